Context: an optimization exercise on an open-source flow, tuned for a short achievable clock period and few clock cycles. The choices shown serve that exercise and are no tape-out recipe. RTL that was checked went through simulation tests only; none was proved equivalent to the original. Runs are listed by start time; runs that overlapped did not see each other's results, and the first one shown may already differ from the original design. Some runs may be left out. An edit can pass the tests and still lose a function that they never use. No functional check of the RTL was part of run 2. Power is estimated from default activity; no workload was simulated.

===== flow/config.mk =====
export PLATFORM = sky130hd
export DESIGN_NAME = dm_cache_wt
export DESIGN_NICKNAME = dm_cache_wt
export VERILOG_FILES = /design/flow/design.v
export SDC_FILE = /design/flow/constraint.sdc
export NUM_CORES = 4
export LEC_CHECK = 0
export CAP_MARGIN = 20
export CORE_MARGIN = 2
export CORE_UTILIZATION = 40
export SLEW_MARGIN = 20

===== flow/constraint.sdc =====
create_clock -name core_clock -period 6.0 [get_ports {clk}]
set_input_delay 1.2000 -clock core_clock [delete_from_list [all_inputs] [get_ports {clk}]]
set_output_delay 1.2000 -clock core_clock [all_outputs]
set_load 0.01 [all_outputs]

===== flow/design.v =====
module dm_cache_wt #(
  parameter int ADDR_W  = 13,
  parameter int INDEX_W = 6
) (
  input  logic              clk,
  input  logic              reset,
  input  logic [ADDR_W-1:0] addr_from_cpu,
  input  logic              rreq_from_cpu,
  input  logic              wreq_from_cpu,
  input  logic [7:0]        wdata_from_cpu,
  output logic [7:0]        rdata_to_cpu,
  output logic              hit_to_cpu,
  output logic              rreq_to_mem,
  output logic [ADDR_W-1:0] raddr_to_mem,
  input  logic [31:0]       rdata_from_mem,
  input  logic              rvalid_from_mem,
  output logic              wreq_to_mem,
  output logic [ADDR_W-1:0] waddr_to_mem,
  output logic [7:0]        wdata_to_mem
);
  localparam int TAG_W = ADDR_W - INDEX_W - 2;
  localparam int LINES = 1 << INDEX_W;
  typedef enum logic [1:0] {
    IDLE,
    MISS_REQ,
    MISS_WAIT,
    REFILL
  } state_t;
  state_t state, state_next;
  logic [LINES-1:0] valid;
  logic [TAG_W-1:0] tag_array  [LINES];
  logic [31:0]      data_array [LINES];
  logic [TAG_W-1:0]   miss_tag;
  logic [INDEX_W-1:0] miss_index;
  logic [31:0]        refill_data;
  logic [TAG_W-1:0]   req_tag;
  logic [INDEX_W-1:0] req_index;
  logic [1:0]         req_offset;
  logic [31:0]        req_line;
  logic               in_idle;
  logic               lookup_hit;
  logic               start_miss;
  logic               issue_write;
  assign req_tag    = addr_from_cpu[ADDR_W-1 -: TAG_W];
  assign req_index  = addr_from_cpu[INDEX_W+1:2];
  assign req_offset = addr_from_cpu[1:0];
  assign req_line   = data_array[req_index];
  assign in_idle     = (state == IDLE);
  assign lookup_hit  = valid[req_index] && (tag_array[req_index] == req_tag);
  assign start_miss  = in_idle && rreq_from_cpu && !wreq_from_cpu && !lookup_hit;
  assign issue_write = in_idle && wreq_from_cpu;
  assign hit_to_cpu   = !reset && in_idle && (rreq_from_cpu || wreq_from_cpu) && lookup_hit;
  assign rdata_to_cpu = hit_to_cpu ? req_line[{req_offset, 3'b000} +: 8] : 8'h00;
  assign rreq_to_mem  = !reset && (state == MISS_REQ);
  assign raddr_to_mem = {miss_tag, miss_index, 2'b00};
  always_comb begin
    state_next = state;
    unique case (state)
      IDLE:      if (start_miss)      state_next = MISS_REQ;
      MISS_REQ:                       state_next = MISS_WAIT;
      MISS_WAIT: if (rvalid_from_mem) state_next = REFILL;
      REFILL:                         state_next = IDLE;
      default:                        state_next = IDLE;
    endcase
  end
  always_ff @(posedge clk) begin
    if (reset) begin
      state        <= IDLE;
      valid        <= '0;
      miss_tag     <= '0;
      miss_index   <= '0;
      wreq_to_mem  <= 1'b0;
      waddr_to_mem <= '0;
      wdata_to_mem <= 8'h00;
    end else begin
      state       <= state_next;
      wreq_to_mem <= issue_write;
      if (issue_write) begin
        waddr_to_mem <= addr_from_cpu;
        wdata_to_mem <= wdata_from_cpu;
      end
      if (start_miss) begin
        miss_tag   <= req_tag;
        miss_index <= req_index;
      end
      if (state == REFILL) valid[miss_index] <= 1'b1;
    end
  end
  always_ff @(posedge clk) begin
    if (state == MISS_WAIT && rvalid_from_mem) refill_data <= rdata_from_mem;
    if (state == REFILL) begin
      tag_array[miss_index]  <= miss_tag;
      data_array[miss_index] <= refill_data;
    end else if (issue_write && lookup_hit) begin
      data_array[req_index][{req_offset, 3'b000} +: 8] <= wdata_from_cpu;
    end
  end
endmodule

===== flow/run.sh =====
#!/bin/bash
# synth_recipe.tcl (not shown) runs the flow's synth.tcl, then flattens the netlist and writes it again
# the make line also repeats each setting of config.mk as NAME=value (left out here)
make -C /OpenROAD-flow-scripts/flow DESIGN_CONFIG=/design/flow/config.mk WORK_HOME=/design/flow/orfs CLKGATE_MAP_FILE= SYNTH_SCRIPT=/design/flow/synth_recipe.tcl finish

==> results of run 1 <==
## power breakdown
group | leakage [uW] | internal (uW) | total (uW) | switching [uW]
sequential | 0.0224 | 19500 | 19600 | 67.1
combinational | 0.0100 | 1150 | 3110 | 1960
clock | 0.00406 | 9190 | 15800 | 6630
## routing by layer
| layer | vias up | global-route usage | share of wire |
|---|---|---|---|
| li1 | 20600 | - | - |
| met1 | 27100 | 0.292 | 0.40 |
| met2 | 2114 | 0.330 | 0.47 |
| met3 | 476 | 0.0503 | 0.085 |
| met4 | 22 | 0.0868 | 0.045 |
| met5 | - | 0 | 0.00058 |
## worst max-delay path, stage by stage
cell	delay (ns)
sky130_fd_sc_hd__buf_16	0.15
sky130_fd_sc_hd__buf_16	0.17
sky130_fd_sc_hd__buf_12	0.12
sky130_fd_sc_hd__buf_12	0.16
sky130_fd_sc_hd__mux4_2	0.53
sky130_fd_sc_hd__mux4_2	0.54
sky130_fd_sc_hd__mux4_2	0.65
sky130_fd_sc_hd__mux4_2	0.58
sky130_fd_sc_hd__and3_2	0.29
sky130_fd_sc_hd__dlygate4sd2_1	0.29
## cell type report
class,count,area [um2]
fill,20000,130000
antenna,6,15.0
clock buffer,351,7520
sequential,2499,74100
tap,3220,4030
multi-input combinational,1908,23600
clock inverter,111,759
inverter,45,176
timing repair buffer,577,6080
## worst max-delay path by stage
stage / from / to / slack (ns) / cells after the start
3_3_place_gp: addr_from_cpu[2] / rdata_to_cpu[3] / -1.04 / 13
3_5_place_dp: addr_from_cpu[2] / rdata_to_cpu[4] / -0.98 / 15
4_1_cts: addr_from_cpu[2] / rdata_to_cpu[1] / -0.08 / 12
5_1_grt: addr_from_cpu[2] / rdata_to_cpu[3] / 0.01 / 12
2_1_floorplan: addr_from_cpu[2] / data_array[0][0]$_DFFE_PP_ / -0.83 / 11
6_report: addr_from_cpu[2] / rdata_to_cpu[6] / 0.06 / 10
## registers in the layout, indices dropped and copies added, names as in the netlist
name,count
wdata_to_mem,8
refill_data,32
miss_tag,5
data_array,2048
miss_index,6
valid,64
waddr_to_mem,13
tag_array,320
wreq_to_mem,1
state,2
## placed cells by master, fill, tap and decap left out, drive strengths merged, types with 3 or more instances in the layout
cell	synthesis	final
edfxtp	2400	2400
mux4	747	747
nor2	538	538
buf	142	487
clkbuf	158	351
a21oi	114	114
mux2i	113	113
dfxtp	99	99
clkinv	0	95
clkdlybuf4s50	0	85
nand2	84	84
o21ai	50	50
nand3	47	47
inv	45	46
nor2b	21	21
mux2	21	21
a211oi	20	20
nand4	15	15
and2	14	14
or3b	11	11
a22oi	11	11
or3	10	10
nor3	10	10
nand2b	9	9
ha	9	9
bufinv	0	9
a221oi	7	7
a31oi	7	7
diode	0	6
clkinvlp	0	6
nand3b	5	5
nor3b	5	5
o22ai	4	4
and3	4	4
dlygate4sd2	0	3
## what timing repair did
action                     in CTS  in global routing
setup buffers                  18                  0
gates cloned                    2                  0
pin swaps                       5                  5
setup endpoints to repair       8                  2
gates resized for setup        46                  6
## stage by stage
step / cell area, um2 / std cells / power [uW] / setup TNS [ns] / utilization
floorplan: 98700 / 4752 / 21500 / -106.58 / -
global placement: 107000 / 8228 / 22900 / -12.12 / 0.437
detailed placement: 107000 / 8228 / 23000 / -15.86 / 0.437
CTS: 116000 / 8710 / 38800 / -0.0829 / 0.473
global route: 116000 / 8711 / 39600 / 0 / 0.473
finish: 116000 / 8717 / 38500 / 0 / 0.473
## cell families (layout without fill, tap and decap cells)
group	Yosys count	count (layout)	synth area share
DFF	2499	2499	0.750
muxes	881	881	0.184
and+or+nand+nor	781	781	0.0336
buffers and inverters	345	1084	0.0164
AOI/OAI and AO/OA	231	231	0.0138
adders and majority gates	9	9	0.00114
xor gates and xnor gates	4	4	0.000355
other	1	8	0.0000380
==> report_table.html, run 1 <==
<table>
<tr><th>Metric</th><th>Value</th></tr>
<tr><th colspan="2">Floorplanning</th></tr>
<tr><td>Rows</td><td>182</td></tr>
<tr><td>Die H</td><td>501 um</td></tr>
<tr><td>Die Area</td><td>0.251 mm2</td></tr>
<tr><td>Core Box Area</td><td>0.246 mm2</td></tr>
<tr><td>Initial Utilization</td><td>0.402</td></tr>
<tr><td>Die boundary width</td><td>501 um</td></tr>
<tr><td>I/O pin total</td><td>103</td></tr>
<tr><th colspan="2">Clock tree</th></tr>
<tr><td>Clock sink count</td><td>2499</td></tr>
<tr><td>Htree depth</td><td>5</td></tr>
<tr><td>Clk slew on worst S/H paths</td><td>0.06 ns</td></tr>
<tr><td>CTS max path bufs</td><td>4</td></tr>
<tr><td>Inserted Clock Buffers</td><td>275</td></tr>
<tr><td>Number of buffers added to fix hold violations after cts</td><td>0</td></tr>
<tr><td>CTS tree</td><td>built</td></tr>
<tr><td>Clock insertion delay at the later pin of the skew report</td><td>0.93 ns</td></tr>
<tr><td>Clock root buffer</td><td>sky130_fd_sc_hd__clkbuf_16</td></tr>
<tr><th colspan="2">Yosys</th></tr>
<tr><td>Warnings, synthesis</td><td>1</td></tr>
<tr><td>Post-synthesis instance area</td><td>0.0987 mm2</td></tr>
<tr><td>Most used flip-flop cell after synthesis</td><td>sky130_fd_sc_hd__edfxtp_1</td></tr>
<tr><td>Share of synthesized area occupied by flip-flops and latches</td><td>0.750</td></tr>
<tr><td>Post-synth top area share</td><td>0.730</td></tr>
<tr><td>Avg Synthesized Cell Area</td><td>20.8 um2</td></tr>
<tr><td>Leading cell types by count after synthesis</td><td>sky130_fd_sc_hd__edfxtp_1, sky130_fd_sc_hd__mux4_2, sky130_fd_sc_hd__nor2_1</td></tr>
<tr><td>Synthesized flop and latch total</td><td>2499</td></tr>
<tr><td>Syn Inst Count</td><td>4751</td></tr>
<tr><td>Distinct cells, synth</td><td>59</td></tr>
<tr><td>Cell accounting for the most synthesized area</td><td>sky130_fd_sc_hd__edfxtp_1</td></tr>
<tr><td>Number of enable-type register cells in the synthesized netlist</td><td>2400</td></tr>
<tr><td>Synth area leaders</td><td>sky130_fd_sc_hd__edfxtp_1, sky130_fd_sc_hd__mux4_2, sky130_fd_sc_hd__nor2_1, sky130_fd_sc_hd__dfxtp_1, sky130_fd_sc_hd__mux2i_1</td></tr>
<tr><td>Most numerous cell in the Yosys netlist</td><td>sky130_fd_sc_hd__edfxtp_1</td></tr>
<tr><td>Share of flip-flops with an asynchronous set or reset after synthesis</td><td>0</td></tr>
<tr><th colspan="2">Min path</th></tr>
<tr><td>Number of instances on the worst hold path</td><td>2</td></tr>
<tr><td>Classification of the worst-slack hold path</td><td>flip-flop to flip-flop</td></tr>
<tr><td>Launch instance of the worst min-delay path</td><td>waddr_to_mem[4]$_SDFFE_PP0P_</td></tr>
<tr><td>Worst Hold Path EP</td><td>waddr_to_mem[4]$_SDFFE_PP0P_</td></tr>
<tr><th colspan="2">GRT</th></tr>
<tr><td>Maximum number of pins on one net before global-route repair</td><td>88</td></tr>
<tr><td>Aggregate global-route resource usage</td><td>0.213</td></tr>
<tr><td>Vias in the first global route</td><td>50700</td></tr>
<tr><td>Number of antenna violations at the first check in global routing</td><td>8</td></tr>
<tr><td>Grt ovf</td><td>0</td></tr>
<tr><td>Global-route wire length before repair</td><td>379 mm</td></tr>
<tr><th colspan="2">Place</th></tr>
<tr><td>Detail Placement HPWL</td><td>179 mm</td></tr>
<tr><td>Weighted congestion at the end of routability-driven global placement</td><td>0.896</td></tr>
<tr><td>Pre-CTS worst setup slack</td><td>-0.979 ns</td></tr>
<tr><td>Number of buffer cells added on primary ports</td><td>100</td></tr>
<tr><th colspan="2">Flow run</th></tr>
<tr><td>Max Cap Violations</td><td>0</td></tr>
<tr><th colspan="2">STA</th></tr>
<tr><td>Worst slew margin relative to its limit</td><td>0.230</td></tr>
<tr><td>Final hold slack</td><td>0.454 ns</td></tr>
<tr><td>Final hold vios</td><td>0</td></tr>
<tr><td>Minimum clock period</td><td>5.94 ns</td></tr>
<tr><td>Setup-failing EPs final</td><td>0</td></tr>
<tr><td>Fraction of the cycle the final worst path needs</td><td>0.990</td></tr>
<tr><td>RSZ-0062 raised after global routing</td><td>no</td></tr>
<tr><td>Slew @ Worst Pin</td><td>1.15 ns</td></tr>
<tr><td>Final setup skew</td><td>0.0683 ns</td></tr>
<tr><td>Setup WS post-layout</td><td>0.0607 ns</td></tr>
<tr><td>Max Clock Freq</td><td>168 MHz</td></tr>
<tr><td>Final count of pins violating max slew</td><td>0</td></tr>
<tr><th colspan="2">Critical path</th></tr>
<tr><td>Data arrival time of the critical path</td><td>4.74 ns</td></tr>
<tr><td>Critical path capture point type</td><td>output pin</td></tr>
<tr><td>Critical path required time</td><td>4.80 ns</td></tr>
<tr><td>Number of cells on the worst reg-to-reg path</td><td>13</td></tr>
<tr><td>Setup Crit Path Kind</td><td>input pin to output pin</td></tr>
<tr><td>Reg-to-reg critical path startpoint</td><td>tag_array[28][1]$_DFFE_PP_</td></tr>
<tr><td>Setup slack of the worst register-to-register path</td><td>1.13 ns</td></tr>
<tr><td>Critical path startpoint category</td><td>input pin</td></tr>
<tr><td>Critical Path Fanout Max</td><td>12</td></tr>
<tr><td>Capture instance of the worst register-to-register path</td><td>data_array[43][25]$_DFFE_PP_</td></tr>
<tr><th colspan="2">Power and ir drop</th></tr>
<tr><td>LEAKAGE</td><td>0.0365 uW</td></tr>
<tr><td>Peak supply drop</td><td>0.000284 V</td></tr>
<tr><td>Power per cell area</td><td>331 mW/mm2</td></tr>
<tr><th colspan="2">Drt</th></tr>
<tr><td>Routed via count divided by cell count</td><td>5.77</td></tr>
<tr><td>Wirelength per Cell</td><td>30.8 um</td></tr>
<tr><td>Number of routed nets with antenna violations</td><td>0</td></tr>
<tr><td>Post-detailed-routing wire length</td><td>268 mm</td></tr>
<tr><td>Residual DRC count</td><td>0</td></tr>
<tr><td>Number of DRC markers in iteration 0</td><td>5742</td></tr>
<tr><td>Via count</td><td>50300</td></tr>
<tr><td>Number of detailed-routing iterations run before antenna repair</td><td>5</td></tr>
<tr><th colspan="2">Cells and area</th></tr>
<tr><td>Final layout net count</td><td>5373</td></tr>
<tr><td>Layout Area Growth over Synthesis</td><td>17.8%</td></tr>
<tr><td>Share of cells above drive strength 1</td><td>0.308</td></tr>
<tr><th colspan="2">Outcome</th></tr>
<tr><td>Outcome</td><td>no timing/DRC/antenna violations</td></tr>
</table>
Testbench counts, summed over its fixed seeds: cycles 56,587.
==> run 2: changes to the inputs <==
==> flow/design.v (replaced) <==
module dm_cache_wt #(
  parameter int ADDR_W  = 13,
  parameter int INDEX_W = 6
) (
  input  logic              clk,
  input  logic              reset,
  input  logic [ADDR_W-1:0] addr_from_cpu,
  input  logic              rreq_from_cpu,
  input  logic              wreq_from_cpu,
  input  logic [7:0]        wdata_from_cpu,
  output logic [7:0]        rdata_to_cpu,
  output logic              hit_to_cpu,
  output logic              rreq_to_mem,
  output logic [ADDR_W-1:0] raddr_to_mem,
  input  logic [31:0]       rdata_from_mem,
  input  logic              rvalid_from_mem,
  output logic              wreq_to_mem,
  output logic [ADDR_W-1:0] waddr_to_mem,
  output logic [7:0]        wdata_to_mem
);
  localparam int TAG_W = ADDR_W - INDEX_W - 2;
  localparam int LINES = 1 << INDEX_W;
  logic [LINES-1:0] valid;
  logic [TAG_W-1:0] tag_array  [LINES];
  logic [31:0]      data_array [LINES];
  logic waiting;
  logic [TAG_W-1:0]   req_tag;
  logic [INDEX_W-1:0] req_index;
  logic [1:0]         req_offset;
  logic [31:0]        req_line;
  logic               lookup_hit;
  logic               fill;
  assign req_tag    = addr_from_cpu[ADDR_W-1 -: TAG_W];
  assign req_index  = addr_from_cpu[INDEX_W+1:2];
  assign req_offset = addr_from_cpu[1:0];
  assign req_line   = waiting ? rdata_from_mem : data_array[req_index];
  assign lookup_hit = valid[req_index] && (tag_array[req_index] == req_tag);
  assign fill       = waiting && rvalid_from_mem;
  assign hit_to_cpu   = waiting ? rvalid_from_mem : lookup_hit;
  assign rdata_to_cpu = req_line[{req_offset, 3'b000} +: 8];
  assign rreq_to_mem  = rreq_from_cpu && !waiting && !lookup_hit;
  assign raddr_to_mem = {addr_from_cpu[ADDR_W-1:2], 2'b00};
  assign wreq_to_mem  = wreq_from_cpu && !reset;
  assign waddr_to_mem = addr_from_cpu;
  assign wdata_to_mem = wdata_from_cpu;
  always_ff @(posedge clk) begin
    if (reset) begin
      waiting <= 1'b0;
      valid   <= '0;
    end else begin
      if (rreq_to_mem) waiting <= 1'b1;
      else if (rvalid_from_mem) waiting <= 1'b0;
      if (fill) valid[req_index] <= 1'b1;
    end
  end
  always_ff @(posedge clk) begin
    if (fill) begin
      tag_array[req_index]  <= req_tag;
      data_array[req_index] <= rdata_from_mem;
    end else if (wreq_from_cpu && lookup_hit) begin
      data_array[req_index][{req_offset, 3'b000} +: 8] <= wdata_from_cpu;
    end
  end
endmodule
==> run 2 against run 1 <==
  * Now fails the layout checks on setup timing
  * Sequential share of layout area increased by 1.8 points
  * Critical path depth increased by 3
  * Largest power group unchanged
  * Synthesized cell count increased by 15%
  * Wire length increased by 19%
  * Combinational power decreased by 27%
==> report_table.html, run 2 <==
<table>
<tr><th>Metric</th><th>Value</th></tr>
<tr><th colspan="2">Outcome</th></tr>
<tr><td>Outcome</td><td>complete, but fails checks</td></tr>
<tr><td>Violated Checks</td><td>setup timing</td></tr>
<tr><th colspan="2">Drt</th></tr>
<tr><td>Wirelength per Cell</td><td>34.2 um (+11%)</td></tr>
<tr><td>Routed via count divided by cell count</td><td>6.29 (+9.0%)</td></tr>
<tr><td>Number of routed nets with antenna violations</td><td>0 (unchanged)</td></tr>
<tr><td>Post-detailed-routing wire length</td><td>321 mm (+19%)</td></tr>
<tr><td>Number of DRC markers in iteration 0</td><td>8936 (+56%)</td></tr>
<tr><td>Residual DRC count</td><td>0 (unchanged)</td></tr>
<tr><td>Number of detailed-routing iterations run before antenna repair</td><td>8 (+3)</td></tr>
<tr><td>Via count</td><td>59100 (+17%)</td></tr>
<tr><th colspan="2">Yosys</th></tr>
<tr><td>Avg Synthesized Cell Area</td><td>17.0 um2 (-18%)</td></tr>
<tr><td>Post-synthesis instance area</td><td>0.0924 mm2 (-6.4%)</td></tr>
<tr><td>Synthesized flop and latch total</td><td>2433 (-2.6%)</td></tr>
<tr><td>Leading cell types by count after synthesis</td><td>sky130_fd_sc_hd__edfxtp_1, sky130_fd_sc_hd__a22oi_1, sky130_fd_sc_hd__nor2_1</td></tr>
<tr><td>Syn Inst Count</td><td>5447 (+15%)</td></tr>
<tr><td>Number of enable-type register cells in the synthesized netlist</td><td>2368 (-1.3%)</td></tr>
<tr><td>Most used flip-flop cell after synthesis</td><td>sky130_fd_sc_hd__edfxtp_1</td></tr>
<tr><td>Most numerous cell in the Yosys netlist</td><td>sky130_fd_sc_hd__edfxtp_1</td></tr>
<tr><td>Distinct cells, synth</td><td>84 (+42%)</td></tr>
<tr><td>Cell accounting for the most synthesized area</td><td>sky130_fd_sc_hd__edfxtp_1</td></tr>
<tr><td>Share of flip-flops with an asynchronous set or reset after synthesis</td><td>0 (unchanged)</td></tr>
<tr><td>Warnings, synthesis</td><td>1 (unchanged)</td></tr>
<tr><td>Share of synthesized area occupied by flip-flops and latches</td><td>0.784 (+0.0334)</td></tr>
<tr><td>Synth area leaders</td><td>sky130_fd_sc_hd__edfxtp_1, sky130_fd_sc_hd__a22oi_1, sky130_fd_sc_hd__nor2_1, sky130_fd_sc_hd__a221oi_1, sky130_fd_sc_hd__dfxtp_1</td></tr>
<tr><td>Post-synth top area share</td><td>0.770 (+0.0394)</td></tr>
<tr><th colspan="2">GRT</th></tr>
<tr><td>Global-route wire length before repair</td><td>441 mm (+16%)</td></tr>
<tr><td>Vias in the first global route</td><td>55500 (+9.4%)</td></tr>
<tr><td>Number of antenna violations at the first check in global routing</td><td>17 (+9)</td></tr>
<tr><td>Grt ovf</td><td>0 (unchanged)</td></tr>
<tr><td>Aggregate global-route resource usage</td><td>0.266 (+0.0531)</td></tr>
<tr><td>Maximum number of pins on one net before global-route repair</td><td>67 (-24%)</td></tr>
<tr><th colspan="2">Place</th></tr>
<tr><td>Detail Placement HPWL</td><td>209 mm (+17%)</td></tr>
<tr><td>Weighted congestion at the end of routability-driven global placement</td><td>0.955 (+6.6%)</td></tr>
<tr><td>Cell count after placement</td><td>8921 (+8.4%)</td></tr>
<tr><td>Number of buffer cells added on primary ports</td><td>100 (unchanged)</td></tr>
<tr><th colspan="2">STA</th></tr>
<tr><td>Max Clock Freq</td><td>165 MHz (-1.7%)</td></tr>
<tr><td>Final count of pins violating max slew</td><td>0 (unchanged)</td></tr>
<tr><td>Final hold vios</td><td>0 (unchanged)</td></tr>
<tr><td>Final hold slack</td><td>0.465 ns (+0.0103 ns)</td></tr>
<tr><td>Worst slew margin relative to its limit</td><td>0.308 (+0.0785)</td></tr>
<tr><td>Minimum clock period</td><td>6.04 ns (+0.104 ns)</td></tr>
<tr><td>Final setup skew</td><td>0.0791 ns (+0.0108 ns)</td></tr>
<tr><td>Setup-failing EPs final</td><td>4 (+4)</td></tr>
<tr><td>Slew @ Worst Pin</td><td>1.03 ns (-0.117 ns)</td></tr>
<tr><td>Setup WS post-layout</td><td>-0.0430 ns (-0.104 ns)</td></tr>
<tr><td>Fraction of the cycle the final worst path needs</td><td>1.01 (+0.0173)</td></tr>
<tr><td>RSZ-0062 raised after global routing</td><td>yes</td></tr>
<tr><th colspan="2">Floorplanning</th></tr>
<tr><td>Initial Utilization</td><td>0.402 (about the same)</td></tr>
<tr><td>I/O pin total</td><td>103 (unchanged)</td></tr>
<tr><td>Core Box Area</td><td>0.230 mm2 (-6.4%)</td></tr>
<tr><td>Die boundary width</td><td>485 um (-3.2%)</td></tr>
<tr><td>Die H</td><td>485 um (-3.2%)</td></tr>
<tr><td>Rows</td><td>176 (-3.3%)</td></tr>
<tr><td>Die Area</td><td>0.235 mm2 (-6.3%)</td></tr>
<tr><th colspan="2">Critical path</th></tr>
<tr><td>Data arrival time of the critical path</td><td>4.84 ns (+0.10 ns)</td></tr>
<tr><td>Critical path startpoint category</td><td>input pin</td></tr>
<tr><td>Critical Path Fanout Max</td><td>37 (+25)</td></tr>
<tr><td>Worst Setup SP</td><td>addr_from_cpu[2]</td></tr>
<tr><td>Reg-to-reg critical path startpoint</td><td>tag_array[38][1]$_DFFE_PP_</td></tr>
<tr><td>Setup Crit Path Kind</td><td>input pin to output pin</td></tr>
<tr><td>Critical path capture point type</td><td>output pin</td></tr>
<tr><td>Critical path required time</td><td>4.80 ns (about the same)</td></tr>
<tr><th colspan="2">Min path</th></tr>
<tr><td>Launch instance of the worst min-delay path</td><td>valid[17]$_SDFFE_PP0P_</td></tr>
<tr><td>Classification of the worst-slack hold path</td><td>flip-flop to flip-flop</td></tr>
<tr><th colspan="2">Clock tree</th></tr>
<tr><td>Clock insertion delay at the later pin of the skew report</td><td>0.90 ns (-0.03 ns)</td></tr>
<tr><td>Clock sink count</td><td>2433 (-2.6%)</td></tr>
<tr><td>Number of buffers added to fix hold violations after cts</td><td>0 (unchanged)</td></tr>
<tr><td>CTS max path bufs</td><td>3 (-1)</td></tr>
<tr><td>Htree depth</td><td>4 (-1)</td></tr>
<tr><td>Clk slew on worst S/H paths</td><td>0.06 ns (about the same)</td></tr>
<tr><td>Clock root buffer</td><td>sky130_fd_sc_hd__clkbuf_16</td></tr>
<tr><td>CTS tree</td><td>built</td></tr>
<tr><td>Inserted Clock Buffers</td><td>233 (-15%)</td></tr>
<tr><th colspan="2">Power and ir drop</th></tr>
<tr><td>Peak supply drop</td><td>0.000312 V (+10%)</td></tr>
<tr><td>LEAKAGE</td><td>0.0353 uW (-3.3%)</td></tr>
<tr><td>Power per cell area</td><td>324 mW/mm2 (-2.3%)</td></tr>
<tr><th colspan="2">Cells and area</th></tr>
<tr><td>Leading cell type in the layout, fill and taps excluded</td><td>sky130_fd_sc_hd__edfxtp_1</td></tr>
<tr><td>Commonest non-fill, non-tap cells in the layout</td><td>sky130_fd_sc_hd__edfxtp_1, sky130_fd_sc_hd__buf_4, sky130_fd_sc_hd__a22oi_1</td></tr>
<tr><td>Largest registers</td><td>data_array x2048, tag_array x320, valid x64</td></tr>
<tr><td>Final layout net count</td><td>6199 (+15%)</td></tr>
<tr><td>Post-layout instance count excluding filler cells</td><td>9382 (+7.6%)</td></tr>
<tr><td>Top register by number of flip-flops</td><td>data_array</td></tr>
<tr><td>Largest register FFs</td><td>2048 (unchanged)</td></tr>
<tr><td>Share of cells above drive strength 1</td><td>0.209 (-0.0994)</td></tr>
<tr><td>Layout Area Growth over Synthesis</td><td>19.6%</td></tr>
<tr><th colspan="2">Flow run</th></tr>
<tr><td>Max Cap Violations</td><td>0 (unchanged)</td></tr>
</table>
## run 2: critical path: stages
cell                              delay (ns)
sky130_fd_sc_hd__clkbuf_8               0.19
sky130_fd_sc_hd__buf_12                 0.18
sky130_fd_sc_hd__nor3_2                 0.35
sky130_fd_sc_hd__buf_4                  0.21
sky130_fd_sc_hd__buf_12                 0.18
sky130_fd_sc_hd__buf_12                 0.25
sky130_fd_sc_hd__a22oi_1                0.15
sky130_fd_sc_hd__a41oi_1                0.47
sky130_fd_sc_hd__nor4_2                 0.12
sky130_fd_sc_hd__nand3_1                0.18
sky130_fd_sc_hd__o211ai_1               0.28
sky130_fd_sc_hd__nand4_1                0.36
sky130_fd_sc_hd__clkdlybuf4s50_1        0.60
## run 2: final timing paths
| check | to | slack [ns] | cells past startpoint |
|---|---|---|---|
| worst min-delay path | valid[17]$_SDFFE_PP0P_ | 0.46 | 2 |
| worst max register to register | data_array[27][7]$_DFFE_PP_ | 1.70 | 13 |
| worst min register to register | valid[17]$_SDFFE_PP0P_ | 0.46 | 2 |
| worst max-delay path | rdata_to_cpu[6] | -0.04 | 13 |
## run 2: routing by layer
metal  part of all wire  GRT usage
met1               0.37      0.361
met2               0.44      0.397
met3               0.13     0.0723
met4              0.056      0.129
met5            0.00040          0
## run 2: kinds of logic (layout without fill, tap and decap cells)
kind of cell	count (synthesis)	count (layout)	synth area share
flops	2433	2433	0.784
compound gates	1498	1498	0.121
simple gates	822	822	0.0404
buf+inv	450	1336	0.0210
mux	232	232	0.0328
xor+xnor	7	7	0.000664
fa+ha+maj	4	4	0.000542
other cells	1	24	0.0000406
## run 2: repair_timing
| item | 4_1_cts | 5_1_grt |
|---|---|---|
| resized for setup | 25 | 26 |
| hold endpoints to repair | 0 | 0 |
| pin swaps | 9 | 12 |
| setup buffers | 8 | 1 |
| setup endpoints to repair | 7 | 10 |
## run 2: cell type report
class | instances | area (um2)
Clock buffer | 294 | 6110
Clock inverter | 138 | 1550
Fill cell | 19300 | 119000
Tap cell | 3026 | 3790
Antenna cell | 22 | 55.1
Multi-Input combinational cell | 2565 | 18400
Sequential cell | 2433 | 72400
Inverter | 23 | 86.3
Timing Repair Buffer | 881 | 8130
## run 2: metrics by stage
step | TNS (ns) | area, um2 | setup WS, ns | power, uW | util
floorplan | 0 | 92400 | 0.596 | 20000 | -
global placement | -1.23 | 102000 | -0.343 | 21200 | 0.446
detailed placement | -1.26 | 102000 | -0.384 | 21200 | 0.446
CTS | -0.0613 | 110000 | -0.0613 | 35800 | 0.480
global route | -0.0333 | 110000 | -0.0209 | 36600 | 0.480
finish | -0.0982 | 111000 | -0.0430 | 35800 | 0.481
## run 2: power breakdown
part           internal, uW  switching, uW  total (uW)
combinational           721           1560        2280
clock                  8420           6440       14900
sequential            18700           7.96       18700
==> run 3: changes to the inputs <==
--- a/flow/design.v
+++ b/flow/design.v
@@ -27,17 +27,44 @@
   logic [TAG_W-1:0]   req_tag;
   logic [INDEX_W-1:0] req_index;
   logic [1:0]         req_offset;
-  logic [31:0]        req_line;
-  logic               lookup_hit;
-  logic               fill;
   assign req_tag    = addr_from_cpu[ADDR_W-1 -: TAG_W];
   assign req_index  = addr_from_cpu[INDEX_W+1:2];
   assign req_offset = addr_from_cpu[1:0];
-  assign req_line   = waiting ? rdata_from_mem : data_array[req_index];
-  assign lookup_hit = valid[req_index] && (tag_array[req_index] == req_tag);
-  assign fill       = waiting && rvalid_from_mem;
+  logic [7:0]       dec_lo, dec_hi;
+  logic [3:0]       dec_off;
+  logic [LINES-1:0] sel_line;
+  always_comb begin
+    for (int k = 0; k < 8; k++) begin
+      dec_lo[k] = (req_index[2:0] == 3'(k));
+      dec_hi[k] = (req_index[5:3] == 3'(k));
+    end
+    for (int k = 0; k < 4; k++) dec_off[k] = (req_offset == 2'(k));
+    for (int i = 0; i < LINES; i++) sel_line[i] = dec_hi[i / 8] && dec_lo[i % 8];
+  end
+  logic [LINES-1:0] match;
+  logic             lookup_hit;
+  logic [31:0]      cache_word;
+  always_comb begin
+    lookup_hit = 1'b0;
+    cache_word = '0;
+    for (int i = 0; i < LINES; i++) begin
+      match[i]   = valid[i] && (tag_array[i] == req_tag);
+      lookup_hit = lookup_hit | (sel_line[i] & match[i]);
+      cache_word = cache_word | ({32{sel_line[i]}} & data_array[i]);
+    end
+  end
+  logic [7:0] byte_out;
+  always_comb begin
+    byte_out = '0;
+    for (int k = 0; k < 4; k++)
+      byte_out = byte_out
+               | ({8{dec_off[k] & !waiting}} & cache_word[8*k +: 8])
+               | ({8{dec_off[k] &  waiting}} & rdata_from_mem[8*k +: 8]);
+  end
+  logic fill;
+  assign fill = waiting && rvalid_from_mem;
   assign hit_to_cpu   = waiting ? rvalid_from_mem : lookup_hit;
-  assign rdata_to_cpu = req_line[{req_offset, 3'b000} +: 8];
+  assign rdata_to_cpu = byte_out;
   assign rreq_to_mem  = rreq_from_cpu && !waiting && !lookup_hit;
   assign raddr_to_mem = {addr_from_cpu[ADDR_W-1:2], 2'b00};
   assign wreq_to_mem  = wreq_from_cpu && !reset;
--- a/flow/config.mk
+++ b/flow/config.mk
@@ -8,4 +8,5 @@
 export CAP_MARGIN = 20
 export CORE_MARGIN = 2
 export CORE_UTILIZATION = 40
+export SETUP_SLACK_MARGIN = 1.5
 export SLEW_MARGIN = 20
==> run 3 against run 2 <==
  * Now clean on timing, DRC and antenna
  * Clock skew up 0.0054 ns
  * Register-to-register slack got worse by 0.08 ns
  * Synthesized cell count grew 2.1%
  * Via count grew 11%
  * Cell count grew 6.9%
  * Wire length grew 26%
  * Utilization rose by 5.8 points
  * Highest routed layer unchanged
  * Sequential power is essentially flat
  * Fmax rose by 1.7%
  * Synthesized area rose by 1.1%
  * Critical path depth up 3
==> report_table.html, run 3 <==
<table>
<tr><th>Metric</th><th>Value</th></tr>
<tr><th colspan="2">Critical path</th></tr>
<tr><td>Most numerous cell on the critical path</td><td>sky130_fd_sc_hd__buf_6</td></tr>
<tr><td>Worst-path cell chain</td><td>buf_8, buf_6, clkinvlp_4, buf_6, ha_4, or3b_4, nor2_4, buf_4, a22oi_1, nand4_1, or4_4, o31ai_4, buf_6, nand2_2, or4_4, buf_6</td></tr>
<tr><td>Critical path required time</td><td>4.80 ns (about the same)</td></tr>
<tr><td>Setup slack of the worst register-to-register path</td><td>1.62 ns (-0.08 ns)</td></tr>
<tr><td>Count of buffering cells on the critical path with inverters included</td><td>7 (+1)</td></tr>
<tr><td>Critical Path Fanout Max</td><td>5 (-86%)</td></tr>
<tr><td>Critical path startpoint category</td><td>input pin</td></tr>
<tr><td>Slowest cell on the critical path</td><td>sky130_fd_sc_hd__or4_4</td></tr>
<tr><td>Cell family with most CP delay</td><td>simple AND/OR/NAND/NOR gates</td></tr>
<tr><td>Largest incremental delay on the critical path</td><td>0.65 ns (+0.05 ns)</td></tr>
<tr><td>Setup Crit Path Kind</td><td>input pin to output pin</td></tr>
<tr><td>Critical path capture point type</td><td>output pin</td></tr>
<tr><td>Data arrival time of the critical path</td><td>4.74 ns (-0.10 ns)</td></tr>
<tr><th colspan="2">Cells and area</th></tr>
<tr><td>Sequential cell area in the final layout</td><td>0.0724 mm2 (about the same)</td></tr>
<tr><td>Area taken by multi-input logic gates</td><td>0.0240 mm2 (+30%)</td></tr>
<tr><td>Layout Area Growth over Synthesis</td><td>34.1%</td></tr>
<tr><td>Share of cells above drive strength 1</td><td>0.325 (+0.116)</td></tr>
<tr><td>Largest register FFs</td><td>2048 (unchanged)</td></tr>
<tr><td>Final layout net count</td><td>6846 (+10%)</td></tr>
<tr><td>Top register by number of flip-flops</td><td>data_array</td></tr>
<tr><td>Commonest non-fill, non-tap cells in the layout</td><td>sky130_fd_sc_hd__edfxtp_1, sky130_fd_sc_hd__buf_4, sky130_fd_sc_hd__a22oi_1</td></tr>
<tr><td>Largest registers</td><td>data_array x2048, tag_array x320, valid x64</td></tr>
<tr><td>Finished Core Util</td><td>0.539 (+0.0584)</td></tr>
<tr><td>Leading cell type in the layout, fill and taps excluded</td><td>sky130_fd_sc_hd__edfxtp_1</td></tr>
<tr><td>Number of filler cells placed in the layout</td><td>18000 (-6.4%)</td></tr>
<tr><th colspan="2">GRT</th></tr>
<tr><td>Maximum number of pins on one net before global-route repair</td><td>71 (+6.0%)</td></tr>
<tr><td>Vias in the first global route</td><td>60700 (+9.4%)</td></tr>
<tr><td>Number of antenna violations at the first check in global routing</td><td>16 (-1)</td></tr>
<tr><td>Grt ovf</td><td>0 (unchanged)</td></tr>
<tr><td>Aggregate global-route resource usage</td><td>0.330 (+0.0638)</td></tr>
<tr><td>Global-route wire length before repair</td><td>530 mm (+20%)</td></tr>
<tr><th colspan="2">Clock tree</th></tr>
<tr><td>Htree depth</td><td>4 (unchanged)</td></tr>
<tr><td>CTS max path bufs</td><td>3 (unchanged)</td></tr>
<tr><td>CTS tree</td><td>built</td></tr>
<tr><td>Inserted Clock Buffers</td><td>237 (+1.7%)</td></tr>
<tr><td>Number of buffers added to fix hold violations after cts</td><td>0 (unchanged)</td></tr>
<tr><td>Clock sink count</td><td>2433 (unchanged)</td></tr>
<tr><td>Clock root buffer</td><td>sky130_fd_sc_hd__clkbuf_16</td></tr>
<tr><td>Clock insertion delay at the later pin of the skew report</td><td>0.93 ns (+0.03 ns)</td></tr>
<tr><td>Clk slew on worst S/H paths</td><td>0.06 ns (about the same)</td></tr>
<tr><th colspan="2">Outcome</th></tr>
<tr><td>Outcome</td><td>no timing/DRC/antenna violations</td></tr>
<tr><th colspan="2">Floorplanning</th></tr>
<tr><td>Die Area</td><td>0.237 mm2 (+1.1%)</td></tr>
<tr><td>Core Box Area</td><td>0.232 mm2 (+1.1%)</td></tr>
<tr><td>Die H</td><td>487 um (+0.53%)</td></tr>
<tr><td>Rows</td><td>177 (+0.57%)</td></tr>
<tr><td>I/O pin total</td><td>103 (unchanged)</td></tr>
<tr><td>Die boundary width</td><td>487 um (+0.53%)</td></tr>
<tr><td>Initial Utilization</td><td>0.402 (about the same)</td></tr>
<tr><th colspan="2">Yosys</th></tr>
<tr><td>Post-synthesis instance area</td><td>0.0934 mm2 (+1.1%)</td></tr>
<tr><td>Syn Inst Count</td><td>5562 (+2.1%)</td></tr>
<tr><td>Leading cell types by count after synthesis</td><td>sky130_fd_sc_hd__edfxtp_1, sky130_fd_sc_hd__a22oi_1, sky130_fd_sc_hd__a21oi_1</td></tr>
<tr><td>Avg Synthesized Cell Area</td><td>16.8 um2 (-1.0%)</td></tr>
<tr><td>Number of enable-type register cells in the synthesized netlist</td><td>2368 (unchanged)</td></tr>
<tr><td>Warnings, synthesis</td><td>1 (unchanged)</td></tr>
<tr><td>Share of synthesized area occupied by flip-flops and latches</td><td>0.775 (-0.00838)</td></tr>
<tr><td>Distinct cells, synth</td><td>68 (-19%)</td></tr>
<tr><td>Synthesized flop and latch total</td><td>2433 (unchanged)</td></tr>
<tr><td>Most used flip-flop cell after synthesis</td><td>sky130_fd_sc_hd__edfxtp_1</td></tr>
<tr><td>Share of flip-flops with an asynchronous set or reset after synthesis</td><td>0 (unchanged)</td></tr>
<tr><td>Post-synth top area share</td><td>0.761 (-0.00823)</td></tr>
<tr><td>Most numerous cell in the Yosys netlist</td><td>sky130_fd_sc_hd__edfxtp_1</td></tr>
<tr><td>Cell accounting for the most synthesized area</td><td>sky130_fd_sc_hd__edfxtp_1</td></tr>
<tr><td>Synth area leaders</td><td>sky130_fd_sc_hd__edfxtp_1, sky130_fd_sc_hd__a22oi_1, sky130_fd_sc_hd__xnor2_1, sky130_fd_sc_hd__a21oi_1, sky130_fd_sc_hd__a22o_1</td></tr>
<tr><th colspan="2">Drt</th></tr>
<tr><td>Routed via count divided by cell count</td><td>6.51 (+3.4%)</td></tr>
<tr><td>Post-detailed-routing wire length</td><td>403 mm (+26%)</td></tr>
<tr><td>Residual DRC count</td><td>0 (unchanged)</td></tr>
<tr><td>Number of detailed-routing iterations run before antenna repair</td><td>9 (+1)</td></tr>
<tr><td>Wirelength per Cell</td><td>40.2 um (+18%)</td></tr>
<tr><td>Number of routed nets with antenna violations</td><td>0 (unchanged)</td></tr>
<tr><td>Via count</td><td>65300 (+11%)</td></tr>
<tr><td>Number of DRC markers in iteration 0</td><td>11300 (+27%)</td></tr>
<tr><th colspan="2">Power and ir drop</th></tr>
<tr><td>Peak supply drop</td><td>0.000270 V (-13%)</td></tr>
<tr><td>Power per cell area</td><td>283 mW/mm2 (-13%)</td></tr>
<tr><td>LEAKAGE</td><td>0.0404 uW (+14%)</td></tr>
<tr><td>Overall power consumption</td><td>35500 uW (-0.87%)</td></tr>
<tr><th colspan="2">Min path</th></tr>
<tr><td>Classification of the worst-slack hold path</td><td>flip-flop to flip-flop</td></tr>
<tr><th colspan="2">STA</th></tr>
<tr><td>Final setup skew</td><td>0.0845 ns (+0.00541 ns)</td></tr>
<tr><td>Minimum clock period</td><td>5.94 ns (-0.102 ns)</td></tr>
<tr><td>Final count of pins violating max slew</td><td>0 (unchanged)</td></tr>
<tr><td>Worst slew margin relative to its limit</td><td>0.149 (-0.159)</td></tr>
<tr><td>Final hold vios</td><td>0 (unchanged)</td></tr>
<tr><td>Max Clock Freq</td><td>168 MHz (+1.7%)</td></tr>
<tr><td>Setup-failing EPs final</td><td>0 (-4)</td></tr>
<tr><td>RSZ-0062 raised after global routing</td><td>yes</td></tr>
<tr><td>Slew @ Worst Pin</td><td>1.27 ns (+0.238 ns)</td></tr>
<tr><td>Setup WS post-layout</td><td>0.0590 ns (+0.102 ns)</td></tr>
<tr><td>Fraction of the cycle the final worst path needs</td><td>0.990 (-0.0170)</td></tr>
<tr><th colspan="2">Place</th></tr>
<tr><td>Number of buffer cells added on primary ports</td><td>100 (unchanged)</td></tr>
<tr><td>Weighted congestion at the end of routability-driven global placement</td><td>1.00 (+5.0%)</td></tr>
<tr><td>Pre-CTS worst setup slack</td><td>-1.45 ns (-1.06 ns)</td></tr>
<tr><td>Detail Placement HPWL</td><td>277 mm (+32%)</td></tr>
<tr><th colspan="2">Flow run</th></tr>
<tr><td>Max Cap Violations</td><td>0 (unchanged)</td></tr>
</table>
[run 3: layout make-up]
class                           count  area share
Timing Repair Buffer             1375       0.138
Inverter                            8    0.000300
Multi-Input combinational cell   2727       0.191
Clock buffer                      310      0.0511
Antenna cell                        6    0.000120
Sequential cell                  2433       0.578
Tap cell                         3043      0.0304
Clock inverter                    127     0.00996
[run 3: stage by stage]
stage / hold slack (ns) / TNS (ns) / cells / cell area (um2)
2_1_floorplan: 0.429 / 0 / 5563 / 97300
3_3_place_gp: 0.446 / -1262.33 / 9452 / 114000
3_5_place_dp: 0.456 / -1400.59 / 9453 / 114000
4_1_cts: 0.471 / 0 / 9975 / 124000
5_1_grt: 0.488 / 0 / 10000 / 125000
6_report: 0.469 / 0 / 10000 / 125000
[run 3: worst min-delay path, cell delays in order (launching register included)]
cell	delay (ns)
sky130_fd_sc_hd__dfxtp_1	0.32
sky130_fd_sc_hd__a31oi_1	0.04
sky130_fd_sc_hd__nor2_1	0.07
[run 3: what timing repair did]
item,CTS,global route
setup buffers,78,28
gates resized for setup,320,134
pin swaps,100,74
setup endpoints to repair,4106,4106
gates cloned,7,19
endpoints found under the hold margin,0,0
[run 3: cells by family (layout without fill, tap and decap cells)]
logic type	Yosys count	after routing	share of synthesized area
xor+xnor	323	323	0.0303
flops	2433	2433	0.775
simple gates	934	934	0.0518
fa+ha+maj	6	6	0.000804
other cells	1	8	0.0000402
compound gates	1404	1404	0.110
mux	54	58	0.00864
buf+inv	407	1820	0.0229
[run 3: final timing paths]
path | from | to | cells past startpoint
min reg2reg | valid[26]$_SDFFE_PP0P_ | valid[26]$_SDFFE_PP0P_ | 2
max reg2reg | tag_array[3][1]$_DFFE_PP_ | data_array[23][6]$_DFFE_PP_ | 14
min | valid[26]$_SDFFE_PP0P_ | valid[26]$_SDFFE_PP0P_ | 2
max | addr_from_cpu[2] | rdata_to_cpu[2] | 16
[run 3: power by group]
part / total (uW) / switching (uW) / internal (uW)
sequential: 18700 / 9.04 / 18600
combinational: 2010 / 1310 / 705
clock: 14800 / 6580 / 8240
total: 35500 / 7900 / 27600
[run 3: routing by layer]
metal  global-route usage  wire length, um
met1                0.438           145000
met3                0.116            61500
met5              0.00469              444
met4                0.176            27000
met2                0.474           170000
Testbench counts for the RTL of run 3, summed over its fixed seeds: cycles 38,705.
==> run 4: changes to the inputs <==
==> flow/design.v (replaced) <==
module dmc_nand2 (input logic a, b, output logic y);
  assign y = ~(a & b);
endmodule
module dmc_nand3 (input logic a, b, c, output logic y);
  assign y = ~(a & b & c);
endmodule
module dmc_nand4 (input logic a, b, c, d, output logic y);
  assign y = ~(a & b & c & d);
endmodule
module dmc_nor2 (input logic a, b, output logic y);
  assign y = ~(a | b);
endmodule
module dmc_nor3 (input logic a, b, c, output logic y);
  assign y = ~(a | b | c);
endmodule
module dmc_xor2 (input logic a, b, output logic y);
  assign y = a ^ b;
endmodule
module dmc_and3 (input logic a, b, c, output logic y);
  assign y = a & b & c;
endmodule
module dmc_oai21 (input logic a1, a2, b, output logic y);
  assign y = ~((a1 | a2) & b);
endmodule
module dmc_aoi22 (input logic a1, a2, b1, b2, output logic y);
  assign y = ~((a1 & a2) | (b1 & b2));
endmodule
module dmc_dec2 (input logic [1:0] a, output logic [3:0] y);
  assign y[0] = ~a[1] & ~a[0];
  assign y[1] = ~a[1] &  a[0];
  assign y[2] =  a[1] & ~a[0];
  assign y[3] =  a[1] &  a[0];
endmodule
module dmc_dec2n (input logic [1:0] a, output logic [3:0] y);
  assign y[0] = ~(~a[1] & ~a[0]);
  assign y[1] = ~(~a[1] &  a[0]);
  assign y[2] = ~( a[1] & ~a[0]);
  assign y[3] = ~( a[1] &  a[0]);
endmodule
module dmc_rd_bit (
  input  logic [255:0] sel,
  input  logic [255:0] d,
  input  logic         mem_n,
  input  logic         en,
  output logic         y
);
  logic [127:0] l1;
  logic [31:0]  l2;
  logic [15:0]  l3;
  logic [3:0]   l4;
  logic [1:0]   l5;
  for (genvar m = 0; m < 128; m++) begin : g_l1
    dmc_aoi22 u (.a1(sel[2*m]), .a2(d[2*m]), .b1(sel[2*m+1]), .b2(d[2*m+1]), .y(l1[m]));
  end
  for (genvar m = 0; m < 32; m++) begin : g_l2
    dmc_nand4 u (.a(l1[4*m]), .b(l1[4*m+1]), .c(l1[4*m+2]), .d(l1[4*m+3]), .y(l2[m]));
  end
  for (genvar m = 0; m < 16; m++) begin : g_l3
    dmc_nor2 u (.a(l2[2*m]), .b(l2[2*m+1]), .y(l3[m]));
  end
  for (genvar m = 0; m < 4; m++) begin : g_l4
    dmc_nand4 u (.a(l3[4*m]), .b(l3[4*m+1]), .c(l3[4*m+2]), .d(l3[4*m+3]), .y(l4[m]));
  end
  for (genvar m = 0; m < 2; m++) begin : g_l5
    dmc_oai21 u (.a1(l4[2*m]), .a2(l4[2*m+1]), .b(en), .y(l5[m]));
  end
  dmc_nand3 u_l6 (.a(l5[0]), .b(l5[1]), .c(mem_n), .y(y));
endmodule
module dmc_hit (
  input  logic [63:0] sel_line,
  input  logic [63:0] m_a,
  input  logic [63:0] m_b,
  input  logic        en,
  output logic        hit_n
);
  logic [63:0] l1;
  logic [15:0] l2;
  logic [7:0]  l3;
  logic [1:0]  l4;
  for (genvar m = 0; m < 64; m++) begin : g_l1
    dmc_nand3 u (.a(sel_line[m]), .b(m_a[m]), .c(m_b[m]), .y(l1[m]));
  end
  for (genvar m = 0; m < 16; m++) begin : g_l2
    dmc_nand4 u (.a(l1[4*m]), .b(l1[4*m+1]), .c(l1[4*m+2]), .d(l1[4*m+3]), .y(l2[m]));
  end
  for (genvar m = 0; m < 8; m++) begin : g_l3
    dmc_nor2 u (.a(l2[2*m]), .b(l2[2*m+1]), .y(l3[m]));
  end
  for (genvar m = 0; m < 2; m++) begin : g_l4
    dmc_nand4 u (.a(l3[4*m]), .b(l3[4*m+1]), .c(l3[4*m+2]), .d(l3[4*m+3]), .y(l4[m]));
  end
  dmc_oai21 u_l5 (.a1(l4[0]), .a2(l4[1]), .b(en), .y(hit_n));
endmodule
module dm_cache_wt #(
  parameter int ADDR_W  = 13,
  parameter int INDEX_W = 6
) (
  input  logic              clk,
  input  logic              reset,
  input  logic [ADDR_W-1:0] addr_from_cpu,
  input  logic              rreq_from_cpu,
  input  logic              wreq_from_cpu,
  input  logic [7:0]        wdata_from_cpu,
  output logic [7:0]        rdata_to_cpu,
  output logic              hit_to_cpu,
  output logic              rreq_to_mem,
  output logic [ADDR_W-1:0] raddr_to_mem,
  input  logic [31:0]       rdata_from_mem,
  input  logic              rvalid_from_mem,
  output logic              wreq_to_mem,
  output logic [ADDR_W-1:0] waddr_to_mem,
  output logic [7:0]        wdata_to_mem
);
  localparam int TAG_W = ADDR_W - INDEX_W - 2;
  localparam int LINES = 1 << INDEX_W;
  logic [LINES-1:0] valid;
  logic [TAG_W-1:0] tag_array  [LINES];
  logic [31:0]      data_array [LINES];
  logic waiting;
  logic [TAG_W-1:0]   req_tag;
  logic [INDEX_W-1:0] req_index;
  logic [1:0]         req_offset;
  assign req_tag    = addr_from_cpu[ADDR_W-1 -: TAG_W];
  assign req_index  = addr_from_cpu[INDEX_W+1:2];
  assign req_offset = addr_from_cpu[1:0];
  logic nwait;
  assign nwait = ~waiting;
  logic [3:0] p0, p1, p2, p3, p1n;
  dmc_dec2  u_p0  (.a(addr_from_cpu[1:0]), .y(p0));
  dmc_dec2  u_p1  (.a(addr_from_cpu[3:2]), .y(p1));
  dmc_dec2  u_p2  (.a(addr_from_cpu[5:4]), .y(p2));
  dmc_dec2  u_p3  (.a(addr_from_cpu[7:6]), .y(p3));
  dmc_dec2n u_p1n (.a(addr_from_cpu[3:2]), .y(p1n));
  logic [15:0] lo_n, hi_n;
  for (genvar j = 0; j < 16; j++) begin : g_lohi
    dmc_nand2 u_lo (.a(p0[j % 4]), .b(p1[j / 4]), .y(lo_n[j]));
    dmc_nand2 u_hi (.a(p2[j % 4]), .b(p3[j / 4]), .y(hi_n[j]));
  end
  logic [255:0] sel_byte;
  logic [63:0]  sel_line;
  for (genvar b = 0; b < 256; b++) begin : g_selb
    dmc_nor2 u (.a(lo_n[b % 16]), .b(hi_n[b / 16]), .y(sel_byte[b]));
  end
  for (genvar i = 0; i < 64; i++) begin : g_sell
    dmc_nor2 u (.a(p1n[i % 4]), .b(hi_n[i / 4]), .y(sel_line[i]));
  end
  logic [63:0] m_a, m_b;
  for (genvar i = 0; i < 64; i++) begin : g_match
    logic [TAG_W-1:0] x;
    for (genvar k = 0; k < TAG_W; k++) begin : g_x
      dmc_xor2 u (.a(tag_array[i][k]), .b(req_tag[k]), .y(x[k]));
    end
    dmc_nor3 u_a (.a(x[0]), .b(x[1]), .c(x[2]), .y(m_a[i]));
    dmc_nor3 u_b (.a(x[3]), .b(x[4]), .c(~valid[i]), .y(m_b[i]));
  end
  logic hit_n;
  dmc_hit u_hit (.sel_line(sel_line), .m_a(m_a), .m_b(m_b), .en(nwait), .hit_n(hit_n));
  logic [3:0] p0w;
  logic [7:0] mem_n;
  for (genvar k = 0; k < 4; k++) begin : g_p0w
    assign p0w[k] = p0[k] & waiting;
  end
  for (genvar r = 0; r < 8; r++) begin : g_mem
    assign mem_n[r] = ~(|(p0w & {rdata_from_mem[24+r], rdata_from_mem[16+r],
                                 rdata_from_mem[8+r], rdata_from_mem[r]}));
  end
  for (genvar r = 0; r < 8; r++) begin : g_rd
    logic [255:0] d;
    for (genvar b = 0; b < 256; b++) begin : g_d
      assign d[b] = data_array[b / 4][8 * (b % 4) + r];
    end
    dmc_rd_bit u (.sel(sel_byte), .d(d), .mem_n(mem_n[r]), .en(nwait), .y(rdata_to_cpu[r]));
  end
  logic rv_n;
  dmc_nand2 u_rv  (.a(rvalid_from_mem), .b(waiting), .y(rv_n));
  dmc_nand2 u_hit_out (.a(hit_n), .b(rv_n), .y(hit_to_cpu));
  dmc_and3  u_rreq (.a(hit_n), .b(rreq_from_cpu), .c(nwait), .y(rreq_to_mem));
  assign raddr_to_mem = {addr_from_cpu[ADDR_W-1:2], 2'b00};
  assign wreq_to_mem  = wreq_from_cpu && !reset;
  assign waddr_to_mem = addr_from_cpu;
  assign wdata_to_mem = wdata_from_cpu;
  logic fill;
  logic write_hit;
  assign fill      = waiting && rvalid_from_mem;
  assign write_hit = wreq_from_cpu && valid[req_index] && (tag_array[req_index] == req_tag);
  always_ff @(posedge clk) begin
    if (reset) begin
      waiting <= 1'b0;
      valid   <= '0;
    end else begin
      if (rreq_to_mem) waiting <= 1'b1;
      else if (rvalid_from_mem) waiting <= 1'b0;
      if (fill) valid[req_index] <= 1'b1;
    end
  end
  always_ff @(posedge clk) begin
    if (fill) begin
      tag_array[req_index]  <= req_tag;
      data_array[req_index] <= rdata_from_mem;
    end else if (write_hit) begin
      data_array[req_index][{req_offset, 3'b000} +: 8] <= wdata_from_cpu;
    end
  end
endmodule
--- a/flow/config.mk
+++ b/flow/config.mk
@@ -10,3 +10,5 @@
 export CORE_UTILIZATION = 40
 export SETUP_SLACK_MARGIN = 1.5
 export SLEW_MARGIN = 20
+export SYNTH_HIERARCHICAL = 1
+export SYNTH_MINIMUM_KEEP_SIZE = 0
==> run 4 against run 3 <==
  * Clock skew shrank 0.013 ns
  * Sequential cell count is the same
  * Clock power grew 11%
  * Combinational power grew 9%
  * Setup slack gained 0.49 ns
  * Highest routed layer unchanged
==> report_table.html, run 4 <==
<table>
<tr><th>Metric</th><th>Value</th></tr>
<tr><th colspan="2">Drt</th></tr>
<tr><td>Routed via count divided by cell count</td><td>6.05 (-7.1%)</td></tr>
<tr><td>Number of routed nets with antenna violations</td><td>0 (unchanged)</td></tr>
<tr><td>Number of detailed-routing iterations run before antenna repair</td><td>7 (-2)</td></tr>
<tr><td>Post-detailed-routing wire length</td><td>368 mm (-8.9%)</td></tr>
<tr><td>Wirelength per Cell</td><td>33.4 um (-17%)</td></tr>
<tr><td>Via count</td><td>66600 (+2.0%)</td></tr>
<tr><td>Residual DRC count</td><td>0 (unchanged)</td></tr>
<tr><td>Number of DRC markers in iteration 0</td><td>8627 (-24%)</td></tr>
<tr><th colspan="2">Yosys</th></tr>
<tr><td>Synthesized flop and latch total</td><td>2433 (unchanged)</td></tr>
<tr><td>Avg Synthesized Cell Area</td><td>16.8 um2 (-0.14%)</td></tr>
<tr><td>Cell accounting for the most synthesized area</td><td>sky130_fd_sc_hd__edfxtp_1</td></tr>
<tr><td>Post-synthesis instance area</td><td>0.102 mm2 (+8.8%)</td></tr>
<tr><td>Post-synth top area share</td><td>0.700 (-0.0618)</td></tr>
<tr><td>Leading cell types by count after synthesis</td><td>sky130_fd_sc_hd__edfxtp_1, sky130_fd_sc_hd__a22oi_2, sky130_fd_sc_hd__nor2_1</td></tr>
<tr><td>Most numerous cell in the Yosys netlist</td><td>sky130_fd_sc_hd__edfxtp_1</td></tr>
<tr><td>Distinct cells, synth</td><td>73 (+7.4%)</td></tr>
<tr><td>Syn Inst Count</td><td>6062 (+9.0%)</td></tr>
<tr><td>Share of flip-flops with an asynchronous set or reset after synthesis</td><td>0 (unchanged)</td></tr>
<tr><td>Most used flip-flop cell after synthesis</td><td>sky130_fd_sc_hd__edfxtp_1</td></tr>
<tr><td>Synth area leaders</td><td>sky130_fd_sc_hd__edfxtp_1, sky130_fd_sc_hd__a22oi_2, sky130_fd_sc_hd__xor2_1, sky130_fd_sc_hd__nor2_1, sky130_fd_sc_hd__nand4_1</td></tr>
<tr><td>Number of enable-type register cells in the synthesized netlist</td><td>2368 (unchanged)</td></tr>
<tr><td>Share of synthesized area occupied by flip-flops and latches</td><td>0.712 (-0.0629)</td></tr>
<tr><td>Warnings, synthesis</td><td>7 (+6)</td></tr>
<tr><th colspan="2">GRT</th></tr>
<tr><td>Vias in the first global route</td><td>65500 (+8.0%)</td></tr>
<tr><td>Global-route wire length before repair</td><td>508 mm (-4.0%)</td></tr>
<tr><td>Aggregate global-route resource usage</td><td>0.279 (-0.0505)</td></tr>
<tr><td>Maximum number of pins on one net before global-route repair</td><td>79 (+11%)</td></tr>
<tr><td>Met1 global-route usage</td><td>0.364 (-0.0731)</td></tr>
<tr><td>Grt ovf</td><td>0 (unchanged)</td></tr>
<tr><td>GRT busiest layer</td><td>met2</td></tr>
<tr><td>Number of antenna violations at the first check in global routing</td><td>18 (+2)</td></tr>
<tr><td>GRT met2 Usage</td><td>0.445 (-0.0294)</td></tr>
<tr><td>Met3 global-route usage</td><td>0.0527 (-0.0638)</td></tr>
<tr><th colspan="2">Cells and area</th></tr>
<tr><td>Layout Area Growth over Synthesis</td><td>27.1%</td></tr>
<tr><td>Post-layout instance count excluding filler cells</td><td>11000 (+9.9%)</td></tr>
<tr><td>Commonest non-fill, non-tap cells in the layout</td><td>sky130_fd_sc_hd__edfxtp_1, sky130_fd_sc_hd__a22oi_2, sky130_fd_sc_hd__buf_4</td></tr>
<tr><td>Share of cells above drive strength 1</td><td>0.420 (+0.0950)</td></tr>
<tr><td>Top register by number of flip-flops</td><td>data_array</td></tr>
<tr><td>Layout Cell Area excl Fill</td><td>0.129 mm2 (+3.2%)</td></tr>
<tr><td>Leading cell type in the layout, fill and taps excluded</td><td>sky130_fd_sc_hd__edfxtp_1</td></tr>
<tr><td>Largest register FFs</td><td>2048 (unchanged)</td></tr>
<tr><td>Final layout net count</td><td>7515 (+9.8%)</td></tr>
<tr><td>Largest registers</td><td>data_array x2048, tag_array x320, valid x64</td></tr>
<tr><th colspan="2">STA</th></tr>
<tr><td>Final setup skew</td><td>0.0713 ns (-0.0132 ns)</td></tr>
<tr><td>Fraction of the cycle the final worst path needs</td><td>0.908 (-0.0824)</td></tr>
<tr><td>Setup WS post-layout</td><td>0.554 ns (+0.495 ns)</td></tr>
<tr><td>Slew @ Worst Pin</td><td>1.19 ns (-0.0839 ns)</td></tr>
<tr><td>Final count of pins violating max slew</td><td>0 (unchanged)</td></tr>
<tr><td>Worst slew margin relative to its limit</td><td>0.201 (+0.0519)</td></tr>
<tr><td>Minimum clock period</td><td>5.45 ns (-0.495 ns)</td></tr>
<tr><td>Max Clock Freq</td><td>184 MHz (+9.1%)</td></tr>
<tr><td>Total Neg Setup Slack</td><td>0 ns (unchanged)</td></tr>
<tr><td>Final hold vios</td><td>0 (unchanged)</td></tr>
<tr><td>RSZ-0062 raised after global routing</td><td>yes</td></tr>
<tr><td>Setup-failing EPs final</td><td>0 (unchanged)</td></tr>
<tr><th colspan="2">Critical path</th></tr>
<tr><td>Data arrival time of the critical path</td><td>4.25 ns (-0.49 ns)</td></tr>
<tr><td>Critical path required time</td><td>4.80 ns (about the same)</td></tr>
<tr><td>Critical path capture point type</td><td>output pin</td></tr>
<tr><td>Setup slack of the worst register-to-register path</td><td>1.93 ns (+0.31 ns)</td></tr>
<tr><td>Critical Path Fanout Max</td><td>6 (+1)</td></tr>
<tr><td>Critical path startpoint category</td><td>input pin</td></tr>
<tr><td>Setup Crit Path Kind</td><td>input pin to output pin</td></tr>
<tr><th colspan="2">Place</th></tr>
<tr><td>Number of buffer cells added on primary ports</td><td>100 (unchanged)</td></tr>
<tr><td>Weighted congestion at the end of routability-driven global placement</td><td>0.935 (-6.8%)</td></tr>
<tr><td>Cell count after placement</td><td>10400 (+10%)</td></tr>
<tr><td>Post-place instance area</td><td>0.117 mm2 (+2.6%)</td></tr>
<tr><td>Pre-CTS worst setup slack</td><td>-0.692 ns (+0.756 ns)</td></tr>
<tr><td>Detail Placement HPWL</td><td>243 mm (-13%)</td></tr>
<tr><th colspan="2">Floorplanning</th></tr>
<tr><td>Die H</td><td>508 um (+4.3%)</td></tr>
<tr><td>Initial Utilization</td><td>0.401 (-0.00100)</td></tr>
<tr><td>Rows</td><td>185 (+4.5%)</td></tr>
<tr><td>I/O pin total</td><td>103 (unchanged)</td></tr>
<tr><td>Die Area</td><td>0.258 mm2 (+8.8%)</td></tr>
<tr><td>Core Box Area</td><td>0.253 mm2 (+9.1%)</td></tr>
<tr><td>Die boundary width</td><td>508 um (+4.3%)</td></tr>
<tr><th colspan="2">Power and ir drop</th></tr>
<tr><td>Peak supply drop</td><td>0.000293 V (+8.4%)</td></tr>
<tr><td>Power per cell area</td><td>289 mW/mm2 (+2.0%)</td></tr>
<tr><td>LEAKAGE</td><td>0.0412 uW (+2.1%)</td></tr>
<tr><th colspan="2">Clock tree</th></tr>
<tr><td>Clock insertion delay at the later pin of the skew report</td><td>0.96 ns (+0.03 ns)</td></tr>
<tr><td>Clock sink count</td><td>2433 (unchanged)</td></tr>
<tr><td>Clk slew on worst S/H paths</td><td>0.06 ns (about the same)</td></tr>
<tr><td>Clock root buffer</td><td>sky130_fd_sc_hd__clkbuf_16</td></tr>
<tr><td>CTS tree</td><td>built</td></tr>
<tr><td>Htree depth</td><td>5 (+1)</td></tr>
<tr><td>Inserted Clock Buffers</td><td>276 (+16%)</td></tr>
<tr><td>CTS max path bufs</td><td>4 (+1)</td></tr>
<tr><th colspan="2">Outcome</th></tr>
<tr><td>Outcome</td><td>no timing/DRC/antenna violations</td></tr>
<tr><th colspan="2">Min path</th></tr>
<tr><td>Classification of the worst-slack hold path</td><td>flip-flop to flip-flop</td></tr>
<tr><th colspan="2">Flow run</th></tr>
<tr><td>Max Cap Violations</td><td>0 (unchanged)</td></tr>
</table>
[run 4: cell types whose count changed after synthesis, sizes merged, moves of 138 or more]
cell,previous run,this run
a221oi,150,8
a22oi,644,1036
clkbuf,221,56
xnor2,204,4
nor2,213,668
xor2,119,321
a22o,159,21
[run 4: final timing paths]
path                              start                      endpoint  cells past startpoint
min              valid[55]$_SDFFE_PP0P_        valid[55]$_SDFFE_PP0P_                      2
max reg2reg  tag_array[31][0]$_DFFE_PP_  data_array[51][29]$_DFFE_PP_                     11
min reg2reg      valid[55]$_SDFFE_PP0P_        valid[55]$_SDFFE_PP0P_                      2
max                    addr_from_cpu[0]               rdata_to_cpu[1]                     18
[run 4: per-module statistics from Yosys (local to each module, per instance), excerpt]
module,cells inside,copies in the design,area (um2)
dmc_nand4,1,306,6.26
dmc_and3,1,1,6.26
dmc_aoi22,1,1024,12.5
dm_cache_wt,3684,1,80400
dmc_nand2,1,34,3.75
dmc_xor2,1,320,8.76
dmc_oai21,1,17,5.00
dmc_nor3,1,128,10.0
dmc_dec2,4,4,26.3
dmc_dec2n,4,1,22.5
dmc_nor2,1,456,3.75
dmc_nand3,1,72,5.00
[run 4: per-stage QoR]
stage	hold WS [ns]	power, uW	utilization
after floorplan	0.451	19700	-
after global placement	0.471	21000	0.461
after detailed placement	0.483	21000	0.461
after CTS	0.496	37400	0.507
after global routing	0.523	38100	0.510
final	0.504	37300	0.510
[run 4: critical path: stages]
cell and delay, ns:
sky130_fd_sc_hd__buf_6 0.10, sky130_fd_sc_hd__buf_12 0.13, sky130_fd_sc_hd__and2b_4 0.22, sky130_fd_sc_hd__buf_6 0.14, sky130_fd_sc_hd__nand2_4 0.08, sky130_fd_sc_hd__buf_12 0.17, sky130_fd_sc_hd__buf_6 0.13, sky130_fd_sc_hd__nor2_4 0.04
sky130_fd_sc_hd__buf_12 0.13, sky130_fd_sc_hd__a22oi_2 0.14, sky130_fd_sc_hd__nand4_1 0.30, sky130_fd_sc_hd__nor2_2 0.22, sky130_fd_sc_hd__buf_4 0.14, sky130_fd_sc_hd__nand4_1 0.29, sky130_fd_sc_hd__o21ai_4 0.31, sky130_fd_sc_hd__nand3_4 0.19
sky130_fd_sc_hd__buf_6 0.17, sky130_fd_sc_hd__buf_6 0.11
[run 4: power breakdown]
part | internal (uW) | leakage (uW) | switching, uW | total, uW
logic | 695 | 0.0152 | 1500 | 2200
clock network | 9820 | 0.00424 | 6660 | 16500
registers | 18600 | 0.0218 | 9.28 | 18700
total | 29200 | 0.0412 | 8180 | 37300
[run 4: routing by layer]
layer,wire (um),vias up,part of all wire
met5,11,-,0.000030
met4,22100,2,0.060
met3,35900,940,0.098
met2,172000,4075,0.47
met1,138000,34300,0.38
li1,-,27300,-
[run 4: area by class of cell]
cell class,instances,area [um2]
Timing Repair Buffer,1278,13500
Multi-Input combinational cell,3384,30100
Sequential cell,2433,72400
Antenna cell,14,35.0
Clock buffer,328,7260
Fill cell,20700,124000
Clock inverter,134,1370
Tap cell,3366,4210
Inverter,80,300
[run 4: timing repair]
item / in CTS / in global routing
setup endpoints to repair: 3889 / 2940
hold buffers: 0 / 0
cloned: 15 / 3
gates resized for setup: 507 / 70
pin swaps: 156 / 76
setup buffers: 87 / 36
[run 4: cells by family after synthesis]
kind of cell,share of synthesized area
muxes,0.0208
DFF,0.712
and+or+nand+nor,0.0741
buffers and inverters,0.0130
AOI/OAI and AO/OA,0.151
xor gates and xnor gates,0.0280
adders and majority gates,0.000492
other,0.0000369
Testbench counts for the RTL of run 4, summed over its fixed seeds: cycles 38,705.
==> run 5: changes to the inputs <==
--- a/flow/config.mk
+++ b/flow/config.mk
@@ -7,7 +7,8 @@
 export LEC_CHECK = 0
 export CAP_MARGIN = 20
 export CORE_MARGIN = 2
-export CORE_UTILIZATION = 40
+export CORE_UTILIZATION = 70
+export PLACE_DENSITY = 0.8
 export SETUP_SLACK_MARGIN = 1.5
 export SLEW_MARGIN = 20
 export SYNTH_HIERARCHICAL = 1
==> run 5 against run 4 <==
  * Still clean
  * Cell count fell by 19%
  * Register-to-register slack got worse by 0.09 ns
  * Setup slack improved by 0.26 ns
  * Utilization rose by 35 points
  * Sequential cell count did not move
  * Total power fell by 4.9%
==> report_table.html, run 5 <==
<table>
<tr><th>Metric</th><th>Value</th></tr>
<tr><th colspan="2">Outcome</th></tr>
<tr><td>Outcome</td><td>no timing/DRC/antenna violations</td></tr>
<tr><th colspan="2">Drt</th></tr>
<tr><td>Number of routed nets with antenna violations</td><td>0 (unchanged)</td></tr>
<tr><td>Wirelength per Cell</td><td>40.1 um (+20%)</td></tr>
<tr><td>Routed via count divided by cell count</td><td>7.59 (+26%)</td></tr>
<tr><td>Residual DRC count</td><td>0 (unchanged)</td></tr>
<tr><td>Via count</td><td>67700 (+1.6%)</td></tr>
<tr><td>Post-detailed-routing wire length</td><td>358 mm (-2.7%)</td></tr>
<tr><td>Number of detailed-routing iterations run before antenna repair</td><td>8 (+1)</td></tr>
<tr><td>Number of DRC markers in iteration 0</td><td>12500 (+44%)</td></tr>
<tr><th colspan="2">Place</th></tr>
<tr><td>Number of buffer cells added on primary ports</td><td>100 (unchanged)</td></tr>
<tr><td>Detail Placement HPWL</td><td>217 mm (-10%)</td></tr>
<tr><td>Pre-CTS worst setup slack</td><td>-0.598 ns (+0.0946 ns)</td></tr>
<tr><td>Cell count after placement</td><td>8346 (-20%)</td></tr>
<tr><td>Weighted congestion at the end of routability-driven global placement</td><td>1.01 (+8.1%)</td></tr>
<tr><td>Post-place instance area</td><td>0.110 mm2 (-6.0%)</td></tr>
<tr><th colspan="2">Yosys</th></tr>
<tr><td>Leading cell types by count after synthesis</td><td>sky130_fd_sc_hd__edfxtp_1, sky130_fd_sc_hd__a22oi_2, sky130_fd_sc_hd__nor2_1</td></tr>
<tr><td>Post-synthesis mux area share</td><td>0.0208 (unchanged)</td></tr>
<tr><td>Most numerous cell in the Yosys netlist</td><td>sky130_fd_sc_hd__edfxtp_1</td></tr>
<tr><td>Largest family of logic cells by synthesized area</td><td>compound AO/OA/AOI/OAI gates</td></tr>
<tr><td>Post-synthesis instance area</td><td>0.102 mm2 (unchanged)</td></tr>
<tr><td>Cell accounting for the most synthesized area</td><td>sky130_fd_sc_hd__edfxtp_1</td></tr>
<tr><td>Synthesized flop and latch total</td><td>2433 (unchanged)</td></tr>
<tr><td>Avg Synthesized Cell Area</td><td>16.8 um2 (unchanged)</td></tr>
<tr><td>Post-synthesis xor/xnor area fraction</td><td>0.0280 (unchanged)</td></tr>
<tr><td>Most used flip-flop cell after synthesis</td><td>sky130_fd_sc_hd__edfxtp_1</td></tr>
<tr><td>Distinct cells, synth</td><td>73 (unchanged)</td></tr>
<tr><td>Number of enable-type register cells in the synthesized netlist</td><td>2368 (unchanged)</td></tr>
<tr><td>Simple-gate portion of the synthesized area</td><td>0.0741 (unchanged)</td></tr>
<tr><td>Warnings, synthesis</td><td>7 (unchanged)</td></tr>
<tr><td>Compound-gate portion of the synthesized area</td><td>0.151 (unchanged)</td></tr>
<tr><td>Post-synthesis share of cell area spent on full adders, half adders and majority gates</td><td>0.000492 (unchanged)</td></tr>
<tr><td>Post-synth top area share</td><td>0.700 (unchanged)</td></tr>
<tr><td>Share of flip-flops with an asynchronous set or reset after synthesis</td><td>0 (unchanged)</td></tr>
<tr><td>Synth area leaders</td><td>sky130_fd_sc_hd__edfxtp_1, sky130_fd_sc_hd__a22oi_2, sky130_fd_sc_hd__xor2_1, sky130_fd_sc_hd__nor2_1, sky130_fd_sc_hd__nand4_1</td></tr>
<tr><td>Share of synthesized area occupied by flip-flops and latches</td><td>0.712 (unchanged)</td></tr>
<tr><td>Syn Inst Count</td><td>6062 (unchanged)</td></tr>
<tr><th colspan="2">Cells and area</th></tr>
<tr><td>Commonest non-fill, non-tap cells in the layout</td><td>sky130_fd_sc_hd__edfxtp_1, sky130_fd_sc_hd__a22oi_2, sky130_fd_sc_hd__buf_4</td></tr>
<tr><td>Finished Core Util</td><td>0.855 (+0.345)</td></tr>
<tr><td>Number of filler cells placed in the layout</td><td>6109 (-70%)</td></tr>
<tr><td>Largest register FFs</td><td>2048 (unchanged)</td></tr>
<tr><td>Final layout net count</td><td>6870 (-8.6%)</td></tr>
<tr><td>Post-layout instance count excluding filler cells</td><td>8922 (-19%)</td></tr>
<tr><td>Share of cells above drive strength 1</td><td>0.400 (-0.0194)</td></tr>
<tr><td>Leading cell type in the layout, fill and taps excluded</td><td>sky130_fd_sc_hd__edfxtp_1</td></tr>
<tr><td>Layout Area Growth over Synthesis</td><td>21.0%</td></tr>
<tr><td>Top register by number of flip-flops</td><td>data_array</td></tr>
<tr><td>Largest registers</td><td>data_array x2048, tag_array x320, valid x64</td></tr>
<tr><td>Layout Cell Area excl Fill</td><td>0.123 mm2 (-4.8%)</td></tr>
<tr><th colspan="2">Min path</th></tr>
<tr><td>Worst Hold Path EP</td><td>valid[40]$_SDFFE_PP0P_</td></tr>
<tr><td>Number of instances on the worst hold path</td><td>2 (unchanged)</td></tr>
<tr><td>Classification of the worst-slack hold path</td><td>flip-flop to flip-flop</td></tr>
<tr><td>Launch instance of the worst min-delay path</td><td>valid[40]$_SDFFE_PP0P_</td></tr>
<tr><th colspan="2">Critical path</th></tr>
<tr><td>Number of cells on the worst reg-to-reg path</td><td>11 (unchanged)</td></tr>
<tr><td>Worst Setup SP</td><td>addr_from_cpu[1]</td></tr>
<tr><td>Critical path startpoint category</td><td>input pin</td></tr>
<tr><td>Reg-to-reg critical path startpoint</td><td>tag_array[53][0]$_DFFE_PP_</td></tr>
<tr><td>Critical path required time</td><td>4.80 ns (about the same)</td></tr>
<tr><td>Setup slack of the worst register-to-register path</td><td>1.84 ns (-0.09 ns)</td></tr>
<tr><td>Capture instance of the worst register-to-register path</td><td>data_array[29][0]$_DFFE_PP_</td></tr>
<tr><td>Setup Crit Path Kind</td><td>input pin to output pin</td></tr>
<tr><td>Critical path capture point type</td><td>output pin</td></tr>
<tr><td>Critical Path Fanout Max</td><td>8 (+2)</td></tr>
<tr><td>Data arrival time of the critical path</td><td>3.99 ns (-0.26 ns)</td></tr>
<tr><th colspan="2">Clock tree</th></tr>
<tr><td>CTS max path bufs</td><td>3 (-1)</td></tr>
<tr><td>Clock root buffer</td><td>sky130_fd_sc_hd__clkbuf_16</td></tr>
<tr><td>Clk slew on worst S/H paths</td><td>0.06 ns (about the same)</td></tr>
<tr><td>Htree depth</td><td>4 (-1)</td></tr>
<tr><td>Inserted Clock Buffers</td><td>228 (-17%)</td></tr>
<tr><td>Number of buffers added to fix hold violations after cts</td><td>0 (unchanged)</td></tr>
<tr><td>CTS tree</td><td>built</td></tr>
<tr><td>Clock sink count</td><td>2433 (unchanged)</td></tr>
<tr><td>Clock insertion delay at the later pin of the skew report</td><td>0.86 ns (-0.10 ns)</td></tr>
<tr><th colspan="2">Floorplanning</th></tr>
<tr><td>Initial Utilization</td><td>0.707 (+0.306)</td></tr>
<tr><td>Core Box Area</td><td>0.144 mm2 (-43%)</td></tr>
<tr><td>Die boundary width</td><td>385 um (-24%)</td></tr>
<tr><td>Die H</td><td>385 um (-24%)</td></tr>
<tr><td>Rows</td><td>139 (-25%)</td></tr>
<tr><td>Die Area</td><td>0.148 mm2 (-43%)</td></tr>
<tr><td>I/O pin total</td><td>103 (unchanged)</td></tr>
<tr><th colspan="2">STA</th></tr>
<tr><td>Setup-failing EPs final</td><td>0 (unchanged)</td></tr>
<tr><td>Worst slew margin relative to its limit</td><td>0.233 (+0.0321)</td></tr>
<tr><td>Fraction of the cycle the final worst path needs</td><td>0.865 (-0.0432)</td></tr>
<tr><td>Minimum clock period</td><td>5.19 ns (-0.259 ns)</td></tr>
<tr><td>Final setup skew</td><td>0.0396 ns (-0.0317 ns)</td></tr>
<tr><td>Final hold vios</td><td>0 (unchanged)</td></tr>
<tr><td>Max Clock Freq</td><td>193 MHz (+5.0%)</td></tr>
<tr><td>Setup WS post-layout</td><td>0.813 ns (+0.259 ns)</td></tr>
<tr><td>RSZ-0062 raised after global routing</td><td>yes</td></tr>
<tr><td>Slew @ Worst Pin</td><td>1.15 ns (-0.0390 ns)</td></tr>
<tr><td>Final count of pins violating max slew</td><td>0 (unchanged)</td></tr>
<tr><th colspan="2">GRT</th></tr>
<tr><td>Global-route wire length before repair</td><td>486 mm (-4.3%)</td></tr>
<tr><td>Grt ovf</td><td>0 (unchanged)</td></tr>
<tr><td>Maximum number of pins on one net before global-route repair</td><td>72 (-8.9%)</td></tr>
<tr><td>GRT busiest layer</td><td>met2</td></tr>
<tr><td>Vias in the first global route</td><td>65300 (-0.43%)</td></tr>
<tr><td>GRT met2 Usage</td><td>0.699 (+0.254)</td></tr>
<tr><td>Aggregate global-route resource usage</td><td>0.475 (+0.195)</td></tr>
<tr><td>Number of antenna violations at the first check in global routing</td><td>17 (-1)</td></tr>
<tr><td>Met3 global-route usage</td><td>0.143 (+0.0901)</td></tr>
<tr><td>Met1 global-route usage</td><td>0.612 (+0.248)</td></tr>
<tr><th colspan="2">Power and ir drop</th></tr>
<tr><td>Power per cell area</td><td>289 mW/mm2 (about the same)</td></tr>
<tr><td>Peak supply drop</td><td>0.000271 V (-7.3%)</td></tr>
<tr><td>LEAKAGE</td><td>0.0373 uW (-9.6%)</td></tr>
<tr><th colspan="2">Flow run</th></tr>
<tr><td>Max Cap Violations</td><td>0 (unchanged)</td></tr>
</table>
==> run 5: cell types whose count changed in the layout (fill, tap and decap cells not counted), sizes merged <==
cell	previous run	this run
bufbuf	9	4
clkbuf	331	288
clkinv	97	99
buf	1190	597
clkinvlp	4	9
diode	14	17
bufinv	29	28
==> run 5: Yosys stat by module (local to each module, per instance), excerpt <==
| module | copies in the design | cell area (um2) |
|---|---|---|
| dmc_xor2 | 320 | 8.76 |
| dmc_nand4 | 306 | 6.26 |
| dmc_nand2 | 34 | 3.75 |
| dmc_nor2 | 456 | 3.75 |
| dmc_and3 | 1 | 6.26 |
| dmc_nand3 | 72 | 5.00 |
| dmc_oai21 | 17 | 5.00 |
==> run 5: where the power goes <==
part | internal (uW) | total, uW | switching (uW)
clock network | 8370 | 14700 | 6340
registers | 18600 | 18700 | 10.1
logic | 661 | 2170 | 1510
total | 27700 | 35500 | 7860
==> run 5: cell type report <==
class                           count  area (um2)  share of cell area
Timing Repair Buffer              681        8350              0.0679
Antenna cell                       17        42.5            0.000346
Multi-Input combinational cell   3384       31900               0.260
Inverter                           80         300             0.00244
Clock buffer                      284        6080              0.0495
Clock inverter                    140        1460              0.0119
Tap cell                         1903        2380              0.0194
Sequential cell                  2433       72400               0.589
==> run 5: metrics by stage <==
stage | power, uW | hold WS, ns | setup TNS, ns
after floorplan | 19700 | 0.451 | 0
after global placement | 20800 | 0.471 | -4.91
after detailed placement | 20800 | 0.482 | -3.71
after CTS | 35200 | 0.497 | 0
after global routing | 36000 | 0.521 | 0
final | 35500 | 0.499 | 0
==> run 5: worst max-delay path by stage <==
stage	end	slack, ns	cells past startpoint
finish	rdata_to_cpu[1]	0.81	19
global route	rdata_to_cpu[5]	0.85	18
CTS	rdata_to_cpu[6]	0.95	16
detailed placement	rdata_to_cpu[6]	-0.60	14
global placement	rdata_to_cpu[6]	-0.72	15
floorplan	data_array[10][10]$_DFFE_PP_	1.28	13
==> run 5: critical path, stage by stage <==
cell and delay [ns]:
sky130_fd_sc_hd__buf_8 0.11, sky130_fd_sc_hd__buf_8 0.13, sky130_fd_sc_hd__nor2b_4 0.12, sky130_fd_sc_hd__buf_6 0.13, sky130_fd_sc_hd__nand2_4 0.09, sky130_fd_sc_hd__buf_12 0.15, sky130_fd_sc_hd__buf_4 0.12, sky130_fd_sc_hd__buf_4 0.09
sky130_fd_sc_hd__buf_6 0.11, sky130_fd_sc_hd__buf_6 0.10, sky130_fd_sc_hd__nor2_4 0.07, sky130_fd_sc_hd__buf_4 0.15, sky130_fd_sc_hd__a22oi_2 0.17, sky130_fd_sc_hd__nand4_1 0.18, sky130_fd_sc_hd__nor2_1 0.30, sky130_fd_sc_hd__nand4_1 0.26
sky130_fd_sc_hd__o21ai_2 0.25, sky130_fd_sc_hd__nand3_4 0.10, sky130_fd_sc_hd__buf_6 0.14
==> run 5: cells by family after synthesis <==
kind of cell	after synthesis
other cells	1
xor+xnor	325
simple gates	1445
compound gates	1453
buf+inv	246
fa+ha+maj	4
mux	155
flops	2433
==> run 5: metal layers <==
metal	vias up	part of all wire
li1	26100	-
met1	33100	0.31
met2	6864	0.44
met3	1714	0.16
met4	10	0.089
met5	-	0.00020
==> run 5: what timing repair did <==
| action | in CTS | in global routing |
|---|---|---|
| cloned | 16 | 4 |
| gates resized for setup | 782 | 228 |
| setup buffers | 72 | 42 |
| endpoints found under the hold margin | 0 | 0 |
| pin swaps | 165 | 62 |
| endpoints found under the setup margin | 3876 | 4013 |
==> run 6: changes to the inputs <==
--- a/flow/design.v
+++ b/flow/design.v
@@ -18,9 +18,6 @@
 endmodule
 module dmc_and3 (input logic a, b, c, output logic y);
   assign y = a & b & c;
-endmodule
-module dmc_oai21 (input logic a1, a2, b, output logic y);
-  assign y = ~((a1 | a2) & b);
 endmodule
 module dmc_aoi22 (input logic a1, a2, b1, b2, output logic y);
   assign y = ~((a1 & a2) | (b1 & b2));
@@ -41,7 +38,6 @@
   input  logic [255:0] sel,
   input  logic [255:0] d,
   input  logic         mem_n,
-  input  logic         en,
   output logic         y
 );
   logic [127:0] l1;
@@ -62,7 +58,7 @@
     dmc_nand4 u (.a(l3[4*m]), .b(l3[4*m+1]), .c(l3[4*m+2]), .d(l3[4*m+3]), .y(l4[m]));
   end
   for (genvar m = 0; m < 2; m++) begin : g_l5
-    dmc_oai21 u (.a1(l4[2*m]), .a2(l4[2*m+1]), .b(en), .y(l5[m]));
+    dmc_nor2 u (.a(l4[2*m]), .b(l4[2*m+1]), .y(l5[m]));
   end
   dmc_nand3 u_l6 (.a(l5[0]), .b(l5[1]), .c(mem_n), .y(y));
 endmodule
@@ -70,7 +66,6 @@
   input  logic [63:0] sel_line,
   input  logic [63:0] m_a,
   input  logic [63:0] m_b,
-  input  logic        en,
   output logic        hit_n
 );
   logic [63:0] l1;
@@ -89,7 +84,7 @@
   for (genvar m = 0; m < 2; m++) begin : g_l4
     dmc_nand4 u (.a(l3[4*m]), .b(l3[4*m+1]), .c(l3[4*m+2]), .d(l3[4*m+3]), .y(l4[m]));
   end
-  dmc_oai21 u_l5 (.a1(l4[0]), .a2(l4[1]), .b(en), .y(hit_n));
+  dmc_nor2 u_l5 (.a(l4[0]), .b(l4[1]), .y(hit_n));
 endmodule
 module dm_cache_wt #(
   parameter int ADDR_W  = 13,
@@ -154,7 +149,7 @@
     dmc_nor3 u_b (.a(x[3]), .b(x[4]), .c(~valid[i]), .y(m_b[i]));
   end
   logic hit_n;
-  dmc_hit u_hit (.sel_line(sel_line), .m_a(m_a), .m_b(m_b), .en(nwait), .hit_n(hit_n));
+  dmc_hit u_hit (.sel_line(sel_line), .m_a(m_a), .m_b(m_b), .hit_n(hit_n));
   logic [3:0] p0w;
   logic [7:0] mem_n;
   for (genvar k = 0; k < 4; k++) begin : g_p0w
@@ -169,7 +164,7 @@
     for (genvar b = 0; b < 256; b++) begin : g_d
       assign d[b] = data_array[b / 4][8 * (b % 4) + r];
     end
-    dmc_rd_bit u (.sel(sel_byte), .d(d), .mem_n(mem_n[r]), .en(nwait), .y(rdata_to_cpu[r]));
+    dmc_rd_bit u (.sel(sel_byte), .d(d), .mem_n(mem_n[r]), .y(rdata_to_cpu[r]));
   end
   logic rv_n;
   dmc_nand2 u_rv  (.a(rvalid_from_mem), .b(waiting), .y(rv_n));
@@ -190,11 +185,14 @@
     end else begin
       if (rreq_to_mem) waiting <= 1'b1;
       else if (rvalid_from_mem) waiting <= 1'b0;
-      if (fill) valid[req_index] <= 1'b1;
+      if (rreq_to_mem) valid[req_index] <= 1'b0;
+      else if (fill) valid[req_index] <= 1'b1;
     end
   end
   always_ff @(posedge clk) begin
-    if (fill) begin
+    if (rreq_to_mem) begin
+      data_array[req_index] <= '0;
+    end else if (fill) begin
       tag_array[req_index]  <= req_tag;
       data_array[req_index] <= rdata_from_mem;
     end else if (write_hit) begin
--- a/flow/config.mk
+++ b/flow/config.mk
@@ -7,8 +7,8 @@
 export LEC_CHECK = 0
 export CAP_MARGIN = 20
 export CORE_MARGIN = 2
-export CORE_UTILIZATION = 70
-export PLACE_DENSITY = 0.8
+export CORE_UTILIZATION = 74
+export PLACE_DENSITY = 0.82
 export SETUP_SLACK_MARGIN = 1.5
 export SLEW_MARGIN = 20
 export SYNTH_HIERARCHICAL = 1
==> run 6 against run 5 <==
  * Still clean
  * Die area shrank 5.4%
  * Sequential share of layout area shrank 0.69 points
  * Setup slack lost 0.74 ns
  * Synthesized cell count grew 0.99%
  * Sequential power is essentially flat
  * Total power shrank 1.4%
  * Largest power group unchanged
  * Highest routed layer unchanged
==> report_table.html, run 6 <==
<table>
<tr><th>Metric</th><th>Value</th></tr>
<tr><th colspan="2">Clock tree</th></tr>
<tr><td>Clock insertion delay at the later pin of the skew report</td><td>0.93 ns (+0.07 ns)</td></tr>
<tr><td>Clock root buffer</td><td>sky130_fd_sc_hd__clkbuf_16</td></tr>
<tr><td>Clk slew on worst S/H paths</td><td>0.06 ns (about the same)</td></tr>
<tr><td>CTS tree</td><td>built</td></tr>
<tr><td>CTS max path bufs</td><td>3 (unchanged)</td></tr>
<tr><td>Clock sink count</td><td>2433 (unchanged)</td></tr>
<tr><td>Htree depth</td><td>4 (unchanged)</td></tr>
<tr><td>Inserted Clock Buffers</td><td>223 (-2.2%)</td></tr>
<tr><th colspan="2">Critical path</th></tr>
<tr><td>Critical Path Fanout Max</td><td>8 (unchanged)</td></tr>
<tr><td>Most numerous cell on the critical path</td><td>sky130_fd_sc_hd__buf_4</td></tr>
<tr><td>Setup slack of the worst register-to-register path</td><td>1.60 ns (-0.24 ns)</td></tr>
<tr><td>Slowest cell on the critical path</td><td>sky130_fd_sc_hd__nand4_1</td></tr>
<tr><td>Count of cell instances traversed by the critical path</td><td>17 (-2)</td></tr>
<tr><td>Capture instance of the worst register-to-register path</td><td>data_array[41][29]$_DFFE_PP_</td></tr>
<tr><td>Critical path capture point type</td><td>output pin</td></tr>
<tr><td>Worst Setup SP</td><td>addr_from_cpu[1]</td></tr>
<tr><td>Cell family with most CP delay</td><td>simple AND/OR/NAND/NOR gates</td></tr>
<tr><td>Setup Crit Path Kind</td><td>input pin to output pin</td></tr>
<tr><td>Worst-path cell chain</td><td>buf_8, buf_12, buf_6, and2_4, buf_4, nand2_4, buf_12, nor2_2, a22oi_2, nand4_1, nor2_2, nand4_1, buf_4, nor2_4, buf_4, nand3_2, buf_6</td></tr>
<tr><td>Critical path startpoint category</td><td>input pin</td></tr>
<tr><td>Largest incremental delay on the critical path</td><td>0.45 ns (+0.15 ns)</td></tr>
<tr><td>Critical path required time</td><td>4.80 ns (about the same)</td></tr>
<tr><td>Number of cells on the worst reg-to-reg path</td><td>19 (+8)</td></tr>
<tr><td>Reg-to-reg critical path startpoint</td><td>tag_array[56][1]$_DFFE_PP_</td></tr>
<tr><td>Worst setup path end</td><td>rdata_to_cpu[0]</td></tr>
<tr><td>Count of buffering cells on the critical path with inverters included</td><td>8 (-2)</td></tr>
<tr><td>Data arrival time of the critical path</td><td>4.72 ns (+0.73 ns)</td></tr>
<tr><th colspan="2">Cells and area</th></tr>
<tr><td>Final layout net count</td><td>7258 (+5.6%)</td></tr>
<tr><td>Layout Cell Area excl Fill</td><td>0.124 mm2 (+1.2%)</td></tr>
<tr><td>Top register by number of flip-flops</td><td>data_array</td></tr>
<tr><td>Largest register FFs</td><td>2048 (unchanged)</td></tr>
<tr><td>Finished Core Util</td><td>0.916 (+0.0613)</td></tr>
<tr><td>Layout Area Growth over Synthesis</td><td>22.4%</td></tr>
<tr><td>Share of cells above drive strength 1</td><td>0.396 (-0.00440)</td></tr>
<tr><td>Largest registers</td><td>data_array x2048, tag_array x320, waiting x1</td></tr>
<tr><td>Commonest non-fill, non-tap cells in the layout</td><td>sky130_fd_sc_hd__edfxtp_1, sky130_fd_sc_hd__a22oi_2, sky130_fd_sc_hd__buf_4</td></tr>
<tr><td>Leading cell type in the layout, fill and taps excluded</td><td>sky130_fd_sc_hd__edfxtp_1</td></tr>
<tr><th colspan="2">Floorplanning</th></tr>
<tr><td>I/O pin total</td><td>103 (unchanged)</td></tr>
<tr><td>Core Box Area</td><td>0.136 mm2 (-5.6%)</td></tr>
<tr><td>Die boundary width</td><td>375 um (-2.7%)</td></tr>
<tr><td>Rows</td><td>135 (-2.9%)</td></tr>
<tr><td>Die H</td><td>375 um (-2.7%)</td></tr>
<tr><td>Initial Utilization</td><td>0.748 (+0.0416)</td></tr>
<tr><td>Die Area</td><td>0.140 mm2 (-5.4%)</td></tr>
<tr><th colspan="2">Outcome</th></tr>
<tr><td>Outcome</td><td>no timing/DRC/antenna violations</td></tr>
<tr><th colspan="2">STA</th></tr>
<tr><td>Setup-failing EPs final</td><td>0 (unchanged)</td></tr>
<tr><td>Worst slew margin relative to its limit</td><td>0.238 (+0.00457)</td></tr>
<tr><td>Max Clock Freq</td><td>169 MHz (-12%)</td></tr>
<tr><td>RSZ-0062 raised after global routing</td><td>yes</td></tr>
<tr><td>Minimum clock period</td><td>5.92 ns (+0.735 ns)</td></tr>
<tr><td>Final hold vios</td><td>0 (unchanged)</td></tr>
<tr><td>Final count of pins violating max slew</td><td>0 (unchanged)</td></tr>
<tr><td>Fraction of the cycle the final worst path needs</td><td>0.987 (+0.123)</td></tr>
<tr><td>Final hold slack</td><td>0.480 ns (-0.0190 ns)</td></tr>
<tr><td>Slew @ Worst Pin</td><td>1.14 ns (-0.0130 ns)</td></tr>
<tr><td>Final setup skew</td><td>0.0601 ns (+0.0205 ns)</td></tr>
<tr><th colspan="2">GRT</th></tr>
<tr><td>Global-route wire length before repair</td><td>533 mm (+9.5%)</td></tr>
<tr><td>Aggregate global-route resource usage</td><td>0.548 (+0.0735)</td></tr>
<tr><td>Vias in the first global route</td><td>71100 (+8.9%)</td></tr>
<tr><td>Number of antenna violations at the first check in global routing</td><td>43 (+26)</td></tr>
<tr><td>Grt ovf</td><td>0 (unchanged)</td></tr>
<tr><td>Maximum number of pins on one net before global-route repair</td><td>112 (+56%)</td></tr>
<tr><th colspan="2">Yosys</th></tr>
<tr><td>Post-synthesis instance area</td><td>0.102 mm2 (about the same)</td></tr>
<tr><td>Post-synth top area share</td><td>0.700 (about the same)</td></tr>
<tr><td>Leading cell types by count after synthesis</td><td>sky130_fd_sc_hd__edfxtp_1, sky130_fd_sc_hd__a22oi_2, sky130_fd_sc_hd__nor2_1</td></tr>
<tr><td>Avg Synthesized Cell Area</td><td>16.6 um2 (-1.0%)</td></tr>
<tr><td>Share of flip-flops with an asynchronous set or reset after synthesis</td><td>0 (unchanged)</td></tr>
<tr><td>Number of enable-type register cells in the synthesized netlist</td><td>2368 (unchanged)</td></tr>
<tr><td>Most numerous cell in the Yosys netlist</td><td>sky130_fd_sc_hd__edfxtp_1</td></tr>
<tr><td>Distinct cells, synth</td><td>76 (+4.1%)</td></tr>
<tr><td>Share of synthesized area occupied by flip-flops and latches</td><td>0.713 (about the same)</td></tr>
<tr><td>Cell accounting for the most synthesized area</td><td>sky130_fd_sc_hd__edfxtp_1</td></tr>
<tr><td>Warnings, synthesis</td><td>7 (unchanged)</td></tr>
<tr><td>Most used flip-flop cell after synthesis</td><td>sky130_fd_sc_hd__edfxtp_1</td></tr>
<tr><td>Synthesized flop and latch total</td><td>2433 (unchanged)</td></tr>
<tr><td>Synth area leaders</td><td>sky130_fd_sc_hd__edfxtp_1, sky130_fd_sc_hd__a22oi_2, sky130_fd_sc_hd__nor2_1, sky130_fd_sc_hd__xor2_1, sky130_fd_sc_hd__nand4_1</td></tr>
<tr><td>Syn Inst Count</td><td>6122 (+0.99%)</td></tr>
<tr><th colspan="2">Drt</th></tr>
<tr><td>Routed via count divided by cell count</td><td>8.38 (+10%)</td></tr>
<tr><td>Post-detailed-routing wire length</td><td>418 mm (+17%)</td></tr>
<tr><td>Number of routed nets with antenna violations</td><td>0 (unchanged)</td></tr>
<tr><td>Number of detailed-routing iterations run before antenna repair</td><td>10 (+2)</td></tr>
<tr><td>Via count</td><td>77200 (+14%)</td></tr>
<tr><td>Wirelength per Cell</td><td>45.4 um (+13%)</td></tr>
<tr><td>Number of DRC markers in iteration 0</td><td>18800 (+51%)</td></tr>
<tr><td>Residual DRC count</td><td>0 (unchanged)</td></tr>
<tr><th colspan="2">Flow run</th></tr>
<tr><td>Max Cap Violations</td><td>0 (unchanged)</td></tr>
<tr><th colspan="2">Place</th></tr>
<tr><td>Post-place instance area</td><td>0.112 mm2 (+1.5%)</td></tr>
<tr><td>Number of buffer cells added on primary ports</td><td>100 (unchanged)</td></tr>
<tr><td>Detail Placement HPWL</td><td>226 mm (+4.2%)</td></tr>
<tr><td>Weighted congestion at the end of routability-driven global placement</td><td>1.03 (+2.2%)</td></tr>
<tr><th colspan="2">Power and ir drop</th></tr>
<tr><td>Peak supply drop</td><td>0.000374 V (+38%)</td></tr>
<tr><td>LEAKAGE</td><td>0.0428 uW (+15%)</td></tr>
<tr><td>Power per cell area</td><td>282 mW/mm2 (-2.5%)</td></tr>
<tr><th colspan="2">Min path</th></tr>
<tr><td>Classification of the worst-slack hold path</td><td>flip-flop to flip-flop</td></tr>
</table>
-- run 6: cell types whose count changed after synthesis, moves of 18 or more --
cell / before / now
sky130_fd_sc_hd__a21oi_1: 273 / 81
sky130_fd_sc_hd__buf_6: 25 / 4
sky130_fd_sc_hd__a211oi_1: 4 / 48
sky130_fd_sc_hd__o21ai_0: 18 / 67
sky130_fd_sc_hd__nand2_1: 133 / 172
sky130_fd_sc_hd__nand4_1: 309 / 340
sky130_fd_sc_hd__or3_1: 2 / 20
sky130_fd_sc_hd__mux2i_1: 73 / 55
sky130_fd_sc_hd__mux2_2: 41 / 6
sky130_fd_sc_hd__nor2_1: 668 / 830
-- run 6: timing repair --
action | in CTS | in global routing
setup endpoints to repair | 4114 | 4106
hold buffers | 0 | 0
setup buffers | 74 | 97
gates resized for setup | 672 | 124
pin swaps | 147 | 60
gates cloned | 24 | 27
-- run 6: cell type report --
cell class,count,area [um2]
Sequential cell,2433,72400
Clock inverter,141,1220
Multi-Input combinational cell,3472,31100
Clock buffer,276,5870
Fill cell,4225,11400
Tap cell,1781,2230
Antenna cell,44,110
Timing Repair Buffer,993,11200
Inverter,73,285
-- run 6: cell families (layout without fill, tap and decap cells) --
family / count (synthesis) / in the layout / synth area share
DFF: 2433 / 2433 / 0.713
and+or+nand+nor: 1679 / 1695 / 0.0837
AOI/OAI and AO/OA: 1335 / 1335 / 0.147
xor gates and xnor gates: 323 / 323 / 0.0278
buffers and inverters: 234 / 1483 / 0.0109
muxes: 113 / 113 / 0.0176
adders and majority gates: 4 / 4 / 0.000493
other: 1 / 46 / 0.0000369
-- run 6: metal layers --
metal	vias up	GRT usage	wire length [um]
met5	-	0.00652	1370
met4	49	0.407	48800
met3	3624	0.252	86900
met2	10700	0.768	166000
met1	35800	0.671	115000
li1	26900	-	-
-- run 6: tightest hold or removal path, stage by stage (launching register included) --
cell and delay [ns]:
sky130_fd_sc_hd__dfxtp_1 0.31, sky130_fd_sc_hd__o21ai_0 0.06, sky130_fd_sc_hd__a21oi_1 0.06
-- run 6: Yosys stat by module, one instance, submodules excluded, a selection --
module       flip-flops and latches  cells inside  times used  area, um2
dm_cache_wt                    2433          3744           1      80400
dmc_and3                          0             1           1       6.26
dmc_aoi22                         0             1        1024       12.5
dmc_dec2                          0             4           4       26.3
dmc_dec2n                         0             4           1       22.5
dmc_nand4                         0             1         306       6.26
dmc_nor2                          0             1         473       3.75
dmc_nor3                          0             1         128       10.0
dmc_xor2                          0             1         320       8.76
-- run 6: worst min-delay path by stage --
stage / end / slack, ns / cells after the start
6_report: flip-flop / 0.48 / 2
5_1_grt: flip-flop / 0.50 / 2
4_1_cts: flip-flop / 0.48 / 2
3_5_place_dp: flip-flop / 0.47 / 2
3_3_place_gp: flip-flop / 0.47 / 2
2_1_floorplan: flip-flop / 0.45 / 2
-- run 6: report_power, final --
group	leakage (uW)	internal [uW]	total, uW	switching (uW)
clock network	0.00347	7620	14500	6840
registers	0.0259	18500	18500	17.5
logic	0.0134	629	2050	1420
total	0.0428	26800	35000	8280
-- run 6: metrics by stage --
step | std cells | TNS (ns) | worst slack [ns] | total power (uW)
6_report | 9213 | 0 | 0.0778 | 35000
5_1_grt | 9175 | 0 | 0.317 | 35200
4_1_cts | 9044 | 0 | 0.911 | 34100
3_5_place_dp | 8529 | -4.83 | -0.805 | 20400
3_3_place_gp | 8528 | -4.86 | -0.760 | 20400
2_1_floorplan | 6123 | 0 | 1.26 | 19500
Testbench counts for the RTL of run 6, summed over its fixed seeds: cycles 38,705.
==> run 7: changes to the inputs <==
--- a/flow/design.v
+++ b/flow/design.v
@@ -3,9 +3,6 @@
 endmodule
 module dmc_nand3 (input logic a, b, c, output logic y);
   assign y = ~(a & b & c);
-endmodule
-module dmc_nand4 (input logic a, b, c, d, output logic y);
-  assign y = ~(a & b & c & d);
 endmodule
 module dmc_nor2 (input logic a, b, output logic y);
   assign y = ~(a | b);
@@ -41,26 +38,34 @@
   output logic         y
 );
   logic [127:0] l1;
-  logic [31:0]  l2;
-  logic [15:0]  l3;
-  logic [3:0]   l4;
-  logic [1:0]   l5;
+  logic [63:0]  l2;
+  logic [31:0]  l3;
+  logic [15:0]  l4;
+  logic [7:0]   l5;
+  logic [3:0]   l6;
+  logic [1:0]   l7;
   for (genvar m = 0; m < 128; m++) begin : g_l1
     dmc_aoi22 u (.a1(sel[2*m]), .a2(d[2*m]), .b1(sel[2*m+1]), .b2(d[2*m+1]), .y(l1[m]));
   end
-  for (genvar m = 0; m < 32; m++) begin : g_l2
-    dmc_nand4 u (.a(l1[4*m]), .b(l1[4*m+1]), .c(l1[4*m+2]), .d(l1[4*m+3]), .y(l2[m]));
-  end
-  for (genvar m = 0; m < 16; m++) begin : g_l3
+  for (genvar m = 0; m < 64; m++) begin : g_l2
+    dmc_nand2 u (.a(l1[2*m]), .b(l1[2*m+1]), .y(l2[m]));
+  end
+  for (genvar m = 0; m < 32; m++) begin : g_l3
     dmc_nor2 u (.a(l2[2*m]), .b(l2[2*m+1]), .y(l3[m]));
   end
-  for (genvar m = 0; m < 4; m++) begin : g_l4
-    dmc_nand4 u (.a(l3[4*m]), .b(l3[4*m+1]), .c(l3[4*m+2]), .d(l3[4*m+3]), .y(l4[m]));
-  end
-  for (genvar m = 0; m < 2; m++) begin : g_l5
+  for (genvar m = 0; m < 16; m++) begin : g_l4
+    dmc_nand2 u (.a(l3[2*m]), .b(l3[2*m+1]), .y(l4[m]));
+  end
+  for (genvar m = 0; m < 8; m++) begin : g_l5
     dmc_nor2 u (.a(l4[2*m]), .b(l4[2*m+1]), .y(l5[m]));
   end
-  dmc_nand3 u_l6 (.a(l5[0]), .b(l5[1]), .c(mem_n), .y(y));
+  for (genvar m = 0; m < 4; m++) begin : g_l6
+    dmc_nand2 u (.a(l5[2*m]), .b(l5[2*m+1]), .y(l6[m]));
+  end
+  for (genvar m = 0; m < 2; m++) begin : g_l7
+    dmc_nor2 u (.a(l6[2*m]), .b(l6[2*m+1]), .y(l7[m]));
+  end
+  dmc_nand3 u_l8 (.a(l7[0]), .b(l7[1]), .c(mem_n), .y(y));
 endmodule
 module dmc_hit (
   input  logic [63:0] sel_line,
@@ -69,22 +74,30 @@
   output logic        hit_n
 );
   logic [63:0] l1;
-  logic [15:0] l2;
-  logic [7:0]  l3;
-  logic [1:0]  l4;
+  logic [31:0] l2;
+  logic [15:0] l3;
+  logic [7:0]  l4;
+  logic [3:0]  l5;
+  logic [1:0]  l6;
   for (genvar m = 0; m < 64; m++) begin : g_l1
     dmc_nand3 u (.a(sel_line[m]), .b(m_a[m]), .c(m_b[m]), .y(l1[m]));
   end
-  for (genvar m = 0; m < 16; m++) begin : g_l2
-    dmc_nand4 u (.a(l1[4*m]), .b(l1[4*m+1]), .c(l1[4*m+2]), .d(l1[4*m+3]), .y(l2[m]));
-  end
-  for (genvar m = 0; m < 8; m++) begin : g_l3
+  for (genvar m = 0; m < 32; m++) begin : g_l2
+    dmc_nand2 u (.a(l1[2*m]), .b(l1[2*m+1]), .y(l2[m]));
+  end
+  for (genvar m = 0; m < 16; m++) begin : g_l3
     dmc_nor2 u (.a(l2[2*m]), .b(l2[2*m+1]), .y(l3[m]));
   end
-  for (genvar m = 0; m < 2; m++) begin : g_l4
-    dmc_nand4 u (.a(l3[4*m]), .b(l3[4*m+1]), .c(l3[4*m+2]), .d(l3[4*m+3]), .y(l4[m]));
-  end
-  dmc_nor2 u_l5 (.a(l4[0]), .b(l4[1]), .y(hit_n));
+  for (genvar m = 0; m < 8; m++) begin : g_l4
+    dmc_nand2 u (.a(l3[2*m]), .b(l3[2*m+1]), .y(l4[m]));
+  end
+  for (genvar m = 0; m < 4; m++) begin : g_l5
+    dmc_nor2 u (.a(l4[2*m]), .b(l4[2*m+1]), .y(l5[m]));
+  end
+  for (genvar m = 0; m < 2; m++) begin : g_l6
+    dmc_nand2 u (.a(l5[2*m]), .b(l5[2*m+1]), .y(l6[m]));
+  end
+  dmc_nor2 u_l7 (.a(l6[0]), .b(l6[1]), .y(hit_n));
 endmodule
 module dm_cache_wt #(
   parameter int ADDR_W  = 13,
--- a/flow/config.mk
+++ b/flow/config.mk
@@ -7,9 +7,9 @@
 export LEC_CHECK = 0
 export CAP_MARGIN = 20
 export CORE_MARGIN = 2
-export CORE_UTILIZATION = 74
-export PLACE_DENSITY = 0.82
-export SETUP_SLACK_MARGIN = 1.5
+export CORE_UTILIZATION = 70
+export PLACE_DENSITY = 0.8
+export SETUP_SLACK_MARGIN = 1.0
 export SLEW_MARGIN = 20
 export SYNTH_HIERARCHICAL = 1
 export SYNTH_MINIMUM_KEEP_SIZE = 0
==> run 7 against run 6 <==
  * First-iteration DRC count is 28% lower
  * Worst hold slack worse by 0.0023 ns
  * Fmax is 11% higher
  * Wire length is 11% lower
  * Setup slack better by 0.57 ns
  * Largest cell class unchanged
  * Cell count is 7.8% higher
  * Combinational power is 11% lower
==> report_table.html, run 7 <==
<table>
<tr><th>Metric</th><th>Value</th></tr>
<tr><th colspan="2">Outcome</th></tr>
<tr><td>Outcome</td><td>no timing/DRC/antenna violations</td></tr>
<tr><th colspan="2">Yosys</th></tr>
<tr><td>Synthesized flop and latch total</td><td>2433 (unchanged)</td></tr>
<tr><td>Most numerous cell in the Yosys netlist</td><td>sky130_fd_sc_hd__edfxtp_1</td></tr>
<tr><td>Distinct cells, synth</td><td>76 (unchanged)</td></tr>
<tr><td>Warnings, synthesis</td><td>7 (unchanged)</td></tr>
<tr><td>Syn Inst Count</td><td>6734 (+10%)</td></tr>
<tr><td>Leading cell types by count after synthesis</td><td>sky130_fd_sc_hd__edfxtp_1, sky130_fd_sc_hd__nor2_1, sky130_fd_sc_hd__a22oi_2</td></tr>
<tr><td>Cell accounting for the most synthesized area</td><td>sky130_fd_sc_hd__edfxtp_1</td></tr>
<tr><td>Post-synth top area share</td><td>0.689 (-0.0104)</td></tr>
<tr><td>Synth area leaders</td><td>sky130_fd_sc_hd__edfxtp_1, sky130_fd_sc_hd__a22oi_2, sky130_fd_sc_hd__nor2_1, sky130_fd_sc_hd__nand2_1, sky130_fd_sc_hd__xor2_1</td></tr>
<tr><td>Post-synthesis instance area</td><td>0.103 mm2 (+1.5%)</td></tr>
<tr><td>Number of enable-type register cells in the synthesized netlist</td><td>2368 (unchanged)</td></tr>
<tr><td>Most used flip-flop cell after synthesis</td><td>sky130_fd_sc_hd__edfxtp_1</td></tr>
<tr><td>Avg Synthesized Cell Area</td><td>15.3 um2 (-7.7%)</td></tr>
<tr><td>Share of synthesized area occupied by flip-flops and latches</td><td>0.702 (-0.0106)</td></tr>
<tr><td>Share of flip-flops with an asynchronous set or reset after synthesis</td><td>0 (unchanged)</td></tr>
<tr><th colspan="2">GRT</th></tr>
<tr><td>Aggregate global-route resource usage</td><td>0.472 (-0.0759)</td></tr>
<tr><td>Global-route wire length before repair</td><td>500 mm (-6.2%)</td></tr>
<tr><td>Vias in the first global route</td><td>69500 (-2.1%)</td></tr>
<tr><td>Grt ovf</td><td>0 (unchanged)</td></tr>
<tr><td>Number of antenna violations at the first check in global routing</td><td>14 (-67%)</td></tr>
<tr><td>Maximum number of pins on one net before global-route repair</td><td>96 (-14%)</td></tr>
<tr><th colspan="2">Critical path</th></tr>
<tr><td>Number of cells on the worst reg-to-reg path</td><td>19 (unchanged)</td></tr>
<tr><td>Worst Setup SP</td><td>addr_from_cpu[1]</td></tr>
<tr><td>Critical path startpoint category</td><td>input pin</td></tr>
<tr><td>Data arrival time of the critical path</td><td>4.15 ns (-0.57 ns)</td></tr>
<tr><td>Largest incremental delay on the critical path</td><td>0.29 ns (-0.16 ns)</td></tr>
<tr><td>Reg-to-reg critical path startpoint</td><td>tag_array[26][1]$_DFFE_PP_</td></tr>
<tr><td>Critical path required time</td><td>4.80 ns (about the same)</td></tr>
<tr><td>Setup slack of the worst register-to-register path</td><td>1.73 ns (+0.13 ns)</td></tr>
<tr><td>Critical Path Fanout Max</td><td>8 (unchanged)</td></tr>
<tr><td>Slowest cell on the critical path</td><td>sky130_fd_sc_hd__and2b_4</td></tr>
<tr><td>Setup Crit Path Kind</td><td>input pin to output pin</td></tr>
<tr><td>Worst-path cell chain</td><td>buf_2, and2b_4, nand2_4, buf_12, buf_16, nor2_4, a22oi_2, nand2_1, nor2_1, nand2_1, nor2_1, buf_4, nand2_1, nor2_1, buf_4, nand3_4, buf_6</td></tr>
<tr><td>Critical path capture point type</td><td>output pin</td></tr>
<tr><td>Capture instance of the worst register-to-register path</td><td>data_array[41][3]$_DFFE_PP_</td></tr>
<tr><th colspan="2">Drt</th></tr>
<tr><td>Number of DRC markers in iteration 0</td><td>13600 (-28%)</td></tr>
<tr><td>Via count</td><td>73000 (-5.4%)</td></tr>
<tr><td>Number of detailed-routing iterations run before antenna repair</td><td>8 (-2)</td></tr>
<tr><td>Residual DRC count</td><td>0 (unchanged)</td></tr>
<tr><td>Wirelength per Cell</td><td>37.5 um (-17%)</td></tr>
<tr><td>Routed via count divided by cell count</td><td>7.35 (-12%)</td></tr>
<tr><td>Post-detailed-routing wire length</td><td>373 mm (-11%)</td></tr>
<tr><td>Number of routed nets with antenna violations</td><td>0 (unchanged)</td></tr>
<tr><th colspan="2">Floorplanning</th></tr>
<tr><td>Die boundary width</td><td>388 um (+3.6%)</td></tr>
<tr><td>Initial Utilization</td><td>0.707 (-0.0413)</td></tr>
<tr><td>I/O pin total</td><td>103 (unchanged)</td></tr>
<tr><td>Core Box Area</td><td>0.146 mm2 (+7.4%)</td></tr>
<tr><td>Die H</td><td>388 um (+3.6%)</td></tr>
<tr><td>Die Area</td><td>0.150 mm2 (+7.2%)</td></tr>
<tr><td>Rows</td><td>140 (+3.7%)</td></tr>
<tr><th colspan="2">Place</th></tr>
<tr><td>Cell count after placement</td><td>9351 (+9.6%)</td></tr>
<tr><td>Detail Placement HPWL</td><td>228 mm (+0.76%)</td></tr>
<tr><td>Post-place instance area</td><td>0.114 mm2 (+2.4%)</td></tr>
<tr><td>Weighted congestion at the end of routability-driven global placement</td><td>1.04 (+0.27%)</td></tr>
<tr><td>Number of buffer cells added on primary ports</td><td>100 (unchanged)</td></tr>
<tr><th colspan="2">Flow run</th></tr>
<tr><td>Max Cap Violations</td><td>0 (unchanged)</td></tr>
<tr><th colspan="2">STA</th></tr>
<tr><td>Final hold slack</td><td>0.478 ns (-0.00228 ns)</td></tr>
<tr><td>Slew @ Worst Pin</td><td>1.28 ns (+0.140 ns)</td></tr>
<tr><td>Setup-failing EPs final</td><td>0 (unchanged)</td></tr>
<tr><td>Minimum clock period</td><td>5.35 ns (-0.571 ns)</td></tr>
<tr><td>Final hold vios</td><td>0 (unchanged)</td></tr>
<tr><td>Worst slew margin relative to its limit</td><td>0.145 (-0.0925)</td></tr>
<tr><td>Max Clock Freq</td><td>187 MHz (+11%)</td></tr>
<tr><td>Fraction of the cycle the final worst path needs</td><td>0.892 (-0.0951)</td></tr>
<tr><td>Final setup skew</td><td>0.0407 ns (-0.0194 ns)</td></tr>
<tr><td>Final count of pins violating max slew</td><td>0 (unchanged)</td></tr>
<tr><td>RSZ-0062 raised after global routing</td><td>yes</td></tr>
<tr><th colspan="2">Clock tree</th></tr>
<tr><td>Number of buffers added to fix hold violations after cts</td><td>0 (unchanged)</td></tr>
<tr><td>Clk slew on worst S/H paths</td><td>0.06 ns (about the same)</td></tr>
<tr><td>CTS tree</td><td>built</td></tr>
<tr><td>Inserted Clock Buffers</td><td>227 (+1.8%)</td></tr>
<tr><td>Htree depth</td><td>4 (unchanged)</td></tr>
<tr><td>Clock sink count</td><td>2433 (unchanged)</td></tr>
<tr><td>Clock insertion delay at the later pin of the skew report</td><td>0.89 ns (-0.04 ns)</td></tr>
<tr><td>CTS max path bufs</td><td>3 (unchanged)</td></tr>
<tr><td>Clock root buffer</td><td>sky130_fd_sc_hd__clkbuf_16</td></tr>
<tr><th colspan="2">Cells and area</th></tr>
<tr><td>Layout Area Growth over Synthesis</td><td>22.0%</td></tr>
<tr><td>Largest register FFs</td><td>2048 (unchanged)</td></tr>
<tr><td>Leading cell type in the layout, fill and taps excluded</td><td>sky130_fd_sc_hd__edfxtp_1</td></tr>
<tr><td>Commonest non-fill, non-tap cells in the layout</td><td>sky130_fd_sc_hd__edfxtp_1, sky130_fd_sc_hd__a22oi_2, sky130_fd_sc_hd__nand2_1</td></tr>
<tr><td>Layout Cell Area excl Fill</td><td>0.126 mm2 (+1.1%)</td></tr>
<tr><td>Top register by number of flip-flops</td><td>data_array</td></tr>
<tr><td>Final layout net count</td><td>7868 (+8.4%)</td></tr>
<tr><td>Share of cells above drive strength 1</td><td>0.366 (-0.0296)</td></tr>
<tr><td>Post-layout instance count excluding filler cells</td><td>9935 (+7.8%)</td></tr>
<tr><td>Largest registers</td><td>data_array x2048, tag_array x320, waiting x1</td></tr>
<tr><th colspan="2">Power and ir drop</th></tr>
<tr><td>Peak supply drop</td><td>0.000294 V (-21%)</td></tr>
<tr><td>Power per cell area</td><td>277 mW/mm2 (-1.6%)</td></tr>
<tr><td>LEAKAGE</td><td>0.0464 uW (+8.5%)</td></tr>
<tr><th colspan="2">Min path</th></tr>
<tr><td>Number of instances on the worst hold path</td><td>2 (unchanged)</td></tr>
<tr><td>Classification of the worst-slack hold path</td><td>flip-flop to flip-flop</td></tr>
</table>
run 7: power breakdown:
group	internal, uW	switching, uW	leakage [uW]	total (uW)
Combinational	546	1270	0.0170	1820
Clock	7970	6540	0.00355	14500
Sequential	18500	15.8	0.0259	18500
Total	27000	7830	0.0464	34900
run 7: final cells by class:
cell class | instances | area [um2]
Antenna cell | 16 | 40.0
Timing Repair Buffer | 1002 | 10900
Clock buffer | 286 | 6020
Clock inverter | 139 | 1330
Sequential cell | 2433 | 72400
Fill cell | 6109 | 20100
Multi-Input combinational cell | 4069 | 32400
Inverter | 73 | 274
Tap cell | 1917 | 2400
run 7: Yosys stat by module (local to each module, per instance), excerpt:
module / copies in the design / flops+latches
dm_cache_wt: 1 / 2433
dmc_and3: 1 / 0
dmc_aoi22: 1024 / 0
dmc_dec2: 4 / 0
dmc_dec2n: 1 / 0
dmc_nand2: 748 / 0
dmc_nand3: 72 / 0
dmc_nor2: 677 / 0
dmc_nor3: 128 / 0
dmc_xor2: 320 / 0
run 7: logic make-up after synthesis:
logic type	count (synthesis)	synth area share
buffers and inverters	234	0.0107
other	1	0.0000364
AOI/OAI and AO/OA	1335	0.145
muxes	113	0.0173
adders and majority gates	4	0.000485
xor gates and xnor gates	323	0.0274
DFF	2433	0.702
and+or+nand+nor	2291	0.0973
run 7: worst max-delay path by stage:
stage / to / slack [ns] / depth (start not counted)
finish: rdata_to_cpu[3] / 0.65 / 17
global route: rdata_to_cpu[3] / 0.76 / 17
CTS: rdata_to_cpu[3] / 0.87 / 21
detailed placement: rdata_to_cpu[2] / -0.51 / 15
global placement: rdata_to_cpu[2] / -0.43 / 15
floorplan: data_array[0][30]$_DFFE_PP_ / 0.91 / 17
run 7: metrics by stage:
stage / TNS (ns) / util / power, uW / worst slack, ns
finish: 0 / 0.862 / 34900 / 0.648
global route: 0 / 0.862 / 35400 / 0.764
detailed placement: -35.04 / 0.783 / 20400 / -0.509
global placement: -11.56 / 0.783 / 20400 / -0.427
floorplan: 0 / - / 19500 / 0.912
CTS: 0 / 0.849 / 34500 / 0.871
run 7: timing repair:
action,4_1_cts,5_1_grt
endpoints found under the hold margin,0,0
setup endpoints to repair,3596,251
pin swaps,65,88
setup buffers,30,95
gates cloned,8,10
gates resized for setup,544,217
run 7: layer usage:
layer,up-vias,wire length (um),global-route usage
met4,10,35300,0.301
met1,35000,112000,0.606
met5,-,83,0.00606
li1,28100,-,-
met3,2129,67200,0.172
met2,7740,158000,0.687
run 7: worst max-delay path: cells and delay by family:
family,cells,cell delay (ns)
buffers and inverters,6,1.06
AO/OA/AOI/OAI,1,0.17
AND/OR/NAND/NOR,10,1.67
Testbench counts for the RTL of run 7, summed over its fixed seeds: cycles 38,705.
==> run 8: changes to the inputs <==
--- a/flow/config.mk
+++ b/flow/config.mk
@@ -9,7 +9,8 @@
 export CORE_MARGIN = 2
 export CORE_UTILIZATION = 70
 export PLACE_DENSITY = 0.8
-export SETUP_SLACK_MARGIN = 1.0
+export SETUP_SLACK_MARGIN = 1.5
 export SLEW_MARGIN = 20
 export SYNTH_HIERARCHICAL = 1
 export SYNTH_MINIMUM_KEEP_SIZE = 0
+export TNS_END_PERCENT = 10
==> run 8 against run 7 <==
  * Still clean on timing, DRC and antenna
  * Via count grew 4.6%
  * Critical path depth shrank 1
  * Synthesized cell count is the same
  * Synthesized area stayed put
  * Register-to-register slack gained 0.10 ns
  * Sequential share of layout area fell by 0.95 points
  * Largest cell class unchanged
==> report_table.html, run 8 <==
<table>
<tr><th>Metric</th><th>Value</th></tr>
<tr><th colspan="2">Cells and area</th></tr>
<tr><td>Commonest non-fill, non-tap cells in the layout</td><td>sky130_fd_sc_hd__edfxtp_1, sky130_fd_sc_hd__a22oi_2, sky130_fd_sc_hd__nand2_1</td></tr>
<tr><td>Final layout net count</td><td>7903 (+0.44%)</td></tr>
<tr><td>Largest registers</td><td>data_array x2048, tag_array x320, waiting x1</td></tr>
<tr><td>Top register by number of flip-flops</td><td>data_array</td></tr>
<tr><td>Layout Area Growth over Synthesis</td><td>24.0%</td></tr>
<tr><td>Leading cell type in the layout, fill and taps excluded</td><td>sky130_fd_sc_hd__edfxtp_1</td></tr>
<tr><td>Share of cells above drive strength 1</td><td>0.388 (+0.0214)</td></tr>
<tr><td>Largest register FFs</td><td>2048 (unchanged)</td></tr>
<tr><td>Post-layout instance count excluding filler cells</td><td>9983 (+0.48%)</td></tr>
<tr><td>Layout Cell Area excl Fill</td><td>0.128 mm2 (+1.7%)</td></tr>
<tr><th colspan="2">Critical path</th></tr>
<tr><td>Number of cells on the worst reg-to-reg path</td><td>18 (-1)</td></tr>
<tr><td>Data arrival time of the critical path</td><td>4.03 ns (-0.12 ns)</td></tr>
<tr><td>Largest incremental delay on the critical path</td><td>0.29 ns (about the same)</td></tr>
<tr><td>Critical path startpoint category</td><td>input pin</td></tr>
<tr><td>Cell family with most CP delay</td><td>simple AND/OR/NAND/NOR gates</td></tr>
<tr><td>Setup Crit Path Kind</td><td>input pin to output pin</td></tr>
<tr><td>Critical path capture point type</td><td>output pin</td></tr>
<tr><td>Worst-path cell chain</td><td>clkbuf_16, and2b_4, nand2_4, buf_12, buf_4, nor2_4, a22oi_2, nand2_2, nor2_1, nand2_1, nor2_2, nand2_4, nor2_4, buf_6, nand3_4, buf_6</td></tr>
<tr><td>Slowest cell on the critical path</td><td>sky130_fd_sc_hd__a22oi_2</td></tr>
<tr><td>Count of buffering cells on the critical path with inverters included</td><td>5 (-1)</td></tr>
<tr><td>Reg-to-reg critical path startpoint</td><td>tag_array[50][4]$_DFFE_PP_</td></tr>
<tr><td>Setup slack of the worst register-to-register path</td><td>1.83 ns (+0.10 ns)</td></tr>
<tr><td>Critical path required time</td><td>4.80 ns (about the same)</td></tr>
<tr><td>Capture instance of the worst register-to-register path</td><td>data_array[6][30]$_DFFE_PP_</td></tr>
<tr><td>Critical Path Fanout Max</td><td>8 (unchanged)</td></tr>
<tr><th colspan="2">Yosys</th></tr>
<tr><td>Cell accounting for the most synthesized area</td><td>sky130_fd_sc_hd__edfxtp_1</td></tr>
<tr><td>Warnings, synthesis</td><td>7 (unchanged)</td></tr>
<tr><td>Most numerous cell in the Yosys netlist</td><td>sky130_fd_sc_hd__edfxtp_1</td></tr>
<tr><td>Most used flip-flop cell after synthesis</td><td>sky130_fd_sc_hd__edfxtp_1</td></tr>
<tr><td>Synth area leaders</td><td>sky130_fd_sc_hd__edfxtp_1, sky130_fd_sc_hd__a22oi_2, sky130_fd_sc_hd__nor2_1, sky130_fd_sc_hd__nand2_1, sky130_fd_sc_hd__xor2_1</td></tr>
<tr><td>Share of flip-flops with an asynchronous set or reset after synthesis</td><td>0 (unchanged)</td></tr>
<tr><td>Leading cell types by count after synthesis</td><td>sky130_fd_sc_hd__edfxtp_1, sky130_fd_sc_hd__nor2_1, sky130_fd_sc_hd__a22oi_2</td></tr>
<tr><td>Post-synth top area share</td><td>0.689 (unchanged)</td></tr>
<tr><td>Avg Synthesized Cell Area</td><td>15.3 um2 (unchanged)</td></tr>
<tr><td>Syn Inst Count</td><td>6734 (unchanged)</td></tr>
<tr><td>Synthesized flop and latch total</td><td>2433 (unchanged)</td></tr>
<tr><td>Share of synthesized area occupied by flip-flops and latches</td><td>0.702 (unchanged)</td></tr>
<tr><td>Number of enable-type register cells in the synthesized netlist</td><td>2368 (unchanged)</td></tr>
<tr><td>Distinct cells, synth</td><td>76 (unchanged)</td></tr>
<tr><td>Post-synthesis instance area</td><td>0.103 mm2 (unchanged)</td></tr>
<tr><th colspan="2">Min path</th></tr>
<tr><td>Classification of the worst-slack hold path</td><td>flip-flop to flip-flop</td></tr>
<tr><td>Number of instances on the worst hold path</td><td>2 (unchanged)</td></tr>
<tr><th colspan="2">Floorplanning</th></tr>
<tr><td>Die H</td><td>388 um (unchanged)</td></tr>
<tr><td>I/O pin total</td><td>103 (unchanged)</td></tr>
<tr><td>Die boundary width</td><td>388 um (unchanged)</td></tr>
<tr><td>Core Box Area</td><td>0.146 mm2 (unchanged)</td></tr>
<tr><td>Die Area</td><td>0.150 mm2 (unchanged)</td></tr>
<tr><td>Rows</td><td>140 (unchanged)</td></tr>
<tr><td>Initial Utilization</td><td>0.707 (unchanged)</td></tr>
<tr><th colspan="2">Clock tree</th></tr>
<tr><td>Clock insertion delay at the later pin of the skew report</td><td>0.91 ns (+0.02 ns)</td></tr>
<tr><td>Inserted Clock Buffers</td><td>229 (+0.88%)</td></tr>
<tr><td>CTS tree</td><td>built</td></tr>
<tr><td>Clk slew on worst S/H paths</td><td>0.06 ns (about the same)</td></tr>
<tr><td>Clock sink count</td><td>2433 (unchanged)</td></tr>
<tr><td>Htree depth</td><td>4 (unchanged)</td></tr>
<tr><td>Clock root buffer</td><td>sky130_fd_sc_hd__clkbuf_16</td></tr>
<tr><td>CTS max path bufs</td><td>3 (unchanged)</td></tr>
<tr><th colspan="2">STA</th></tr>
<tr><td>Max Clock Freq</td><td>191 MHz (+2.3%)</td></tr>
<tr><td>Slew @ Worst Pin</td><td>1.30 ns (+0.0236 ns)</td></tr>
<tr><td>Worst slew margin relative to its limit</td><td>0.131 (-0.0144)</td></tr>
<tr><td>Total Neg Setup Slack</td><td>0 ns (unchanged)</td></tr>
<tr><td>Setup-failing EPs final</td><td>0 (unchanged)</td></tr>
<tr><td>Fraction of the cycle the final worst path needs</td><td>0.872 (-0.0199)</td></tr>
<tr><td>Final hold slack</td><td>0.482 ns (+0.00444 ns)</td></tr>
<tr><td>Final hold vios</td><td>0 (unchanged)</td></tr>
<tr><td>Final setup skew</td><td>0.0743 ns (+0.0336 ns)</td></tr>
<tr><td>RSZ-0062 raised after global routing</td><td>yes</td></tr>
<tr><td>Minimum clock period</td><td>5.23 ns (-0.119 ns)</td></tr>
<tr><td>Final count of pins violating max slew</td><td>0 (unchanged)</td></tr>
<tr><th colspan="2">Place</th></tr>
<tr><td>Detail Placement HPWL</td><td>224 mm (-1.6%)</td></tr>
<tr><td>Number of buffer cells added on primary ports</td><td>100 (unchanged)</td></tr>
<tr><td>Post-place instance area</td><td>0.113 mm2 (-0.82%)</td></tr>
<tr><td>Weighted congestion at the end of routability-driven global placement</td><td>0.990 (-4.4%)</td></tr>
<tr><td>Cell count after placement</td><td>9271 (-0.86%)</td></tr>
<tr><th colspan="2">Drt</th></tr>
<tr><td>Post-detailed-routing wire length</td><td>406 mm (+8.7%)</td></tr>
<tr><td>Residual DRC count</td><td>0 (unchanged)</td></tr>
<tr><td>Via count</td><td>76400 (+4.6%)</td></tr>
<tr><td>Number of DRC markers in iteration 0</td><td>14700 (+8.2%)</td></tr>
<tr><td>Number of routed nets with antenna violations</td><td>0 (unchanged)</td></tr>
<tr><td>Wirelength per Cell</td><td>40.6 um (+8.2%)</td></tr>
<tr><td>Number of detailed-routing iterations run before antenna repair</td><td>10 (+2)</td></tr>
<tr><td>Routed via count divided by cell count</td><td>7.65 (+4.1%)</td></tr>
<tr><th colspan="2">GRT</th></tr>
<tr><td>Number of antenna violations at the first check in global routing</td><td>21 (+7)</td></tr>
<tr><td>Vias in the first global route</td><td>71700 (+3.1%)</td></tr>
<tr><td>Grt ovf</td><td>0 (unchanged)</td></tr>
<tr><td>Aggregate global-route resource usage</td><td>0.501 (+0.0285)</td></tr>
<tr><td>Global-route wire length before repair</td><td>525 mm (+5.1%)</td></tr>
<tr><td>Maximum number of pins on one net before global-route repair</td><td>66 (-31%)</td></tr>
<tr><th colspan="2">Power and ir drop</th></tr>
<tr><td>LEAKAGE</td><td>0.0470 uW (+1.3%)</td></tr>
<tr><td>Power per cell area</td><td>278 mW/mm2 (+0.32%)</td></tr>
<tr><td>Peak supply drop</td><td>0.000337 V (+15%)</td></tr>
<tr><td>Overall power consumption</td><td>35600 uW (+2.0%)</td></tr>
<tr><th colspan="2">Outcome</th></tr>
<tr><td>Outcome</td><td>no timing/DRC/antenna violations</td></tr>
<tr><th colspan="2">Flow run</th></tr>
<tr><td>Max Cap Violations</td><td>0 (unchanged)</td></tr>
</table>
## run 8: cell counts after synthesis
Identical to the previous run, type by type.
## run 8: layout make-up
cell class / count / area, um2
diodes: 37 / 92.6
clock inverters: 135 / 1400
inverters: 73 / 277
multi-input cells: 4079 / 33600
well taps: 1917 / 2400
clock buffers: 284 / 6100
fillers: 5643 / 18000
repair buffers: 1025 / 11700
flip-flops and latches: 2433 / 72400
## run 8: worst reg2reg max path, delay by kind of cell, from the launching register on
| kind | cells | cell delay, ns |
|---|---|---|
| AOI/OAI and AO/OA | 1 | 0.29 |
| buffers and inverters | 3 | 0.76 |
| and+or+nand+nor | 13 | 2.18 |
| DFF | 1 | 0.40 |
| xor gates and xnor gates | 1 | 0.17 |
## run 8: report_power, final
part / total, uW / internal, uW / switching [uW]
Sequential: 18500 / 18500 / 16.3
Combinational: 2130 / 671 / 1460
Clock: 14900 / 8230 / 6660
## run 8: through the flow
| step | util | worst slack [ns] |
|---|---|---|
| 2_1_floorplan | - | 1.25 |
| 3_3_place_gp | 0.777 | -0.508 |
| 6_report | 0.877 | 0.768 |
| 3_5_place_dp | 0.777 | -0.544 |
| 5_1_grt | 0.876 | 0.953 |
| 4_1_cts | 0.861 | 1.15 |
## run 8: what timing repair did
action,4_1_cts,5_1_grt
setup endpoints to repair,4049,4040
gates resized for setup,844,241
gates cloned,25,16
hold buffers,0,0
setup buffers,133,81
pin swaps,168,149
## run 8: per-module statistics from Yosys (local to each module, per instance), excerpt
module       flops+latches  times used
dmc_aoi22                0        1024
dmc_and3                 0           1
dmc_dec2                 0           4
dmc_nand3                0          72
dmc_xor2                 0         320
dmc_nor3                 0         128
dmc_nor2                 0         677
dm_cache_wt           2433           1
dmc_dec2n                0           1
## run 8: routing by layer
metal / part of all wire / GRT usage / vias to the layer above / wire [um]
li1: - / - / 28200 / -
met5: 0.0012 / 0 / - / 492
met4: 0.11 / 0.369 / 18 / 44300
met3: 0.19 / 0.202 / 2892 / 75900
met2: 0.41 / 0.720 / 9036 / 168000
met1: 0.29 / 0.616 / 36200 / 117000
## run 8: cell families (layout without fill, tap and decap cells)
| kind of cell | Yosys count | after routing | synth area share |
|---|---|---|---|
| other cells | 1 | 39 | 0.0000364 |
| fa+ha+maj | 4 | 4 | 0.000485 |
| xor+xnor | 323 | 323 | 0.0274 |
| compound gates | 1335 | 1335 | 0.145 |
| mux | 113 | 113 | 0.0173 |
| buf+inv | 234 | 1517 | 0.0107 |
| simple gates | 2291 | 2302 | 0.0973 |
| flops | 2433 | 2433 | 0.702 |
## run 8: worst max-delay path by stage
stage | from | end | slack (ns) | cells past startpoint
after floorplan | addr_from_cpu[2] | data_array[43][0]$_DFFE_PP_ | 1.25 | 13
after global placement | addr_from_cpu[1] | rdata_to_cpu[4] | -0.51 | 16
after detailed placement | addr_from_cpu[1] | rdata_to_cpu[0] | -0.54 | 17
after CTS | addr_from_cpu[5] | rdata_to_cpu[0] | 1.15 | 16
after global routing | addr_from_cpu[0] | rdata_to_cpu[4] | 0.95 | 18
final | addr_from_cpu[2] | rdata_to_cpu[7] | 0.77 | 16
==> run 9: changes to the inputs <==
--- a/flow/design.v
+++ b/flow/design.v
@@ -12,9 +12,6 @@
 endmodule
 module dmc_xor2 (input logic a, b, output logic y);
   assign y = a ^ b;
-endmodule
-module dmc_and3 (input logic a, b, c, output logic y);
-  assign y = a & b & c;
 endmodule
 module dmc_aoi22 (input logic a1, a2, b1, b2, output logic y);
   assign y = ~((a1 & a2) | (b1 & b2));
@@ -71,7 +68,8 @@
   input  logic [63:0] sel_line,
   input  logic [63:0] m_a,
   input  logic [63:0] m_b,
-  output logic        hit_n
+  output logic        hit_n,
+  output logic [1:0]  hit_h
 );
   logic [63:0] l1;
   logic [31:0] l2;
@@ -98,6 +96,7 @@
     dmc_nand2 u (.a(l5[2*m]), .b(l5[2*m+1]), .y(l6[m]));
   end
   dmc_nor2 u_l7 (.a(l6[0]), .b(l6[1]), .y(hit_n));
+  assign hit_h = l6;
 endmodule
 module dm_cache_wt #(
   parameter int ADDR_W  = 13,
@@ -161,8 +160,9 @@
     dmc_nor3 u_a (.a(x[0]), .b(x[1]), .c(x[2]), .y(m_a[i]));
     dmc_nor3 u_b (.a(x[3]), .b(x[4]), .c(~valid[i]), .y(m_b[i]));
   end
-  logic hit_n;
-  dmc_hit u_hit (.sel_line(sel_line), .m_a(m_a), .m_b(m_b), .hit_n(hit_n));
+  logic       hit_n;
+  logic [1:0] hit_h;
+  dmc_hit u_hit (.sel_line(sel_line), .m_a(m_a), .m_b(m_b), .hit_n(hit_n), .hit_h(hit_h));
   logic [3:0] p0w;
   logic [7:0] mem_n;
   for (genvar k = 0; k < 4; k++) begin : g_p0w
@@ -182,7 +182,9 @@
   logic rv_n;
   dmc_nand2 u_rv  (.a(rvalid_from_mem), .b(waiting), .y(rv_n));
   dmc_nand2 u_hit_out (.a(hit_n), .b(rv_n), .y(hit_to_cpu));
-  dmc_and3  u_rreq (.a(hit_n), .b(rreq_from_cpu), .c(nwait), .y(rreq_to_mem));
+  logic rq_n;
+  dmc_nand2 u_rq   (.a(rreq_from_cpu), .b(nwait), .y(rq_n));
+  dmc_nor3  u_rreq (.a(hit_h[0]), .b(hit_h[1]), .c(rq_n), .y(rreq_to_mem));
   assign raddr_to_mem = {addr_from_cpu[ADDR_W-1:2], 2'b00};
   assign wreq_to_mem  = wreq_from_cpu && !reset;
   assign waddr_to_mem = addr_from_cpu;
==> run 9 against run 8 <==
  * Sequential power about the same
  * Non-clock buffer count grew 185
  * Total power shrank 2.2%
  * Fmax fell by 0.88%
  * Final area up 0.50%
  * Still clean on timing, DRC and antenna
  * Highest routed layer unchanged
  * Synthesized area hardly changed
  * Largest power group unchanged
  * Sequential share of layout area shrank 0.28 points
  * Global-route usage is 0.74 points lower
==> report_table.html, run 9 <==
<table>
<tr><th>Metric</th><th>Value</th></tr>
<tr><th colspan="2">GRT</th></tr>
<tr><td>GRT busiest layer</td><td>met2</td></tr>
<tr><td>GRT met2 Usage</td><td>0.721 (+0.00114)</td></tr>
<tr><td>Met3 global-route usage</td><td>0.168 (-0.0338)</td></tr>
<tr><td>Number of antenna violations at the first check in global routing</td><td>27 (+29%)</td></tr>
<tr><td>Global-route wire length before repair</td><td>519 mm (-1.2%)</td></tr>
<tr><td>Grt ovf</td><td>0 (unchanged)</td></tr>
<tr><td>Aggregate global-route resource usage</td><td>0.494 (-0.00736)</td></tr>
<tr><td>Vias in the first global route</td><td>72000 (+0.36%)</td></tr>
<tr><td>Met1 global-route usage</td><td>0.616 (about the same)</td></tr>
<tr><td>Maximum number of pins on one net before global-route repair</td><td>67 (+1.5%)</td></tr>
<tr><th colspan="2">STA</th></tr>
<tr><td>RSZ-0062 raised after global routing</td><td>yes</td></tr>
<tr><td>Final count of pins violating max slew</td><td>0 (unchanged)</td></tr>
<tr><td>Worst slew margin relative to its limit</td><td>0.192 (+0.0612)</td></tr>
<tr><td>Setup-failing EPs final</td><td>0 (unchanged)</td></tr>
<tr><td>Setup WS post-layout</td><td>0.721 ns (-0.0465 ns)</td></tr>
<tr><td>Slew @ Worst Pin</td><td>1.21 ns (-0.0957 ns)</td></tr>
<tr><td>Final setup skew</td><td>0.0454 ns (-0.0290 ns)</td></tr>
<tr><td>Final hold slack</td><td>0.481 ns (-0.00148 ns)</td></tr>
<tr><td>Max Clock Freq</td><td>189 MHz (-0.88%)</td></tr>
<tr><td>Fraction of the cycle the final worst path needs</td><td>0.880 (+0.00774)</td></tr>
<tr><td>Minimum clock period</td><td>5.28 ns (+0.0465 ns)</td></tr>
<tr><td>Final hold vios</td><td>0 (unchanged)</td></tr>
<tr><td>Total Neg Setup Slack</td><td>0 ns (unchanged)</td></tr>
<tr><th colspan="2">Yosys</th></tr>
<tr><td>Share of synthesized area occupied by flip-flops and latches</td><td>0.702 (about the same)</td></tr>
<tr><td>Number of enable-type register cells in the synthesized netlist</td><td>2368 (unchanged)</td></tr>
<tr><td>Distinct cells, synth</td><td>76 (unchanged)</td></tr>
<tr><td>Synthesized flop and latch total</td><td>2433 (unchanged)</td></tr>
<tr><td>Largest family of logic cells by synthesized area</td><td>compound AO/OA/AOI/OAI gates</td></tr>
<tr><td>Leading cell types by count after synthesis</td><td>sky130_fd_sc_hd__edfxtp_1, sky130_fd_sc_hd__nor2_1, sky130_fd_sc_hd__a22oi_2</td></tr>
<tr><td>Post-synthesis share of cell area spent on full adders, half adders and majority gates</td><td>0.000485 (about the same)</td></tr>
<tr><td>Cell accounting for the most synthesized area</td><td>sky130_fd_sc_hd__edfxtp_1</td></tr>
<tr><td>Syn Inst Count</td><td>6735 (+0.015%)</td></tr>
<tr><td>Post-synthesis xor/xnor area fraction</td><td>0.0274 (about the same)</td></tr>
<tr><td>Share of flip-flops with an asynchronous set or reset after synthesis</td><td>0 (unchanged)</td></tr>
<tr><td>Post-synthesis instance area</td><td>0.103 mm2 (about the same)</td></tr>
<tr><td>Compound-gate portion of the synthesized area</td><td>0.145 (about the same)</td></tr>
<tr><td>Post-synth top area share</td><td>0.689 (about the same)</td></tr>
<tr><td>Most used flip-flop cell after synthesis</td><td>sky130_fd_sc_hd__edfxtp_1</td></tr>
<tr><td>Most numerous cell in the Yosys netlist</td><td>sky130_fd_sc_hd__edfxtp_1</td></tr>
<tr><td>Warnings, synthesis</td><td>7 (unchanged)</td></tr>
<tr><td>Simple-gate portion of the synthesized area</td><td>0.0974 (about the same)</td></tr>
<tr><td>Avg Synthesized Cell Area</td><td>15.3 um2 (about the same)</td></tr>
<tr><td>Post-synthesis mux area share</td><td>0.0173 (about the same)</td></tr>
<tr><td>Synth area leaders</td><td>sky130_fd_sc_hd__edfxtp_1, sky130_fd_sc_hd__a22oi_2, sky130_fd_sc_hd__nor2_1, sky130_fd_sc_hd__nand2_1, sky130_fd_sc_hd__xor2_1</td></tr>
<tr><th colspan="2">Critical path</th></tr>
<tr><td>Critical path startpoint category</td><td>input pin</td></tr>
<tr><td>Slowest cell on the critical path</td><td>sky130_fd_sc_hd__nor2_4</td></tr>
<tr><td>Critical Path Fanout Max</td><td>8 (unchanged)</td></tr>
<tr><td>Largest incremental delay on the critical path</td><td>0.39 ns (+0.10 ns)</td></tr>
<tr><td>Data arrival time of the critical path</td><td>4.08 ns (+0.05 ns)</td></tr>
<tr><td>Critical path capture point type</td><td>output pin</td></tr>
<tr><td>Worst-path cell chain</td><td>buf_6, buf_12, nor2b_4, buf_12, nand2_8, buf_12, buf_4, buf_6, nor2_4, a22oi_2, nand2_1, nor2_2, nand2_4, nor2_4, buf_6, nand2_4, nor2_4, nand3_2, buf_4, buf_2</td></tr>
<tr><td>Critical path required time</td><td>4.80 ns (about the same)</td></tr>
<tr><td>Setup Crit Path Kind</td><td>input pin to output pin</td></tr>
<tr><th colspan="2">Drt</th></tr>
<tr><td>Residual DRC count</td><td>0 (unchanged)</td></tr>
<tr><td>Number of detailed-routing iterations run before antenna repair</td><td>9 (-1)</td></tr>
<tr><td>Via count</td><td>76300 (-0.048%)</td></tr>
<tr><td>Wirelength per Cell</td><td>39.1 um (-3.7%)</td></tr>
<tr><td>Post-detailed-routing wire length</td><td>397 mm (-2.1%)</td></tr>
<tr><td>Routed via count divided by cell count</td><td>7.51 (-1.8%)</td></tr>
<tr><td>Number of routed nets with antenna violations</td><td>0 (unchanged)</td></tr>
<tr><td>Number of DRC markers in iteration 0</td><td>14800 (+0.65%)</td></tr>
<tr><th colspan="2">Outcome</th></tr>
<tr><td>Outcome</td><td>no timing/DRC/antenna violations</td></tr>
<tr><th colspan="2">Cells and area</th></tr>
<tr><td>Top register by number of flip-flops</td><td>data_array</td></tr>
<tr><td>Leading cell type in the layout, fill and taps excluded</td><td>sky130_fd_sc_hd__edfxtp_1</td></tr>
<tr><td>Largest register FFs</td><td>2048 (unchanged)</td></tr>
<tr><td>Number of filler cells placed in the layout</td><td>5638 (-0.089%)</td></tr>
<tr><td>Share of cells above drive strength 1</td><td>0.406 (+0.0183)</td></tr>
<tr><td>Finished Core Util</td><td>0.881 (+0.00438)</td></tr>
<tr><td>Final layout net count</td><td>8087 (+2.3%)</td></tr>
<tr><td>Largest registers</td><td>data_array x2048, tag_array x320, waiting x1</td></tr>
<tr><td>Sequential cell area in the final layout</td><td>0.0724 mm2 (unchanged)</td></tr>
<tr><td>Commonest non-fill, non-tap cells in the layout</td><td>sky130_fd_sc_hd__edfxtp_1, sky130_fd_sc_hd__a22oi_2, sky130_fd_sc_hd__buf_4</td></tr>
<tr><td>Area taken by multi-input logic gates</td><td>0.0336 mm2 (about the same)</td></tr>
<tr><td>Layout Area Growth over Synthesis</td><td>24.6%</td></tr>
<tr><th colspan="2">Floorplanning</th></tr>
<tr><td>Die boundary width</td><td>388 um (about the same)</td></tr>
<tr><td>Core Box Area</td><td>0.146 mm2 (unchanged)</td></tr>
<tr><td>Die Area</td><td>0.150 mm2 (about the same)</td></tr>
<tr><td>Initial Utilization</td><td>0.707 (about the same)</td></tr>
<tr><td>I/O pin total</td><td>103 (unchanged)</td></tr>
<tr><td>Rows</td><td>140 (unchanged)</td></tr>
<tr><td>Die H</td><td>388 um (about the same)</td></tr>
<tr><th colspan="2">Clock tree</th></tr>
<tr><td>Clock insertion delay at the later pin of the skew report</td><td>0.92 ns (about the same)</td></tr>
<tr><td>Inserted Clock Buffers</td><td>226 (-1.3%)</td></tr>
<tr><td>Clock root buffer</td><td>sky130_fd_sc_hd__clkbuf_16</td></tr>
<tr><td>CTS max path bufs</td><td>3 (unchanged)</td></tr>
<tr><td>Htree depth</td><td>4 (unchanged)</td></tr>
<tr><td>Clock sink count</td><td>2433 (unchanged)</td></tr>
<tr><td>Clk slew on worst S/H paths</td><td>0.06 ns (about the same)</td></tr>
<tr><td>CTS tree</td><td>built</td></tr>
<tr><td>Number of buffers added to fix hold violations after cts</td><td>0 (unchanged)</td></tr>
<tr><th colspan="2">Power and ir drop</th></tr>
<tr><td>LEAKAGE</td><td>0.0477 uW (+1.5%)</td></tr>
<tr><td>Power per cell area</td><td>270 mW/mm2 (-2.7%)</td></tr>
<tr><td>Peak supply drop</td><td>0.000328 V (-2.6%)</td></tr>
<tr><th colspan="2">Place</th></tr>
<tr><td>Number of buffer cells added on primary ports</td><td>100 (unchanged)</td></tr>
<tr><td>Detail Placement HPWL</td><td>235 mm (+5.0%)</td></tr>
<tr><td>Pre-CTS worst setup slack</td><td>-0.640 ns (-0.0958 ns)</td></tr>
<tr><td>Weighted congestion at the end of routability-driven global placement</td><td>0.979 (-1.1%)</td></tr>
<tr><th colspan="2">Flow run</th></tr>
<tr><td>Max Cap Violations</td><td>0 (unchanged)</td></tr>
<tr><th colspan="2">Min path</th></tr>
<tr><td>Classification of the worst-slack hold path</td><td>flip-flop to flip-flop</td></tr>
</table>
-- run 9: cell families after synthesis --
logic type               count (synthesis)
AO/OA/AOI/OAI                         1335
XOR/XNOR                               323
adder cells (fa/ha/maj)                  4
buffers and inverters                  234
flip-flops                            2433
multiplexers                           113
other                                    1
AND/OR/NAND/NOR                       2292
-- run 9: power by group --
part / internal, uW / switching, uW
Combinational: 607 / 1380
Clock: 7760 / 6500
Sequential: 18500 / 11.3
-- run 9: worst paths after layout --
check / startpoint / cells past startpoint / slack, ns / end
hold / removal: flip-flop / 2 / 0.48 / flip-flop
setup reg to reg: tag_array[2][2]$_DFFE_PP_ / 11 / 1.74 / data_array[40][25]$_DFFE_PP_
setup / recovery: addr_from_cpu[1] / 20 / 0.72 / rdata_to_cpu[4]
hold reg to reg: flip-flop / 2 / 0.48 / flip-flop
-- run 9: what timing repair did --
action,CTS,global route
pin swaps,199,197
setup buffers,99,122
gates resized for setup,833,259
setup endpoints to repair,4060,4112
cloned,7,20
-- run 9: final cells by class --
cell class / instances / share of cell area
multi-input cells: 4081 / 0.261
clock inverters: 134 / 0.00897
diodes: 28 / 0.000545
repair buffers: 1210 / 0.0989
well taps: 1917 / 0.0187
flip-flops and latches: 2433 / 0.563
inverters: 73 / 0.00216
clock buffers: 281 / 0.0464
-- run 9: routing by layer --
| metal | up-vias | wire length, um | share of wire |
|---|---|---|---|
| li1 | 28500 | - | - |
| met1 | 36300 | 115000 | 0.29 |
| met3 | 2669 | 72200 | 0.18 |
| met2 | 8830 | 167000 | 0.42 |
| met4 | 20 | 42100 | 0.11 |
| met5 | - | 346 | 0.00087 |
-- run 9: modules after synthesis, one instance, submodules excluded, excerpt --
module | copies in the design | flops+latches
dm_cache_wt | 1 | 2433
dmc_dec2 | 4 | 0
dmc_dec2n | 1 | 0
dmc_nand2 | 749 | 0
dmc_nand3 | 72 | 0
dmc_nor2 | 677 | 0
dmc_nor3 | 129 | 0
dmc_xor2 | 320 | 0
-- run 9: worst max-delay path: cells and delay by family --
family | cells | cell delay (ns)
buf+inv | 9 | 1.24
compound gates | 1 | 0.23
simple gates | 10 | 1.37
-- run 9: stage by stage --
| stage | std cells | power (uW) | cell area (um2) |
|---|---|---|---|
| after floorplan | 6736 | 19500 | 104000 |
| after global placement | 9466 | 20400 | 115000 |
| after detailed placement | 9466 | 20400 | 115000 |
| after CTS | 9987 | 34200 | 126000 |
| after global routing | 10100 | 35200 | 128000 |
| final | 10200 | 34800 | 129000 |
Testbench counts for the RTL of run 9, summed over its fixed seeds: cycles 38,705.
==> run 10: changes to the inputs <==
--- a/flow/design.v
+++ b/flow/design.v
@@ -97,6 +97,50 @@
   end
   dmc_nor2 u_l7 (.a(l6[0]), .b(l6[1]), .y(hit_n));
   assign hit_h = l6;
+endmodule
+module dmc_slice (
+  input  logic [7:0]   a,         
+  input  logic [255:0] q,
+  input  logic [3:0]   rmem,      
+  input  logic         waiting,
+  input  logic         fill,
+  input  logic         clear,
+  input  logic [63:0]  wmatch,    
+  input  logic         wbit,      
+  output logic         rbit,      
+  output logic [255:0] en,
+  output logic [3:0]   d          
+);
+  logic [3:0] p0, p1, p2, p3;
+  dmc_dec2 u_p0 (.a(a[1:0]), .y(p0));
+  dmc_dec2 u_p1 (.a(a[3:2]), .y(p1));
+  dmc_dec2 u_p2 (.a(a[5:4]), .y(p2));
+  dmc_dec2 u_p3 (.a(a[7:6]), .y(p3));
+  logic [15:0] lo_n, hi_n;
+  for (genvar j = 0; j < 16; j++) begin : g_lohi
+    dmc_nand2 u_lo (.a(p0[j % 4]), .b(p1[j / 4]), .y(lo_n[j]));
+    dmc_nand2 u_hi (.a(p2[j % 4]), .b(p3[j / 4]), .y(hi_n[j]));
+  end
+  logic [255:0] sel;
+  for (genvar b = 0; b < 256; b++) begin : g_sel
+    dmc_nor2 u (.a(lo_n[b % 16]), .b(hi_n[b / 16]), .y(sel[b]));
+  end
+  logic mem_n;
+  assign mem_n = ~(waiting & (|(rmem & {a[1:0] == 2'd3, a[1:0] == 2'd2,
+                                        a[1:0] == 2'd1, a[1:0] == 2'd0})));
+  dmc_rd_bit u_rd (.sel(sel), .d(q), .mem_n(mem_n), .y(rbit));
+  logic [3:0] e0, e1, e2, e3;
+  dmc_dec2 u_e0 (.a(a[1:0]), .y(e0));
+  dmc_dec2 u_e1 (.a(a[3:2]), .y(e1));
+  dmc_dec2 u_e2 (.a(a[5:4]), .y(e2));
+  dmc_dec2 u_e3 (.a(a[7:6]), .y(e3));
+  for (genvar b = 0; b < 256; b++) begin : g_en
+    assign en[b] = ((fill | clear) && e1[(b / 4) % 4] && e2[(b / 16) % 4] && e3[b / 64]) ||
+                   (wmatch[b / 4] && e0[b % 4]);
+  end
+  for (genvar o = 0; o < 4; o++) begin : g_d
+    assign d[o] = fill ? rmem[o] : (!clear && wbit);
+  end
 endmodule
 module dm_cache_wt #(
   parameter int ADDR_W  = 13,
@@ -121,33 +165,25 @@
   localparam int TAG_W = ADDR_W - INDEX_W - 2;
   localparam int LINES = 1 << INDEX_W;
   logic [LINES-1:0] valid;
-  logic [TAG_W-1:0] tag_array  [LINES];
-  logic [31:0]      data_array [LINES];
+  logic [TAG_W-1:0] tag_array [LINES];
+  logic [7:0][255:0] data_plane;
   logic waiting;
   logic [TAG_W-1:0]   req_tag;
   logic [INDEX_W-1:0] req_index;
-  logic [1:0]         req_offset;
-  assign req_tag    = addr_from_cpu[ADDR_W-1 -: TAG_W];
-  assign req_index  = addr_from_cpu[INDEX_W+1:2];
-  assign req_offset = addr_from_cpu[1:0];
+  assign req_tag   = addr_from_cpu[ADDR_W-1 -: TAG_W];
+  assign req_index = addr_from_cpu[INDEX_W+1:2];
   logic nwait;
   assign nwait = ~waiting;
-  logic [3:0] p0, p1, p2, p3, p1n;
-  dmc_dec2  u_p0  (.a(addr_from_cpu[1:0]), .y(p0));
+  logic [3:0] p1, p2, p3, p1n;
   dmc_dec2  u_p1  (.a(addr_from_cpu[3:2]), .y(p1));
   dmc_dec2  u_p2  (.a(addr_from_cpu[5:4]), .y(p2));
   dmc_dec2  u_p3  (.a(addr_from_cpu[7:6]), .y(p3));
   dmc_dec2n u_p1n (.a(addr_from_cpu[3:2]), .y(p1n));
-  logic [15:0] lo_n, hi_n;
-  for (genvar j = 0; j < 16; j++) begin : g_lohi
-    dmc_nand2 u_lo (.a(p0[j % 4]), .b(p1[j / 4]), .y(lo_n[j]));
+  logic [15:0] hi_n;
+  for (genvar j = 0; j < 16; j++) begin : g_hi
     dmc_nand2 u_hi (.a(p2[j % 4]), .b(p3[j / 4]), .y(hi_n[j]));
   end
-  logic [255:0] sel_byte;
-  logic [63:0]  sel_line;
-  for (genvar b = 0; b < 256; b++) begin : g_selb
-    dmc_nor2 u (.a(lo_n[b % 16]), .b(hi_n[b / 16]), .y(sel_byte[b]));
-  end
+  logic [63:0] sel_line;
   for (genvar i = 0; i < 64; i++) begin : g_sell
     dmc_nor2 u (.a(p1n[i % 4]), .b(hi_n[i / 4]), .y(sel_line[i]));
   end
@@ -163,55 +199,58 @@
   logic       hit_n;
   logic [1:0] hit_h;
   dmc_hit u_hit (.sel_line(sel_line), .m_a(m_a), .m_b(m_b), .hit_n(hit_n), .hit_h(hit_h));
-  logic [3:0] p0w;
-  logic [7:0] mem_n;
-  for (genvar k = 0; k < 4; k++) begin : g_p0w
-    assign p0w[k] = p0[k] & waiting;
-  end
-  for (genvar r = 0; r < 8; r++) begin : g_mem
-    assign mem_n[r] = ~(|(p0w & {rdata_from_mem[24+r], rdata_from_mem[16+r],
-                                 rdata_from_mem[8+r], rdata_from_mem[r]}));
-  end
-  for (genvar r = 0; r < 8; r++) begin : g_rd
-    logic [255:0] d;
-    for (genvar b = 0; b < 256; b++) begin : g_d
-      assign d[b] = data_array[b / 4][8 * (b % 4) + r];
-    end
-    dmc_rd_bit u (.sel(sel_byte), .d(d), .mem_n(mem_n[r]), .y(rdata_to_cpu[r]));
-  end
-  logic rv_n;
-  dmc_nand2 u_rv  (.a(rvalid_from_mem), .b(waiting), .y(rv_n));
+  logic rv_n, rq_n;
+  dmc_nand2 u_rv      (.a(rvalid_from_mem), .b(waiting), .y(rv_n));
   dmc_nand2 u_hit_out (.a(hit_n), .b(rv_n), .y(hit_to_cpu));
-  logic rq_n;
-  dmc_nand2 u_rq   (.a(rreq_from_cpu), .b(nwait), .y(rq_n));
-  dmc_nor3  u_rreq (.a(hit_h[0]), .b(hit_h[1]), .c(rq_n), .y(rreq_to_mem));
+  dmc_nand2 u_rq      (.a(rreq_from_cpu), .b(nwait), .y(rq_n));
+  dmc_nor3  u_rreq    (.a(hit_h[0]), .b(hit_h[1]), .c(rq_n), .y(rreq_to_mem));
+  logic start_miss;
+  dmc_nor3  u_start   (.a(hit_h[0]), .b(hit_h[1]), .c(rq_n), .y(start_miss));
   assign raddr_to_mem = {addr_from_cpu[ADDR_W-1:2], 2'b00};
   assign wreq_to_mem  = wreq_from_cpu && !reset;
   assign waddr_to_mem = addr_from_cpu;
   assign wdata_to_mem = wdata_from_cpu;
   logic fill;
-  logic write_hit;
-  assign fill      = waiting && rvalid_from_mem;
-  assign write_hit = wreq_from_cpu && valid[req_index] && (tag_array[req_index] == req_tag);
+  assign fill = waiting && rvalid_from_mem;
+  logic [63:0] wmatch;
+  for (genvar i = 0; i < 64; i++) begin : g_wmatch
+    assign wmatch[i] = wreq_from_cpu && req_index == 6'(i) && valid[i] &&
+                       tag_array[i] == req_tag;
+  end
+  logic [7:0][255:0] plane_en;
+  logic [7:0][3:0]   plane_d;
+  for (genvar r = 0; r < 8; r++) begin : g_slice
+    dmc_slice u (
+      .a       (addr_from_cpu[7:0]),
+      .q       (data_plane[r]),
+      .rmem    ({rdata_from_mem[24+r], rdata_from_mem[16+r], rdata_from_mem[8+r], rdata_from_mem[r]}),
+      .waiting (waiting),
+      .fill    (fill),
+      .clear   (start_miss),
+      .wmatch  (wmatch),
+      .wbit    (wdata_from_cpu[r]),
+      .rbit    (rdata_to_cpu[r]),
+      .en      (plane_en[r]),
+      .d       (plane_d[r])
+    );
+  end
   always_ff @(posedge clk) begin
     if (reset) begin
       waiting <= 1'b0;
       valid   <= '0;
     end else begin
-      if (rreq_to_mem) waiting <= 1'b1;
+      if (start_miss) waiting <= 1'b1;
       else if (rvalid_from_mem) waiting <= 1'b0;
-      if (rreq_to_mem) valid[req_index] <= 1'b0;
+      if (start_miss) valid[req_index] <= 1'b0;
       else if (fill) valid[req_index] <= 1'b1;
     end
   end
   always_ff @(posedge clk) begin
-    if (rreq_to_mem) begin
-      data_array[req_index] <= '0;
-    end else if (fill) begin
-      tag_array[req_index]  <= req_tag;
-      data_array[req_index] <= rdata_from_mem;
-    end else if (write_hit) begin
-      data_array[req_index][{req_offset, 3'b000} +: 8] <= wdata_from_cpu;
-    end
-  end
-endmodule
+    if (fill) tag_array[req_index] <= req_tag;
+  end
+  always_ff @(posedge clk) begin
+    for (int r = 0; r < 8; r++)
+      for (int b = 0; b < 256; b++)
+        if (plane_en[r][b]) data_plane[r][b] <= plane_d[r][b % 4];
+  end
+endmodule
--- a/flow/config.mk
+++ b/flow/config.mk
@@ -7,8 +7,8 @@
 export LEC_CHECK = 0
 export CAP_MARGIN = 20
 export CORE_MARGIN = 2
-export CORE_UTILIZATION = 70
-export PLACE_DENSITY = 0.8
+export CORE_UTILIZATION = 60
+export PLACE_DENSITY = 0.7
 export SETUP_SLACK_MARGIN = 1.5
 export SLEW_MARGIN = 20
 export SYNTH_HIERARCHICAL = 1
==> run 10 against run 9 <==
  * Still clean
  * Sequential share of layout area down 12 points
  * Total power up 14%
  * Combinational power up 100%
  * Critical path type unchanged
  * Critical endpoint is now rdata_to_cpu[7]
  * Largest power group unchanged
  * Highest routed layer unchanged
==> report_table.html, run 10 <==
<table>
<tr><th>Metric</th><th>Value</th></tr>
<tr><th colspan="2">Outcome</th></tr>
<tr><td>Outcome</td><td>no timing/DRC/antenna violations</td></tr>
<tr><th colspan="2">Yosys</th></tr>
<tr><td>Post-synth top area share</td><td>0.514 (-0.176)</td></tr>
<tr><td>Synthesized flop and latch total</td><td>2433 (unchanged)</td></tr>
<tr><td>Leading cell types by count after synthesis</td><td>sky130_fd_sc_hd__nand2_1, sky130_fd_sc_hd__nor2_1, sky130_fd_sc_hd__edfxtp_1</td></tr>
<tr><td>Synth area leaders</td><td>sky130_fd_sc_hd__edfxtp_1, sky130_fd_sc_hd__nand2_1, sky130_fd_sc_hd__a22oi_2, sky130_fd_sc_hd__nor2_1, sky130_fd_sc_hd__o2111ai_2</td></tr>
<tr><td>Warnings, synthesis</td><td>7 (unchanged)</td></tr>
<tr><td>Share of flip-flops with an asynchronous set or reset after synthesis</td><td>0 (unchanged)</td></tr>
<tr><td>Post-synthesis instance area</td><td>0.138 mm2 (+34%)</td></tr>
<tr><td>Cell accounting for the most synthesized area</td><td>sky130_fd_sc_hd__edfxtp_1</td></tr>
<tr><td>Syn Inst Count</td><td>13900 (+110%)</td></tr>
<tr><td>Most used flip-flop cell after synthesis</td><td>sky130_fd_sc_hd__edfxtp_1</td></tr>
<tr><td>Number of enable-type register cells in the synthesized netlist</td><td>2368 (unchanged)</td></tr>
<tr><td>Distinct cells, synth</td><td>59 (-22%)</td></tr>
<tr><td>Most numerous cell in the Yosys netlist</td><td>sky130_fd_sc_hd__nand2_1</td></tr>
<tr><td>Share of synthesized area occupied by flip-flops and latches</td><td>0.523 (-0.179)</td></tr>
<tr><td>Avg Synthesized Cell Area</td><td>9.94 um2 (-35%)</td></tr>
<tr><th colspan="2">Cells and area</th></tr>
<tr><td>Layout Cell Area excl Fill</td><td>0.162 mm2 (+26%)</td></tr>
<tr><td>Top register by number of flip-flops</td><td>data_plane</td></tr>
<tr><td>Share of cells above drive strength 1</td><td>0.247 (-0.159)</td></tr>
<tr><td>Post-layout instance count excluding filler cells</td><td>17800 (+75%)</td></tr>
<tr><td>Largest register FFs</td><td>2048 (unchanged)</td></tr>
<tr><td>Area taken by multi-input logic gates</td><td>0.0652 mm2 (+94%)</td></tr>
<tr><td>Leading cell type in the layout, fill and taps excluded</td><td>sky130_fd_sc_hd__nand2_1</td></tr>
<tr><td>Sequential cell area in the final layout</td><td>0.0724 mm2 (about the same)</td></tr>
<tr><td>Commonest non-fill, non-tap cells in the layout</td><td>sky130_fd_sc_hd__nand2_1, sky130_fd_sc_hd__nor2_1, sky130_fd_sc_hd__edfxtp_1</td></tr>
<tr><td>Largest registers</td><td>data_plane x2048, tag_array x320, waiting x1</td></tr>
<tr><td>Number of filler cells placed in the layout</td><td>16100 (+190%)</td></tr>
<tr><td>Layout Area Growth over Synthesis</td><td>17.1%</td></tr>
<tr><td>Final layout net count</td><td>14600 (+80%)</td></tr>
<tr><th colspan="2">Critical path</th></tr>
<tr><td>Critical path capture point type</td><td>output pin</td></tr>
<tr><td>Setup Crit Path Kind</td><td>input pin to output pin</td></tr>
<tr><td>Critical Path Fanout Max</td><td>7 (-1)</td></tr>
<tr><td>Data arrival time of the critical path</td><td>3.47 ns (-0.61 ns)</td></tr>
<tr><td>Critical path required time</td><td>4.80 ns (about the same)</td></tr>
<tr><td>Setup slack of the worst register-to-register path</td><td>2.27 ns (+0.53 ns)</td></tr>
<tr><td>Critical path startpoint category</td><td>input pin</td></tr>
<tr><th colspan="2">GRT</th></tr>
<tr><td>Met1 global-route usage</td><td>0.541 (-0.0747)</td></tr>
<tr><td>Number of antenna violations at the first check in global routing</td><td>30 (+11%)</td></tr>
<tr><td>Met3 global-route usage</td><td>0.142 (-0.0255)</td></tr>
<tr><td>Maximum number of pins on one net before global-route repair</td><td>92 (+37%)</td></tr>
<tr><td>Global-route wire length before repair</td><td>754 mm (+45%)</td></tr>
<tr><td>Aggregate global-route resource usage</td><td>0.438 (-0.0551)</td></tr>
<tr><td>GRT met2 Usage</td><td>0.634 (-0.0869)</td></tr>
<tr><td>Vias in the first global route</td><td>114000 (+58%)</td></tr>
<tr><td>Grt ovf</td><td>0 (unchanged)</td></tr>
<tr><td>GRT busiest layer</td><td>met2</td></tr>
<tr><th colspan="2">Drt</th></tr>
<tr><td>Number of detailed-routing iterations run before antenna repair</td><td>10 (+1)</td></tr>
<tr><td>Routed via count divided by cell count</td><td>6.62 (-12%)</td></tr>
<tr><td>Number of DRC markers in iteration 0</td><td>18500 (+25%)</td></tr>
<tr><td>Via count</td><td>118000 (+54%)</td></tr>
<tr><td>Number of routed nets with antenna violations</td><td>0 (unchanged)</td></tr>
<tr><td>Post-detailed-routing wire length</td><td>529 mm (+33%)</td></tr>
<tr><td>Wirelength per Cell</td><td>29.8 um (-24%)</td></tr>
<tr><td>Residual DRC count</td><td>0 (unchanged)</td></tr>
<tr><th colspan="2">Power and ir drop</th></tr>
<tr><td>LEAKAGE</td><td>0.0629 uW (+32%)</td></tr>
<tr><td>Peak supply drop</td><td>0.000282 V (-14%)</td></tr>
<tr><td>Power per cell area</td><td>245 mW/mm2 (-9.4%)</td></tr>
<tr><th colspan="2">Place</th></tr>
<tr><td>Pre-CTS worst setup slack</td><td>0.114 ns (+0.754 ns)</td></tr>
<tr><td>Detail Placement HPWL</td><td>292 mm (+24%)</td></tr>
<tr><td>Weighted congestion at the end of routability-driven global placement</td><td>0.929 (-5.1%)</td></tr>
<tr><td>Number of buffer cells added on primary ports</td><td>100 (unchanged)</td></tr>
<tr><td>Post-place instance area</td><td>0.147 mm2 (+28%)</td></tr>
<tr><td>Cell count after placement</td><td>17100 (+80%)</td></tr>
<tr><th colspan="2">Floorplanning</th></tr>
<tr><td>Core Box Area</td><td>0.230 mm2 (+57%)</td></tr>
<tr><td>Rows</td><td>176 (+26%)</td></tr>
<tr><td>Die Area</td><td>0.235 mm2 (+56%)</td></tr>
<tr><td>Die boundary width</td><td>484 um (+25%)</td></tr>
<tr><td>Die H</td><td>484 um (+25%)</td></tr>
<tr><td>I/O pin total</td><td>103 (unchanged)</td></tr>
<tr><td>Initial Utilization</td><td>0.603 (-0.104)</td></tr>
<tr><th colspan="2">Clock tree</th></tr>
<tr><td>Clock sink count</td><td>2433 (unchanged)</td></tr>
<tr><td>CTS tree</td><td>built</td></tr>
<tr><td>Clock insertion delay at the later pin of the skew report</td><td>0.95 ns (+0.03 ns)</td></tr>
<tr><td>Clk slew on worst S/H paths</td><td>0.06 ns (about the same)</td></tr>
<tr><td>Inserted Clock Buffers</td><td>285 (+26%)</td></tr>
<tr><td>CTS max path bufs</td><td>4 (+1)</td></tr>
<tr><td>Clock root buffer</td><td>sky130_fd_sc_hd__clkbuf_16</td></tr>
<tr><td>Number of buffers added to fix hold violations after cts</td><td>0 (unchanged)</td></tr>
<tr><td>Htree depth</td><td>5 (+1)</td></tr>
<tr><th colspan="2">STA</th></tr>
<tr><td>Final count of pins violating max slew</td><td>0 (unchanged)</td></tr>
<tr><td>Max Clock Freq</td><td>214 MHz (+13%)</td></tr>
<tr><td>Worst slew margin relative to its limit</td><td>0.186 (-0.00621)</td></tr>
<tr><td>Total Neg Setup Slack</td><td>0 ns (unchanged)</td></tr>
<tr><td>Slew @ Worst Pin</td><td>1.22 ns (+0.0104 ns)</td></tr>
<tr><td>Setup-failing EPs final</td><td>0 (unchanged)</td></tr>
<tr><td>Fraction of the cycle the final worst path needs</td><td>0.778 (-0.102)</td></tr>
<tr><td>Minimum clock period</td><td>4.67 ns (-0.609 ns)</td></tr>
<tr><td>Final setup skew</td><td>0.0415 ns (-0.00393 ns)</td></tr>
<tr><td>Setup WS post-layout</td><td>1.33 ns (+0.609 ns)</td></tr>
<tr><td>RSZ-0062 raised after global routing</td><td>yes</td></tr>
<tr><td>Final hold vios</td><td>0 (unchanged)</td></tr>
<tr><th colspan="2">Flow run</th></tr>
<tr><td>Max Cap Violations</td><td>0 (unchanged)</td></tr>
<tr><th colspan="2">Min path</th></tr>
<tr><td>Classification of the worst-slack hold path</td><td>flip-flop to flip-flop</td></tr>
</table>
[run 10: changes by cell type in the layout (fill, tap and decap cells not counted), moves of 44 or more]
| cell | change |
|---|---|
| sky130_fd_sc_hd__buf_6 | +85 |
| sky130_fd_sc_hd__buf_4 | -365 |
| sky130_fd_sc_hd__o2111ai_4 | +48 |
| sky130_fd_sc_hd__o2111ai_2 | +424 |
| sky130_fd_sc_hd__xnor2_1 | +321 |
| sky130_fd_sc_hd__nor2_1 | +1820 |
| sky130_fd_sc_hd__nand2_4 | +93 |
| sky130_fd_sc_hd__mux2i_1 | -49 |
| sky130_fd_sc_hd__nand2_1 | +4199 |
| sky130_fd_sc_hd__mux4_2 | -44 |
| sky130_fd_sc_hd__nor4_2 | +59 |
| sky130_fd_sc_hd__nor2_4 | -207 |
| sky130_fd_sc_hd__a21oi_1 | -48 |
| sky130_fd_sc_hd__clkbuf_16 | +55 |
[run 10: logic make-up (layout without fill, tap and decap cells)]
logic type | Yosys count | in the layout | share of synthesized area
XOR/XNOR | 644 | 644 | 0.0409
buffers and inverters | 725 | 1508 | 0.0305
AND/OR/NAND/NOR | 8436 | 8442 | 0.245
multiplexers | 14 | 14 | 0.00174
adder cells (fa/ha/maj) | 4 | 4 | 0.000362
other | 1 | 21 | 0.0000271
flip-flops | 2433 | 2433 | 0.523
AO/OA/AOI/OAI | 1674 | 1674 | 0.159
[run 10: cell type report]
| cell class | count | area share |
|---|---|---|
| well taps | 3026 | 0.0234 |
| clock buffers | 351 | 0.0465 |
| clock inverters | 129 | 0.00718 |
| inverters | 68 | 0.00157 |
| diodes | 19 | 0.000293 |
| repair buffers | 960 | 0.0724 |
| flip-flops and latches | 2433 | 0.447 |
| multi-input cells | 10800 | 0.402 |
[run 10: stage by stage]
stage                     total power [uW]   util  hold slack (ns)
final                                39700  0.706            0.500
after global routing                 40300  0.706            0.530
after CTS                            39500  0.703            0.504
after detailed placement             22600  0.638            0.492
after global placement               22600  0.638            0.489
after floorplan                      21100      -            0.465
[run 10: worst paths after layout]
check | from | endpoint | cells past startpoint
setup / recovery | addr_from_cpu[1] | rdata_to_cpu[7] | 17
hold / removal | flip-flop | flip-flop | 2
setup reg to reg | waiting$_SDFFE_PP0P_ | data_plane[748]$_DFFE_PP_ | 5
hold reg to reg | flip-flop | flip-flop | 2
[run 10: worst max-delay path, cell delays in order]
cell and delay (ns):
sky130_fd_sc_hd__buf_16 0.19, sky130_fd_sc_hd__and2b_4 0.26, sky130_fd_sc_hd__nand2_4 0.11, sky130_fd_sc_hd__buf_12 0.17
sky130_fd_sc_hd__buf_12 0.18, sky130_fd_sc_hd__nor2_1 0.07, sky130_fd_sc_hd__a22oi_2 0.13, sky130_fd_sc_hd__nand2_1 0.08
sky130_fd_sc_hd__nor2_1 0.11, sky130_fd_sc_hd__nand2_1 0.08, sky130_fd_sc_hd__nor2_1 0.13, sky130_fd_sc_hd__nand2_2 0.12
sky130_fd_sc_hd__nor2_4 0.13, sky130_fd_sc_hd__buf_6 0.16, sky130_fd_sc_hd__nand3_4 0.08, sky130_fd_sc_hd__buf_6 0.13
sky130_fd_sc_hd__buf_6 0.11
[run 10: per-module statistics from Yosys, one instance, submodules excluded, a selection]
module | cell area, um2 | cells inside
dmc_nand3 | 5.00 | 1
dmc_nand2 | 3.75 | 1
dmc_nor2 | 3.75 | 1
dmc_dec2 | 26.3 | 4
dmc_aoi22 | 12.5 | 1
dmc_nor3 | 10.0 | 1
dm_cache_wt | 79200 | 3459
dmc_dec2n | 22.5 | 4
dmc_slice | 3400 | 650
dmc_xor2 | 8.76 | 1
[run 10: what timing repair did]
| action | in CTS | in global routing |
|---|---|---|
| setup endpoints to repair | 152 | 10 |
| pin swaps | 137 | 80 |
| gates cloned | 67 | 8 |
| resized for setup | 1069 | 136 |
| setup buffers | 128 | 6 |
[run 10: power by group]
group          internal, uW  leakage [uW]  switching (uW)  total [uW]
Clock                  9810       0.00427            7010       16800
Sequential            18900        0.0220            35.3       18900
Combinational          1040        0.0366            2960        4000
[run 10: routing by layer]
metal | vias up | share of wire
li1 | 49700 | -
met1 | 56000 | 0.33
met2 | 9613 | 0.42
met3 | 2287 | 0.15
met4 | 18 | 0.095
met5 | - | 0.00024
Testbench counts for the RTL of run 10, summed over its fixed seeds: cycles 38,705.
==> run 11: changes to the inputs <==
--- a/flow/design.v
+++ b/flow/design.v
@@ -3,6 +3,9 @@
 endmodule
 module dmc_nand3 (input logic a, b, c, output logic y);
   assign y = ~(a & b & c);
+endmodule
+module dmc_nand4 (input logic a, b, c, d, output logic y);
+  assign y = ~(a & b & c & d);
 endmodule
 module dmc_nor2 (input logic a, b, output logic y);
   assign y = ~(a | b);
@@ -35,34 +38,26 @@
   output logic         y
 );
   logic [127:0] l1;
-  logic [63:0]  l2;
-  logic [31:0]  l3;
-  logic [15:0]  l4;
-  logic [7:0]   l5;
-  logic [3:0]   l6;
-  logic [1:0]   l7;
+  logic [31:0]  l2;
+  logic [15:0]  l3;
+  logic [3:0]   l4;
+  logic [1:0]   l5;
   for (genvar m = 0; m < 128; m++) begin : g_l1
     dmc_aoi22 u (.a1(sel[2*m]), .a2(d[2*m]), .b1(sel[2*m+1]), .b2(d[2*m+1]), .y(l1[m]));
   end
-  for (genvar m = 0; m < 64; m++) begin : g_l2
-    dmc_nand2 u (.a(l1[2*m]), .b(l1[2*m+1]), .y(l2[m]));
-  end
-  for (genvar m = 0; m < 32; m++) begin : g_l3
+  for (genvar m = 0; m < 32; m++) begin : g_l2
+    dmc_nand4 u (.a(l1[4*m]), .b(l1[4*m+1]), .c(l1[4*m+2]), .d(l1[4*m+3]), .y(l2[m]));
+  end
+  for (genvar m = 0; m < 16; m++) begin : g_l3
     dmc_nor2 u (.a(l2[2*m]), .b(l2[2*m+1]), .y(l3[m]));
   end
-  for (genvar m = 0; m < 16; m++) begin : g_l4
-    dmc_nand2 u (.a(l3[2*m]), .b(l3[2*m+1]), .y(l4[m]));
-  end
-  for (genvar m = 0; m < 8; m++) begin : g_l5
+  for (genvar m = 0; m < 4; m++) begin : g_l4
+    dmc_nand4 u (.a(l3[4*m]), .b(l3[4*m+1]), .c(l3[4*m+2]), .d(l3[4*m+3]), .y(l4[m]));
+  end
+  for (genvar m = 0; m < 2; m++) begin : g_l5
     dmc_nor2 u (.a(l4[2*m]), .b(l4[2*m+1]), .y(l5[m]));
   end
-  for (genvar m = 0; m < 4; m++) begin : g_l6
-    dmc_nand2 u (.a(l5[2*m]), .b(l5[2*m+1]), .y(l6[m]));
-  end
-  for (genvar m = 0; m < 2; m++) begin : g_l7
-    dmc_nor2 u (.a(l6[2*m]), .b(l6[2*m+1]), .y(l7[m]));
-  end
-  dmc_nand3 u_l8 (.a(l7[0]), .b(l7[1]), .c(mem_n), .y(y));
+  dmc_nand3 u_l6 (.a(l5[0]), .b(l5[1]), .c(mem_n), .y(y));
 endmodule
 module dmc_hit (
   input  logic [63:0] sel_line,
==> run 11 against run 10 <==
  * Setup slack got worse by 0.0029 ns
  * Via count down 3.2%
  * Utilization decreased by 0.59 points
  * Final area decreased by 1.9%
  * Non-clock buffer count is 60 lower
  * Wire length shrank 2.3%
  * Combinational power down 4%
  * Register-to-register slack lost 0.15 ns
  * Synthesized area down 1.0%
  * Fmax is essentially flat
  * First-iteration DRC count is 3.7% lower
  * Worst hold slack improved by 0.020 ns
  * Critical endpoint is now rdata_to_cpu[0]
  * Highest routed layer unchanged
==> report_table.html, run 11 <==
<table>
<tr><th>Metric</th><th>Value</th></tr>
<tr><th colspan="2">Yosys</th></tr>
<tr><td>Avg Synthesized Cell Area</td><td>10.3 um2 (+3.2%)</td></tr>
<tr><td>Leading cell types by count after synthesis</td><td>sky130_fd_sc_hd__nand2_1, sky130_fd_sc_hd__nor2_1, sky130_fd_sc_hd__edfxtp_1</td></tr>
<tr><td>Syn Inst Count</td><td>13400 (-4.1%)</td></tr>
<tr><td>Post-synthesis instance area</td><td>0.137 mm2 (-1.0%)</td></tr>
<tr><td>Distinct cells, synth</td><td>59 (unchanged)</td></tr>
<tr><td>Post-synth top area share</td><td>0.519 (+0.00540)</td></tr>
<tr><td>Number of enable-type register cells in the synthesized netlist</td><td>2368 (unchanged)</td></tr>
<tr><td>Share of flip-flops with an asynchronous set or reset after synthesis</td><td>0 (unchanged)</td></tr>
<tr><td>Cell accounting for the most synthesized area</td><td>sky130_fd_sc_hd__edfxtp_1</td></tr>
<tr><td>Most numerous cell in the Yosys netlist</td><td>sky130_fd_sc_hd__nand2_1</td></tr>
<tr><td>Synthesized flop and latch total</td><td>2433 (unchanged)</td></tr>
<tr><td>Share of synthesized area occupied by flip-flops and latches</td><td>0.529 (+0.00550)</td></tr>
<tr><td>Synth area leaders</td><td>sky130_fd_sc_hd__edfxtp_1, sky130_fd_sc_hd__nand2_1, sky130_fd_sc_hd__a22oi_2, sky130_fd_sc_hd__nor2_1, sky130_fd_sc_hd__o2111ai_2</td></tr>
<tr><td>Most used flip-flop cell after synthesis</td><td>sky130_fd_sc_hd__edfxtp_1</td></tr>
<tr><td>Warnings, synthesis</td><td>7 (unchanged)</td></tr>
<tr><th colspan="2">Clock tree</th></tr>
<tr><td>Clock sink count</td><td>2433 (unchanged)</td></tr>
<tr><td>Clock root buffer</td><td>sky130_fd_sc_hd__clkbuf_16</td></tr>
<tr><td>CTS max path bufs</td><td>4 (unchanged)</td></tr>
<tr><td>Htree depth</td><td>5 (unchanged)</td></tr>
<tr><td>Clock insertion delay at the later pin of the skew report</td><td>0.97 ns (+0.02 ns)</td></tr>
<tr><td>CTS tree</td><td>built</td></tr>
<tr><td>Inserted Clock Buffers</td><td>283 (-0.70%)</td></tr>
<tr><td>Clk slew on worst S/H paths</td><td>0.06 ns (about the same)</td></tr>
<tr><td>Number of buffers added to fix hold violations after cts</td><td>0 (unchanged)</td></tr>
<tr><th colspan="2">Flow run</th></tr>
<tr><td>Max Cap Violations</td><td>0 (unchanged)</td></tr>
<tr><th colspan="2">Floorplanning</th></tr>
<tr><td>Die Area</td><td>0.232 mm2 (-1.0%)</td></tr>
<tr><td>Die boundary width</td><td>482 um (-0.52%)</td></tr>
<tr><td>Core Box Area</td><td>0.227 mm2 (-1.0%)</td></tr>
<tr><td>Initial Utilization</td><td>0.603 (about the same)</td></tr>
<tr><td>I/O pin total</td><td>103 (unchanged)</td></tr>
<tr><td>Die H</td><td>482 um (-0.52%)</td></tr>
<tr><td>Rows</td><td>175 (-0.57%)</td></tr>
<tr><th colspan="2">GRT</th></tr>
<tr><td>Vias in the first global route</td><td>111000 (-2.6%)</td></tr>
<tr><td>Grt ovf</td><td>0 (unchanged)</td></tr>
<tr><td>Global-route wire length before repair</td><td>737 mm (-2.2%)</td></tr>
<tr><td>Aggregate global-route resource usage</td><td>0.436 (-0.00220)</td></tr>
<tr><td>Number of antenna violations at the first check in global routing</td><td>21 (-30%)</td></tr>
<tr><td>Maximum number of pins on one net before global-route repair</td><td>84 (-8.7%)</td></tr>
<tr><th colspan="2">STA</th></tr>
<tr><td>Setup-failing EPs final</td><td>0 (unchanged)</td></tr>
<tr><td>Minimum clock period</td><td>4.67 ns (+0.00293 ns)</td></tr>
<tr><td>Max Clock Freq</td><td>214 MHz (about the same)</td></tr>
<tr><td>Worst slew margin relative to its limit</td><td>0.183 (-0.00286)</td></tr>
<tr><td>Final hold slack</td><td>0.521 ns (+0.0201 ns)</td></tr>
<tr><td>Total Neg Setup Slack</td><td>0 ns (unchanged)</td></tr>
<tr><td>Slew @ Worst Pin</td><td>1.22 ns (+0.00427 ns)</td></tr>
<tr><td>Setup WS post-layout</td><td>1.33 ns (-0.00293 ns)</td></tr>
<tr><td>RSZ-0062 raised after global routing</td><td>yes</td></tr>
<tr><td>Final setup skew</td><td>0.0494 ns (+0.00794 ns)</td></tr>
<tr><td>Fraction of the cycle the final worst path needs</td><td>0.779 (about the same)</td></tr>
<tr><td>Final hold vios</td><td>0 (unchanged)</td></tr>
<tr><td>Final count of pins violating max slew</td><td>0 (unchanged)</td></tr>
<tr><th colspan="2">Drt</th></tr>
<tr><td>Wirelength per Cell</td><td>30.2 um (+1.4%)</td></tr>
<tr><td>Via count</td><td>114000 (-3.2%)</td></tr>
<tr><td>Residual DRC count</td><td>0 (unchanged)</td></tr>
<tr><td>Number of DRC markers in iteration 0</td><td>17800 (-3.7%)</td></tr>
<tr><td>Post-detailed-routing wire length</td><td>516 mm (-2.3%)</td></tr>
<tr><td>Routed via count divided by cell count</td><td>6.65 (+0.52%)</td></tr>
<tr><td>Number of detailed-routing iterations run before antenna repair</td><td>8 (-2)</td></tr>
<tr><td>Number of routed nets with antenna violations</td><td>0 (unchanged)</td></tr>
<tr><th colspan="2">Power and ir drop</th></tr>
<tr><td>Overall power consumption</td><td>39300 uW (-1.0%)</td></tr>
<tr><td>Peak supply drop</td><td>0.000323 V (+15%)</td></tr>
<tr><td>Power per cell area</td><td>247 mW/mm2 (+0.86%)</td></tr>
<tr><td>LEAKAGE</td><td>0.0586 uW (-6.8%)</td></tr>
<tr><th colspan="2">Cells and area</th></tr>
<tr><td>Commonest non-fill, non-tap cells in the layout</td><td>sky130_fd_sc_hd__nand2_1, sky130_fd_sc_hd__edfxtp_1, sky130_fd_sc_hd__nor2_1</td></tr>
<tr><td>Top register by number of flip-flops</td><td>data_plane</td></tr>
<tr><td>Final layout net count</td><td>14000 (-4.4%)</td></tr>
<tr><td>Share of cells above drive strength 1</td><td>0.249 (+0.00133)</td></tr>
<tr><td>Leading cell type in the layout, fill and taps excluded</td><td>sky130_fd_sc_hd__nand2_1</td></tr>
<tr><td>Number of filler cells placed in the layout</td><td>16100 (-0.19%)</td></tr>
<tr><td>Largest register FFs</td><td>2048 (unchanged)</td></tr>
<tr><td>Largest registers</td><td>data_plane x2048, tag_array x320, waiting x1</td></tr>
<tr><td>Finished Core Util</td><td>0.700 (-0.00589)</td></tr>
<tr><td>Layout Area Growth over Synthesis</td><td>16.1%</td></tr>
<tr><th colspan="2">Min path</th></tr>
<tr><td>Number of instances on the worst hold path</td><td>2 (unchanged)</td></tr>
<tr><td>Classification of the worst-slack hold path</td><td>flip-flop to flip-flop</td></tr>
<tr><th colspan="2">Place</th></tr>
<tr><td>Detail Placement HPWL</td><td>290 mm (-0.58%)</td></tr>
<tr><td>Number of buffer cells added on primary ports</td><td>100 (unchanged)</td></tr>
<tr><td>Pre-CTS worst setup slack</td><td>0.225 ns (+0.110 ns)</td></tr>
<tr><td>Weighted congestion at the end of routability-driven global placement</td><td>0.949 (+2.1%)</td></tr>
<tr><th colspan="2">Critical path</th></tr>
<tr><td>Critical Path Fanout Max</td><td>8 (+1)</td></tr>
<tr><td>Critical path required time</td><td>4.80 ns (about the same)</td></tr>
<tr><td>Critical path capture point type</td><td>output pin</td></tr>
<tr><td>Data arrival time of the critical path</td><td>3.47 ns (about the same)</td></tr>
<tr><td>Number of cells on the worst reg-to-reg path</td><td>5 (unchanged)</td></tr>
<tr><td>Setup Crit Path Kind</td><td>input pin to output pin</td></tr>
<tr><td>Critical path startpoint category</td><td>input pin</td></tr>
<tr><th colspan="2">Outcome</th></tr>
<tr><td>Outcome</td><td>no timing/DRC/antenna violations</td></tr>
</table>
==> run 11: path summary, 6_finish.rpt <==
path                               end  slack (ns)                  from
max                    rdata_to_cpu[0]        1.33      addr_from_cpu[1]
min                          flip-flop        0.52             flip-flop
max reg2reg  data_plane[249]$_DFFE_PP_        2.12  waiting$_SDFFE_PP0P_
min reg2reg                  flip-flop        0.52             flip-flop
==> run 11: layout make-up <==
cell class,instances,area [um2],area share
antenna,17,42.5,0.000267
sequential,2433,72400,0.455
clock inverter,119,958,0.00602
multi-input combinational,10200,63400,0.399
tap,3009,3760,0.0237
inverter,68,255,0.00160
clock buffer,359,7600,0.0478
timing repair buffer,900,10600,0.0668
==> run 11: Yosys stat by module (local to each module, per instance), a selection <==
module	cells inside	times used	flip-flops and latches	area, um2
dm_cache_wt	3459	1	2433	79200
dmc_nand4	1	288	0	6.26
dmc_nand3	1	72	0	5.00
dmc_slice	650	8	0	3400
dmc_nor3	1	130	0	10.0
dmc_nand2	1	317	0	3.75
==> run 11: worst max-delay path, stage by stage <==
cell                      delay, ns
sky130_fd_sc_hd__buf_16        0.20
sky130_fd_sc_hd__buf_12        0.19
sky130_fd_sc_hd__and2b_4       0.24
sky130_fd_sc_hd__nand2_4       0.11
sky130_fd_sc_hd__buf_12        0.15
sky130_fd_sc_hd__nor2_1        0.05
sky130_fd_sc_hd__a22oi_2       0.14
sky130_fd_sc_hd__nand4_1       0.20
sky130_fd_sc_hd__nor2_2        0.19
sky130_fd_sc_hd__nand4_1       0.18
sky130_fd_sc_hd__nor2_4        0.20
sky130_fd_sc_hd__nand3_2       0.11
sky130_fd_sc_hd__buf_12        0.16
sky130_fd_sc_hd__buf_6         0.12
==> run 11: metrics by stage <==
step	instance area, um2	std cells
floorplan	137000	13400
global placement	144000	16400
detailed placement	145000	16400
CTS	158000	17100
global route	159000	17100
finish	159000	17100
==> run 11: report_power, final <==
part           internal (uW)  total, uW  switching, uW
clock network           9590      16600           6970
registers              18900      18900           36.1
logic                    976       3850           2880
==> run 11: logic make-up after synthesis <==
logic type               count (synthesis)  synth area share
AND/OR/NAND/NOR                       7860             0.237
adder cells (fa/ha/maj)                  4          0.000365
flip-flops                            2433             0.529
XOR/XNOR                               644            0.0413
multiplexers                            14           0.00175
other                                    1         0.0000274
buffers and inverters                  725            0.0308
AO/OA/AOI/OAI                         1674             0.160
==> run 11: routing by layer <==
metal	vias up	part of all wire	global-route usage
met4	8	0.091	0.339
li1	48400	-	-
met2	8877	0.42	0.624
met1	54600	0.34	0.546
met5	-	0.00012	0
met3	1960	0.15	0.142
==> run 11: timing repair <==
| action | in CTS | in global routing |
|---|---|---|
| setup buffers | 125 | 16 |
| endpoints found under the setup margin | 388 | 10 |
| pin swaps | 148 | 86 |
| gates resized for setup | 874 | 122 |
| cloned | 43 | 6 |
Testbench counts for the RTL of run 11, summed over its fixed seeds: cycles 38,705.

separate check: timing with driven ports:
How much do the figures lean on ideal ports? The routed layouts below were timed once more, with nothing changed but the port constraints. Step 1 assumes that a clkbuf_16 drives the clock port and a buf_2 every other input. Step 2 times the ports against the registers' clock, not the clock port: input delays grow and output delays shrink by t, the midpoint of the rising clock arrivals with the driver on. Slacks: no drivers / after step 1 / after step 2; pairs: no drivers / after step 1.
run | t (ns) | setup WS [ns] | worst hold slack (ns) | worst data-port slew with drivers (ns)
run 1 | 0.994 | 0.061 / -0.024 / -0.093 | 0.454 / 0.454 / 0.454 | 0.10
run 2 | 0.951 | -0.043 / -0.078 / -0.078 | 0.465 / 0.465 / 0.465 | 0.07
run 3 | 0.974 | 0.059 / 0.008 / -0.053 | 0.469 / 0.469 / 0.469 | 0.05
run 4 | 1.015 | 0.554 / 0.521 / 0.380 | 0.504 / 0.504 / 0.504 | 0.19
run 5 | 0.938 | 0.813 / 0.774 / 0.506 | 0.499 / 0.499 / 0.499 | 0.08
run 6 | 0.983 | 0.078 / -0.005 / -0.005 | 0.480 / 0.480 / 0.480 | 0.25
run 7 | 0.959 | 0.648 / 0.625 / 0.038 | 0.478 / 0.478 / 0.478 | 0.06
run 8 | 0.966 | 0.768 / 0.695 / 0.324 | 0.482 / 0.482 / 0.482 | 0.20
run 9 | 0.997 | 0.721 / 0.669 / 0.294 | 0.481 / 0.481 / 0.481 | 0.15
run 10 | 1.038 | 1.330 / 0.817 / 0.379 | 0.500 / 0.500 / 0.500 | 0.74
run 11 | 1.034 | 1.327 / 0.930 / 0.387 | 0.521 / 0.521 / 0.521 | 0.53
With both steps, setup timing fails in run 1, run 3 and run 6, where it was met with ideal ports. The setup slack of run 10, which loses most, moves by -0.513 ns with the drivers and by -0.951 ns with both steps.
